Source: an optimization exercise on an open RTL-to-GDS flow (aim: small area). Production flows keep margins and buffers that such runs may drop. The RTL was checked by simulation tests, not by an equivalence proof against the original design. Runs are listed by start time; runs that overlapped did not see each other's results, and the first one shown may already differ from the original design. Some runs may be left out. An edit can pass the tests and still lose a function that they never use. No activity file was given, so power comes from the tool's default toggle rates.

<file path="flow/config.mk">
export PLATFORM = sky130hd
export DESIGN_NAME = pio_machine
export DESIGN_NICKNAME = pio_machine
export VERILOG_FILES = /design/flow/design.v
export SDC_FILE = /design/flow/constraint.sdc
export NUM_CORES = 4
export LEC_CHECK = 0
export CAP_MARGIN = 20
export CORE_MARGIN = 2
export CORE_UTILIZATION = 40
export SLEW_MARGIN = 20
</file>
<file path="flow/run.sh">
#!/bin/bash
# synth_recipe.tcl (not shown) runs the flow's synth.tcl, then flattens the netlist and writes it again
# the make line also repeats each setting of config.mk as NAME=value (left out here)
make -C /OpenROAD-flow-scripts/flow DESIGN_CONFIG=/design/flow/config.mk WORK_HOME=/design/flow/orfs CLKGATE_MAP_FILE= SYNTH_SCRIPT=/design/flow/synth_recipe.tcl finish
</file>
<file path="flow/constraint.sdc">
create_clock -name core_clock -period 9.0 [get_ports {clk}]
set_input_delay 1.8000 -clock core_clock [delete_from_list [all_inputs] [get_ports {clk}]]
set_output_delay 1.8000 -clock core_clock [all_outputs]
set_load 0.01 [all_outputs]
</file>
<file path="flow/design.v">
module pio_shift_in (
  input  logic        clk,
  input  logic        reset,
  input  logic        shift_dir,   
  input  logic        load,        
  input  logic [31:0] load_data,
  input  logic        shift,       
  input  logic [4:0]  shift_bits,  
  input  logic [31:0] shift_data,
  output logic [31:0] contents,
  output logic [5:0]  count
);
  function automatic [5:0] field_count(input [4:0] f);
    field_count = (f == 5'd0) ? 6'd32 : {1'b0, f};
  endfunction
  function automatic [31:0] low_mask(input [5:0] n);
    low_mask = (n >= 6'd32) ? 32'hffffffff : ((32'd1 << n) - 32'd1);
  endfunction
  function automatic [5:0] sat_add(input [5:0] a, input [5:0] b);
    reg [6:0] sum;
    begin
      sum = {1'b0, a} + {1'b0, b};
      sat_add = (sum >= 7'd32) ? 6'd32 : sum[5:0];
    end
  endfunction
  logic [31:0] shreg;
  logic [5:0]  cnt;
  logic [5:0]  amount;
  logic [31:0] data_in;
  logic [31:0] base_reg;
  logic [5:0]  base_cnt;
  assign amount  = field_count(shift_bits);
  assign data_in = shift_data & low_mask(amount);  
  assign base_reg = load ? load_data : shreg;
  assign base_cnt = load ? 6'd0 : cnt;
  always_ff @(posedge clk) begin
    if (reset) begin
      shreg <= '0;
      cnt   <= '0;
    end else if (shift) begin
      if (shift_dir) begin
        shreg <= (base_reg >> amount) | (data_in << (6'd32 - amount));
      end else begin
        shreg <= (base_reg << amount) | data_in;
      end
      cnt <= sat_add(base_cnt, amount);
    end else if (load) begin
      shreg <= load_data;
      cnt   <= '0;
    end
  end
  assign contents = shreg;
  assign count    = cnt;
endmodule
module pio_shift_out (
  input  logic        clk,
  input  logic        reset,
  input  logic        shift_dir,   
  input  logic        load,        
  input  logic [31:0] load_data,
  input  logic        shift,       
  input  logic [4:0]  shift_bits,  
  output logic [31:0] out_bits,    
  output logic [5:0]  count
);
  function automatic [5:0] field_count(input [4:0] f);
    field_count = (f == 5'd0) ? 6'd32 : {1'b0, f};
  endfunction
  function automatic [31:0] low_mask(input [5:0] n);
    low_mask = (n >= 6'd32) ? 32'hffffffff : ((32'd1 << n) - 32'd1);
  endfunction
  function automatic [5:0] sat_add(input [5:0] a, input [5:0] b);
    reg [6:0] sum;
    begin
      sum = {1'b0, a} + {1'b0, b};
      sat_add = (sum >= 7'd32) ? 6'd32 : sum[5:0];
    end
  endfunction
  logic [31:0] shreg;
  logic [5:0]  cnt;
  logic [5:0]  amount;
  logic [31:0] base_reg;
  logic [5:0]  base_cnt;
  assign amount = field_count(shift_bits);
  always_comb begin
    if (shift_dir) begin
      out_bits = shreg & low_mask(amount);
    end else begin
      out_bits = shreg >> (6'd32 - amount);  
    end
  end
  assign base_reg = load ? load_data : shreg;
  assign base_cnt = load ? 6'd0 : cnt;
  always_ff @(posedge clk) begin
    if (reset) begin
      shreg <= '0;
      cnt   <= 6'd32;  
    end else if (shift) begin
      if (shift_dir) begin
        shreg <= base_reg >> amount;
      end else begin
        shreg <= base_reg << amount;
      end
      cnt <= sat_add(base_cnt, amount);
    end else if (load) begin
      shreg <= load_data;
      cnt   <= '0;
    end
  end
  assign count = cnt;
endmodule
module pio_exec (
  input  logic        clk,
  input  logic        reset,
  input  logic        en,
  input  logic [15:0] instr,
  input  logic [31:0] input_pins,
  input  logic [4:0]  wrap_target,
  input  logic [4:0]  wrap_top,
  input  logic [4:0]  jmp_pin,
  input  logic [4:0]  pins_in_base,
  input  logic [4:0]  pins_out_base,
  input  logic [4:0]  pins_set_base,
  input  logic [5:0]  pins_out_count,
  input  logic [2:0]  pins_set_count,
  input  logic        auto_push,
  input  logic        auto_pull,
  input  logic [4:0]  isr_threshold,
  input  logic [4:0]  osr_threshold,
  input  logic [31:0] tx_data,
  input  logic        tx_empty,
  input  logic        rx_full,
  output logic        isr_load,
  output logic [31:0] isr_load_data,
  output logic        isr_shift,
  output logic [4:0]  isr_shift_bits,
  output logic [31:0] isr_shift_data,
  input  logic [5:0]  isr_count,
  output logic        osr_load,
  output logic [31:0] osr_load_data,
  output logic        osr_shift,
  output logic [4:0]  osr_shift_bits,
  input  logic [31:0] osr_out_bits,
  input  logic [5:0]  osr_count,
  output logic [4:0]  pc,
  output logic [31:0] output_pins,
  output logic [31:0] pin_directions,
  output logic        push,
  output logic        pull,
  output logic        stalled
);
  localparam OP_JMP       = 3'd0;
  localparam OP_WAIT      = 3'd1;
  localparam OP_IN        = 3'd2;
  localparam OP_OUT       = 3'd3;
  localparam OP_PUSH_PULL = 3'd4;
  localparam OP_MOV       = 3'd5;
  localparam OP_IRQ       = 3'd6;
  localparam OP_SET       = 3'd7;
  localparam SRC_PINS = 3'd0;
  localparam SRC_X    = 3'd1;
  localparam SRC_Y    = 3'd2;
  localparam SRC_NULL = 3'd3;
  localparam DST_PINS    = 3'd0;
  localparam DST_X       = 3'd1;
  localparam DST_Y       = 3'd2;
  localparam DST_NULL    = 3'd3;
  localparam DST_PINDIRS = 3'd4;
  localparam COND_ALWAYS        = 3'd0;
  localparam COND_X_ZERO        = 3'd1;
  localparam COND_X_DEC         = 3'd2;
  localparam COND_Y_ZERO        = 3'd3;
  localparam COND_Y_DEC         = 3'd4;
  localparam COND_X_NE_Y        = 3'd5;
  localparam COND_PIN           = 3'd6;
  localparam COND_OSR_NOT_EMPTY = 3'd7;
  function automatic [5:0] field_count(input [4:0] f);
    field_count = (f == 5'd0) ? 6'd32 : {1'b0, f};
  endfunction
  function automatic [31:0] low_mask(input [5:0] n);
    low_mask = (n >= 6'd32) ? 32'hffffffff : ((32'd1 << n) - 32'd1);
  endfunction
  function automatic [5:0] sat_add(input [5:0] a, input [5:0] b);
    reg [6:0] sum;
    begin
      sum = {1'b0, a} + {1'b0, b};
      sat_add = (sum >= 7'd32) ? 6'd32 : sum[5:0];
    end
  endfunction
  logic [2:0]  op;
  logic [2:0]  op1;
  logic [4:0]  op2;
  logic [5:0]  isr_thr;
  logic [5:0]  osr_thr;
  logic [63:0] in_pins_dbl;
  logic [31:0] in_pins;
  logic [31:0] x;
  logic [31:0] y;
  logic [31:0] x_next;
  logic [31:0] y_next;
  logic [31:0] pins_next;
  logic [31:0] dirs_next;
  logic [31:0] in_data;
  logic        in_valid;
  logic        jump;
  logic [4:0]  seq_pc;
  logic [4:0]  wait_idx;
  function automatic [31:0] rotl(input [31:0] w, input [4:0] n);
    reg [63:0] d;
    begin
      d = {w, w} << n;
      rotl = d[63:32];
    end
  endfunction
  function automatic [31:0] write_pins(input [31:0] cur, input [31:0] val, input [4:0] base,
                                       input [5:0] count);
    reg [31:0] mask;
    begin
      mask = rotl(low_mask(count), base);
      write_pins = (cur & ~mask) | (rotl(val, base) & mask);
    end
  endfunction
  assign op  = instr[15:13];
  assign op1 = instr[7:5];
  assign op2 = instr[4:0];  
  assign isr_thr = field_count(isr_threshold);
  assign osr_thr = field_count(osr_threshold);
  assign in_pins_dbl = {input_pins, input_pins} >> pins_in_base;
  assign in_pins     = in_pins_dbl[31:0];
  assign wait_idx = pins_in_base + op2;  
  assign isr_shift_bits = op2;
  assign isr_shift_data = in_data;
  assign isr_load_data  = '0;  
  assign osr_shift_bits = op2;
  assign osr_load_data  = tx_empty ? x : tx_data;  
  always_comb begin
    x_next    = x;
    y_next    = y;
    pins_next = output_pins;
    dirs_next = pin_directions;
    jump      = 1'b0;
    stalled   = 1'b0;
    push      = 1'b0;
    pull      = 1'b0;
    in_data   = '0;
    in_valid  = 1'b0;
    isr_load  = 1'b0;
    isr_shift = 1'b0;
    osr_load  = 1'b0;
    osr_shift = 1'b0;
    if (en) begin
      case (op)
        OP_JMP: begin
          case (op1)
            COND_ALWAYS: jump = 1'b1;
            COND_X_ZERO: jump = (x == '0);
            COND_X_DEC: begin
              jump = (x != '0);
              if (jump) x_next = x - 32'd1;  
            end
            COND_Y_ZERO: jump = (y == '0);
            COND_Y_DEC: begin
              jump = (y != '0);
              if (jump) y_next = y - 32'd1;
            end
            COND_X_NE_Y: jump = (x != y);
            COND_PIN: jump = input_pins[jmp_pin];
            COND_OSR_NOT_EMPTY: jump = (osr_count < osr_thr);
            default: jump = 1'b0;
          endcase
        end
        OP_WAIT: begin
          case (op1[1:0])
            2'd0: stalled = (input_pins[op2] != op1[2]);
            2'd1: stalled = (input_pins[wait_idx] != op1[2]);
            default: stalled = 1'b0;  
          endcase
        end
        OP_IN: begin
          in_valid = 1'b1;
          case (op1)
            SRC_PINS: in_data = in_pins;
            SRC_X:    in_data = x;
            SRC_Y:    in_data = y;
            SRC_NULL: in_data = '0;
            default:  in_valid = 1'b0;
          endcase
          if (in_valid && auto_push && isr_count >= isr_thr) begin
            if (rx_full) begin
              stalled = 1'b1;
            end else begin
              push      = 1'b1;
              isr_load  = 1'b1;
              isr_shift = 1'b1;
            end
          end else begin
            isr_shift = in_valid;
          end
        end
        OP_OUT: begin
          if (auto_pull && osr_count >= osr_thr) begin
            stalled  = 1'b1;  
            pull     = !tx_empty;
            osr_load = !tx_empty;
          end else begin
            osr_shift = 1'b1;
            case (op1)
              DST_PINS: pins_next = write_pins(output_pins, osr_out_bits, pins_out_base,
                                               pins_out_count);
              DST_X:    x_next = osr_out_bits;
              DST_Y:    y_next = osr_out_bits;
              DST_NULL: ;  
              DST_PINDIRS: dirs_next = write_pins(pin_directions, osr_out_bits,
                                                  pins_out_base, pins_out_count);
              default:  osr_shift = 1'b0;
            endcase
          end
        end
        OP_PUSH_PULL: begin
          if (!op1[2]) begin
            if (op1[0] && rx_full) begin
              stalled = 1'b1;  
            end else begin
              push     = 1'b1;
              isr_load = 1'b1;
            end
          end else if (!tx_empty) begin
            pull     = 1'b1;
            osr_load = 1'b1;
          end else if (op1[0]) begin
            stalled = 1'b1;  
          end else begin
            osr_load = 1'b1;
          end
        end
        OP_MOV, OP_IRQ: ;  
        OP_SET: begin
          case (op1)
            DST_PINS: pins_next = write_pins(output_pins, {27'd0, op2}, pins_set_base,
                                             {3'd0, pins_set_count});
            DST_X:    x_next = {27'd0, op2};
            DST_Y:    y_next = {27'd0, op2};
            DST_PINDIRS: dirs_next = write_pins(pin_directions, {27'd0, op2}, pins_set_base,
                                                {3'd0, pins_set_count});
            default: ;
          endcase
        end
        default: ;
      endcase
    end
  end
  assign seq_pc = (pc == wrap_top) ? wrap_target : pc + 5'd1;
  always_ff @(posedge clk) begin
    if (reset) begin
      pc             <= '0;
      x              <= '0;
      y              <= '0;
      output_pins    <= '0;
      pin_directions <= '0;
    end else if (en) begin
      if (!stalled) pc <= jump ? op2 : seq_pc;
      x              <= x_next;
      y              <= y_next;
      output_pins    <= pins_next;
      pin_directions <= dirs_next;
    end
  end
endmodule
module pio_machine (
  input  logic        clk,
  input  logic        reset,
  input  logic        en,
  input  logic [15:0] instr,
  input  logic [31:0] input_pins,
  input  logic [4:0]  wrap_target,
  input  logic [4:0]  wrap_top,
  input  logic [4:0]  jmp_pin,
  input  logic [4:0]  pins_in_base,
  input  logic [4:0]  pins_out_base,
  input  logic [4:0]  pins_set_base,
  input  logic [5:0]  pins_out_count,
  input  logic [2:0]  pins_set_count,
  input  logic        auto_push,
  input  logic        auto_pull,
  input  logic [4:0]  isr_threshold,
  input  logic [4:0]  osr_threshold,
  input  logic        in_shift_dir,
  input  logic        out_shift_dir,
  input  logic [31:0] tx_data,
  input  logic        tx_empty,
  input  logic        rx_full,
  output logic [4:0]  pc,
  output logic [31:0] output_pins,
  output logic [31:0] pin_directions,
  output logic        push,
  output logic        pull,
  output logic        stalled,
  output logic [31:0] rx_data
);
  logic        isr_load, isr_shift, osr_load, osr_shift;
  logic [31:0] isr_load_data, isr_shift_data, isr_contents, osr_load_data, osr_out_bits;
  logic [4:0]  isr_shift_bits, osr_shift_bits;
  logic [5:0]  isr_count, osr_count;
  assign rx_data = isr_contents;  
  pio_shift_in i_isr (
    .clk        (clk),
    .reset      (reset),
    .shift_dir  (in_shift_dir),
    .load       (isr_load),
    .load_data  (isr_load_data),
    .shift      (isr_shift),
    .shift_bits (isr_shift_bits),
    .shift_data (isr_shift_data),
    .contents   (isr_contents),
    .count      (isr_count)
  );
  pio_shift_out i_osr (
    .clk        (clk),
    .reset      (reset),
    .shift_dir  (out_shift_dir),
    .load       (osr_load),
    .load_data  (osr_load_data),
    .shift      (osr_shift),
    .shift_bits (osr_shift_bits),
    .out_bits   (osr_out_bits),
    .count      (osr_count)
  );
  pio_exec i_exec (
    .clk            (clk),
    .reset          (reset),
    .en             (en),
    .instr          (instr),
    .input_pins     (input_pins),
    .wrap_target    (wrap_target),
    .wrap_top       (wrap_top),
    .jmp_pin        (jmp_pin),
    .pins_in_base   (pins_in_base),
    .pins_out_base  (pins_out_base),
    .pins_set_base  (pins_set_base),
    .pins_out_count (pins_out_count),
    .pins_set_count (pins_set_count),
    .auto_push      (auto_push),
    .auto_pull      (auto_pull),
    .isr_threshold  (isr_threshold),
    .osr_threshold  (osr_threshold),
    .tx_data        (tx_data),
    .tx_empty       (tx_empty),
    .rx_full        (rx_full),
    .isr_load       (isr_load),
    .isr_load_data  (isr_load_data),
    .isr_shift      (isr_shift),
    .isr_shift_bits (isr_shift_bits),
    .isr_shift_data (isr_shift_data),
    .isr_count      (isr_count),
    .osr_load       (osr_load),
    .osr_load_data  (osr_load_data),
    .osr_shift      (osr_shift),
    .osr_shift_bits (osr_shift_bits),
    .osr_out_bits   (osr_out_bits),
    .osr_count      (osr_count),
    .pc             (pc),
    .output_pins    (output_pins),
    .pin_directions (pin_directions),
    .push           (push),
    .pull           (pull),
    .stalled        (stalled)
  );
endmodule
</file>
==> results.yml, run 1 <==
cells_and_area:
  fillers: 9646
  regArea_um2: 4180
  area_growth_pct: 10.9
  fin_cells: 6427
  drive_gt1_share_pct: 13.1
  stdcell_area_um2: 41700
  multiInputGateArea_um2: 31100
  finalNetCount: 5324
timing:
  hold_viol_final: 0
  worstMarginPinSlew_ns: 1.21
  hold_ws_ns: 0.469
  drv_slew: 0
  fin_setup_tns_ns: 0
  finalSetupViolCount: 0
  fin_worst_skew_ns: 0.0263
  max_freq_ghz: 0.129
  rsz0062_at_grt: "false"
  fin_crit_ns: 7.73
  slew_headroom_pct: 17.1
  post-route-period-util_pct: 85.9
clock_network:
  cts_resized: 0
  postCtsHoldBufs: 0
  clk_path_buf_depth: 3
  root_buffer: "clkbuf_16"
  cts_htree_levels: 1
  cts_sinks: 209
  cts_tree: "done"
  cts_buffers: 30
  insertion_delay_ns: 0.65
  clk_pin_slew_worst_paths_ns: 0.06
  post-cts-setup-buffers: 0
power:
  vdd_drop_max_uv: 148
  switchingPower_w: 0.00213
  seqPwrFrac_pct: 22.8
  p_int_w: 0.00258
  total_power_w: 0.00471
  power_leakage_nw: 14.3
  p_sw_share_pct: 45.3
  p_per_area_nw_per_um2: 113
  pwr-share-clk_pct: 29.0
  p_comb_share_pct: 48.2
global_route:
  grt-ovfl-total: 0
  track_usage_pct: 41.5
  grt_pass1_wl_um: 305000
  grt_pass1_vias: 43300
  antenna_found_initial: 10
  grt_max_degree: 85
yosys:
  synth-seq-cells: 209
  syn-cell-area_um2: 37700
  ys_types: 114
  async_flop_share_pct: 0
  synth_warnings: 3
  synth_fp_nets: 5427
  synthCells: 5245
  ys.flop_type: "dfxtp_1"
  ys_seq_area_share_pct: 11.1
  synth_edf_count: 0
  synth_area_per_cell_um2: 7.18
critical_path:
  crit_type: "input port to primary output"
  cp.required_ns: 7.20
  critPathMaxFanout: 22
  critPathLaunchType: "input port"
  arrival_ns: 5.93
  crit_path_end_kind: "primary output"
floorplan:
  io_pins: 242
  initial_core_util_pct: 40.3
  die_w_um: 311
  core_area_um2: 93300
  die_area_um2: 96600
  die_h_um: 311
  rows: 112
job:
  drv_cap: 0
routing:
  routedWlPerCell_um: 33.0
  dr_total_vias: 47400
  wirelength_um: 212000
  post-route-drc-count: 0
  via_per_inst: 7.38
  drtAntennaViolNets: 0
  dr.first_iter.drc_count: 8536
  drt_first_pass_iters: 9
place:
  dp_cells: 6363
  dp_hpwl_um: 157000
  globalplace.congestion: 1.05
  io_buffers: 236
  placed_area_um2: 40600
outcome:
  status: "no timing/DRC/antenna violations"
hold_path:
  hp-class: "register to register"
==> cell usage after synthesis (44+ instances only) <==
master	instances	area (µm²)
and3_1	44	275
buf_2	60	300
nor2_1	611	2290
nand3_1	124	621
xnor2_1	49	429
a31oi_1	72	450
a221oi_1	70	613
mux2i_1	283	2830
clkbuf_1	353	1330
and2_1	47	294
mux2_2	147	1660
a21oi_1	419	2100
nor4_1	75	469
a211oi_1	87	653
o31ai_1	49	368
nand2_1	487	1830
o21ai_0	375	1880
a22oi_1	77	578
o22ai_1	101	632
mux4_2	171	3850
nand2b_1	66	413
o211ai_1	107	803
buf_1	82	308
dfxtp_1	209	4180
inv_1	60	225
nor3_1	144	721
==> cell type report <==
cell class | instances | area share [%]
multi-input cells | 4438 | 74.5
flip-flops and latches | 209 | 10.0
repair buffers | 392 | 8.42
well taps | 1254 | 3.76
clock buffers | 37 | 2.01
inverters | 71 | 0.650
clock inverters | 17 | 0.617
diodes | 9 | 0.0539
==> cells by family after synthesis <==
logic type                 synth area share (%)
AOI/OAI and AO/OA                          34.4
and+or+nand+nor                            22.8
muxes                                      22.2
buffers and inverters                      6.58
DFF                                        11.1
xor gates and xnor gates                   1.42
adders and majority gates                  1.51
==> layer usage <==
layer | GRT usage [%] | part of all wire (%) | vias up | routed length, µm
met1 | 52.4 | 37 | 22500 | 78800
met4 | 28.7 | 8.6 | 8 | 18200
met3 | 11.2 | 13 | 893 | 26700
met2 | 61.2 | 42 | 3938 | 88100
li1 | - | - | 20100 | -
met5 | 0 | 0.024 | - | 51
==> metrics by stage <==
step | setup slack (ns) | util (%)
after global routing | 1.09 | 44.7
after detailed placement | 1.37 | 43.5
final | 1.27 | 44.7
after global placement | 1.42 | 43.5
after CTS | 1.34 | 44.7
after floorplan | 1.56 | -
==> layout by cell type, fill, tap and decap left out, types with 22 or more instances in the layout <==
cell             netlist  layout
a21o_1                38      38
a22o_1                31      31
clkdlybuf4s50_1        0     221
o21a_1                38      38
nand3_1              124     124
mux4_2               171     171
a22oi_1               77      77
o22ai_1              101     101
nor2_1               611     606
o21ai_0              375     374
clkbuf_16              0      30
ha_1                  43      41
buf_4                 20     160
o211ai_1             107     107
nand2_1              487     486
and3_1                44      44
nor4_1                75      74
and2_1                47      46
nand4_1               32      32
a31oi_1               72      72
o31ai_1               49      49
o32ai_1               40      40
nor3_1               144     142
mux2i_1              283     283
or2_2                 41      41
mux2_2               147     147
xnor2_1               49      49
o221ai_1              39      39
or4_1                 22      22
nand2b_1              66      66
a221oi_1              70      70
dfxtp_1              209     209
inv_1                 60      57
a211oi_1              87      85
nor2b_1               29      29
a21oi_1              419     418
or3_1                 41      41
==> power groups by stage <==
stage          logic [W]  registers, W  clock network [W]
2_1_floorplan    0.00146       0.00102                  0
3_3_place_gp     0.00215       0.00108                  0
3_5_place_dp     0.00216       0.00108                  0
4_1_cts          0.00217       0.00106            0.00136
5_1_grt          0.00237       0.00107            0.00140
6_report         0.00227       0.00107            0.00137
==> worst paths after layout <==
check | from | to | slack, ns | cells past startpoint
worst max-delay path | instr[5] | stalled | 1.27 | 13
worst min register to register | register | register | 0.47 | 2
worst max register to register | i_osr.shreg[21]$_SDFF_PP0_ | register | 4.25 | 11
worst min-delay path | register | register | 0.47 | 2
==> worst max-delay path: stages <==
cell and delay (ns):
clkdlybuf4s50_1 0.46, buf_4 0.25, nor2b_1 0.26, buf_4 0.30, mux2i_1 0.71, mux4_2 0.42
mux2i_1 0.16, mux2i_1 0.10, mux2i_1 0.29, xor2_1 0.12, o41ai_1 0.30, and2_1 0.19
clkdlybuf4s50_1 0.56
==> run 2: changes to the inputs <==
==> flow/design.v (replaced) <==
module pio_machine (
  input  logic        clk,
  input  logic        reset,
  input  logic        en,
  input  logic [15:0] instr,
  input  logic [31:0] input_pins,
  input  logic [4:0]  wrap_target,
  input  logic [4:0]  wrap_top,
  input  logic [4:0]  jmp_pin,
  input  logic [4:0]  pins_in_base,
  input  logic [4:0]  pins_out_base,
  input  logic [4:0]  pins_set_base,
  input  logic [5:0]  pins_out_count,
  input  logic [2:0]  pins_set_count,
  input  logic        auto_push,
  input  logic        auto_pull,
  input  logic [4:0]  isr_threshold,
  input  logic [4:0]  osr_threshold,
  input  logic        in_shift_dir,
  input  logic        out_shift_dir,
  input  logic [31:0] tx_data,
  input  logic        tx_empty,
  input  logic        rx_full,
  output logic [4:0]  pc,
  output logic [31:0] output_pins,
  output logic [31:0] pin_directions,
  output logic        push,
  output logic        pull,
  output logic        stalled,
  output logic [31:0] rx_data
);
  function automatic [31:0] rotl(input [31:0] w, input [4:0] n);
    reg [31:0] r;
    integer k;
    begin
      r = w;
      for (k = 0; k < 5; k = k + 1)
        if (n[k]) r = (r << (1 << k)) | (r >> (32 - (1 << k)));
      rotl = r;
    end
  endfunction
  logic [31:0] x, y, isr, osr;
  logic [5:0]  isr_cnt, osr_cnt;
  logic [2:0]  op, a;
  logic [4:0]  b;
  logic        is_jmp, is_wait, is_in, is_out, is_pp, is_set;
  assign op = instr[15:13];
  assign a  = instr[7:5];
  assign b  = instr[4:0];
  assign is_jmp  = (op == 3'd0);
  assign is_wait = (op == 3'd1);
  assign is_in   = (op == 3'd2);
  assign is_out  = (op == 3'd3);
  assign is_pp   = (op == 3'd4);
  assign is_set  = (op == 3'd7);
  logic isr_ge, osr_ge;
  assign isr_ge = isr_cnt[5] | ((isr_threshold != 5'd0) && (isr_cnt[4:0] >= isr_threshold));
  assign osr_ge = osr_cnt[5] | ((osr_threshold != 5'd0) && (osr_cnt[4:0] >= osr_threshold));
  logic        ysel;
  logic [31:0] xy, dec;
  logic        xy_zero;
  assign ysel    = is_jmp ? (a == 3'd3 || a == 3'd4) : a[1];
  assign xy      = ysel ? y : x;
  assign xy_zero = (xy == 32'd0);
  assign dec     = xy - 32'd1;
  logic in_valid, in_full, in_stall, in_push, in_shift;
  assign in_valid = is_in & ~a[2];
  assign in_full  = in_valid & auto_push & isr_ge;
  assign in_stall = in_full & rx_full;
  assign in_push  = in_full & ~rx_full;
  assign in_shift = in_valid & ~in_stall;
  logic out_empty, out_stall, out_shift, out_dst_ok;
  assign out_empty  = auto_pull & osr_ge;
  assign out_dst_ok = (a <= 3'd4);
  assign out_stall  = is_out & out_empty;
  assign out_shift  = is_out & ~out_empty & out_dst_ok;
  logic pp_push, pp_stall, pp_pull, pp_load;
  assign pp_push  = is_pp & ~a[2] & ~(a[0] & rx_full);
  assign pp_pull  = is_pp & a[2] & ~tx_empty;
  assign pp_load  = is_pp & a[2] & (~tx_empty | ~a[0]);
  assign pp_stall = is_pp & (a[2] ? (tx_empty & a[0]) : (a[0] & rx_full));
  logic        ra_pins, ra_xy, ra_osr, ra_set;
  logic [31:0] ra_in, ra;
  logic [4:0]  pa, qa, sa, amt_a;
  logic        nega;
  assign ra_pins = ~reset & (is_jmp | is_wait | (is_in & a[1:0] == 2'd0));
  assign ra_xy   = ~reset & is_in & (a[1] ^ a[0]);
  assign ra_osr  = ~reset & is_out;
  assign ra_set  = ~reset & is_set;
  assign ra_in = ({32{ra_pins}} & input_pins) | ({32{ra_xy}} & xy) |
                 ({32{ra_osr}} & osr) | {27'd0, {5{ra_set}} & b};
  always_comb begin
    pa   = 5'd0;
    qa   = 5'd0;
    nega = 1'b1;
    case (op)
      3'd0: pa = jmp_pin;
      3'd1: begin
        pa = a[0] ? pins_in_base : 5'd0;
        qa = b;
      end
      3'd2: begin
        pa = (a[1:0] == 2'd0) ? pins_in_base : 5'd0;
        qa = in_shift_dir ? 5'd0 : b;
      end
      3'd3: begin
        qa   = b;
        nega = out_shift_dir;
      end
      default: ;
    endcase
  end
  assign sa    = pa + qa;
  assign amt_a = nega ? (5'd0 - sa) : sa;
  assign ra    = rotl(ra_in, amt_a);
  logic pin_bit;
  assign pin_bit = ra[0];
  logic [31:0] lm, hm, m;
  always_comb begin
    for (int i = 0; i < 32; i++) begin
      lm[i]      = (b == 5'd0) || (i < b);
      hm[31 - i] = lm[i];
    end
  end
  logic use_lm;
  assign use_lm = is_in ? in_shift_dir : ~out_shift_dir;
  assign m      = (is_in | is_out) ? (use_lm ? lm : hm) : 32'hffffffff;
  logic [31:0] isr_keep, rb_in, rb;
  logic [4:0]  pb, qb, sb, amt_b;
  logic        negb, pin_dst;
  assign isr_keep = (~reset & is_in & ~in_push) ? isr : 32'd0;
  assign rb_in    = (isr_keep & ~m) | (ra & m);
  assign pin_dst  = (a == 3'd0) || (a == 3'd4);
  always_comb begin
    pb   = 5'd0;
    qb   = 5'd0;
    negb = 1'b0;
    case (op)
      3'd2: begin
        qb   = b;
        negb = in_shift_dir;
      end
      3'd3: begin
        pb = pin_dst ? pins_out_base : 5'd0;
        qb = out_shift_dir ? b : 5'd0;
      end
      3'd7: pb = pin_dst ? pins_set_base : 5'd0;
      default: ;
    endcase
  end
  assign sb    = pb + qb;
  assign amt_b = negb ? (5'd0 - sb) : sb;
  assign rb    = rotl(rb_in, amt_b);
  logic [4:0]  wb;
  logic [5:0]  wc, we_end;
  logic [31:0] win;
  assign wb     = is_out ? pins_out_base : pins_set_base;
  assign wc     = is_out ? pins_out_count : {3'd0, pins_set_count};
  assign we_end = {1'b0, wb} + {1'b0, wc[4:0]};
  always_comb begin
    for (int j = 0; j < 32; j++) begin
      if (wc[5])
        win[j] = 1'b1;
      else if (we_end[5])
        win[j] = (j >= wb) || (j < we_end[4:0]);
      else
        win[j] = (j >= wb) && (j < we_end[4:0]);
    end
  end
  logic jump;
  always_comb begin
    case (a)
      3'd0: jump = 1'b1;
      3'd1: jump = xy_zero;
      3'd2: jump = ~xy_zero;
      3'd3: jump = xy_zero;
      3'd4: jump = ~xy_zero;
      3'd5: jump = (x != y);
      3'd6: jump = pin_bit;
      default: jump = ~osr_ge;
    endcase
  end
  logic wait_stall;
  assign wait_stall = is_wait & ~a[1] & (pin_bit != a[2]);
  assign stalled = en & (wait_stall | in_stall | out_stall | pp_stall);
  assign push    = en & (in_push | pp_push);
  assign pull    = en & (pp_pull | (out_stall & ~tx_empty));
  assign rx_data = isr;
  logic act;
  assign act = en & ~reset;
  logic pins_we, dirs_we, x_we, y_we, isr_we, osr_we, osr_ld;
  logic out_wr, set_wr;
  assign out_wr  = act & out_shift;
  assign set_wr  = act & is_set;
  assign pins_we = reset | ((out_wr | set_wr) & (a == 3'd0));
  assign dirs_we = reset | ((out_wr | set_wr) & (a == 3'd4));
  assign x_we    = reset | ((out_wr | set_wr) & (a == 3'd1)) |
                   (act & is_jmp & (a == 3'd2) & ~xy_zero);
  assign y_we    = reset | ((out_wr | set_wr) & (a == 3'd2)) |
                   (act & is_jmp & (a == 3'd4) & ~xy_zero);
  assign isr_we  = reset | (act & (in_shift | pp_push));
  assign osr_ld  = act & (pp_load | (out_stall & ~tx_empty));
  assign osr_we  = reset | osr_ld | out_wr;
  logic [31:0] xy_d, osr_d;
  assign xy_d  = (is_jmp & ~reset) ? dec : rb;
  assign osr_d = osr_ld ? (tx_empty ? x : tx_data) : (ra & ~m);
  logic [5:0] cnt_base, cnt_sat;
  logic [6:0] cnt_sum;
  assign cnt_base = is_in ? (in_push ? 6'd0 : isr_cnt) : osr_cnt;
  assign cnt_sum  = {1'b0, cnt_base} + ((b == 5'd0) ? 7'd32 : {2'd0, b});
  assign cnt_sat  = (cnt_sum >= 7'd32) ? 6'd32 : cnt_sum[5:0];
  logic [4:0] seq_pc;
  assign seq_pc = (pc == wrap_top) ? wrap_target : pc + 5'd1;
  always_ff @(posedge clk) begin
    if (reset)
      pc <= 5'd0;
    else if (en & ~stalled)
      pc <= (is_jmp & jump) ? b : seq_pc;
    for (int j = 0; j < 32; j++) begin
      if (pins_we & (reset | win[j])) output_pins[j] <= rb[j];
      if (dirs_we & (reset | win[j])) pin_directions[j] <= rb[j];
    end
    if (x_we) x <= xy_d;
    if (y_we) y <= xy_d;
    if (isr_we) isr <= rb;
    if (osr_we) osr <= osr_d;
    if (reset)
      isr_cnt <= 6'd0;
    else if (act & in_shift)
      isr_cnt <= cnt_sat;
    else if (act & pp_push)
      isr_cnt <= 6'd0;
    if (reset)
      osr_cnt <= 6'd32;
    else if (osr_ld)
      osr_cnt <= 6'd0;
    else if (out_wr)
      osr_cnt <= cnt_sat;
  end
endmodule
==> run 2 against run 1 <==
  * Flip-flop and latch count unchanged
  * Critical path depth grew 1
  * Clock-buffer cell count decreased by 7
  * Still clean
  * Via count is 57% lower
  * First-iteration DRC count decreased by 63%
  * Global-route usage down 5.8 points
  * Synthesized cell count is 58% lower
==> results.yml, run 2 <==
power:
  switchingPower_w: 0.00253
  seqPwrFrac_pct: 30.3
  pwr-share-clk_pct: 19.4
  p_comb_share_pct: 50.3
  power_leakage_nw: 8.49
  p_per_area_nw_per_um2: 241
  vdd_drop_max_uv: 175
  p_sw_share_pct: 43.9
  p_int_w: 0.00324
floorplan:
  rows: 81
  die_h_um: 225
  core_area_um2: 48600
  initial_core_util_pct: 40.3
  die_w_um: 225
  io_pins: 242
  die_area_um2: 50800
yosys:
  ys_seq_area_share_pct: 31.1
  synth_common_cells: "192 x edfxtp_1, 173 x nor2_1, 157 x clkbuf_1"
  synth_area_leader_cell: "edfxtp_1"
  ys.flop_type: "edfxtp_1"
  synth_fp_nets: 2358
  synthCells: 2179
  synth_most_common_cell: "edfxtp_1"
  synth_area_leaders: "edfxtp_1 29%, mux4_2 6.3%, mux2i_1 4.2%"
  synth_edf_count: 192
  synth-seq-cells: 209
  synth_warnings: 1
  ys_types: 76
  synth_top_area_share_pct: 29.4
  syn-cell-area_um2: 19600
  async_flop_share_pct: 0
  synth_area_per_cell_um2: 9.00
critical_path:
  arrival_ns: 6.97
  cp_num_buf_inv: 4
  path_cells: "clkdlybuf4s50_1, buf_4, nor3_2, buf_4, mux2_2, mux2_2, a32o_1, mux4_2, nand3_1, nand4_1, xnor2_1, o2111ai_1, and2_1, clkdlybuf4s50_1"
  cp_top_family: "multiplexers"
  crit_type: "input port to primary output"
  cp.required_ns: 7.20
  crit_slowest_cell: "mux2_2"
  cpPeakStageDelay_ns: 0.77
  crit_path_end_kind: "primary output"
  critPathLaunchType: "input port"
  critPathMaxFanout: 33
routing:
  dr.first_iter.drc_count: 3140
  routedWlPerCell_um: 30.9
  wirelength_um: 92900
  dr_total_vias: 20600
  drt_first_pass_iters: 6
  post-route-drc-count: 0
  drtAntennaViolNets: 0
  via_per_inst: 6.86
cells_and_area:
  regArea_um2: 6110
  fillers: 4601
  finalNetCount: 2542
  drive_gt1_share_pct: 12.0
  stdcell_area_um2: 23900
  area_growth_pct: 21.9
  multiInputGateArea_um2: 12700
  fin_util_pct: 49.1
  layout_commonest_cell: "clkdlybuf4s50_1"
  n_antenna_cell: 0
  final_cell_mix: "235 x clkdlybuf4s50_1, 192 x edfxtp_1, 172 x nor2_1"
timing:
  post-route-period-util_pct: 97.4
  max_freq_ghz: 0.114
  layout_setup_ws_ns: 0.231
  slew_headroom_pct: 24.5
  hold_viol_final: 0
  worstMarginPinSlew_ns: 1.13
  finalSetupViolCount: 0
  fin_setup_tns_ns: 0
  hold_ws_ns: 0.489
  fin_worst_skew_ns: 0.0330
  fin_crit_ns: 8.77
  rsz0062_at_grt: "false"
  drv_slew: 0
global_route:
  grt_pass1_vias: 19000
  grt_pass1_wl_um: 132000
  antenna_found_initial: 1
  use_met2_pct: 54.2
  grt_busiest_layer: "met2"
  grtUsageMet3_pct: 6.79
  track_usage_pct: 35.7
  grt-ovfl-total: 0
  grt_use_met1_pct: 48.7
  grt_max_degree: 65
clock_network:
  clk_pin_slew_worst_paths_ns: 0.06
  post-cts-setup-buffers: 0
  cts_tree: "done"
  root_buffer: "clkbuf_16"
  insertion_delay_ns: 0.60
  clk_path_buf_depth: 3
  cts_sinks: 209
  cts_buffers: 26
  cts_htree_levels: 1
job:
  drv_cap: 0
place:
  globalplace.congestion: 0.998
  dp_slack_ns: 0.171
  placed_area_um2: 23000
  dp_hpwl_um: 73400
  io_buffers: 236
outcome:
  status: "no timing/DRC/antenna violations"
hold_path:
  hp-class: "register to register"
==> run 2: cell count changes after synthesis, moves of 108 or more <==
cell / delta
mux2_2: -108
a21oi_1: -315
dfxtp_1: -192
nor2_1: -438
nand2_1: -336
edfxtp_1: +192
mux2i_1: -201
o21ai_0: -276
mux4_2: -116
clkbuf_1: -196
==> run 2: per-layer routing <==
metal / part of all wire (%) / vias up
li1: - / 8991
met1: 41 / 10100
met2: 43 / 1311
met3: 10 / 200
met4: 6.0 / 0
met5: 0 / -
==> run 2: power groups by stage <==
stage / clock, W / combinational, W / sequential [W]
2_1_floorplan: 0 / 0.00153 / 0.00164
3_3_place_gp: 0 / 0.00280 / 0.00174
3_5_place_dp: 0 / 0.00281 / 0.00174
4_1_cts: 0.00113 / 0.00283 / 0.00172
5_1_grt: 0.00116 / 0.00303 / 0.00175
6_report: 0.00112 / 0.00290 / 0.00175
==> run 2: cell type report <==
cell class              count  share of cell area [%]
repair buffers            339                    13.2
multi-input cells        1725                    53.3
well taps                 622                    3.26
inverters                  62                   0.974
clock buffers              30                    2.79
clock inverters            17                   0.922
flip-flops and latches    209                    25.6
==> run 2: tightest hold or removal path: stages, from the launching register on <==
cell and delay (ns):
dfxtp_1 0.32, nand2_1 0.05, o21ai_0 0.06
==> run 2: logic make-up (layout without fill, tap and decap cells) <==
kind of cell / after synthesis / after routing / synth area share [%]
and+or+nand+nor: 749 / 749 / 19.5
AOI/OAI and AO/OA: 656 / 656 / 24.3
buffers and inverters: 245 / 448 / 4.79
DFF: 209 / 209 / 31.1
muxes: 176 / 176 / 12.7
xor gates and xnor gates: 89 / 89 / 4.05
adders and majority gates: 55 / 55 / 3.48
==> run 2: final timing paths <==
path / slack [ns] / depth (start not counted) / startpoint / endpoint
hold / removal: 0.49 / 2 / isr_cnt[5]$_SDFFE_PP0P_ / isr_cnt[5]$_SDFFE_PP0P_
hold reg to reg: 0.49 / 2 / isr_cnt[5]$_SDFFE_PP0P_ / isr_cnt[5]$_SDFFE_PP0P_
setup reg to reg: 3.92 / 16 / isr_cnt[0]$_SDFFE_PP0P_ / output_pins[20]$_DFFE_PP_
setup / recovery: 0.23 / 14 / instr[14] / stalled
==> run 2: stage by stage <==
stage          std cells  total power (W)
5_1_grt             3004          0.00594
2_1_floorplan       2179          0.00316
6_report            3004          0.00576
4_1_cts             3004          0.00568
3_3_place_gp        2957          0.00453
3_5_place_dp        2957          0.00455
==> run 2: what timing repair did <==
| item | CTS | global route |
|---|---|---|
| endpoints found under the hold margin | 0 | 0 |
| setup endpoints to repair | 0 | 1 |
| gates resized for setup | 0 | 1 |
| hold buffers | 0 | 0 |
==> run 3: changes to the inputs <==
==> flow/flow/run.sh (new file) <==
#!/bin/bash
# Layout flow: the standard flow (standard.sh, standard synthesis) with
# the port buffers made of the smallest buffer cell.
set -euo pipefail
bash standard.sh "BUFFER_PORTS_ARGS=-buffer_cell sky130_fd_sc_hd__buf_1" finish > standard_flow.log 2>&1
==> flow/standard.sh (new file) <==
#!/bin/bash
# synth_recipe.tcl (not shown) runs the flow's synth.tcl, then flattens the netlist and writes it again
# the make line also repeats each setting of config.mk as NAME=value (left out here)
make -C /OpenROAD-flow-scripts/flow DESIGN_CONFIG=/design/flow/config.mk WORK_HOME=/design/flow/orfs CLKGATE_MAP_FILE= SYNTH_SCRIPT=/design/flow/synth_recipe.tcl "${@:-finish}"
removed: flow/run.sh
==> run 3 against run 2 <==
  * Cell area is 6.4% lower
  * Non-clock buffer count is 5 lower
  * Largest cell class unchanged
  * Clock-buffer cell count down 2
  * Largest power group unchanged
  * Die area unchanged
  * Power down 3.7%
  * Flip-flop and latch count unchanged
  * Routed wire length is 3.4% lower
  * Critical path depth increased by 5
  * Register-to-register slack better by 0.12 ns
  * Clock skew is 0.013 ns lower
  * Area after synthesis is the same
  * Utilization decreased by 3.2 points
==> results.yml, run 3 <==
yosys:
  synth_common_cells: "192 x edfxtp_1, 173 x nor2_1, 157 x clkbuf_1"
  synth_warnings: 1
  ys_types: 76
  syn-cell-area_um2: 19600
  synth_area_leader_cell: "edfxtp_1"
  synth_edf_count: 192
  ys_seq_area_share_pct: 31.1
  synth-seq-cells: 209
  synth_top_area_share_pct: 29.4
  synthCells: 2179
  synth_area_leaders: "edfxtp_1 29%, mux4_2 6.3%, mux2i_1 4.2%"
  synth_fp_nets: 2358
  ys.flop_type: "edfxtp_1"
  synth_most_common_cell: "edfxtp_1"
  async_flop_share_pct: 0
  synth_area_per_cell_um2: 9.00
clock_network:
  clk_path_buf_depth: 3
  cts_htree_levels: 1
  insertion_delay_ns: 0.56
  cts_sinks: 209
  cts_buffers: 25
  root_buffer: "clkbuf_16"
  postCtsHoldBufs: 0
  cts_resized: 0
  post-cts-setup-buffers: 0
  cts_tree: "done"
  clk_pin_slew_worst_paths_ns: 0.06
cells_and_area:
  n_antenna_cell: 0
  drive_gt1_share_pct: 11.8
  fin_util_pct: 45.9
  area_growth_pct: 14.0
  finalNetCount: 2536
  layout_commonest_cell: "buf_1"
  fin_cells: 2997
  final_cell_mix: "233 x buf_1, 192 x edfxtp_1, 171 x nor2_1"
job:
  drv_cap: 0
floorplan:
  die_w_um: 225
  rows: 81
  die_area_um2: 50800
  initial_core_util_pct: 40.3
  core_area_um2: 48600
  io_pins: 242
  die_h_um: 225
place:
  dp_cells: 2952
  dp_hpwl_um: 69900
  io_buffers: 236
  globalplace.congestion: 1.08
global_route:
  grt_max_degree: 65
  antenna_found_initial: 1
  grt_pass1_wl_um: 127000
  grt-ovfl-total: 0
  grt_pass1_vias: 18800
  track_usage_pct: 34.1
power:
  p_per_area_nw_per_um2: 248
  power_leakage_nw: 7.82
  total_power_w: 0.00555
  vdd_drop_max_uv: 136
timing:
  max_freq_ghz: 0.117
  finalSetupViolCount: 0
  slew_headroom_pct: 19.0
  hold_ws_ns: 0.492
  hold_viol_final: 0
  fin_crit_ns: 8.57
  fin_worst_skew_ns: 0.0203
  post-route-period-util_pct: 95.2
  rsz0062_at_grt: "false"
  fin_setup_tns_ns: 0
  worstMarginPinSlew_ns: 1.21
  drv_slew: 0
critical_path:
  path_cells: "buf_1, nand3b_1, a21oi_1, a22o_1, ha_1, inv_1, fa_1, xor2_1, nand2_1, o22ai_1, xor2_4, buf_4, nand3_1, nand4_1, buf_4, xnor2_1, o2111ai_1, and2_1, buf_1"
  worstSetupEndpoint: "stalled"
  crit_path_end_kind: "primary output"
  worst_r2r_endpoint: "output_pins[2]$_DFFE_PP_"
  crit_slowest_cell: "buf_1"
  cp.required_ns: 7.20
  critPathMaxFanout: 23
  r2r_slack_ns: 4.04
  crit_type: "input port to primary output"
  arrival_ns: 6.77
  critPathLaunch: "instr[13]"
  cp_num_cells: 19
  cp_top_family: "compound AO/OA/AOI/OAI gates"
  cpPeakStageDelay_ns: 0.53
  cp_num_buf_inv: 5
  timing.rr.start: "osr[1]$_DFFE_PP_"
  critPathLaunchType: "input port"
  rr_worst_depth: 11
routing:
  drt_first_pass_iters: 7
  routedWlPerCell_um: 29.9
  dr_total_vias: 20600
  via_per_inst: 6.88
  post-route-drc-count: 0
  drtAntennaViolNets: 0
  wirelength_um: 89700
  dr.first_iter.drc_count: 2741
hold_path:
  hp-class: "register to register"
outcome:
  status: "no timing/DRC/antenna violations"
-- run 3: cell counts after synthesis --
Identical to the previous run, type by type.
-- run 3: layer usage --
layer  global-route usage, %  vias up  wire length [µm]
li1                        -     8994                 -
met1                    45.9    10100             35900
met2                    51.2     1293             39200
met3                    6.22      250              8730
met4                    20.4        0              5880
met5                       0        -                 0
-- run 3: per-stage QoR --
stage	cell area (µm²)	setup slack [ns]
after floorplan	19600	0.920
after global placement	21400	0.331
after detailed placement	21500	0.288
after CTS	22300	0.422
after global routing	22400	0.0350
final	22400	0.432
-- run 3: cell families (layout without fill, tap and decap cells) --
group	Yosys count	after routing	share of synthesized area (%)
buffers and inverters	245	441	4.79
and+or+nand+nor	749	749	19.5
adders and majority gates	55	55	3.48
DFF	209	209	31.1
AOI/OAI and AO/OA	656	656	24.3
xor gates and xnor gates	89	89	4.05
muxes	176	176	12.7
-- run 3: how the worst min path moves through the flow --
stage                                  startpoint  slack [ns]                       to  cells past startpoint
after floorplan           isr_cnt[5]$_SDFFE_PP0P_        0.44  isr_cnt[5]$_SDFFE_PP0P_                      2
after CTS                 isr_cnt[3]$_SDFFE_PP0P_        0.49  isr_cnt[3]$_SDFFE_PP0P_                      2
after global routing      isr_cnt[5]$_SDFFE_PP0P_        0.52  isr_cnt[5]$_SDFFE_PP0P_                      2
after global placement    isr_cnt[1]$_SDFFE_PP0P_        0.47  isr_cnt[1]$_SDFFE_PP0P_                      2
final                     isr_cnt[3]$_SDFFE_PP0P_        0.49  isr_cnt[3]$_SDFFE_PP0P_                      2
after detailed placement  isr_cnt[3]$_SDFFE_PP0P_        0.49  isr_cnt[3]$_SDFFE_PP0P_                      2
-- run 3: cell type report --
type / instances / area (µm²)
clock buffer: 28 / 637
clock inverter: 17 / 239
fill: 4786 / 26300
inverter: 62 / 233
multi-input combinational: 1725 / 12700
sequential: 209 / 6110
tap: 622 / 778
timing repair buffer: 334 / 1630
-- run 3: worst register-to-register path, cell delays in order, from the launching register on --
cell	delay, ns
edfxtp_1	0.38
a22o_1	0.26
a21o_1	0.18
o32ai_1	0.63
mux4_2	0.46
nand3_1	0.10
and4_1	0.25
a211oi_1	0.93
nor2_1	0.07
mux4_2	0.56
a211oi_1	0.58
nor2_1	0.24
-- run 3: power breakdown --
part | total, W | leakage (nW) | internal (W) | switching [W]
clock | 0.00111 | 0.422 | 0.000680 | 0.000431
combinational | 0.00271 | 5.33 | 0.000972 | 0.00174
sequential | 0.00173 | 2.07 | 0.00143 | 0.000300
==> run 4: changes to the inputs <==
--- a/flow/design.v
+++ b/flow/design.v
@@ -79,78 +79,47 @@
   assign pp_pull  = is_pp & a[2] & ~tx_empty;
   assign pp_load  = is_pp & a[2] & (~tx_empty | ~a[0]);
   assign pp_stall = is_pp & (a[2] ? (tx_empty & a[0]) : (a[0] & rx_full));
-  logic        ra_pins, ra_xy, ra_osr, ra_set;
-  logic [31:0] ra_in, ra;
-  logic [4:0]  pa, qa, sa, amt_a;
-  logic        nega;
-  assign ra_pins = ~reset & (is_jmp | is_wait | (is_in & a[1:0] == 2'd0));
-  assign ra_xy   = ~reset & is_in & (a[1] ^ a[0]);
-  assign ra_osr  = ~reset & is_out;
-  assign ra_set  = ~reset & is_set;
-  assign ra_in = ({32{ra_pins}} & input_pins) | ({32{ra_xy}} & xy) |
-                 ({32{ra_osr}} & osr) | {27'd0, {5{ra_set}} & b};
-  always_comb begin
-    pa   = 5'd0;
-    qa   = 5'd0;
-    nega = 1'b1;
-    case (op)
-      3'd0: pa = jmp_pin;
-      3'd1: begin
-        pa = a[0] ? pins_in_base : 5'd0;
-        qa = b;
-      end
-      3'd2: begin
-        pa = (a[1:0] == 2'd0) ? pins_in_base : 5'd0;
-        qa = in_shift_dir ? 5'd0 : b;
-      end
-      3'd3: begin
-        qa   = b;
-        nega = out_shift_dir;
-      end
-      default: ;
-    endcase
-  end
-  assign sa    = pa + qa;
-  assign amt_a = nega ? (5'd0 - sa) : sa;
-  assign ra    = rotl(ra_in, amt_a);
-  logic pin_bit;
-  assign pin_bit = ra[0];
-  logic [31:0] lm, hm, m;
+  logic [4:0] pin_idx;
+  logic       pin_bit;
+  assign pin_idx = is_jmp ? jmp_pin : ((a[0] ? pins_in_base : 5'd0) + b);
+  assign pin_bit = input_pins[pin_idx];
+  logic [31:0] lm, hm;
   always_comb begin
     for (int i = 0; i < 32; i++) begin
       lm[i]      = (b == 5'd0) || (i < b);
       hm[31 - i] = lm[i];
     end
   end
-  logic use_lm;
-  assign use_lm = is_in ? in_shift_dir : ~out_shift_dir;
-  assign m      = (is_in | is_out) ? (use_lm ? lm : hm) : 32'hffffffff;
-  logic [31:0] isr_keep, rb_in, rb;
-  logic [4:0]  pb, qb, sb, amt_b;
-  logic        negb, pin_dst;
-  assign isr_keep = (~reset & is_in & ~in_push) ? isr : 32'd0;
-  assign rb_in    = (isr_keep & ~m) | (ra & m);
+  logic in_right, out_left, pin_dst;
+  assign in_right = in_shift_dir;
+  assign out_left = ~out_shift_dir;
   assign pin_dst  = (a == 3'd0) || (a == 3'd4);
-  always_comb begin
-    pb   = 5'd0;
-    qb   = 5'd0;
-    negb = 1'b0;
+  logic [31:0] rb_in, rb;
+  logic [4:0]  amt_b;
+  assign rb_in = is_in ? ((reset | in_push) ? 32'd0 : isr) : (reset ? 32'd0 : osr);
+  assign amt_b = (is_in ? in_right : ~out_left) ? 5'd0 - b : b;
+  assign rb    = rotl(rb_in, amt_b);
+  logic        ra_pins, ra_xy, ra_out, ra_set;
+  logic [31:0] out_bits, ra_in, ra;
+  logic [4:0]  amt_a;
+  assign out_bits = (out_left ? rb : osr) & lm;
+  assign ra_pins = ~reset & is_in & (a[1:0] == 2'd0);
+  assign ra_xy   = ~reset & is_in & (a[1] ^ a[0]);
+  assign ra_out  = ~reset & is_out;
+  assign ra_set  = ~reset & is_set;
+  assign ra_in = ({32{ra_pins}} & input_pins) | ({32{ra_xy}} & xy) |
+                 ({32{ra_out}} & out_bits) | {27'd0, {5{ra_set}} & b};
+  always_comb begin
     case (op)
-      3'd2: begin
-        qb   = b;
-        negb = in_shift_dir;
-      end
-      3'd3: begin
-        pb = pin_dst ? pins_out_base : 5'd0;
-        qb = out_shift_dir ? b : 5'd0;
-      end
-      3'd7: pb = pin_dst ? pins_set_base : 5'd0;
-      default: ;
+      3'd2:    amt_a = 5'd0 - ((a[1:0] == 2'd0 ? pins_in_base : 5'd0) + (in_right ? b : 5'd0));
+      3'd3:    amt_a = pin_dst ? pins_out_base : 5'd0;
+      default: amt_a = pin_dst ? pins_set_base : 5'd0;
     endcase
   end
-  assign sb    = pb + qb;
-  assign amt_b = negb ? (5'd0 - sb) : sb;
-  assign rb    = rotl(rb_in, amt_b);
+  assign ra = rotl(ra_in, amt_a);
+  logic [31:0] m_in, isr_d;
+  assign m_in  = is_in ? (in_right ? hm : lm) : 32'hffffffff;
+  assign isr_d = (rb & ~m_in) | (ra & m_in);
   logic [4:0]  wb;
   logic [5:0]  wc, we_end;
   logic [31:0] win;
@@ -202,8 +171,8 @@
   assign osr_ld  = act & (pp_load | (out_stall & ~tx_empty));
   assign osr_we  = reset | osr_ld | out_wr;
   logic [31:0] xy_d, osr_d;
-  assign xy_d  = (is_jmp & ~reset) ? dec : rb;
-  assign osr_d = osr_ld ? (tx_empty ? x : tx_data) : (ra & ~m);
+  assign xy_d  = (is_jmp & ~reset) ? dec : ra;
+  assign osr_d = osr_ld ? (tx_empty ? x : tx_data) : (rb & ~(out_left ? lm : hm));
   logic [5:0] cnt_base, cnt_sat;
   logic [6:0] cnt_sum;
   assign cnt_base = is_in ? (in_push ? 6'd0 : isr_cnt) : osr_cnt;
@@ -217,12 +186,12 @@
     else if (en & ~stalled)
       pc <= (is_jmp & jump) ? b : seq_pc;
     for (int j = 0; j < 32; j++) begin
-      if (pins_we & (reset | win[j])) output_pins[j] <= rb[j];
-      if (dirs_we & (reset | win[j])) pin_directions[j] <= rb[j];
+      if (pins_we & (reset | win[j])) output_pins[j] <= ra[j];
+      if (dirs_we & (reset | win[j])) pin_directions[j] <= ra[j];
     end
     if (x_we) x <= xy_d;
     if (y_we) y <= xy_d;
-    if (isr_we) isr <= rb;
+    if (isr_we) isr <= isr_d;
     if (osr_we) osr <= osr_d;
     if (reset)
       isr_cnt <= 6'd0;
==> flow/flow/run.sh (replaced) <==
#!/bin/bash
# Layout flow: the standard flow (standard.sh) with two changes:
#  - synthesis maps the logic with an area-oriented ABC script (flow/area.abc);
#    everything else in synthesis, including register mapping, is the standard flow's own
#    script (synth_recipe.tcl), so the registers are the standard synthesis's;
#  - port buffers are the smallest buffer cell.
set -euo pipefail
HERE=$PWD
{
  head -n 1 synth_recipe.tcl
  cat <<EOF
proc abc {args} {
  set i [lsearch -exact \$args -script]
  if {\$i >= 0} { lset args [expr {\$i + 1}] $HERE/flow/area.abc }
  yosys abc {*}\$args
}
EOF
  tail -n +2 synth_recipe.tcl
} > area_synth.tcl
bash standard.sh SYNTH_SCRIPT=$HERE/area_synth.tcl \
  "BUFFER_PORTS_ARGS=-buffer_cell sky130_fd_sc_hd__buf_1" finish > standard_flow.log 2>&1
==> flow/flow/area.abc (new file) <==
strash
dch -f
amap -m
topo
stime -c
==> run 4 against run 3 <==
  * Still clean on timing, DRC and antenna
  * Die area shrank 14%
  * Combinational power is 46% lower
  * Flip-flop and latch count did not move
  * Clock power fell by 4%
  * Worst setup slack improved by 0.72 ns
  * Cell area down 11%
  * Critical endpoint is now pc[1]$_SDFFE_PP0P_
  * Highest routed layer unchanged
==> results.yml, run 4 <==
place:
  globalplace.congestion: 1.04
  dp_hpwl_um: 63900
  io_buffers: 236
  placed_area_um2: 19100
critical_path:
  worstSetupEndpoint: "pc[1]$_SDFFE_PP0P_"
  crit_slowest_cell: "ha_1"
  critical_path.most_common_cell: "nor2_1"
  cpPeakStageDelay_ns: 0.58
  crit_type: "input port to register"
  rr_worst_depth: 29
  r2r_slack_ns: 2.20
  critPathMaxFanout: 15
  timing.rr.start: "isr_cnt[0]$_SDFFE_PP0P_"
  arrival_ns: 8.37
  crit_path_end_kind: "register"
  critPathLaunchType: "input port"
  critPathLaunch: "instr[5]"
  worst_r2r_endpoint: "isr[28]$_DFFE_PP_"
  cp.required_ns: 9.52
yosys:
  synth_area_leaders: "edfxtp_1 34%, o22a_1 16%, nor2_1 8.4%"
  synth-seq-cells: 209
  synth_edf_count: 192
  synth_top_area_share_pct: 34.2
  synth_area_leader_cell: "edfxtp_1"
  ys_types: 53
  ys.flop_type: "edfxtp_1"
  synthCells: 2048
  synth_common_cells: "378 x nor2_1, 307 x o22a_1, 204 x clkinv_1"
  ys_seq_area_share_pct: 36.2
  async_flop_share_pct: 0
  synth_area_per_cell_um2: 8.24
  synth_most_common_cell: "nor2_1"
  syn-cell-area_um2: 16900
  synth_fp_nets: 2231
  synth_warnings: 1
clock_network:
  cts_buffers: 26
  cts_tree: "done"
  cts_resized: 0
  clk_path_buf_depth: 3
  insertion_delay_ns: 0.59
  cts_sinks: 209
  clk_pin_slew_worst_paths_ns: 0.06
  root_buffer: "clkbuf_16"
  cts_htree_levels: 1
  postCtsHoldBufs: 0
  post-cts-setup-buffers: 0
cells_and_area:
  finalNetCount: 2571
  final_cell_mix: "378 x nor2_1, 307 x o22a_1, 234 x buf_1"
  drive_gt1_share_pct: 5.48
  fillers: 4180
  fin_util_pct: 47.9
  layout_commonest_cell: "nor2_1"
  stdcell_area_um2: 20000
  area_growth_pct: 18.5
outcome:
  status: "no timing/DRC/antenna violations"
global_route:
  use_met2_pct: 54.9
  antenna_found_initial: 5
  grt_pass1_wl_um: 116000
  grt_max_degree: 91
  grt-ovfl-total: 0
  grt_pass1_vias: 17800
  grt_use_met1_pct: 48.1
  grt_busiest_layer: "met2"
  grtUsageMet3_pct: 8.04
  track_usage_pct: 35.8
timing:
  hold_viol_final: 0
  max_freq_ghz: 0.127
  worstMarginPinSlew_ns: 1.08
  drv_slew: 0
  fin_worst_skew_ns: 0.0374
  fin_crit_ns: 7.85
  finalSetupViolCount: 0
  post-route-period-util_pct: 87.2
  slew_headroom_pct: 27.6
  rsz0062_at_grt: "false"
power:
  power_leakage_nw: 6.60
  p_per_area_nw_per_um2: 194
  vdd_drop_max_uv: 168
  total_power_w: 0.00389
routing:
  routedWlPerCell_um: 27.6
  dr_total_vias: 19400
  post-route-drc-count: 0
  drt_first_pass_iters: 7
  dr.first_iter.drc_count: 2392
  drtAntennaViolNets: 0
  wirelength_um: 81300
  via_per_inst: 6.58
floorplan:
  die_h_um: 209
  core_area_um2: 41800
  initial_core_util_pct: 40.4
  io_pins: 242
  die_area_um2: 43800
  die_w_um: 209
  rows: 75
job:
  drv_cap: 0
hold_path:
  hp-class: "register to register"
-- run 4: cell count changes after synthesis, sizes merged, moves of 82 or more --
cell / previous run / this run
clkinv: 1 / 204
nor2: 173 / 378
o22a: 10 / 307
clkbuf: 157 / 0
o22ai: 30 / 138
mux2i: 82 / 0
nand3: 130 / 23
-- run 4: per-layer routing --
metal / part of all wire [%] / routed length (µm) / up-vias
li1: - / - / 8825
met4: 5.2 / 4210 / 0
met1: 41 / 33500 / 9300
met2: 43 / 35300 / 1091
met3: 10 / 8340 / 176
met5: 0 / 0 / -
-- run 4: how the worst min path moves through the flow --
stage               slack (ns)  cells past startpoint                    start                      end
detailed placement        0.47                      2  isr_cnt[5]$_SDFFE_PP0P_  isr_cnt[5]$_SDFFE_PP0P_
global route              0.49                      2  isr_cnt[5]$_SDFFE_PP0P_  isr_cnt[5]$_SDFFE_PP0P_
global placement          0.46                      2  isr_cnt[5]$_SDFFE_PP0P_  isr_cnt[5]$_SDFFE_PP0P_
finish                    0.48                      2  isr_cnt[5]$_SDFFE_PP0P_  isr_cnt[5]$_SDFFE_PP0P_
floorplan                 0.45                      2  isr_cnt[0]$_SDFFE_PP0P_  isr_cnt[0]$_SDFFE_PP0P_
CTS                       0.48                      2  isr_cnt[5]$_SDFFE_PP0P_  isr_cnt[5]$_SDFFE_PP0P_
-- run 4: final cells by class --
type	count	area, µm²	area share [%]
Tap cell	539	674	3.37
Inverter	204	766	3.83
Antenna cell	3	7.51	0.0376
Clock inverter	12	148	0.739
Clock buffer	35	694	3.47
Timing Repair Buffer	312	1460	7.30
Sequential cell	209	6110	30.5
Multi-Input combinational cell	1635	10100	50.7
-- run 4: power by group --
group	total (W)	internal [W]	switching, W	leakage, nW
clock	0.00107	0.000625	0.000443	0.405
combinational	0.00147	0.000463	0.00100	4.17
sequential	0.00135	0.00127	0.0000853	2.03
total	0.00389	0.00235	0.00153	6.60
-- run 4: metrics by stage --
stage | setup WS [ns] | setup TNS [ns] | hold WS, ns | cells
2_1_floorplan | -0.415 | -26.05 | 0.451 | 2048
3_3_place_gp | 0.785 | 0 | 0.464 | 2899
3_5_place_dp | 0.676 | 0 | 0.472 | 2899
4_1_cts | 1.25 | 0 | 0.483 | 2946
5_1_grt | 0.508 | 0 | 0.493 | 2949
6_report | 1.15 | 0 | 0.484 | 2949
-- run 4: cell families (layout without fill, tap and decap cells) --
family	Yosys count	in the layout	share of synthesized area, %
compound gates	969	969	40.7
simple gates	617	617	14.8
flops	209	209	36.2
buf+inv	204	563	4.54
fa+ha+maj	45	45	3.52
xor+xnor	4	4	0.208
other cells	0	3	0
-- run 4: critical path: cells and delay by family --
family / cells / cell delay [ns]
buffers and inverters: 6 / 1.29
and+or+nand+nor: 17 / 2.97
adders and majority gates: 2 / 0.75
AOI/OAI and AO/OA: 6 / 1.55
==> run 5: changes to the inputs <==
--- a/flow/design.v
+++ b/flow/design.v
@@ -94,6 +94,8 @@
   assign in_right = in_shift_dir;
   assign out_left = ~out_shift_dir;
   assign pin_dst  = (a == 3'd0) || (a == 3'd4);
+  logic [31:0] msk;
+  assign msk = (is_in ? in_right : ~out_left) ? hm : lm;
   logic [31:0] rb_in, rb;
   logic [4:0]  amt_b;
   assign rb_in = is_in ? ((reset | in_push) ? 32'd0 : isr) : (reset ? 32'd0 : osr);
@@ -102,7 +104,7 @@
   logic        ra_pins, ra_xy, ra_out, ra_set;
   logic [31:0] out_bits, ra_in, ra;
   logic [4:0]  amt_a;
-  assign out_bits = (out_left ? rb : osr) & lm;
+  assign out_bits = rb & msk;
   assign ra_pins = ~reset & is_in & (a[1:0] == 2'd0);
   assign ra_xy   = ~reset & is_in & (a[1] ^ a[0]);
   assign ra_out  = ~reset & is_out;
@@ -112,13 +114,13 @@
   always_comb begin
     case (op)
       3'd2:    amt_a = 5'd0 - ((a[1:0] == 2'd0 ? pins_in_base : 5'd0) + (in_right ? b : 5'd0));
-      3'd3:    amt_a = pin_dst ? pins_out_base : 5'd0;
+      3'd3:    amt_a = (pin_dst ? pins_out_base : 5'd0) + (out_left ? 5'd0 : b);
       default: amt_a = pin_dst ? pins_set_base : 5'd0;
     endcase
   end
   assign ra = rotl(ra_in, amt_a);
   logic [31:0] m_in, isr_d;
-  assign m_in  = is_in ? (in_right ? hm : lm) : 32'hffffffff;
+  assign m_in  = is_in ? msk : 32'hffffffff;
   assign isr_d = (rb & ~m_in) | (ra & m_in);
   logic [4:0]  wb;
   logic [5:0]  wc, we_end;
@@ -172,7 +174,7 @@
   assign osr_we  = reset | osr_ld | out_wr;
   logic [31:0] xy_d, osr_d;
   assign xy_d  = (is_jmp & ~reset) ? dec : ra;
-  assign osr_d = osr_ld ? (tx_empty ? x : tx_data) : (rb & ~(out_left ? lm : hm));
+  assign osr_d = osr_ld ? (tx_empty ? x : tx_data) : (rb & ~msk);
   logic [5:0] cnt_base, cnt_sat;
   logic [6:0] cnt_sum;
   assign cnt_base = is_in ? (in_push ? 6'd0 : isr_cnt) : osr_cnt;
==> flow/flow/run.sh (replaced) <==
#!/bin/bash
# Layout flow: the standard flow (standard.sh) with these changes:
#  - synthesis maps the logic with an area-oriented ABC script (flow/area.abc);
#    everything else in synthesis, including register mapping, is the standard flow's own
#    script (synth_recipe.tcl), so the registers are the standard synthesis's;
#  - port buffers are the smallest buffer cell;
#  - the clock tree uses small clock buffers and no dummy loads.
set -euo pipefail
HERE=$PWD
{
  head -n 1 synth_recipe.tcl
  cat <<EOF
proc abc {args} {
  set i [lsearch -exact \$args -script]
  if {\$i >= 0} { lset args [expr {\$i + 1}] $HERE/flow/area.abc }
  yosys abc {*}\$args
}
EOF
  tail -n +2 synth_recipe.tcl
} > area_synth.tcl
bash standard.sh SYNTH_SCRIPT=$HERE/area_synth.tcl \
  "BUFFER_PORTS_ARGS=-buffer_cell sky130_fd_sc_hd__buf_1" \
  "CTS_ARGS=-sink_clustering_enable -repair_clock_nets -buf_list {sky130_fd_sc_hd__clkbuf_4 sky130_fd_sc_hd__clkbuf_8} -dont_use_dummy_load" \
  finish > standard_flow.log 2>&1
==> run 5 against run 4 <==
  * Clock power fell by 28%
  * Clock-buffer cell count rose by 4
  * Worst setup slack got worse by 0.42 ns
  * Worst hold slack improved by 0.0021 ns
  * Maximum frequency fell by 5.0%
  * Flip-flop and latch count did not move
  * Combinational power barely moved
  * Register-to-register slack improved by 0.32 ns
  * Area after synthesis fell by 2.2%
  * Critical path type unchanged
==> results.yml, run 5 <==
outcome:
  status: "no timing/DRC/antenna violations"
timing:
  drv_slew: 0
  fin_worst_skew_ns: 0.0981
  hold_viol_final: 0
  finalSetupViolCount: 0
  slew_headroom_pct: 28.2
  hold_ws_ns: 0.486
  max_freq_ghz: 0.121
  post-route-period-util_pct: 91.8
  rsz0062_at_grt: "false"
  fin_setup_tns_ns: 0
  fin_crit_ns: 8.26
  worstMarginPinSlew_ns: 1.08
clock_network:
  postCtsHoldBufs: 0
  clk_path_buf_depth: 3
  cts_tree: "done"
  post-cts-setup-buffers: 0
  cts_sinks: 209
  insertion_delay_ns: 0.63
  cts_resized: 0
  root_buffer: "clkbuf_8"
  cts_buffers: 39
  clk_pin_slew_worst_paths_ns: 0.05
  cts_htree_levels: 2
critical_path:
  worst_r2r_endpoint: "isr[0]$_DFFE_PP_"
  critical_path.most_common_cell: "clkinv_1"
  crit_type: "input port to register"
  critPathLaunchType: "input port"
  critPathMaxFanout: 7
  r2r_slack_ns: 2.52
  critPathLaunch: "instr[13]"
  arrival_ns: 8.81
  cpPeakStageDelay_ns: 0.54
  crit_slowest_cell: "o32ai_4"
  crit_path_end_kind: "register"
  rr_worst_depth: 27
  cp.required_ns: 9.54
  timing.rr.start: "isr_cnt[0]$_SDFFE_PP0P_"
yosys:
  synth_fp_nets: 2175
  synth_most_common_cell: "nor2_1"
  synthCells: 1987
  ys.flop_type: "edfxtp_1"
  ys_types: 48
  synth_top_area_share_pct: 34.9
  synth_warnings: 1
  synth-seq-cells: 209
  synth_area_leaders: "edfxtp_1 35%, o22a_1 15%, nor2_1 8.0%"
  syn-cell-area_um2: 16500
  ys_seq_area_share_pct: 37.0
  synth_edf_count: 192
  synth_area_per_cell_um2: 8.31
  synth_area_leader_cell: "edfxtp_1"
  synth_common_cells: "351 x nor2_1, 275 x o22a_1, 228 x clkinv_1"
  async_flop_share_pct: 0
cells_and_area:
  regArea_um2: 6110
  finalNetCount: 2539
  stdcell_area_um2: 19400
  area_growth_pct: 17.7
  layout_commonest_cell: "nor2_1"
  drive_gt1_share_pct: 6.43
  final_cell_mix: "350 x nor2_1, 275 x o22a_1, 234 x buf_1"
  multiInputGateArea_um2: 9700
  fillers: 4117
place:
  placed_area_um2: 18900
  globalplace.congestion: 0.983
  io_buffers: 236
  dp_hpwl_um: 59000
job:
  drv_cap: 0
global_route:
  grt_pass1_vias: 17100
  grt_use_met1_pct: 47.0
  track_usage_pct: 34.5
  grt_max_degree: 78
  grt_busiest_layer: "met2"
  antenna_found_initial: 2
  use_met2_pct: 50.8
  grtUsageMet3_pct: 7.87
  grt_pass1_wl_um: 110000
  grt-ovfl-total: 0
routing:
  drt_first_pass_iters: 5
  via_per_inst: 6.51
  dr.first_iter.drc_count: 2210
  dr_total_vias: 18800
  routedWlPerCell_um: 26.6
  post-route-drc-count: 0
  drtAntennaViolNets: 0
  wirelength_um: 76800
floorplan:
  core_area_um2: 40700
  initial_core_util_pct: 40.5
  die_area_um2: 42900
  die_h_um: 207
  die_w_um: 207
  io_pins: 242
  rows: 74
power:
  total_power_w: 0.00363
  p_int_w: 0.00215
  switchingPower_w: 0.00148
  pwr-share-clk_pct: 21.2
  p_per_area_nw_per_um2: 187
  vdd_drop_max_uv: 146
  power_leakage_nw: 6.33
  p_sw_share_pct: 40.8
  p_comb_share_pct: 41.3
  seqPwrFrac_pct: 37.4
hold_path:
  hp-class: "register to register"
  hp-start: "isr_cnt[5]$_SDFFE_PP0P_"
  holdPathEnd: "isr_cnt[5]$_SDFFE_PP0P_"
  worstHoldPathCells: 2
-- run 5: worst max-delay path by stage --
stage	slack [ns]	cells after the start	to
final	0.74	32	pc[1]$_SDFFE_PP0P_
after detailed placement	0.35	32	pc[1]$_SDFFE_PP0P_
after CTS	0.95	32	pc[1]$_SDFFE_PP0P_
after floorplan	0.04	21	isr[0]$_DFFE_PP_
after global routing	0.14	32	pc[1]$_SDFFE_PP0P_
after global placement	0.54	32	pc[1]$_SDFFE_PP0P_
-- run 5: through the flow --
stage / cells / utilization [%] / setup slack (ns)
detailed placement: 2842 / 46.3 / 0.354
finish: 2884 / 47.7 / 0.738
CTS: 2881 / 47.6 / 0.951
floorplan: 1987 / - / 0.0378
global placement: 2842 / 46.3 / 0.541
global route: 2882 / 47.7 / 0.139
-- run 5: kinds of logic (layout without fill, tap and decap cells) --
group,count (synthesis),count (layout),share of synthesized area [%]
AO/OA/AOI/OAI,893,893,38.4
AND/OR/NAND/NOR,600,600,15.0
buffers and inverters,228,590,5.19
flip-flops,209,209,37.0
adder cells (fa/ha/maj),50,50,4.02
XOR/XNOR,7,7,0.371
other,0,3,0
-- run 5: worst max-delay path: cells and delay by family --
family                     cells  cell delay, ns
AOI/OAI and AO/OA              6            1.37
and+or+nand+nor               17            3.71
adders and majority gates      1            0.17
buffers and inverters          8            1.74
-- run 5: layout make-up --
class / instances / area share (%)
tap: 532 / 3.43
multi-input combinational: 1550 / 50.0
inverter: 228 / 4.43
antenna: 3 / 0.0387
clock buffer: 39 / 2.76
sequential: 209 / 31.4
timing repair buffer: 323 / 7.94
-- run 5: power groups by stage --
| stage | Sequential [W] | Combinational, W | Clock (W) |
|---|---|---|---|
| 6_report | 0.00136 | 0.00150 | 0.000771 |
| 3_5_place_dp | 0.00137 | 0.00146 | 0 |
| 2_1_floorplan | 0.00139 | 0.000807 | 0 |
| 4_1_cts | 0.00136 | 0.00146 | 0.000784 |
| 3_3_place_gp | 0.00137 | 0.00144 | 0 |
| 5_1_grt | 0.00137 | 0.00159 | 0.000814 |
-- run 5: layer usage --
layer / part of all wire [%] / wire, µm
met1: 41 / 31600
met2: 42 / 32200
met3: 11 / 8500
met4: 5.9 / 4500
met5: 0 / 0
==> run 6: changes to the inputs <==
--- a/flow/flow/run.sh
+++ b/flow/flow/run.sh
@@ -4,7 +4,9 @@
 #    everything else in synthesis, including register mapping, is the standard flow's own
 #    script (synth_recipe.tcl), so the registers are the standard synthesis's;
 #  - port buffers are the smallest buffer cell;
-#  - the clock tree uses small clock buffers and no dummy loads.
+#  - the clock tree uses small clock buffers and no dummy loads;
+#  - after global routing, gates off the critical paths are downsized
+#    (RECOVER_POWER).
 set -euo pipefail
 HERE=$PWD
 {
@@ -21,4 +23,5 @@
 bash standard.sh SYNTH_SCRIPT=$HERE/area_synth.tcl \
   "BUFFER_PORTS_ARGS=-buffer_cell sky130_fd_sc_hd__buf_1" \
   "CTS_ARGS=-sink_clustering_enable -repair_clock_nets -buf_list {sky130_fd_sc_hd__clkbuf_4 sky130_fd_sc_hd__clkbuf_8} -dont_use_dummy_load" \
+  RECOVER_POWER=100 \
   finish > standard_flow.log 2>&1
==> run 6 against run 5 <==
  * The layout now fails its checks (capacitance limit, slew limit)
  * Sequential power about the same
  * Non-clock buffer count unchanged
  * Worst hold slack got worse by 0.0015 ns
  * Largest cell class unchanged
  * Critical endpoint is now isr[0]$_DFFE_PP_
  * Worst setup slack lost 0.30 ns
  * First-iteration DRC count decreased by 3.2%
  * Utilization down 0.38 points
  * Power fell by 0.62%
  * Largest power group unchanged
  * Die area is the same
==> results.yml, run 6 <==
outcome:
  status: "finished with violations"
  so.violations: "capacitance limit, slew limit"
yosys:
  async_flop_share_pct: 0
  synthMuxAreaShare_pct: 0
  synth_comb_area_leader: "compound AO/OA/AOI/OAI gates"
  synth_compound_area_share_pct: 38.4
  synth_edf_count: 192
  synth_common_cells: "351 x nor2_1, 275 x o22a_1, 228 x clkinv_1"
  synth_top_area_share_pct: 34.9
  synthCells: 1987
  yosys.area_share.simple_pct: 15.0
  synth_area_leader_cell: "edfxtp_1"
  ys_types: 48
  ys.flop_type: "edfxtp_1"
  synth_area_per_cell_um2: 8.31
  ys_seq_area_share_pct: 37.0
  synth_warnings: 1
  syn-cell-area_um2: 16500
  synth_xor_area_share_pct: 0.371
  synth-seq-cells: 209
  synth_area_leaders: "edfxtp_1 35%, o22a_1 15%, nor2_1 8.0%"
  synth_most_common_cell: "nor2_1"
  synth_fp_nets: 2175
  synthAdderAreaFrac_pct: 4.02
critical_path:
  crit_path_end_kind: "register"
  critPathMaxFanout: 77
  crit_type: "input port to register"
  critPathLaunchType: "input port"
  cp.required_ns: 9.33
  arrival_ns: 8.89
global_route:
  grt_max_degree: 78
  grt_pass1_wl_um: 110000
  grt_pass1_vias: 17100
  grt-ovfl-total: 0
  track_usage_pct: 34.5
  antenna_found_initial: 2
floorplan:
  io_pins: 242
  die_area_um2: 42900
  core_area_um2: 40700
  die_w_um: 207
  rows: 74
  die_h_um: 207
  initial_core_util_pct: 40.5
timing:
  post-route-period-util_pct: 95.1
  worstMarginPinSlew_ns: 3.11
  drv_slew: 218
  finalSetupViolCount: 0
  fin_crit_ns: 8.56
  fin_worst_skew_ns: 0.102
  hold_viol_final: 0
  hold_ws_ns: 0.484
  max_freq_ghz: 0.117
  layout_setup_ws_ns: 0.441
  rsz0062_at_grt: "false"
  fin_setup_tns_ns: 0
  slew_headroom_pct: -108
routing:
  post-route-drc-count: 0
  wirelength_um: 77000
  routedWlPerCell_um: 26.7
  dr.first_iter.drc_count: 2139
  drt_first_pass_iters: 6
  drtAntennaViolNets: 0
  dr_total_vias: 18800
  via_per_inst: 6.53
clock_network:
  root_buffer: "clkbuf_8"
  cts_tree: "done"
  clk_pin_slew_worst_paths_ns: 0.06
  cts_buffers: 39
  insertion_delay_ns: 0.63
  cts_sinks: 209
  cts_resized: 0
  clk_path_buf_depth: 3
  postCtsHoldBufs: 0
  post-cts-setup-buffers: 0
  cts_htree_levels: 2
power:
  pwr-share-clk_pct: 21.4
  seqPwrFrac_pct: 37.7
  p_int_w: 0.00213
  switchingPower_w: 0.00148
  vdd_drop_max_uv: 143
  p_per_area_nw_per_um2: 187
  total_power_w: 0.00361
  p_comb_share_pct: 40.9
  p_sw_share_pct: 41.1
  power_leakage_nw: 6.22
cells_and_area:
  final_cell_mix: "350 x nor2_1, 275 x o22a_1, 234 x buf_1"
  layout_commonest_cell: "nor2_1"
  finalNetCount: 2539
  fin_util_pct: 47.3
  drive_gt1_share_pct: 5.15
  area_growth_pct: 16.7
place:
  globalplace.congestion: 0.983
  dp_slack_ns: 0.354
  io_buffers: 236
  dp_hpwl_um: 59000
hold_path:
  hp-class: "register to register"
job:
  drv_cap: 5
## run 6: cell counts after synthesis
No cell type changed its count.
## run 6: routing by layer
metal  wire, µm  up-vias  GRT usage [%]
met1      31800     9016           47.0
met2      32400     1098           50.8
met3       8360      160           7.87
li1           -     8551              -
met4       4450        0           18.3
met5          0        -              0
## run 6: critical path: stages
cell      delay, ns
buf_1          0.15
clkinv_1       0.16
nor3_4         0.22
clkbuf_1       1.02
clkinv_4       0.09
clkbuf_2       0.95
a31oi_1        0.80
o22a_1         0.29
o22a_1         0.19
o22a_1         0.16
o22a_1         0.15
o22ai_1        0.15
nand3_1        0.29
o221ai_1       0.35
o22a_1         0.33
o22a_1         0.22
o22a_1         0.22
o22a_1         0.22
o22ai_1        0.53
clkinv_1       0.31
nor2_1         0.17
a21oi_1        0.05
## run 6: final timing paths
path	from	endpoint	slack [ns]	cells after the start
worst min register to register	isr_cnt[5]$_SDFFE_PP0P_	isr_cnt[5]$_SDFFE_PP0P_	0.48	2
worst min-delay path	isr_cnt[5]$_SDFFE_PP0P_	isr_cnt[5]$_SDFFE_PP0P_	0.48	2
worst max-delay path	instr[14]	isr[0]$_DFFE_PP_	0.44	22
worst max register to register	osr_cnt[0]$_SDFFE_PP0P_	osr[3]$_DFFE_PP_	1.67	17
## run 6: layout make-up
cell class	count	area, µm²
multi-input combinational	1550	9660
sequential	209	6110
clock buffer	39	537
inverter	228	861
tap	532	666
fill	4153	21500
antenna	3	7.51
timing repair buffer	323	1430
## run 6: metrics by stage
step / cell area [µm²] / std cells
6_report: 19300 / 2884
4_1_cts: 19400 / 2881
2_1_floorplan: 16600 / 1987
3_5_place_dp: 18900 / 2842
5_1_grt: 19300 / 2882
3_3_place_gp: 18900 / 2842
## run 6: logic make-up after synthesis
logic type | after synthesis
AOI/OAI and AO/OA | 893
and+or+nand+nor | 600
buffers and inverters | 228
DFF | 209
adders and majority gates | 50
xor gates and xnor gates | 7
## run 6: power groups by stage
stage	Combinational (W)	Sequential (W)	Clock, W
detailed placement	0.00146	0.00137	0
finish	0.00148	0.00136	0.000771
floorplan	0.000807	0.00139	0
global placement	0.00144	0.00137	0
global route	0.00157	0.00137	0.000814
CTS	0.00146	0.00136	0.000784
==> run 7: changes to the inputs <==
--- a/flow/flow/run.sh
+++ b/flow/flow/run.sh
@@ -4,9 +4,7 @@
 #    everything else in synthesis, including register mapping, is the standard flow's own
 #    script (synth_recipe.tcl), so the registers are the standard synthesis's;
 #  - port buffers are the smallest buffer cell;
-#  - the clock tree uses small clock buffers and no dummy loads;
-#  - after global routing, gates off the critical paths are downsized
-#    (RECOVER_POWER).
+#  - the clock tree uses small clock buffers and no dummy loads.
 set -euo pipefail
 HERE=$PWD
 {
@@ -23,5 +21,4 @@
 bash standard.sh SYNTH_SCRIPT=$HERE/area_synth.tcl \
   "BUFFER_PORTS_ARGS=-buffer_cell sky130_fd_sc_hd__buf_1" \
   "CTS_ARGS=-sink_clustering_enable -repair_clock_nets -buf_list {sky130_fd_sc_hd__clkbuf_4 sky130_fd_sc_hd__clkbuf_8} -dont_use_dummy_load" \
-  RECOVER_POWER=100 \
   finish > standard_flow.log 2>&1
==> flow/flow/area.abc (replaced) <==
strash
dc2
dch -f
amap -m
topo
stime -c
--- a/flow/config.mk
+++ b/flow/config.mk
@@ -7,5 +7,7 @@
 export LEC_CHECK = 0
 export CAP_MARGIN = 20
 export CORE_MARGIN = 2
-export CORE_UTILIZATION = 40
+export CORE_UTILIZATION = 60
+export GPL_TIMING_DRIVEN = 0
+export PLACE_DENSITY = 0.75
 export SLEW_MARGIN = 20
==> run 7 against run 6 <==
  * The run now finishes clean
  * Sequential power down 9.6%
  * Clock-buffer cell count down 3
  * Die area down 33%
  * Clock power down 8.2%
  * Global-route usage up 13 points
  * Area after synthesis down 0.73%
  * Via count down 0.38%
  * Flip-flop and latch count unchanged
  * Critical endpoint unchanged
  * Largest cell class unchanged
==> results.yml, run 7 <==
cells_and_area:
  finalNetCount: 2395
  fillers: 2090
  final_cell_mix: "302 x nor2_1, 275 x o22a_1, 253 x clkinv_1"
  fin_cells: 2546
  drive_gt1_share_pct: 5.22
  area_growth_pct: 15.3
  n_antenna_cell: 0
  layout_commonest_cell: "nor2_1"
  stdcell_area_um2: 18900
hold_path:
  worstHoldPathCells: 2
  hp-class: "register to register"
outcome:
  status: "no timing/DRC/antenna violations"
critical_path:
  rr_worst_depth: 28
  r2r_slack_ns: 2.03
  critical_path.most_common_cell: "o22a_1"
  cpPeakStageDelay_ns: 0.68
  cp.required_ns: 9.20
  crit_path_end_kind: "register"
  crit_slowest_cell: "o22ai_4"
  critPathMaxFanout: 77
  critPathLaunchType: "input port"
  crit_type: "input port to register"
  path_cells: "buf_1, clkinv_1, nor3_4, clkinv_8, o22ai_4, clkinv_2, o22ai_4, clkinv_2, o22a_1, o22a_1, o22a_1, o22ai_1, clkinv_1, a311oi_1, o22a_1, o22a_1, o22a_1, o22a_1, o22ai_1, nor2_1, a21oi_1"
  arrival_ns: 8.91
routing:
  wirelength_um: 69700
  drtAntennaViolNets: 0
  dr.first_iter.drc_count: 2796
  dr_total_vias: 18800
  via_per_inst: 7.37
  routedWlPerCell_um: 27.4
  post-route-drc-count: 0
  drt_first_pass_iters: 6
job:
  drv_cap: 0
yosys:
  synthCells: 1904
  synth_area_leader_cell: "edfxtp_1"
  ys_seq_area_share_pct: 37.3
  synth_top_area_share_pct: 35.2
  synth_edf_count: 192
  synth-seq-cells: 209
  async_flop_share_pct: 0
  ys.flop_type: "edfxtp_1"
  synth_warnings: 1
  synth_most_common_cell: "nor2_1"
  ys_types: 45
  synth_area_per_cell_um2: 8.61
  synth_fp_nets: 2092
  syn-cell-area_um2: 16400
  synth_common_cells: "305 x nor2_1, 275 x o22a_1, 265 x clkinv_1"
  synth_area_leaders: "edfxtp_1 35%, o22a_1 15%, o22ai_1 8.5%"
global_route:
  track_usage_pct: 47.2
  antenna_found_initial: 7
  grt_pass1_vias: 17200
  grt-ovfl-total: 0
  grt_max_degree: 78
  grt_pass1_wl_um: 101000
clock_network:
  clk_path_buf_depth: 3
  cts_htree_levels: 2
  root_buffer: "clkbuf_8"
  postCtsHoldBufs: 0
  cts_buffers: 36
  clk_pin_slew_worst_paths_ns: 0.05
  cts_tree: "done"
  cts_sinks: 209
  insertion_delay_ns: 0.56
floorplan:
  die_area_um2: 28600
  core_area_um2: 26900
  initial_core_util_pct: 61.0
  die_w_um: 169
  die_h_um: 169
  io_pins: 242
  rows: 60
timing:
  drv_slew: 0
  fin_setup_tns_ns: 0
  fin_crit_ns: 8.71
  worstMarginPinSlew_ns: 1.30
  slew_headroom_pct: 13.6
  finalSetupViolCount: 0
  max_freq_ghz: 0.115
  post-route-period-util_pct: 96.7
  hold_viol_final: 0
  fin_worst_skew_ns: 0.0699
power:
  p_per_area_nw_per_um2: 163
  power_leakage_nw: 6.09
  vdd_drop_max_uv: 149
place:
  placed_area_um2: 18200
  dp_cells: 2501
  io_buffers: 236
  dp_hpwl_um: 53800
  globalplace.congestion: 1.10
## run 7: worst max-delay path: cells and delay by family
family          cells  cell delay, ns
compound gates     13            4.48
buf+inv             6            1.93
simple gates        2            0.63
## run 7: final cells by class
type | count | area (µm²) | share of cell area, %
multi-input combinational | 1432 | 9640 | 51.0
clock buffer | 36 | 495 | 2.62
tap | 341 | 427 | 2.26
inverter | 265 | 1050 | 5.55
timing repair buffer | 263 | 1180 | 6.27
sequential | 209 | 6110 | 32.3
## run 7: path summary, 6_finish.rpt
check	to	start
min reg2reg	isr_cnt[5]$_SDFFE_PP0P_	isr_cnt[5]$_SDFFE_PP0P_
min	isr_cnt[5]$_SDFFE_PP0P_	isr_cnt[5]$_SDFFE_PP0P_
max	isr[0]$_DFFE_PP_	instr[14]
max reg2reg	isr[0]$_DFFE_PP_	isr_cnt[0]$_SDFFE_PP0P_
## run 7: power by group
| part | internal, W | switching [W] | total [W] | leakage (nW) |
|---|---|---|---|---|
| combinational | 0.000371 | 0.000775 | 0.00115 | 3.76 |
| clock | 0.000353 | 0.000356 | 0.000708 | 0.259 |
| sequential | 0.00118 | 0.0000532 | 0.00123 | 2.07 |
## run 7: routing by layer
layer	vias to the layer above	track usage [%]	wire length, µm
li1	8215	-	-
met1	8714	59.3	24400
met2	1511	74.2	30800
met3	312	11.1	9330
met4	2	28.7	5170
met5	-	0	30
## run 7: per-stage QoR
| stage | hold WS [ns] | worst slack, ns | power [W] | utilization (%) |
|---|---|---|---|---|
| 6_report | 0.496 | 0.293 | 0.00309 | 70.3 |
| 5_1_grt | 0.540 | -0.0456 | 0.00319 | 70.3 |
| 4_1_cts | 0.493 | 0.0922 | 0.00302 | 69.9 |
| 3_5_place_dp | 0.484 | -2.45 | 0.00232 | 67.7 |
| 3_3_place_gp | 0.475 | -3.31 | 0.00226 | 66.1 |
| 2_1_floorplan | 0.448 | 0.0997 | 0.00193 | - |
## run 7: kinds of logic after synthesis
family / after synthesis / share of synthesized area [%]
flip-flops: 209 / 37.3
adder cells (fa/ha/maj): 50 / 4.05
AND/OR/NAND/NOR: 461 / 11.4
buffers and inverters: 265 / 6.07
XOR/XNOR: 1 / 0.0535
AO/OA/AOI/OAI: 918 / 41.1
## run 7: timing repair
| action | in CTS | in global routing |
|---|---|---|
| endpoints found under the setup margin | 229 | 23 |
| gates resized for setup | 11 | 12 |
| gates cloned | 1 | 1 |
| pin swaps | 3 | 2 |
| setup buffers | 2 | 4 |
==> run 8: changes to the inputs <==
--- a/flow/design.v
+++ b/flow/design.v
@@ -61,8 +61,13 @@
   logic        xy_zero;
   assign ysel    = is_jmp ? (a == 3'd3 || a == 3'd4) : a[1];
   assign xy      = ysel ? y : x;
-  assign xy_zero = (xy == 32'd0);
-  assign dec     = xy - 32'd1;
+  logic [32:0] below_zero;
+  always_comb begin
+    below_zero[0] = 1'b1;
+    for (int i = 0; i < 32; i++) below_zero[i + 1] = below_zero[i] & ~xy[i];
+  end
+  assign xy_zero = below_zero[32];
+  assign dec     = xy ^ below_zero[31:0];
   logic in_valid, in_full, in_stall, in_push, in_shift;
   assign in_valid = is_in & ~a[2];
   assign in_full  = in_valid & auto_push & isr_ge;
@@ -98,7 +103,7 @@
   assign msk = (is_in ? in_right : ~out_left) ? hm : lm;
   logic [31:0] rb_in, rb;
   logic [4:0]  amt_b;
-  assign rb_in = is_in ? ((reset | in_push) ? 32'd0 : isr) : (reset ? 32'd0 : osr);
+  assign rb_in = (is_in | is_pp | reset) ? ((reset | in_push | is_pp) ? 32'd0 : isr) : osr;
   assign amt_b = (is_in ? in_right : ~out_left) ? 5'd0 - b : b;
   assign rb    = rotl(rb_in, amt_b);
   logic        ra_pins, ra_xy, ra_out, ra_set;
@@ -119,9 +124,8 @@
     endcase
   end
   assign ra = rotl(ra_in, amt_a);
-  logic [31:0] m_in, isr_d;
-  assign m_in  = is_in ? msk : 32'hffffffff;
-  assign isr_d = (rb & ~m_in) | (ra & m_in);
+  logic [31:0] isr_d;
+  assign isr_d = (rb & ~msk) | (ra & msk);
   logic [4:0]  wb;
   logic [5:0]  wc, we_end;
   logic [31:0] win;
--- a/flow/flow/run.sh
+++ b/flow/flow/run.sh
@@ -20,5 +20,5 @@
 } > area_synth.tcl
 bash standard.sh SYNTH_SCRIPT=$HERE/area_synth.tcl \
   "BUFFER_PORTS_ARGS=-buffer_cell sky130_fd_sc_hd__buf_1" \
-  "CTS_ARGS=-sink_clustering_enable -repair_clock_nets -buf_list {sky130_fd_sc_hd__clkbuf_4 sky130_fd_sc_hd__clkbuf_8} -dont_use_dummy_load" \
+  "CTS_ARGS=-sink_clustering_enable -repair_clock_nets -sink_clustering_size 30 -sink_clustering_max_diameter 100 -buf_list {sky130_fd_sc_hd__clkbuf_16} -dont_use_dummy_load" \
   finish > standard_flow.log 2>&1
--- a/flow/config.mk
+++ b/flow/config.mk
@@ -7,7 +7,5 @@
 export LEC_CHECK = 0
 export CAP_MARGIN = 20
 export CORE_MARGIN = 2
-export CORE_UTILIZATION = 60
-export GPL_TIMING_DRIVEN = 0
-export PLACE_DENSITY = 0.75
+export CORE_UTILIZATION = 40
 export SLEW_MARGIN = 20
==> run 8 against run 7 <==
  * Highest routed layer is now met4
  * Maximum frequency decreased by 1.0%
  * Area after synthesis decreased by 3.9%
  * Synthesized cell count decreased by 6.9%
  * Combinational power decreased by about 20%
  * Sequential share of layout area increased by 0.36 points
  * Die area increased by 43%
  * Clock skew increased by 0.0033 ns
  * Worst hold slack got worse by 0.0063 ns
  * Routed wire length decreased by 1.5%
  * Clock power decreased by 15%
  * Clock-buffer cell count decreased by 22
==> results.yml, run 8 <==
outcome:
  status: "no timing/DRC/antenna violations"
floorplan:
  initial_core_util_pct: 40.6
  io_pins: 242
  die_h_um: 202
  die_area_um2: 40900
  rows: 72
  die_w_um: 202
  core_area_um2: 38700
yosys:
  synth_most_common_cell: "nor2_1"
  synth_area_per_cell_um2: 8.88
  ys.flop_type: "edfxtp_1"
  synth_warnings: 1
  synth_area_leaders: "edfxtp_1 37%, o22a_1 15%, o22ai_1 8.8%"
  synth-seq-cells: 209
  synth_top_area_share_pct: 36.6
  ys_seq_area_share_pct: 38.8
  synth_fp_nets: 1991
  async_flop_share_pct: 0
  synthCells: 1773
  synth_common_cells: "275 x nor2_1, 263 x o22a_1, 221 x o22ai_1"
  ys_types: 47
  synth_edf_count: 192
  syn-cell-area_um2: 15700
  synth_area_leader_cell: "edfxtp_1"
critical_path:
  crit_type: "input port to register"
  worst_r2r_endpoint: "x[27]$_DFFE_PP_"
  rr_worst_depth: 37
  critPathLaunch: "instr[6]"
  critPathMaxFanout: 32
  critPathLaunchType: "input port"
  worstSetupEndpoint: "x[27]$_DFFE_PP_"
  timing.rr.start: "x[0]$_DFFE_PP_"
  critical_path.most_common_cell: "ha_4"
  cp.required_ns: 9.18
  arrival_ns: 8.98
  crit_slowest_cell: "or3_4"
  crit_path_end_kind: "register"
  r2r_slack_ns: 1.84
  cpPeakStageDelay_ns: 0.39
power:
  vdd_drop_max_uv: 143
  p_per_area_nw_per_um2: 146
  power_leakage_nw: 5.80
hold_path:
  hp-class: "register to register"
place:
  dp_hpwl_um: 55100
  dp_slack_ns: -0.334
  io_buffers: 236
  globalplace.congestion: 0.989
global_route:
  grt_pass1_vias: 15800
  grt_pass1_wl_um: 100000
  grt_max_degree: 43
  grt-ovfl-total: 0
  antenna_found_initial: 1
  track_usage_pct: 32.6
routing:
  via_per_inst: 6.42
  routedWlPerCell_um: 26.4
  post-route-drc-count: 0
  wirelength_um: 68700
  dr_total_vias: 16700
  drtAntennaViolNets: 0
  drt_first_pass_iters: 6
  dr.first_iter.drc_count: 1964
cells_and_area:
  regArea_um2: 6110
  fillers: 3833
  multiInputGateArea_um2: 9550
  layout_commonest_cell: "nor2_1"
  fin_util_pct: 48.3
  area_growth_pct: 18.8
  finalNetCount: 2306
  final_cell_mix: "274 x nor2_1, 263 x o22a_1, 234 x buf_1"
  drive_gt1_share_pct: 6.62
clock_network:
  cts_buffers: 14
  root_buffer: "clkbuf_16"
  cts_sinks: 209
  insertion_delay_ns: 0.52
  cts_tree: "done"
  cts_htree_levels: 1
  postCtsHoldBufs: 0
  clk_pin_slew_worst_paths_ns: 0.07
  clk_path_buf_depth: 3
timing:
  layout_setup_ws_ns: 0.201
  fin_setup_tns_ns: 0
  worstMarginPinSlew_ns: 1.07
  slew_headroom_pct: 28.1
  finalSetupViolCount: 0
  fin_worst_skew_ns: 0.0732
  rsz0062_at_grt: "false"
  drv_slew: 0
  fin_crit_ns: 8.80
  max_freq_ghz: 0.114
  post-route-period-util_pct: 97.8
  hold_viol_final: 0
job:
  drv_cap: 0
-- run 8: how the worst min path moves through the flow --
| stage | from | endpoint | slack [ns] | depth (start not counted) |
|---|---|---|---|---|
| floorplan | isr_cnt[5]$_SDFFE_PP0P_ | isr_cnt[5]$_SDFFE_PP0P_ | 0.46 | 2 |
| global placement | isr_cnt[5]$_SDFFE_PP0P_ | isr_cnt[5]$_SDFFE_PP0P_ | 0.48 | 2 |
| detailed placement | isr_cnt[5]$_SDFFE_PP0P_ | isr_cnt[5]$_SDFFE_PP0P_ | 0.48 | 2 |
| CTS | isr_cnt[5]$_SDFFE_PP0P_ | isr_cnt[5]$_SDFFE_PP0P_ | 0.49 | 2 |
| global route | isr_cnt[5]$_SDFFE_PP0P_ | isr_cnt[5]$_SDFFE_PP0P_ | 0.50 | 2 |
| finish | isr_cnt[5]$_SDFFE_PP0P_ | isr_cnt[5]$_SDFFE_PP0P_ | 0.49 | 2 |
-- run 8: through the flow --
step                      power [W]  cells  area (µm²)  hold WS (ns)
after floorplan             0.00177   1773       16200         0.458
after global placement      0.00212   2590       18300         0.475
after detailed placement    0.00213   2590       18300         0.483
after CTS                   0.00273   2604       18700         0.488
after global routing        0.00285   2605       18700         0.501
final                       0.00273   2605       18700         0.489
-- run 8: worst max-delay path: cells and delay by family --
kind,cells,cell delay [ns]
AND/OR/NAND/NOR,2,0.60
AO/OA/AOI/OAI,3,0.61
adder cells (fa/ha/maj),32,5.13
buffers and inverters,5,0.79
-- run 8: kinds of logic after synthesis --
logic type	count (synthesis)	synth area share, %
AND/OR/NAND/NOR	447	11.5
flip-flops	209	38.8
XOR/XNOR	6	0.334
adder cells (fa/ha/maj)	80	6.60
AO/OA/AOI/OAI	861	38.7
buffers and inverters	170	4.05
-- run 8: repair_timing --
action,4_1_cts,5_1_grt
setup buffers,0,0
endpoints found under the setup margin,0,18
endpoints found under the hold margin,0,0
resized for setup,0,3
-- run 8: power by group --
| group | switching (W) | internal [W] | leakage (nW) |
|---|---|---|---|
| combinational | 0.000627 | 0.000293 | 3.55 |
| sequential | 0.0000509 | 0.00116 | 2.08 |
| clock | 0.000326 | 0.000278 | 0.173 |
| total | 0.00100 | 0.00173 | 5.80 |
-- run 8: final cells by class --
class	count	area share (%)
well taps	518	3.47
clock buffers	14	1.87
repair buffers	299	7.42
multi-input cells	1394	51.1
diodes	1	0.0134
inverters	170	3.46
flip-flops and latches	209	32.7
-- run 8: routing by layer --
| metal | wire, µm | GRT usage (%) | vias to the layer above |
|---|---|---|---|
| li1 | - | - | 7765 |
| met1 | 28700 | 44.1 | 8004 |
| met2 | 30700 | 51.6 | 829 |
| met3 | 5440 | 4.34 | 128 |
| met4 | 3780 | 15.6 | 0 |
| met5 | 0 | 0 | - |
==> run 9: changes to the inputs <==
--- a/flow/flow/run.sh
+++ b/flow/flow/run.sh
@@ -20,5 +20,5 @@
 } > area_synth.tcl
 bash standard.sh SYNTH_SCRIPT=$HERE/area_synth.tcl \
   "BUFFER_PORTS_ARGS=-buffer_cell sky130_fd_sc_hd__buf_1" \
-  "CTS_ARGS=-sink_clustering_enable -repair_clock_nets -sink_clustering_size 30 -sink_clustering_max_diameter 100 -buf_list {sky130_fd_sc_hd__clkbuf_16} -dont_use_dummy_load" \
+  "CTS_ARGS=-sink_clustering_enable -repair_clock_nets -sink_clustering_size 16 -sink_clustering_max_diameter 100 -buf_list {sky130_fd_sc_hd__clkbuf_8} -dont_use_dummy_load" \
   finish > standard_flow.log 2>&1
==> run 9 against run 8 <==
  * Global-route usage up 0.13 points
  * Still clean
  * Critical path depth unchanged
  * Critical endpoint is now x[31]$_DFFE_PP_
  * Highest routed layer is now met5
  * Clock-buffer cell count grew 3
  * Via count up 0.41%
==> results.yml, run 9 <==
timing:
  max_freq_ghz: 0.115
  fin_worst_skew_ns: 0.0667
  rsz0062_at_grt: "false"
  fin_crit_ns: 8.71
  worstMarginPinSlew_ns: 1.21
  post-route-period-util_pct: 96.8
  slew_headroom_pct: 18.5
  drv_slew: 0
  hold_viol_final: 0
  finalSetupViolCount: 0
yosys:
  ys_types: 47
  synth_area_per_cell_um2: 8.88
  synth_edf_count: 192
  ys.flop_type: "edfxtp_1"
  ys_seq_area_share_pct: 38.8
  synth_area_leaders: "edfxtp_1 37%, o22a_1 15%, o22ai_1 8.8%"
  synth-seq-cells: 209
  synth_common_cells: "275 x nor2_1, 263 x o22a_1, 221 x o22ai_1"
  async_flop_share_pct: 0
  synth_area_leader_cell: "edfxtp_1"
  synth_most_common_cell: "nor2_1"
  synth_warnings: 1
  synth_top_area_share_pct: 36.6
  synthCells: 1773
  synth_fp_nets: 1991
  syn-cell-area_um2: 15700
floorplan:
  initial_core_util_pct: 40.6
  rows: 72
  die_w_um: 202
  die_area_um2: 40900
  die_h_um: 202
  io_pins: 242
  core_area_um2: 38700
hold_path:
  hp-start: "isr_cnt[5]$_SDFFE_PP0P_"
  hp-class: "register to register"
critical_path:
  crit_type: "input port to register"
  r2r_slack_ns: 1.85
  timing.rr.start: "x[0]$_DFFE_PP_"
  arrival_ns: 8.96
  critical_path.most_common_cell: "ha_4"
  cp.required_ns: 9.25
  critPathLaunch: "instr[6]"
  crit_slowest_cell: "or3_4"
  cpPeakStageDelay_ns: 0.39
  cp_num_buf_inv: 5
  crit_path_end_kind: "register"
  critPathLaunchType: "input port"
  cp_top_family: "adder cells"
  critPathMaxFanout: 32
global_route:
  grt_pass1_wl_um: 100000
  grt-ovfl-total: 0
  track_usage_pct: 32.7
  antenna_found_initial: 3
  grt_pass1_vias: 15900
  grt_max_degree: 43
clock_network:
  postCtsHoldBufs: 0
  clk_pin_slew_worst_paths_ns: 0.10
  root_buffer: "clkbuf_8"
  cts_buffers: 17
  cts_tree: "done"
  clk_path_buf_depth: 3
  cts_htree_levels: 1
  cts_sinks: 209
  insertion_delay_ns: 0.59
job:
  drv_cap: 0
cells_and_area:
  multiInputGateArea_um2: 9550
  finalNetCount: 2309
  fillers: 3856
  regArea_um2: 6110
  fin_cells: 2608
  layout_commonest_cell: "nor2_1"
  final_cell_mix: "274 x nor2_1, 263 x o22a_1, 234 x buf_1"
  area_growth_pct: 18.0
  drive_gt1_share_pct: 6.75
routing:
  wirelength_um: 68900
  dr.first_iter.drc_count: 2015
  dr_total_vias: 16800
  drtAntennaViolNets: 0
  routedWlPerCell_um: 26.4
  via_per_inst: 6.44
  drt_first_pass_iters: 6
  post-route-drc-count: 0
outcome:
  status: "no timing/DRC/antenna violations"
power:
  p_per_area_nw_per_um2: 142
  power_leakage_nw: 5.74
  vdd_drop_max_uv: 94.4
  total_power_w: 0.00263
place:
  dp_hpwl_um: 55100
  globalplace.congestion: 0.989
  dp_cells: 2590
  io_buffers: 236
-- run 9: cell counts after synthesis --
No cell type changed its count.
-- run 9: per-layer routing --
layer	share of wire [%]	track usage [%]
met5	0.045	0
met4	5.3	15.5
met3	8.3	4.26
met2	45	52.2
met1	41	44.1
-- run 9: kinds of logic after synthesis --
family          Yosys count  share of synthesized area [%]
buf+inv                 170                           4.05
flops                   209                           38.8
xor+xnor                  6                          0.334
fa+ha+maj                80                           6.60
simple gates            447                           11.5
compound gates          861                           38.7
-- run 9: final cells by class --
type	count	area share, %
clock buffers	17	1.26
multi-input cells	1394	51.4
inverters	170	3.48
diodes	1	0.0135
well taps	518	3.49
flip-flops and latches	209	32.9
repair buffers	299	7.46
-- run 9: tightest hold or removal path, stage by stage, from the launching register on --
cell and delay, ns:
dfxtp_1 0.34, clkinv_1 0.05, o22ai_1 0.07
-- run 9: timing repair --
item                                    in CTS  in global routing
setup buffers                                0                  0
gates resized for setup                      0                  2
endpoints found under the setup margin       0                  5
-- run 9: path summary, 6_finish.rpt --
check	endpoint	cells after the start
max	x[31]$_DFFE_PP_	42
min	isr_cnt[5]$_SDFFE_PP0P_	2
max reg2reg	x[31]$_DFFE_PP_	37
min reg2reg	isr_cnt[5]$_SDFFE_PP0P_	2
-- run 9: report_power, final --
part	leakage (nW)	switching (W)	total (W)	internal, W
combinational	3.55	0.000627	0.000920	0.000293
clock	0.122	0.000330	0.000501	0.000171
sequential	2.08	0.0000509	0.00121	0.00116
-- run 9: metrics by stage --
step	setup TNS (ns)	hold WS (ns)	instance area, µm²	setup slack, ns	util (%)
final	0	0.501	18600	0.291	48.0
after CTS	0	0.497	18600	0.242	47.9
after floorplan	-135.23	0.458	16200	-1.94	-
after global placement	-13.93	0.475	18300	-0.221	47.3
after global routing	0	0.510	18600	0.0420	48.0
after detailed placement	-21.55	0.483	18300	-0.334	47.3
==> run 10: changes to the inputs <==
--- a/flow/flow/run.sh
+++ b/flow/flow/run.sh
@@ -20,5 +20,5 @@
 } > area_synth.tcl
 bash standard.sh SYNTH_SCRIPT=$HERE/area_synth.tcl \
   "BUFFER_PORTS_ARGS=-buffer_cell sky130_fd_sc_hd__buf_1" \
-  "CTS_ARGS=-sink_clustering_enable -repair_clock_nets -sink_clustering_size 16 -sink_clustering_max_diameter 100 -buf_list {sky130_fd_sc_hd__clkbuf_8} -dont_use_dummy_load" \
+  "CTS_ARGS=-sink_clustering_enable -repair_clock_nets -sink_clustering_size 12 -sink_clustering_max_diameter 100 -buf_list {sky130_fd_sc_hd__clkbuf_8} -dont_use_dummy_load" \
   finish > standard_flow.log 2>&1
--- a/flow/config.mk
+++ b/flow/config.mk
@@ -7,5 +7,5 @@
 export LEC_CHECK = 0
 export CAP_MARGIN = 20
 export CORE_MARGIN = 2
-export CORE_UTILIZATION = 40
+export CORE_UTILIZATION = 55
 export SLEW_MARGIN = 20
==> run 10 against run 9 <==
  * Critical path type unchanged
  * Register-to-register slack hardly changed
  * Routed wire length is 1.4% lower
  * Worst setup slack improved by 0.025 ns
  * Largest power group unchanged
==> results.yml, run 10 <==
critical_path:
  crit_type: "input port to register"
  critPathLaunchType: "input port"
  critical_path.most_common_cell: "ha_4"
  cp_num_buf_inv: 4
  crit_path_end_kind: "register"
  arrival_ns: 9.17
  timing.rr.start: "x[0]$_DFFE_PP_"
  critPathMaxFanout: 5
  r2r_slack_ns: 1.86
  worst_r2r_endpoint: "pc[4]$_SDFFE_PP0P_"
  rr_worst_depth: 43
  cpPeakStageDelay_ns: 0.39
  cp.required_ns: 9.49
  crit_slowest_cell: "o32ai_4"
  cp_top_family: "adder cells"
power:
  total_power_w: 0.00269
  p_comb_share_pct: 34.8
  switchingPower_w: 0.00103
  p_per_area_nw_per_um2: 146
  pwr-share-clk_pct: 20.5
  power_leakage_nw: 5.79
  seqPwrFrac_pct: 44.8
  p_int_w: 0.00166
  vdd_drop_max_uv: 131
  p_sw_share_pct: 38.3
clock_network:
  insertion_delay_ns: 0.60
  cts_buffers: 21
  clk_pin_slew_worst_paths_ns: 0.09
  cts_tree: "done"
  clk_path_buf_depth: 3
  postCtsHoldBufs: 0
  cts_htree_levels: 1
  root_buffer: "clkbuf_8"
  cts_sinks: 209
routing:
  dr.first_iter.drc_count: 2782
  post-route-drc-count: 0
  wirelength_um: 67900
  via_per_inst: 7.21
  drt_first_pass_iters: 8
  drtAntennaViolNets: 0
  dr_total_vias: 17900
  routedWlPerCell_um: 27.4
hold_path:
  holdPathEnd: "isr_cnt[5]$_SDFFE_PP0P_"
  hp-class: "register to register"
  hp-start: "isr_cnt[5]$_SDFFE_PP0P_"
  worstHoldPathCells: 2
yosys:
  synth_fp_nets: 1991
  synth_common_cells: "275 x nor2_1, 263 x o22a_1, 221 x o22ai_1"
  synth_warnings: 1
  synth_area_leader_cell: "edfxtp_1"
  syn-cell-area_um2: 15700
  synthCells: 1773
  ys_types: 47
  ys.flop_type: "edfxtp_1"
  ys_seq_area_share_pct: 38.8
  synth_edf_count: 192
  synth_area_per_cell_um2: 8.88
  synth_most_common_cell: "nor2_1"
  async_flop_share_pct: 0
  synth_top_area_share_pct: 36.6
  synth_area_leaders: "edfxtp_1 37%, o22a_1 15%, o22ai_1 8.8%"
  synth-seq-cells: 209
global_route:
  antenna_found_initial: 3
  grt_max_degree: 42
  track_usage_pct: 43.2
  grt-ovfl-total: 0
  grt_pass1_wl_um: 98000
  grt_pass1_vias: 16100
floorplan:
  core_area_um2: 28000
  die_w_um: 173
  rows: 61
  die_h_um: 173
  io_pins: 242
  die_area_um2: 30000
  initial_core_util_pct: 56.2
timing:
  max_freq_ghz: 0.115
  slew_headroom_pct: 21.8
  worstMarginPinSlew_ns: 1.16
  fin_crit_ns: 8.68
  rsz0062_at_grt: "false"
  fin_worst_skew_ns: 0.0866
  hold_viol_final: 0
  post-route-period-util_pct: 96.5
  finalSetupViolCount: 0
  drv_slew: 0
place:
  globalplace.congestion: 1.06
  dp_cells: 2451
  dp_hpwl_um: 53100
  io_buffers: 236
outcome:
  status: "no timing/DRC/antenna violations"
cells_and_area:
  area_growth_pct: 17.5
  finalNetCount: 2316
  layout_commonest_cell: "nor2_1"
  drive_gt1_share_pct: 7.20
  final_cell_mix: "274 x nor2_1, 263 x o22a_1, 234 x buf_1"
  fin_cells: 2476
job:
  drv_cap: 0
-- run 10: power groups by stage --
stage	registers [W]	logic (W)	clock network, W
6_report	0.00121	0.000937	0.000551
4_1_cts	0.00120	0.000896	0.000543
2_1_floorplan	0.00124	0.000530	0
5_1_grt	0.00121	0.000990	0.000570
3_3_place_gp	0.00122	0.000874	0
3_5_place_dp	0.00122	0.000892	0
-- run 10: worst max path at each step --
stage	start	to	slack, ns	cells after the start
CTS	instr[5]	pc[4]$_SDFFE_PP0P_	0.20	48
floorplan	instr[15]	x[0]$_DFFE_PP_	-1.94	39
finish	instr[15]	pc[4]$_SDFFE_PP0P_	0.32	46
global placement	instr[5]	pc[1]$_SDFFE_PP0P_	-0.16	48
detailed placement	instr[5]	pc[4]$_SDFFE_PP0P_	-0.34	48
global route	instr[6]	pc[1]$_SDFFE_PP0P_	0.03	47
-- run 10: final cells by class --
class	instances	area [µm²]
Antenna cell	2	5.00
Clock buffer	21	289
Inverter	170	646
Multi-Input combinational cell	1394	9560
Fill cell	2290	9520
Timing Repair Buffer	302	1410
Sequential cell	209	6110
Tap cell	378	473
-- run 10: cells by family after synthesis --
group,synth area share [%]
AOI/OAI and AO/OA,38.7
xor gates and xnor gates,0.334
adders and majority gates,6.60
buffers and inverters,4.05
DFF,38.8
and+or+nand+nor,11.5
-- run 10: tightest hold or removal path: stages, from the launching register on --
cell	delay (ns)
dfxtp_1	0.33
clkinv_1	0.05
o22ai_1	0.07
-- run 10: repair_timing --
| action | 4_1_cts | 5_1_grt |
|---|---|---|
| setup endpoints to repair | 0 | 5 |
| gates resized for setup | 0 | 5 |
| endpoints found under the hold margin | 0 | 0 |
| setup buffers | 0 | 2 |
-- run 10: layer usage --
metal	share of wire (%)	vias to the layer above	GRT usage, %
met2	43	1482	64.8
met1	38	8390	58.3
met3	14	225	12.2
li1	-	7762	-
met4	5.2	4	19.0
met5	0.11	-	1.60
-- run 10: metrics by stage --
step	setup slack (ns)	hold WS (ns)	cell area, µm²	TNS, ns	util (%)
2_1_floorplan	-1.94	0.458	16200	-135.23	-
4_1_cts	0.196	0.492	18500	0	65.9
3_3_place_gp	-0.161	0.473	18200	-9.81	64.8
5_1_grt	0.0342	0.518	18500	0	66.0
3_5_place_dp	-0.337	0.481	18200	-17.29	64.8
6_report	0.316	0.493	18500	0	66.0
==> run 11: changes to the inputs <==
--- a/flow/flow/run.sh
+++ b/flow/flow/run.sh
@@ -20,5 +20,5 @@
 } > area_synth.tcl
 bash standard.sh SYNTH_SCRIPT=$HERE/area_synth.tcl \
   "BUFFER_PORTS_ARGS=-buffer_cell sky130_fd_sc_hd__buf_1" \
-  "CTS_ARGS=-sink_clustering_enable -repair_clock_nets -sink_clustering_size 12 -sink_clustering_max_diameter 100 -buf_list {sky130_fd_sc_hd__clkbuf_8} -dont_use_dummy_load" \
+  "CTS_ARGS=-sink_clustering_enable -repair_clock_nets -sink_clustering_size 16 -sink_clustering_max_diameter 100 -buf_list {sky130_fd_sc_hd__clkbuf_8} -dont_use_dummy_load" \
   finish > standard_flow.log 2>&1
==> flow/flow/area.abc (replaced) <==
strash
dc2
dch -f
amap
topo
stime -c
--- a/flow/config.mk
+++ b/flow/config.mk
@@ -7,5 +7,5 @@
 export LEC_CHECK = 0
 export CAP_MARGIN = 20
 export CORE_MARGIN = 2
-export CORE_UTILIZATION = 55
+export CORE_UTILIZATION = 40
 export SLEW_MARGIN = 20
==> run 11 against run 10 <==
  * Still clean on timing, DRC and antenna
  * Global-route usage is 10 points lower
  * Non-clock buffer count is 10 higher
  * Register-to-register slack better by 0.04 ns
  * Sequential power hardly changed
  * Area after synthesis hardly changed
  * Clock-buffer cell count is 3 lower
  * First-iteration DRC count is 33% lower
  * Cell area is 1.3% higher
  * Largest power group unchanged
==> results.yml, run 11 <==
critical_path:
  timing.rr.start: "x[0]$_DFFE_PP_"
  cpPeakStageDelay_ns: 0.40
  r2r_slack_ns: 1.90
  critPathLaunch: "instr[5]"
  arrival_ns: 9.05
  critPathLaunchType: "input port"
  crit_path_end_kind: "register"
  cp.required_ns: 9.25
  worst_r2r_endpoint: "x[5]$_DFFE_PP_"
  crit_type: "input port to register"
  crit_slowest_cell: "or3_4"
  critical_path.most_common_cell: "ha_4"
  rr_worst_depth: 38
  critPathMaxFanout: 16
yosys:
  synth_common_cells: "282 x nor2_1, 261 x o22a_1, 222 x o22ai_1"
  syn-cell-area_um2: 15700
  synth_edf_count: 192
  synth_area_per_cell_um2: 8.90
  synth_area_leaders: "edfxtp_1 37%, o22a_1 15%, o22ai_1 8.8%"
  synthCells: 1768
  ys_seq_area_share_pct: 38.8
  synth_most_common_cell: "nor2_1"
  synth-seq-cells: 209
  synth_fp_nets: 1986
  ys_types: 48
  synth_warnings: 1
  ys.flop_type: "edfxtp_1"
  synth_top_area_share_pct: 36.6
  async_flop_share_pct: 0
  synth_area_leader_cell: "edfxtp_1"
place:
  dp_cells: 2596
  globalplace.congestion: 1.02
  dp_hpwl_um: 55900
  io_buffers: 236
floorplan:
  die_w_um: 202
  die_area_um2: 40900
  rows: 72
  initial_core_util_pct: 40.6
  die_h_um: 202
  core_area_um2: 38700
  io_pins: 242
routing:
  via_per_inst: 6.52
  drt_first_pass_iters: 6
  routedWlPerCell_um: 26.8
  dr.first_iter.drc_count: 1870
  wirelength_um: 70200
  dr_total_vias: 17000
  drtAntennaViolNets: 0
  post-route-drc-count: 0
global_route:
  antenna_found_initial: 0
  grt_pass1_wl_um: 102000
  grt_max_degree: 43
  track_usage_pct: 33.2
  grt_pass1_vias: 16000
  grt-ovfl-total: 0
clock_network:
  cts_htree_levels: 1
  clk_path_buf_depth: 3
  cts_buffers: 18
  clk_pin_slew_worst_paths_ns: 0.10
  cts_tree: "done"
  cts_sinks: 209
  insertion_delay_ns: 0.58
  root_buffer: "clkbuf_8"
cells_and_area:
  fin_util_pct: 48.4
  layout_commonest_cell: "nor2_1"
  area_growth_pct: 19.1
  fillers: 3888
  drive_gt1_share_pct: 7.39
  n_antenna_cell: 0
  final_cell_mix: "282 x nor2_1, 261 x o22a_1, 234 x buf_1"
  fin_cells: 2616
  finalNetCount: 2318
job:
  drv_cap: 0
hold_path:
  hp-class: "register to register"
  hp-start: "isr_cnt[5]$_SDFFE_PP0P_"
  holdPathEnd: "isr_cnt[5]$_SDFFE_PP0P_"
  worstHoldPathCells: 2
timing:
  worstMarginPinSlew_ns: 0.999
  finalSetupViolCount: 0
  fin_setup_tns_ns: 0
  max_freq_ghz: 0.114
  fin_crit_ns: 8.80
  fin_worst_skew_ns: 0.0423
  drv_slew: 0
  rsz0062_at_grt: "false"
  slew_headroom_pct: 33.0
  post-route-period-util_pct: 97.8
  hold_viol_final: 0
outcome:
  status: "no timing/DRC/antenna violations"
power:
  power_leakage_nw: 5.85
  p_per_area_nw_per_um2: 142
  vdd_drop_max_uv: 98.0
## run 11: changes by cell type in the layout (fill, tap and decap cells not counted), sizes merged, moves of 3 or more
cell	delta
a221o	+3
buf	+9
clkinv	-4
o21a	+3
o21ai	-7
o311ai	+3
a21oi	-7
nor2	+7
## run 11: cell type report
| type | count | area [µm²] | area share, % |
|---|---|---|---|
| tap | 518 | 648 | 3.46 |
| multi-input combinational | 1393 | 9580 | 51.2 |
| sequential | 209 | 6110 | 32.6 |
| clock buffer | 18 | 248 | 1.32 |
| inverter | 166 | 629 | 3.36 |
| timing repair buffer | 312 | 1520 | 8.12 |
## run 11: worst max path at each step
stage	slack [ns]	endpoint	depth (start not counted)
global placement	-0.47	pc[4]$_SDFFE_PP0P_	47
CTS	0.01	pc[4]$_SDFFE_PP0P_	47
global route	0.02	pc[4]$_SDFFE_PP0P_	46
detailed placement	-0.56	pc[1]$_SDFFE_PP0P_	47
floorplan	-1.31	x[0]$_DFFE_PP_	39
finish	0.20	x[5]$_DFFE_PP_	43
## run 11: cells by family (layout without fill, tap and decap cells)
kind of cell	after synthesis	count (layout)	synth area share, %
XOR/XNOR	6	6	0.334
buffers and inverters	166	496	3.96
adder cells (fa/ha/maj)	80	80	6.60
AND/OR/NAND/NOR	453	453	11.6
AO/OA/AOI/OAI	854	854	38.7
flip-flops	209	209	38.8
## run 11: routing by layer
layer | wire length (µm) | global-route usage (%) | vias up
met5 | 0 | 0 | -
met4 | 2590 | 11.8 | 0
met3 | 6020 | 4.79 | 117
met2 | 31600 | 53.4 | 878
met1 | 30000 | 45.5 | 8260
li1 | - | - | 7790
## run 11: worst max-delay path: cells and delay by family
family,cells,cell delay (ns)
AO/OA/AOI/OAI,3,0.59
adder cells (fa/ha/maj),32,5.11
buffers and inverters,6,0.84
AND/OR/NAND/NOR,2,0.65
## run 11: through the flow
stage	hold slack, ns	cell area [µm²]	total power (W)	setup WS, ns
finish	0.496	18700	0.00267	0.200
global route	0.526	18700	0.00278	0.0230
CTS	0.495	18700	0.00265	0.0123
detailed placement	0.479	18400	0.00214	-0.562
global placement	0.477	18400	0.00214	-0.475
floorplan	0.458	16200	0.00177	-1.31
## run 11: timing repair
item | in CTS | in global routing
setup endpoints to repair | 0 | 6
hold buffers | 0 | 0
setup buffers | 0 | 1
resized for setup | 0 | 4
## run 11: power by group
| group | total, W | internal [W] | switching, W |
|---|---|---|---|
| logic | 0.000941 | 0.000302 | 0.000639 |
| registers | 0.00121 | 0.00116 | 0.0000520 |
| clock network | 0.000515 | 0.000180 | 0.000335 |
==> run 12: changes to the inputs <==
==> flow/flow/area.abc (replaced) <==
strash
dc2
dch -f
amap -m
topo
stime -c
--- a/flow/config.mk
+++ b/flow/config.mk
@@ -5,7 +5,7 @@
 export SDC_FILE = /design/flow/constraint.sdc
 export NUM_CORES = 4
 export LEC_CHECK = 0
-export CAP_MARGIN = 20
+export CAP_MARGIN = 10
 export CORE_MARGIN = 2
 export CORE_UTILIZATION = 40
-export SLEW_MARGIN = 20
+export SLEW_MARGIN = 10
==> run 12 against run 11 <==
  * Sequential power is essentially flat
  * Still clean on timing, DRC and antenna
  * Critical path depth up 5
  * Worst setup slack better by 0.053 ns
  * Sequential share of layout area is 0.30 points higher
  * Utilization shrank 0.44 points
  * Clock skew rose by 0.0025 ns
  * Critical path type unchanged
  * Routed wire length down 1.9%
  * Area after synthesis hardly changed
  * Largest cell class unchanged
  * Synthesized cell count up 0.28%
==> results.yml, run 12 <==
yosys:
  synth_top_area_share_pct: 36.6
  synth_area_leader_cell: "edfxtp_1"
  synthCells: 1773
  synth_fp_nets: 1991
  synth_edf_count: 192
  synth_common_cells: "275 x nor2_1, 263 x o22a_1, 221 x o22ai_1"
  synth_area_leaders: "edfxtp_1 37%, o22a_1 15%, o22ai_1 8.8%"
  ys_seq_area_share_pct: 38.8
  synth_warnings: 1
  ys_types: 47
  synth_most_common_cell: "nor2_1"
  syn-cell-area_um2: 15700
  synth-seq-cells: 209
  ys.flop_type: "edfxtp_1"
  synth_area_per_cell_um2: 8.88
  async_flop_share_pct: 0
place:
  globalplace.congestion: 0.989
  placed_area_um2: 18300
  dp_cells: 2590
  dp_hpwl_um: 55200
  io_buffers: 236
cells_and_area:
  layout_commonest_cell: "nor2_1"
  area_growth_pct: 18.0
  final_cell_mix: "274 x nor2_1, 263 x o22a_1, 234 x buf_1"
  fin_util_pct: 47.9
  stdcell_area_um2: 18600
  fin_cells: 2609
  finalNetCount: 2309
  drive_gt1_share_pct: 6.70
timing:
  post-route-period-util_pct: 97.2
  max_freq_ghz: 0.114
  drv_slew: 0
  worstMarginPinSlew_ns: 1.08
  hold_viol_final: 0
  finalSetupViolCount: 0
  slew_headroom_pct: 27.6
  fin_worst_skew_ns: 0.0448
  fin_crit_ns: 8.75
critical_path:
  critPathMaxFanout: 6
  crit_path_end_kind: "register"
  crit_type: "input port to register"
  critical_path.most_common_cell: "ha_4"
  crit_slowest_cell: "ha_1"
  cp.required_ns: 9.49
  critPathLaunchType: "input port"
  cpPeakStageDelay_ns: 0.22
  arrival_ns: 9.24
floorplan:
  die_w_um: 202
  rows: 72
  die_area_um2: 40900
  initial_core_util_pct: 40.6
  io_pins: 242
  core_area_um2: 38700
  die_h_um: 202
clock_network:
  cts_tree: "done"
  root_buffer: "clkbuf_8"
  clk_path_buf_depth: 3
  insertion_delay_ns: 0.58
  cts_buffers: 17
  clk_pin_slew_worst_paths_ns: 0.10
  cts_sinks: 209
  cts_htree_levels: 1
routing:
  post-route-drc-count: 0
  wirelength_um: 68900
  drt_first_pass_iters: 6
  dr_total_vias: 16900
  dr.first_iter.drc_count: 2142
  routedWlPerCell_um: 26.4
  via_per_inst: 6.47
  drtAntennaViolNets: 0
global_route:
  grt-ovfl-total: 0
  grt_pass1_wl_um: 100000
  grt_max_degree: 43
  antenna_found_initial: 1
  track_usage_pct: 32.7
  grt_pass1_vias: 15900
power:
  vdd_drop_max_uv: 120
  p_per_area_nw_per_um2: 141
  power_leakage_nw: 5.74
outcome:
  status: "no timing/DRC/antenna violations"
job:
  drv_cap: 0
hold_path:
  hp-class: "register to register"
run 12: cell types whose count changed after synthesis, sizes merged, moves of 3 or more:
cell,previous run,this run
a21oi,66,73
o21a,16,13
o21ai,126,133
a221o,4,1
nor2,282,275
o311ai,6,3
clkinv,166,170
run 12: cells by family (layout without fill, tap and decap cells):
logic type,count (synthesis),in the layout,share of synthesized area [%]
buf+inv,170,486,4.05
compound gates,861,861,38.7
simple gates,447,447,11.5
other cells,0,2,0
xor+xnor,6,6,0.334
flops,209,209,38.8
fa+ha+maj,80,80,6.60
run 12: through the flow:
stage	power, W	hold slack [ns]	worst slack, ns	TNS, ns
6_report	0.00263	0.499	0.253	0
5_1_grt	0.00273	0.510	-0.0197	-0.0197
4_1_cts	0.00261	0.497	0.236	0
3_5_place_dp	0.00213	0.483	-0.337	-21.61
3_3_place_gp	0.00212	0.475	-0.221	-13.93
2_1_floorplan	0.00177	0.458	-1.94	-135.23
run 12: timing repair:
item	CTS	global route
resized for setup	0	1
hold buffers	0	0
setup buffers	0	0
setup endpoints to repair	0	5
run 12: metal layers:
layer / share of wire (%) / global-route usage, % / up-vias
met1: 41 / 44.0 / 8075
met5: 0 / 0 / -
met4: 5.0 / 13.8 / 0
met3: 8.3 / 4.55 / 146
li1: - / - / 7764
met2: 45 / 52.7 / 901
run 12: cell type report:
type | count | area (µm²)
Tap cell | 518 | 648
Timing Repair Buffer | 299 | 1390
Sequential cell | 209 | 6110
Inverter | 170 | 646
Fill cell | 3867 | 20200
Multi-Input combinational cell | 1394 | 9540
Clock buffer | 17 | 234
Antenna cell | 2 | 5.00
run 12: critical path, delay by kind of cell:
family,cells,cell delay [ns]
AND/OR/NAND/NOR,3,0.37
adder cells (fa/ha/maj),32,5.14
AO/OA/AOI/OAI,8,1.20
buffers and inverters,5,0.70
run 12: final timing paths:
| kind | start | to | slack, ns | cells after the start |
|---|---|---|---|---|
| worst max-delay path | instr[6] | pc[3]$_SDFFE_PP0P_ | 0.25 | 48 |
| worst min-delay path | isr_cnt[5]$_SDFFE_PP0P_ | isr_cnt[5]$_SDFFE_PP0P_ | 0.50 | 2 |
| worst max register to register | x[0]$_DFFE_PP_ | pc[3]$_SDFFE_PP0P_ | 1.82 | 43 |
| worst min register to register | isr_cnt[5]$_SDFFE_PP0P_ | isr_cnt[5]$_SDFFE_PP0P_ | 0.50 | 2 |
run 12: report_power, final:
part	switching (W)	internal, W	total [W]	leakage (nW)
combinational	0.000628	0.000293	0.000921	3.54
sequential	0.0000511	0.00116	0.00121	2.08
clock	0.000324	0.000170	0.000495	0.122
==> run 13: changes to the inputs <==
--- a/flow/flow/run.sh
+++ b/flow/flow/run.sh
@@ -20,5 +20,5 @@
 } > area_synth.tcl
 bash standard.sh SYNTH_SCRIPT=$HERE/area_synth.tcl \
   "BUFFER_PORTS_ARGS=-buffer_cell sky130_fd_sc_hd__buf_1" \
-  "CTS_ARGS=-sink_clustering_enable -repair_clock_nets -sink_clustering_size 16 -sink_clustering_max_diameter 100 -buf_list {sky130_fd_sc_hd__clkbuf_8} -dont_use_dummy_load" \
+  "CTS_ARGS=-sink_clustering_enable -repair_clock_nets -sink_clustering_size 12 -sink_clustering_max_diameter 60 -buf_list {sky130_fd_sc_hd__clkbuf_8} -dont_use_dummy_load" \
   finish > standard_flow.log 2>&1
--- a/flow/config.mk
+++ b/flow/config.mk
@@ -5,7 +5,8 @@
 export SDC_FILE = /design/flow/constraint.sdc
 export NUM_CORES = 4
 export LEC_CHECK = 0
-export CAP_MARGIN = 10
+export CAP_MARGIN = 20
 export CORE_MARGIN = 2
 export CORE_UTILIZATION = 40
-export SLEW_MARGIN = 10
+export PLACE_DENSITY = 0.7
+export SLEW_MARGIN = 20
==> run 13 against run 12 <==
  * Power up 4.3%
  * Maximum frequency is 0.60% higher
  * Critical endpoint is now x[28]$_DFFE_PP_
  * Clock-buffer cell count is 10 higher
  * Area after synthesis stayed put
  * Combinational power increased by 1%
==> results.yml, run 13 <==
cells_and_area:
  final_cell_mix: "274 x nor2_1, 263 x o22a_1, 234 x buf_1"
  layout_commonest_cell: "nor2_1"
  drive_gt1_share_pct: 7.59
  finalNetCount: 2328
  area_growth_pct: 19.3
yosys:
  synthMuxAreaShare_pct: 0
  synthAdderAreaFrac_pct: 6.60
  synth_fp_nets: 1991
  synthCells: 1773
  synth_most_common_cell: "nor2_1"
  ys_seq_area_share_pct: 38.8
  synth_comb_area_leader: "compound AO/OA/AOI/OAI gates"
  synth_edf_count: 192
  synth_xor_area_share_pct: 0.334
  syn-cell-area_um2: 15700
  synth_common_cells: "275 x nor2_1, 263 x o22a_1, 221 x o22ai_1"
  ys.flop_type: "edfxtp_1"
  synth_area_leader_cell: "edfxtp_1"
  yosys.area_share.simple_pct: 11.5
  synth-seq-cells: 209
  ys_types: 47
  synth_warnings: 1
  synth_compound_area_share_pct: 38.7
  synth_area_per_cell_um2: 8.88
  synth_top_area_share_pct: 36.6
  async_flop_share_pct: 0
  synth_area_leaders: "edfxtp_1 37%, o22a_1 15%, o22ai_1 8.8%"
power:
  p_int_w: 0.00172
  vdd_drop_max_uv: 118
  pwr-share-clk_pct: 21.8
  p_per_area_nw_per_um2: 146
  power_leakage_nw: 5.86
  switchingPower_w: 0.00102
  seqPwrFrac_pct: 44.2
  p_comb_share_pct: 34.0
  total_power_w: 0.00274
  p_sw_share_pct: 37.2
floorplan:
  die_area_um2: 40900
  rows: 72
  core_area_um2: 38700
  die_w_um: 202
  die_h_um: 202
  initial_core_util_pct: 40.6
  io_pins: 242
critical_path:
  crit_slowest_cell: "or3_4"
  r2r_slack_ns: 1.78
  critPathLaunchType: "input port"
  critical_path.most_common_cell: "ha_4"
  cp.required_ns: 9.25
  crit_type: "input port to register"
  crit_path_end_kind: "register"
  critPathMaxFanout: 32
  timing.rr.start: "x[0]$_DFFE_PP_"
  cpPeakStageDelay_ns: 0.39
  rr_worst_depth: 37
  worst_r2r_endpoint: "x[28]$_DFFE_PP_"
  arrival_ns: 8.95
place:
  globalplace.congestion: 1.01
  io_buffers: 236
  dp_hpwl_um: 55300
global_route:
  antenna_found_initial: 1
  grt_busiest_layer: "met2"
  grt_max_degree: 43
  track_usage_pct: 32.7
  grt_pass1_vias: 16000
  grtUsageMet3_pct: 4.82
  use_met2_pct: 52.1
  grt_use_met1_pct: 44.1
  grt_pass1_wl_um: 101000
  grt-ovfl-total: 0
timing:
  worstMarginPinSlew_ns: 0.991
  slew_headroom_pct: 33.9
  post-route-period-util_pct: 96.6
  fin_worst_skew_ns: 0.0855
  hold_viol_final: 0
  fin_crit_ns: 8.69
  finalSetupViolCount: 0
  fin_setup_tns_ns: 0
  drv_slew: 0
  max_freq_ghz: 0.115
  rsz0062_at_grt: "false"
routing:
  dr_total_vias: 17100
  wirelength_um: 68800
  via_per_inst: 6.49
  drt_first_pass_iters: 6
  drtAntennaViolNets: 0
  routedWlPerCell_um: 26.2
  dr.first_iter.drc_count: 1948
  post-route-drc-count: 0
hold_path:
  holdPathEnd: "isr_cnt[2]$_SDFFE_PP0P_"
  hp-class: "register to register"
  worstHoldPathCells: 2
  hp-start: "isr_cnt[2]$_SDFFE_PP0P_"
clock_network:
  cts_sinks: 209
  cts_tree: "done"
  cts_htree_levels: 1
  clk_pin_slew_worst_paths_ns: 0.08
  clk_path_buf_depth: 3
  cts_buffers: 27
  insertion_delay_ns: 0.63
  root_buffer: "clkbuf_8"
  postCtsHoldBufs: 0
outcome:
  status: "no timing/DRC/antenna violations"
job:
  drv_cap: 0
## run 13: worst max-delay path by stage
stage,start,endpoint,slack (ns),depth (start not counted)
after detailed placement,instr[5],pc[2]$_SDFFE_PP0P_,-0.30,48
after floorplan,instr[15],x[0]$_DFFE_PP_,-1.94,39
after global routing,instr[5],pc[0]$_SDFFE_PP0P_,0.04,48
after global placement,instr[5],x[13]$_DFFE_PP_,-0.19,42
final,instr[15],x[28]$_DFFE_PP_,0.31,39
after CTS,instr[5],x[28]$_DFFE_PP_,0.30,42
## run 13: stage by stage
stage / hold slack, ns / cell area [µm²] / util (%) / setup WS, ns / cells
floorplan: 0.458 / 16200 / - / -1.94 / 1773
global placement: 0.478 / 18400 / 47.5 / -0.188 / 2599
detailed placement: 0.484 / 18400 / 47.5 / -0.300 / 2599
CTS: 0.495 / 18800 / 48.4 / 0.297 / 2626
global route: 0.527 / 18800 / 48.5 / 0.0416 / 2626
finish: 0.498 / 18800 / 48.5 / 0.306 / 2628
## run 13: layer usage
layer | vias to the layer above | part of all wire, %
li1 | 7786 | -
met1 | 8200 | 41
met2 | 916 | 45
met3 | 153 | 8.7
met4 | 2 | 5.2
met5 | - | 0.016
## run 13: final cells by class
type                       instances  area [µm²]
fill                            3797       20000
antenna                            2        5.00
timing repair buffer             308        1450
tap                              518         648
sequential                       209        6110
multi-input combinational       1394        9550
inverter                         170         646
clock buffer                      27         372
## run 13: repair_timing
action | CTS | global route
setup buffers | 0 | 0
setup endpoints to repair | 0 | 5
gates resized for setup | 0 | 2
## run 13: power by group through the flow
| stage | clock, W | combinational (W) | sequential (W) |
|---|---|---|---|
| floorplan | 0 | 0.000530 | 0.00124 |
| global placement | 0 | 0.000894 | 0.00123 |
| detailed placement | 0 | 0.000907 | 0.00123 |
| CTS | 0.000608 | 0.000910 | 0.00121 |
| global route | 0.000635 | 0.00100 | 0.00122 |
| finish | 0.000597 | 0.000930 | 0.00121 |
## run 13: critical path, delay by kind of cell
family          cells  cell delay, ns
buf+inv             5            1.02
fa+ha+maj          29            4.62
simple gates        2            0.61
compound gates      3            0.84
## run 13: kinds of logic after synthesis
| group | after synthesis |
|---|---|
| XOR/XNOR | 6 |
| buffers and inverters | 170 |
| AO/OA/AOI/OAI | 861 |
| adder cells (fa/ha/maj) | 80 |
| AND/OR/NAND/NOR | 447 |
| flip-flops | 209 |
==> run 14: changes to the inputs <==
--- a/flow/flow/run.sh
+++ b/flow/flow/run.sh
@@ -20,5 +20,5 @@
 } > area_synth.tcl
 bash standard.sh SYNTH_SCRIPT=$HERE/area_synth.tcl \
   "BUFFER_PORTS_ARGS=-buffer_cell sky130_fd_sc_hd__buf_1" \
-  "CTS_ARGS=-sink_clustering_enable -repair_clock_nets -sink_clustering_size 12 -sink_clustering_max_diameter 60 -buf_list {sky130_fd_sc_hd__clkbuf_8} -dont_use_dummy_load" \
+  "CTS_ARGS=-sink_clustering_enable -repair_clock_nets -sink_clustering_size 16 -sink_clustering_max_diameter 100 -buf_list {sky130_fd_sc_hd__clkbuf_8} -dont_use_dummy_load" \
   finish > standard_flow.log 2>&1
==> flow/flow/area.abc (replaced) <==
strash
dc2
dch -f
amap -m
topo
buffer -c
upsize -c
dnsize -c
topo
stime -c
--- a/flow/config.mk
+++ b/flow/config.mk
@@ -8,5 +8,4 @@
 export CAP_MARGIN = 20
 export CORE_MARGIN = 2
 export CORE_UTILIZATION = 40
-export PLACE_DENSITY = 0.7
 export SLEW_MARGIN = 20
==> run 14 against run 13 <==
  * Maximum frequency shrank 1.5%
  * Clock power shrank 17%
  * Power shrank 3.6%
  * Area after synthesis grew 4.3%
  * Cell area shrank 0.43%
  * Register-to-register slack gained 0.13 ns
  * Non-clock buffer count shrank 12
  * Die area grew 4.2%
  * Global-route usage grew 0.11 points
  * Combinational power grew 0.6%
==> results.yml, run 14 <==
power:
  p_per_area_nw_per_um2: 141
  total_power_w: 0.00264
  power_leakage_nw: 6.17
  vdd_drop_max_uv: 109
global_route:
  grt_max_degree: 43
  grt-ovfl-total: 0
  grt_pass1_vias: 16000
  antenna_found_initial: 1
  track_usage_pct: 32.8
  grt_pass1_wl_um: 102000
place:
  globalplace.congestion: 1.07
  dp_hpwl_um: 58000
  dp_slack_ns: -0.336
  io_buffers: 236
routing:
  drt_first_pass_iters: 6
  wirelength_um: 71900
  post-route-drc-count: 0
  drtAntennaViolNets: 0
  via_per_inst: 6.51
  dr_total_vias: 17000
  routedWlPerCell_um: 27.5
  dr.first_iter.drc_count: 2271
cells_and_area:
  final_cell_mix: "273 x nor2_1, 263 x o22a_1, 235 x buf_1"
  finalNetCount: 2306
  area_growth_pct: 13.9
  drive_gt1_share_pct: 9.11
  layout_commonest_cell: "nor2_1"
  fin_util_pct: 46.0
clock_network:
  root_buffer: "clkbuf_8"
  clk_path_buf_depth: 3
  cts_sinks: 209
  cts_buffers: 17
  cts_tree: "done"
  cts_htree_levels: 1
  clk_pin_slew_worst_paths_ns: 0.09
  insertion_delay_ns: 0.59
floorplan:
  die_w_um: 207
  rows: 74
  core_area_um2: 40600
  die_h_um: 207
  initial_core_util_pct: 40.4
  io_pins: 242
  die_area_um2: 42700
yosys:
  synth_edf_count: 192
  synth-seq-cells: 209
  ys_seq_area_share_pct: 37.2
  ys_types: 58
  synth_common_cells: "274 x nor2_1, 263 x o22a_1, 199 x o22ai_1"
  synth_fp_nets: 2127
  syn-cell-area_um2: 16400
  ys.flop_type: "edfxtp_1"
  async_flop_share_pct: 0
  synth_warnings: 1
  synth_top_area_share_pct: 35.1
  synth_most_common_cell: "nor2_1"
  synth_area_leaders: "edfxtp_1 35%, o22a_1 14%, o22ai_1 7.6%"
  synth_area_leader_cell: "edfxtp_1"
  synthCells: 1909
  synth_area_per_cell_um2: 8.60
critical_path:
  critPathMaxFanout: 6
  critPathLaunchType: "input port"
  arrival_ns: 9.31
  crit_slowest_cell: "o32ai_4"
  crit_path_end_kind: "register"
  cp.required_ns: 9.48
  cpPeakStageDelay_ns: 0.49
  crit_type: "input port to register"
  critical_path.most_common_cell: "ha_4"
timing:
  finalSetupViolCount: 0
  post-route-period-util_pct: 98.1
  fin_setup_tns_ns: 0
  rsz0062_at_grt: "false"
  fin_crit_ns: 8.83
  hold_ws_ns: 0.511
  worstMarginPinSlew_ns: 1.06
  drv_slew: 0
  max_freq_ghz: 0.113
  fin_worst_skew_ns: 0.0692
  layout_setup_ws_ns: 0.171
  slew_headroom_pct: 28.9
  hold_viol_final: 0
outcome:
  status: "no timing/DRC/antenna violations"
job:
  drv_cap: 0
hold_path:
  hp-class: "register to register"
[run 14: changes by cell type after synthesis, moves of 3 or more]
| cell | previous run | this run |
|---|---|---|
| or2_0 | 6 | 0 |
| or2_2 | 0 | 6 |
| o21ai_0 | 133 | 96 |
| o22ai_1 | 221 | 199 |
| o21ai_1 | 0 | 37 |
| inv_1 | 0 | 137 |
| inv_2 | 0 | 25 |
| clkinv_1 | 170 | 8 |
| clkbuf_1 | 0 | 130 |
| o22ai_2 | 0 | 22 |
| buf_4 | 0 | 3 |
[run 14: cells by family after synthesis]
logic type | Yosys count | share of synthesized area [%]
compound gates | 861 | 38.0
fa+ha+maj | 80 | 6.32
simple gates | 447 | 11.1
buf+inv | 306 | 7.08
xor+xnor | 6 | 0.320
flops | 209 | 37.2
[run 14: critical path: cells and delay by family]
family | cells | cell delay, ns
fa+ha+maj | 31 | 4.81
simple gates | 3 | 0.37
compound gates | 8 | 1.57
buf+inv | 6 | 0.69
[run 14: repair_timing]
item	4_1_cts	5_1_grt
endpoints found under the hold margin	0	0
gates resized for setup	0	1
hold buffers	0	0
setup buffers	0	0
endpoints found under the setup margin	0	1
[run 14: layer usage]
metal	global-route usage, %	part of all wire (%)
met3	4.05	8.5
met2	52.2	45
met4	20.1	6.9
met5	0	0
met1	42.8	40
[run 14: path summary, 6_finish.rpt]
path         cells past startpoint  slack, ns               startpoint                      end
max                             48       0.17                instr[15]       pc[2]$_SDFFE_PP0P_
max reg2reg                     44       1.91           x[0]$_DFFE_PP_       pc[2]$_SDFFE_PP0P_
min                              2       0.51  isr_cnt[1]$_SDFFE_PP0P_  isr_cnt[1]$_SDFFE_PP0P_
min reg2reg                      2       0.51  isr_cnt[1]$_SDFFE_PP0P_  isr_cnt[1]$_SDFFE_PP0P_
[run 14: metrics by stage]
step	std cells	cell area [µm²]
3_3_place_gp	2601	18500
6_report	2619	18700
3_5_place_dp	2601	18500
5_1_grt	2619	18700
2_1_floorplan	1909	16900
4_1_cts	2618	18700
[run 14: area by class of cell]
cell class                 count  area, µm²
timing repair buffer         296       1360
multi-input combinational   1394       9690
tap                          532        666
antenna                        1       2.50
sequential                   209       6110
fill                        4014      21900
inverter                     170        639
clock buffer                  17        234
[run 14: where the power goes]
group	switching [W]	leakage, nW	internal (W)	total [W]
combinational	0.000640	3.97	0.000296	0.000936
clock	0.000324	0.122	0.000170	0.000495
sequential	0.0000500	2.08	0.00116	0.00121
total	0.00101	6.17	0.00163	0.00264

-- static timing again, ports no longer ideal --
In the flow no input, the clock included, has a driving cell. The finished layouts below were timed again as built, in two steps. Step 1 (the two cells are an assumption about what drives the block):
set clk [get_ports {clk}]
set_driving_cell -lib_cell sky130_fd_sc_hd__clkbuf_16 $clk
set_driving_cell -lib_cell sky130_fd_sc_hd__buf_2 [delete_from_list [all_inputs] $clk]
Step 2, shift: input delay + t, output delay - t, t = (earliest + latest rising clock arrival at the registers) / 2. This alone moves slack from input paths to output paths. a / b / c = ideal ports / drivers / drivers and shift; a / b = the first two.
run | shift t [ns] | slack for setup (ns) | hold WS [ns] | cell pins on the clock port's net
run 1 | 0.708 | 1.268 / 1.238 / 1.238 | 0.469 / 0.469 / 0.469 | 1
run 2 | 0.643 | 0.231 / 0.209 / 0.078 | 0.489 / 0.489 / 0.489 | 1
run 3 | 0.607 | 0.432 / 0.404 / -0.023 | 0.492 / 0.492 / 0.492 | 1
run 4 | 0.631 | 1.154 / 1.174 / 0.543 | 0.484 / 0.484 / 0.484 | 1
run 5 | 0.635 | 0.738 / 0.772 / 0.137 | 0.486 / 0.486 / 0.486 | 1
run 6 | 0.636 | 0.441 / 0.475 / -0.161 | 0.484 / 0.484 / 0.484 | 1
run 7 | 0.572 | 0.293 / 0.320 / -0.252 | 0.496 / 0.496 / 0.496 | 1
run 8 | 0.542 | 0.201 / 0.233 / -0.309 | 0.489 / 0.489 / 0.489 | 1
run 9 | 0.605 | 0.291 / 0.319 / -0.286 | 0.501 / 0.501 / 0.501 | 1
run 10 | 0.611 | 0.316 / 0.342 / -0.268 | 0.493 / 0.493 / 0.493 | 1
run 11 | 0.612 | 0.200 / 0.220 / -0.392 | 0.496 / 0.496 / 0.496 | 1
run 12 | 0.607 | 0.253 / 0.280 / -0.327 | 0.499 / 0.499 / 0.499 | 1
run 13 | 0.639 | 0.306 / 0.339 / -0.301 | 0.498 / 0.498 / 0.498 | 1
run 14 | 0.609 | 0.171 / 0.199 / -0.411 | 0.511 / 0.511 / 0.511 | 1
For run 4, which loses most, drivers alone change the setup slack by +0.020 ns; drivers and shift together by -0.611 ns.
